Background: an optimization exercise with open tools, aiming at small area, a short achievable clock period and few clock cycles per item. Do not read the settings as production practice.
Where RTL was checked, it was by simulation tests only, not by an equivalence proof against the original.
The runs stand in the order in which they began. Some may have run side by side, so a run need not build on the results above it, and the first need not be the original design.
Some runs may be left out. An edit can pass the tests and still lose a function that they never use.
For runs 2 and 4, only the layout was checked, not whether the RTL still works.
Power figures rest on the tool's default switching activity, not on a simulated workload.

`flow/design.v`:
```
`timescale 1ns / 1ps
package jrc_pkg;
  localparam int N_RANGES = 2;
  localparam int MAX_JETS = 16;
  localparam int Q_DEPTH  = 2;
  localparam int ADDR_W   = 6;
  localparam int DATA_W   = 64;
  localparam logic [16:0] WEIGHT_ONE  = 17'd65536;
  localparam logic [16:0] WEIGHT_HALF = 17'd32768;
  localparam logic [2:0] REG_PT_MIN  = 3'd0;
  localparam logic [2:0] REG_PT_MAX  = 3'd1;
  localparam logic [2:0] REG_MASK    = 3'd2;
  localparam logic [2:0] REG_FUZZY   = 3'd3;
  localparam logic [2:0] REG_E_INV   = 3'd4;
  localparam logic [2:0] REG_Y_INV   = 3'd5;
  localparam logic [2:0] REG_RANGES  = 3'd6;
  localparam logic [2:0] REG_COUNT   = 3'd7;
  typedef struct packed {
    logic               action;
    logic [3:0]         jet_number;
    logic [19:0]        jet_pt;
    logic signed [15:0] jet_rapidity;
    logic signed [15:0] rapidity_shift;
  } jrc_in_t;
  typedef struct packed {
    logic        matched;
    logic [16:0] cut_weight;
    logic [3:0]  held_jet;
  } jrc_out_t;
  typedef struct packed {
    logic               clear;
    logic               listed;
    logic [3:0]         jet_number;
    logic [19:0]        jet_pt;
    logic signed [15:0] rapidity;
  } jrc_job_t;
  typedef struct packed {
    logic [19:0] pt_minimum;
    logic [19:0] pt_maximum;
    logic        fuzzy_enable;
    logic [23:0] energy_width_inverse;
    logic [23:0] rapidity_width_inverse;
    logic [63:0] rapidity_ranges;
    logic [1:0]  range_count;
  } jrc_cfg_t;
endpackage
`timescale 1ns / 1ps
module jrc_front (
  input  logic              clk,
  input  logic              rst_n,
  input  logic              in_valid,
  output logic              in_ready,
  input  jrc_pkg::jrc_in_t  in_data,
  input  logic [15:0]       accept_mask,
  output logic              job_valid,
  input  logic              job_ready,
  output jrc_pkg::jrc_job_t job_data
);
  logic               valid_r, valid_nxt;
  jrc_pkg::jrc_job_t  job_r, job_nxt;
  logic signed [16:0] y_sum;
  logic signed [15:0] y_sat;
  logic               listed;
  logic               accept;
  always_comb begin
    y_sum = 17'(in_data.jet_rapidity) + 17'(in_data.rapidity_shift);
    if (y_sum[16] != y_sum[15]) begin
      y_sat = y_sum[16] ? 16'sh8000 : 16'sh7FFF;
    end else begin
      y_sat = y_sum[15:0];
    end
    listed = (accept_mask == 16'd0) ||
             ((32'(in_data.jet_number) < 32'(jrc_pkg::MAX_JETS)) &&
              accept_mask[in_data.jet_number]);
    in_ready = !valid_r || job_ready;
    accept   = in_valid && in_ready;
    valid_nxt = valid_r && !job_ready;
    job_nxt   = job_r;
    if (accept) begin
      valid_nxt          = 1'b1;
      job_nxt.clear      = in_data.action;
      job_nxt.listed     = listed;
      job_nxt.jet_number = in_data.jet_number;
      job_nxt.jet_pt     = in_data.jet_pt;
      job_nxt.rapidity   = y_sat;
    end
  end
  always_ff @(posedge clk) begin
    if (!rst_n) begin
      valid_r <= 1'b0;
    end else begin
      valid_r <= valid_nxt;
    end
    job_r <= job_nxt;
  end
  assign job_valid = valid_r;
  assign job_data  = job_r;
endmodule
`timescale 1ns / 1ps
module jrc_queue (
  input  logic              clk,
  input  logic              rst_n,
  input  logic              push_valid,
  output logic              push_ready,
  input  jrc_pkg::jrc_job_t push_data,
  output logic              pop_valid,
  input  logic              pop_ready,
  output jrc_pkg::jrc_job_t pop_data
);
  localparam int PTR_W = (jrc_pkg::Q_DEPTH > 1) ? $clog2(jrc_pkg::Q_DEPTH) : 1;
  localparam int CNT_W = $clog2(jrc_pkg::Q_DEPTH + 1);
  localparam int JOB_W = $bits(push_data);
  logic [JOB_W-1:0]   mem_r [jrc_pkg::Q_DEPTH];
  logic [PTR_W-1:0]   wr_ptr_r, wr_ptr_nxt, rd_ptr_r, rd_ptr_nxt;
  logic [CNT_W-1:0]   count_r, count_nxt;
  logic               push, pop;
  localparam logic [PTR_W-1:0] PTR_ONE  = 1;
  localparam logic [PTR_W-1:0] PTR_LAST = jrc_pkg::Q_DEPTH - 1;
  localparam logic [CNT_W-1:0] CNT_ONE  = 1;
  localparam logic [CNT_W-1:0] CNT_FULL = jrc_pkg::Q_DEPTH;
  function automatic logic [PTR_W-1:0] ptr_inc(input logic [PTR_W-1:0] p);
    logic [PTR_W-1:0] r;
    if (p == PTR_LAST) begin
      r = '0;
    end else begin
      r = p + PTR_ONE;
    end
    ptr_inc = r;
  endfunction
  always_comb begin
    push_ready = (count_r != CNT_FULL);
    pop_valid  = (count_r != '0);
    push       = push_valid && push_ready;
    pop        = pop_valid && pop_ready;
    wr_ptr_nxt = push ? ptr_inc(wr_ptr_r) : wr_ptr_r;
    rd_ptr_nxt = pop ? ptr_inc(rd_ptr_r) : rd_ptr_r;
    count_nxt  = count_r;
    if (push && !pop) begin
      count_nxt = count_r + CNT_ONE;
    end else if (pop && !push) begin
      count_nxt = count_r - CNT_ONE;
    end
  end
  always_ff @(posedge clk) begin
    if (!rst_n) begin
      wr_ptr_r <= '0;
      rd_ptr_r <= '0;
      count_r  <= '0;
    end else begin
      wr_ptr_r <= wr_ptr_nxt;
      rd_ptr_r <= rd_ptr_nxt;
      count_r  <= count_nxt;
    end
  end
  always_ff @(posedge clk) begin
    if (push) begin
      mem_r[wr_ptr_r] <= push_data;
    end
  end
  assign pop_data = mem_r[rd_ptr_r];
endmodule
`timescale 1ns / 1ps
module jrc_back (
  input  logic              clk,
  input  logic              rst_n,
  input  jrc_pkg::jrc_cfg_t cfg,
  input  logic              job_valid,
  output logic              job_ready,
  input  jrc_pkg::jrc_job_t job_data,
  output logic              out_valid,
  input  logic              out_ready,
  output jrc_pkg::jrc_out_t out_data
);
  typedef enum logic [5:0] {
    S_IDLE   = 6'b000001,
    S_BOUND  = 6'b000010,
    S_WEIGHT = 6'b000100,
    S_ROUND  = 6'b001000,
    S_COMB   = 6'b010000,
    S_DONE   = 6'b100000
  } state_t;
  state_t             state_r, state_nxt;
  jrc_pkg::jrc_job_t  job_r, job_nxt;
  logic [1:0]         step_r, step_nxt;      
  logic               range_r, range_nxt;
  logic [16:0]        w_r, w_nxt, rw_r, rw_nxt;
  logic signed [45:0] prod_r, prod_nxt;
  logic               dpos_r, dpos_nxt;
  logic               pend_r, pend_nxt;
  logic               tgt_rw_r, tgt_rw_nxt;
  logic               fin_r, fin_nxt;
  logic               hit_r, hit_nxt;
  logic               full_r, full_nxt;
  logic [3:0]         last_r, last_nxt;
  logic [16:0]        weight_r, weight_nxt;
  logic               out_valid_r, out_valid_nxt;
  jrc_pkg::jrc_out_t  out_r, out_nxt;
  logic [1:0]         count_eff;
  logic [31:0]        rword;
  logic signed [15:0] ra, rb, lo, hi;
  logic signed [20:0] diff;
  logic signed [24:0] inv;
  logic signed [20:0] mul_a;
  logic signed [24:0] mul_b;
  logic               bound_pass;
  logic [16:0]        bound_w;
  logic [33:0]        rnd_sum;
  logic [16:0]        rnd;
  logic               out_free;
  always_comb begin
    count_eff = (cfg.range_count > 2'(jrc_pkg::N_RANGES)) ?
                2'(jrc_pkg::N_RANGES) : cfg.range_count;
    rword = cfg.rapidity_ranges[32*range_r +: 32];
    ra    = rword[15:0];
    rb    = rword[31:16];
    lo    = (ra > rb) ? rb : ra;
    hi    = (ra > rb) ? ra : rb;
    case (step_r)
      2'd0:    diff = $signed({1'b0, job_r.jet_pt}) - $signed({1'b0, cfg.pt_minimum});
      2'd1:    diff = $signed({1'b0, cfg.pt_maximum}) - $signed({1'b0, job_r.jet_pt});
      2'd2:    diff = 21'(job_r.rapidity) - 21'(lo);
      default: diff = 21'(hi) - 21'(job_r.rapidity);
    endcase
    inv = step_r[1] ? $signed({1'b0, cfg.rapidity_width_inverse})
                    : $signed({1'b0, cfg.energy_width_inverse});
    if (cfg.fuzzy_enable) begin
      bound_pass = (prod_r >= -46'sd32767);
      bound_w    = (prod_r > 46'sd32768) ? jrc_pkg::WEIGHT_ONE
                                         : prod_r[16:0] + jrc_pkg::WEIGHT_HALF;
    end else begin
      bound_pass = dpos_r;
      bound_w    = jrc_pkg::WEIGHT_ONE;
    end
    rnd_sum = prod_r[33:0] + 34'(jrc_pkg::WEIGHT_HALF);
    rnd     = rnd_sum[32:16];
    out_free = !out_valid_r || out_ready;
  end
  always_comb begin
    state_nxt     = state_r;
    job_nxt       = job_r;
    step_nxt      = step_r;
    range_nxt     = range_r;
    w_nxt         = w_r;
    rw_nxt        = rw_r;
    dpos_nxt      = dpos_r;
    pend_nxt      = pend_r;
    tgt_rw_nxt    = tgt_rw_r;
    fin_nxt       = fin_r;
    hit_nxt       = hit_r;
    full_nxt      = full_r;
    last_nxt      = last_r;
    weight_nxt    = weight_r;
    out_valid_nxt = out_valid_r && !out_ready;
    out_nxt       = out_r;
    job_ready     = 1'b0;
    mul_a         = '0;
    mul_b         = '0;
    if (((state_r == S_BOUND) || (state_r == S_ROUND)) && pend_r) begin
      if (tgt_rw_r) begin
        rw_nxt = rnd;
      end else begin
        w_nxt = rnd;
      end
    end
    case (state_r)
      S_IDLE: begin
        job_ready = 1'b1;
        if (job_valid) begin
          job_nxt = job_data;
          hit_nxt = 1'b0;
          if (job_data.clear) begin
            full_nxt  = 1'b0;
            state_nxt = S_DONE;
          end else if (full_r || !job_data.listed) begin
            state_nxt = S_DONE;
          end else begin
            w_nxt     = jrc_pkg::WEIGHT_ONE;
            rw_nxt    = jrc_pkg::WEIGHT_ONE;
            step_nxt  = 2'd0;
            range_nxt = 1'b0;
            pend_nxt  = 1'b0;
            state_nxt = S_BOUND;
          end
        end
      end
      S_BOUND: begin
        mul_a     = diff;
        mul_b     = inv;
        dpos_nxt  = (diff > 21'sd0);
        pend_nxt  = 1'b0;
        state_nxt = S_WEIGHT;
      end
      S_WEIGHT: begin
        if (bound_pass) begin
          mul_a      = $signed({4'd0, (step_r[1] ? rw_r : w_r)});
          mul_b      = $signed({8'd0, bound_w});
          pend_nxt   = 1'b1;
          tgt_rw_nxt = step_r[1];
          if ((step_r == 2'd1) && (count_eff == 2'd0)) begin
            fin_nxt   = 1'b1;
            state_nxt = S_ROUND;
          end else if (step_r == 2'd3) begin
            fin_nxt   = 1'b0;
            state_nxt = S_ROUND;
          end else begin
            step_nxt  = step_r + 2'd1;
            state_nxt = S_BOUND;
          end
        end else if (step_r[1] && ((2'(range_r) + 2'd1) < count_eff)) begin
          range_nxt = range_r + 1'b1;
          step_nxt  = 2'd2;
          rw_nxt    = jrc_pkg::WEIGHT_ONE;
          pend_nxt  = 1'b0;
          state_nxt = S_BOUND;
        end else begin
          full_nxt   = 1'b0;
          weight_nxt = '0;
          hit_nxt    = 1'b0;
          state_nxt  = S_DONE;
        end
      end
      S_ROUND: begin
        pend_nxt = 1'b0;
        if (fin_r) begin
          full_nxt   = 1'b1;
          last_nxt   = job_r.jet_number;
          weight_nxt = rnd;
          hit_nxt    = 1'b1;
          state_nxt  = S_DONE;
        end else begin
          state_nxt = S_COMB;
        end
      end
      S_COMB: begin
        mul_a      = $signed({4'd0, w_r});
        mul_b      = $signed({8'd0, rw_r});
        pend_nxt   = 1'b1;
        tgt_rw_nxt = 1'b0;
        fin_nxt    = 1'b1;
        state_nxt  = S_ROUND;
      end
      S_DONE: begin
        if (out_free) begin
          out_valid_nxt      = 1'b1;
          out_nxt.matched    = hit_r;
          out_nxt.cut_weight = weight_r;
          out_nxt.held_jet   = last_r;
          state_nxt          = S_IDLE;
        end
      end
      default: state_nxt = S_IDLE;
    endcase
    prod_nxt = mul_a * mul_b;
  end
  always_ff @(posedge clk) begin
    if (!rst_n) begin
      state_r     <= S_IDLE;
      pend_r      <= 1'b0;
      fin_r       <= 1'b0;
      full_r      <= 1'b0;
      last_r      <= 4'd0;
      weight_r    <= jrc_pkg::WEIGHT_ONE;
      out_valid_r <= 1'b0;
    end else begin
      state_r     <= state_nxt;
      pend_r      <= pend_nxt;
      fin_r       <= fin_nxt;
      full_r      <= full_nxt;
      last_r      <= last_nxt;
      weight_r    <= weight_nxt;
      out_valid_r <= out_valid_nxt;
    end
    job_r    <= job_nxt;
    step_r   <= step_nxt;
    range_r  <= range_nxt;
    w_r      <= w_nxt;
    rw_r     <= rw_nxt;
    prod_r   <= prod_nxt;
    dpos_r   <= dpos_nxt;
    tgt_rw_r <= tgt_rw_nxt;
    hit_r    <= hit_nxt;
    out_r    <= out_nxt;
  end
  assign out_valid = out_valid_r;
  assign out_data  = out_r;
endmodule
`timescale 1ns / 1ps
module fuzzy_jet_region_cut_unit (
  input  logic                          clk,
  input  logic                          rst_n,
  input  logic                          in_valid,
  output logic                          in_ready,
  input  jrc_pkg::jrc_in_t              in_data,
  output logic                          out_valid,
  input  logic                          out_ready,
  output jrc_pkg::jrc_out_t             out_data,
  input  logic                          psel,
  input  logic                          penable,
  input  logic                          pwrite,
  input  logic [jrc_pkg::ADDR_W-1:0]    paddr,
  input  logic [jrc_pkg::DATA_W-1:0]    pwdata,
  output logic [jrc_pkg::DATA_W-1:0]    prdata,
  output logic                          pready
);
  logic [19:0] pt_min_r, pt_min_nxt;
  logic [19:0] pt_max_r, pt_max_nxt;
  logic [15:0] mask_r, mask_nxt;
  logic        fuzzy_r, fuzzy_nxt;
  logic [23:0] e_inv_r, e_inv_nxt;
  logic [23:0] y_inv_r, y_inv_nxt;
  logic [63:0] ranges_r, ranges_nxt;
  logic [1:0]  count_r, count_nxt;
  logic        wr_en;
  logic [2:0]  reg_idx;
  jrc_pkg::jrc_cfg_t cfg;
  logic              fe_valid, fe_ready;
  jrc_pkg::jrc_job_t fe_job;
  logic              q_valid, be_ready;
  jrc_pkg::jrc_job_t q_job;
  assign pready  = 1'b1;
  assign wr_en   = psel && penable && pwrite;
  assign reg_idx = paddr[5:3];
  always_comb begin
    pt_min_nxt = pt_min_r;
    pt_max_nxt = pt_max_r;
    mask_nxt   = mask_r;
    fuzzy_nxt  = fuzzy_r;
    e_inv_nxt  = e_inv_r;
    y_inv_nxt  = y_inv_r;
    ranges_nxt = ranges_r;
    count_nxt  = count_r;
    if (wr_en) begin
      case (reg_idx)
        jrc_pkg::REG_PT_MIN: pt_min_nxt = pwdata[19:0];
        jrc_pkg::REG_PT_MAX: pt_max_nxt = pwdata[19:0];
        jrc_pkg::REG_MASK:   mask_nxt   = pwdata[15:0];
        jrc_pkg::REG_FUZZY:  fuzzy_nxt  = pwdata[0];
        jrc_pkg::REG_E_INV:  e_inv_nxt  = pwdata[23:0];
        jrc_pkg::REG_Y_INV:  y_inv_nxt  = pwdata[23:0];
        jrc_pkg::REG_RANGES: ranges_nxt = pwdata;
        jrc_pkg::REG_COUNT:  count_nxt  = pwdata[1:0];
        default: ;
      endcase
    end
  end
  always_ff @(posedge clk) begin
    if (!rst_n) begin
      pt_min_r <= 20'd0;
      pt_max_r <= 20'hFFFFF;
      mask_r   <= 16'd0;
      fuzzy_r  <= 1'b0;
      e_inv_r  <= 24'd1024;
      y_inv_r  <= 24'd320;
      ranges_r <= 64'd0;
      count_r  <= 2'd0;
    end else begin
      pt_min_r <= pt_min_nxt;
      pt_max_r <= pt_max_nxt;
      mask_r   <= mask_nxt;
      fuzzy_r  <= fuzzy_nxt;
      e_inv_r  <= e_inv_nxt;
      y_inv_r  <= y_inv_nxt;
      ranges_r <= ranges_nxt;
      count_r  <= count_nxt;
    end
  end
  always_comb begin
    case (reg_idx)
      jrc_pkg::REG_PT_MIN: prdata = 64'(pt_min_r);
      jrc_pkg::REG_PT_MAX: prdata = 64'(pt_max_r);
      jrc_pkg::REG_MASK:   prdata = 64'(mask_r);
      jrc_pkg::REG_FUZZY:  prdata = 64'(fuzzy_r);
      jrc_pkg::REG_E_INV:  prdata = 64'(e_inv_r);
      jrc_pkg::REG_Y_INV:  prdata = 64'(y_inv_r);
      jrc_pkg::REG_RANGES: prdata = ranges_r;
      jrc_pkg::REG_COUNT:  prdata = 64'(count_r);
      default:             prdata = '0;
    endcase
  end
  always_comb begin
    cfg.pt_minimum             = pt_min_r;
    cfg.pt_maximum             = pt_max_r;
    cfg.fuzzy_enable           = fuzzy_r;
    cfg.energy_width_inverse   = e_inv_r;
    cfg.rapidity_width_inverse = y_inv_r;
    cfg.rapidity_ranges        = ranges_r;
    cfg.range_count            = count_r;
  end
  jrc_front u_front (
    .clk         (clk),
    .rst_n       (rst_n),
    .in_valid    (in_valid),
    .in_ready    (in_ready),
    .in_data     (in_data),
    .accept_mask (mask_r),
    .job_valid   (fe_valid),
    .job_ready   (fe_ready),
    .job_data    (fe_job)
  );
  jrc_queue u_queue (
    .clk        (clk),
    .rst_n      (rst_n),
    .push_valid (fe_valid),
    .push_ready (fe_ready),
    .push_data  (fe_job),
    .pop_valid  (q_valid),
    .pop_ready  (be_ready),
    .pop_data   (q_job)
  );
  jrc_back u_back (
    .clk       (clk),
    .rst_n     (rst_n),
    .cfg       (cfg),
    .job_valid (q_valid),
    .job_ready (be_ready),
    .job_data  (q_job),
    .out_valid (out_valid),
    .out_ready (out_ready),
    .out_data  (out_data)
  );
endmodule
`timescale 1ns / 1ps
module jet_region_cut (
  input  logic        clk,
  input  logic        rst_n,
  input  logic        in_valid,
  output logic        in_ready,
  input  logic [56:0] in_data,
  output logic        out_valid,
  input  logic        out_ready,
  output logic [21:0] out_data,
  input  logic        psel,
  input  logic        penable,
  input  logic        pwrite,
  input  logic [5:0]  paddr,
  input  logic [63:0] pwdata,
  output logic [63:0] prdata,
  output logic        pready
);
  jrc_pkg::jrc_in_t  in_s;
  jrc_pkg::jrc_out_t out_s;
  assign in_s     = in_data;
  assign out_data = out_s;
  fuzzy_jet_region_cut_unit u_unit (
    .clk       (clk),
    .rst_n     (rst_n),
    .in_valid  (in_valid),
    .in_ready  (in_ready),
    .in_data   (in_s),
    .out_valid (out_valid),
    .out_ready (out_ready),
    .out_data  (out_s),
    .psel      (psel),
    .penable   (penable),
    .pwrite    (pwrite),
    .paddr     (paddr),
    .pwdata    (pwdata),
    .prdata    (prdata),
    .pready    (pready)
  );
endmodule
```
`flow/run.sh`:
```
#!/bin/bash
# synth_recipe.tcl (not shown) runs the flow's synth.tcl, then flattens the netlist and writes it again
# the make line also repeats each setting of config.mk as NAME=value (left out here)
make -C /OpenROAD-flow-scripts/flow DESIGN_CONFIG=/design/flow/config.mk WORK_HOME=/design/flow/orfs CLKGATE_MAP_FILE= SYNTH_SCRIPT=/design/flow/synth_recipe.tcl finish
```
`flow/config.mk`:
```
export PLATFORM = sky130hd
export DESIGN_NAME = jet_region_cut
export DESIGN_NICKNAME = jet_region_cut
export VERILOG_FILES = /design/flow/design.v
export SDC_FILE = /design/flow/constraint.sdc
export NUM_CORES = 4
export LEC_CHECK = 0
export CAP_MARGIN = 20
export CORE_MARGIN = 2
export CORE_UTILIZATION = 40
export SLEW_MARGIN = 20
```
`flow/constraint.sdc`:
```
create_clock -name core_clock -period 12.5 [get_ports {clk}]
set_input_delay 2.5000 -clock core_clock [delete_from_list [all_inputs] [get_ports {clk}]]
set_output_delay 2.5000 -clock core_clock [all_outputs]
set_load 0.01 [all_outputs]
```
==> impl_metrics.csv, run 1 <==
group,metric,value,unit
outcome,status,"timing/DRC/antenna clean",
die,dieArea,0.1070,mm^2
cts,cts.sinks,482,
worst_setup_path,cpMaxStageDelayCell,"fa_1",
cts,cts_max_level,2,
worst_setup_path,timing_worst_setup_path_type,"flip-flop to flip-flop",
logic_synthesis,syn_area,0.04175,mm^2
logic_synthesis,avgSynthCellArea,9.091,um^2
placement,place_ws,35.61,ps
drt,wl_met1,58.75,mm
timing,max_freq,83.25,MHz
timing,setup-tns-final,0,ps
placement,dp.final_hpwl,108.4,mm
die,io_pins,223,
die,start_util,40.34,%
drt,vias,33830,
placement,gp_congestion,0.9820,
cts,cts_tree,"done",
drt,wire_per_inst,21.86,um
timing,setup_viol,0,
worst_setup_path,arrival,12560,ps
worst_setup_path,cpMostUsedCell,"fa_1",
timing,finalCriticalPeriod,12010,ps
drt,top_layer,"met4",
finish,drive_above_1_share,8.769,%
drt,wl_met2,63.87,mm
worst_setup_path,worstPathRequired,13050,ps
grt,grt_usage,25.62,%
timing,maxSlewHeadroom,10.24,%
logic_synthesis,ys_types,87,
drt,drc_errors,0,
timing,skew,44.72,ps
logic_synthesis,seq_area_frac_synth,27.77,%
logic_synthesis,synthFlopType,"dfxtp_1",
cts,clk_pin_slew,60,ps
grt,antenna_found_initial,2,
logic_synthesis,synth.ff_latch_count,482,
logic_synthesis,synth_edf_count,194,
worst_setup_path,cp-end-kind,"flip-flop",
drt,met3_length,9.225,mm
grt,grt_remaining_overflow,0,
cts,clk_latency,680,ps
timing,hold_viol,0,
die,core.rowCount,118,
min_path,hold_class,"flip-flop to flip-flop",
timing,slew_violations,0,
cts,cts_hold_buf,0,
grt,grt_max_degree,80,
timing,rsz0062_at_grt,"yes",
logic_synthesis,synth_cells,4592,
logic_synthesis,yosys_warnings,4,
cts,cts_buffer_depth,3,
die,die_x,327.1,um
flow_run,maxCapViolCount,0,
worst_setup_path,crit_path_max_fanout,11,
worst_setup_path,setup.worst_path.start_class,"flip-flop",
finish,syn_to_final_growth,16.08,%
cts,cts_buffers,57,
drt,drtAntennaViolNets,0,
placement,portBuffers,218,
worst_setup_path,cpPeakStageDelay,550,ps
grt,grt_pass1_wl,208.1,mm
timing,fin_crit_sh,96.10,%
drt,routed_wl,136.9,mm
power,leakage,21.61,nW
timing,setup_ws,487.6,ps
drt,dr.pass1.iters,6,
power,peakVddDrop,132.3,uV
finish,num-nets-final,5680,
drt,vias_per_cell,5.402,
logic_synthesis,ys_async_sr_fraction,0,%
grt,grt_pass1_vias,33980,
die,coreArea,0.1035,mm^2
power,power_density,123.8,mW/mm^2
die,die_h,327.1,um
drt,drt_iter0_drc,2709,
timing,tightest_slew,1312,ps
cts,cts_root_buf,"clkbuf_16",
## state kept, by name, indices dropped and copies added (netlist names), 20 cells and up, named ones only
register              cells
u_unit.pt_max_r          20
u_unit.u_front.job_r     42
u_unit.u_queue.mem_r     84
u_unit.ranges_r          64
u_unit.u_back.job_r      40
u_unit.y_inv_r           24
u_unit.u_back.out_r      22
u_unit.e_inv_r           24
u_unit.pt_min_r          20
u_unit.u_back.prod_r     46
## cell type report
| cell class | instances | area (um^2) |
|---|---|---|
| fillers | 9937 | 55040 |
| clock buffers | 66 | 1470 |
| diodes | 1 | 2.502 |
| inverters | 585 | 2196 |
| multi-input cells | 3305 | 27320 |
| well taps | 1380 | 1727 |
| repair buffers | 401 | 3591 |
| flip-flops and latches | 482 | 11590 |
| clock inverters | 42 | 556.8 |
## cells by family after synthesis
logic type,Yosys count,share of synthesized area (%)
AND/OR/NAND/NOR,1507,15.83
buffers and inverters,805,7.316
AO/OA/AOI/OAI,777,12.69
adder cells (fa/ha/maj),715,28.99
flip-flops,482,27.77
multiplexers,192,5.020
XOR/XNOR,113,2.371
other,1,0.008983
## path summary, 6_finish.rpt
| kind | start | endpoint | slack [ps] | cells past startpoint |
|---|---|---|---|---|
| worst max-delay path | u_unit.u_back.range_r | u_unit.u_back.prod_r[38] | 490 | 48 |
| worst max register to register | u_unit.u_back.range_r | u_unit.u_back.prod_r[38] | 490 | 48 |
| worst min-delay path | u_unit.u_back.weight_r[5] | u_unit.u_back.out_r[9] | 430 | 0 |
| worst min register to register | u_unit.u_back.weight_r[5] | u_unit.u_back.out_r[9] | 430 | 0 |
## per-layer routing
metal	vias up	track usage, %
met5	-	0
met4	0	8.765
met3	220	3.785
met2	1141	42.55
met1	16770	34.18
li1	15690	-
## cells in the mapped netlist, types with 13 or more instances
library cell  count  share of area, %
a211oi_1         58               1.0
clkbuf_1        172               1.5
nand2b_1         42              0.63
a22oi_1          22              0.40
edfxtp_1        194                14
mux2i_1         107               2.6
a21boi_0        155               2.8
and3_1           56              0.84
nor2_1          296               2.7
xor2_1           49               1.0
o21ai_0          71              0.85
o211ai_1         20              0.36
a21o_1           86               1.5
buf_2            23              0.28
nor3_1           59              0.71
and2_1           51              0.76
or3_1            14              0.21
inv_1           582               5.2
fa_1            421                20
nor4_1           20              0.30
xnor2_1          64               1.3
ha_1            293               8.8
nand2_1         795               7.1
nor2b_1          43              0.64
buf_1            24              0.22
mux2_2           77               2.1
nand4_1          23              0.34
o21a_1           30              0.54
o21bai_1         13              0.23
dfxtp_1         288                14
nand3_1          61              0.73
a31oi_1          16              0.24
a21oi_1         187               2.2
## stage by stage
stage                     instance area [um^2]  power [W]  hold WS, ps  utilization, %  std cells
after CTS                                48260   0.005967        435.5           46.63       6259
final                                    48460   0.005999        433.2           46.82       6262
after floorplan                          41750   0.003294        400.3               -       4592
after detailed placement                 46230   0.004152        421.5           44.66       6151
after global placement                   46230   0.004143        415.0           44.66       6151
after global routing                     48460   0.006279        449.0           46.82       6262
## power by group
part / internal [W] / switching [W]
combinational: 0.000860 / 0.00139
clock: 0.00106 / 0.000740
sequential: 0.00182 / 0.000123
## critical path: cells and delay by family, from the launching register on
family	cells	cell delay, ps
AO/OA/AOI/OAI	19	3650
AND/OR/NAND/NOR	6	940
adder cells (fa/ha/maj)	10	4560
flip-flops	1	500
XOR/XNOR	1	150
multiplexers	3	940
buffers and inverters	9	1160
## cell usage in the layout (no fill, tap or decap), types with 12 or more instances in the layout
cell             count
and2_1              50
a211oi_1            58
nand3b_1            12
or3_1               14
clkbuf_16           57
xor2_1              49
buf_4              178
nor3_1              57
mux2_2              77
clkdlybuf4s50_1    214
a21oi_1            183
o21ai_0             70
and3_1              54
nand2b_1            42
inv_1              582
o21a_1              30
xnor2_1             64
nor2b_1             40
edfxtp_1           194
nand3_1             60
o21bai_1            13
fa_1               421
a31oi_1             15
nor4_1              19
a21boi_0           155
ha_1               292
a21o_1              85
a22oi_1             21
o211ai_1            20
nor2_1             293
nand2_1            793
mux2i_1            103
dfxtp_1            287
o21ai_1             13
nand4_1             23
## timing repair
item                                    CTS  global route
setup buffers                             0             2
gates resized for setup                   1            35
pin swaps                                 0            15
endpoints found under the setup margin    2            17
Testbench counts, summed over its fixed seeds: cycles 39,763, items 7,756.
==> run 2, diff against run 1 <==
==> flow/design.v (replaced) <==
`timescale 1ns / 1ps
package jrc_pkg;
  localparam int N_RANGES = 2;
  localparam int MAX_JETS = 16;
  localparam int Q_DEPTH  = 2;
  localparam int ADDR_W   = 6;
  localparam int DATA_W   = 64;
  localparam logic [16:0] WEIGHT_ONE  = 17'd65536;
  localparam logic [16:0] WEIGHT_HALF = 17'd32768;
  localparam logic [2:0] REG_PT_MIN  = 3'd0;
  localparam logic [2:0] REG_PT_MAX  = 3'd1;
  localparam logic [2:0] REG_MASK    = 3'd2;
  localparam logic [2:0] REG_FUZZY   = 3'd3;
  localparam logic [2:0] REG_E_INV   = 3'd4;
  localparam logic [2:0] REG_Y_INV   = 3'd5;
  localparam logic [2:0] REG_RANGES  = 3'd6;
  localparam logic [2:0] REG_COUNT   = 3'd7;
  typedef struct packed {
    logic               action;
    logic [3:0]         jet_number;
    logic [19:0]        jet_pt;
    logic signed [15:0] jet_rapidity;
    logic signed [15:0] rapidity_shift;
  } jrc_in_t;
  typedef struct packed {
    logic        matched;
    logic [16:0] cut_weight;
    logic [3:0]  held_jet;
  } jrc_out_t;
  typedef struct packed {
    logic               clear;
    logic               listed;
    logic [3:0]         jet_number;
    logic [19:0]        jet_pt;
    logic signed [15:0] rapidity;
  } jrc_job_t;
  typedef struct packed {
    logic [19:0] pt_minimum;
    logic [19:0] pt_maximum;
    logic        fuzzy_enable;
    logic [23:0] energy_width_inverse;
    logic [23:0] rapidity_width_inverse;
    logic [63:0] rapidity_ranges;
    logic [1:0]  range_count;
  } jrc_cfg_t;
endpackage
`timescale 1ns / 1ps
`timescale 1ns / 1ps
`timescale 1ns / 1ps
`timescale 1ns / 1ps
module fuzzy_jet_region_cut_unit (
  input  logic                          clk,
  input  logic                          rst_n,
  input  logic                          in_valid,
  output logic                          in_ready,
  input  jrc_pkg::jrc_in_t              in_data,
  output logic                          out_valid,
  input  logic                          out_ready,
  output jrc_pkg::jrc_out_t             out_data,
  input  logic                          psel,
  input  logic                          penable,
  input  logic                          pwrite,
  input  logic [jrc_pkg::ADDR_W-1:0]    paddr,
  input  logic [jrc_pkg::DATA_W-1:0]    pwdata,
  output logic [jrc_pkg::DATA_W-1:0]    prdata,
  output logic                          pready
);
  localparam logic [1:0] C_FAIL  = 2'd0;
  localparam logic [1:0] C_ONE   = 2'd1;
  localparam logic [1:0] C_HALF  = 2'd2;
  localparam logic [1:0] C_MAYBE = 2'd3;
  logic [19:0] pt_min_r;
  logic [19:0] pt_max_r;
  logic [15:0] mask_r;
  logic        fuzzy_r;
  logic [23:0] e_inv_r;
  logic [23:0] y_inv_r;
  logic [63:0] ranges_r;
  logic [1:0]  count_r;
  logic        swap0_r, swap1_r;     
  logic        wr_en;
  logic [2:0]  reg_idx;
  assign pready  = 1'b1;
  assign wr_en   = psel && penable && pwrite;
  assign reg_idx = paddr[5:3];
  always_ff @(posedge clk) begin
    if (!rst_n) begin
      pt_min_r <= 20'd0;
      pt_max_r <= 20'hFFFFF;
      mask_r   <= 16'd0;
      fuzzy_r  <= 1'b0;
      e_inv_r  <= 24'd1024;
      y_inv_r  <= 24'd320;
      ranges_r <= 64'd0;
      count_r  <= 2'd0;
      swap0_r  <= 1'b0;
      swap1_r  <= 1'b0;
    end else if (wr_en) begin
      case (reg_idx)
        jrc_pkg::REG_PT_MIN: pt_min_r <= pwdata[19:0];
        jrc_pkg::REG_PT_MAX: pt_max_r <= pwdata[19:0];
        jrc_pkg::REG_MASK:   mask_r   <= pwdata[15:0];
        jrc_pkg::REG_FUZZY:  fuzzy_r  <= pwdata[0];
        jrc_pkg::REG_E_INV:  e_inv_r  <= pwdata[23:0];
        jrc_pkg::REG_Y_INV:  y_inv_r  <= pwdata[23:0];
        jrc_pkg::REG_RANGES: begin
          ranges_r <= pwdata;
          swap0_r  <= $signed(pwdata[15:0]) > $signed(pwdata[31:16]);
          swap1_r  <= $signed(pwdata[47:32]) > $signed(pwdata[63:48]);
        end
        jrc_pkg::REG_COUNT:  count_r  <= pwdata[1:0];
        default: ;
      endcase
    end
  end
  always_comb begin
    case (reg_idx)
      jrc_pkg::REG_PT_MIN: prdata = 64'(pt_min_r);
      jrc_pkg::REG_PT_MAX: prdata = 64'(pt_max_r);
      jrc_pkg::REG_MASK:   prdata = 64'(mask_r);
      jrc_pkg::REG_FUZZY:  prdata = 64'(fuzzy_r);
      jrc_pkg::REG_E_INV:  prdata = 64'(e_inv_r);
      jrc_pkg::REG_Y_INV:  prdata = 64'(y_inv_r);
      jrc_pkg::REG_RANGES: prdata = ranges_r;
      jrc_pkg::REG_COUNT:  prdata = 64'(count_r);
      default:             prdata = '0;
    endcase
  end
  logic               job_v;
  logic               job_clear;
  logic               job_listed;
  logic [3:0]         job_num;
  logic [19:0]        job_pt;
  logic signed [15:0] job_y;
  logic signed [16:0] y_sum;
  logic signed [15:0] y_sat;
  logic               commit;
  always_comb begin
    y_sum = 17'(in_data.jet_rapidity) + 17'(in_data.rapidity_shift);
    if (y_sum[16] != y_sum[15]) begin
      y_sat = y_sum[16] ? 16'sh8000 : 16'sh7FFF;
    end else begin
      y_sat = y_sum[15:0];
    end
  end
  assign in_ready = !job_v || commit;
  always_ff @(posedge clk) begin
    if (!rst_n) begin
      job_v <= 1'b0;
    end else begin
      job_v <= (in_valid && in_ready) || (job_v && !commit);
    end
    if (in_ready) begin
      job_clear  <= in_data.action;
      job_listed <= (mask_r == 16'd0) || mask_r[in_data.jet_number];
      job_num    <= in_data.jet_number;
      job_pt     <= in_data.jet_pt;
      job_y      <= y_sat;
    end
  end
  function automatic logic [1:0] classify(input logic signed [20:0] d,
                                          input logic [15:0] sfx,
                                          input logic fz);
    logic        neg;
    logic        dz;
    logic [19:0] m;
    logic        big;
    logic [1:0]  c;
    neg = d[20];
    dz  = (d == 21'sd0);
    m   = neg ? ~d[19:0] : d[19:0];
    m[0] = m[0] | neg;
    big = 1'b0;
    for (int i = 0; i < 20; i++) begin
      big = big | (m[i] & sfx[(i >= 15) ? 0 : (15 - i)]);
    end
    if (!fz) begin
      c = (neg || dz) ? C_FAIL : C_ONE;
    end else if (!sfx[0] || dz) begin
      c = C_HALF;
    end else if (big) begin
      c = neg ? C_FAIL : C_ONE;
    end else begin
      c = C_MAYBE;
    end
    classify = c;
  endfunction
  function automatic logic [15:0] suffix_or(input logic [23:0] s);
    logic [15:0] r;
    for (int j = 0; j < 16; j++) begin
      r[j] = |(s >> j);
    end
    suffix_or = r;
  endfunction
  logic [15:0]        e_sfx, y_sfx;
  logic signed [15:0] lo0, hi0, lo1, hi1;
  logic [5:0][20:0]   d;
  logic [5:0][1:0]    cls;
  logic [5:0]         F, H, M;
  logic [1:0]         n_rng;
  always_comb begin
    e_sfx = suffix_or(e_inv_r);
    y_sfx = suffix_or(y_inv_r);
    lo0 = swap0_r ? ranges_r[31:16] : ranges_r[15:0];
    hi0 = swap0_r ? ranges_r[15:0]  : ranges_r[31:16];
    lo1 = swap1_r ? ranges_r[63:48] : ranges_r[47:32];
    hi1 = swap1_r ? ranges_r[47:32] : ranges_r[63:48];
    d[0] = {1'b0, job_pt} - {1'b0, pt_min_r};
    d[1] = {1'b0, pt_max_r} - {1'b0, job_pt};
    d[2] = 21'(job_y) - 21'(lo0);
    d[3] = 21'(hi0) - 21'(job_y);
    d[4] = 21'(job_y) - 21'(lo1);
    d[5] = 21'(hi1) - 21'(job_y);
    for (int b = 0; b < 6; b++) begin
      cls[b] = classify(d[b], (b < 2) ? e_sfx : y_sfx, fuzzy_r);
      F[b]   = (cls[b] == C_FAIL);
      H[b]   = (cls[b] == C_HALF);
      M[b]   = (cls[b] == C_MAYBE);
    end
    n_rng = (count_r == 2'd3) ? 2'd2 : count_r;
  end
  logic        tested;
  logic        slow;
  logic        pt_ok, r0_ok, r1_ok, r_ok;
  logic        r0_m;
  logic [2:0]  h_pt, h_all;
  logic        fast_pass;
  logic [16:0] fast_w;
  logic        full_r;
  logic        busy_r;
  always_comb begin
    tested = !job_clear && job_listed && !full_r;
    pt_ok  = !F[0] && !F[1];
    r0_ok  = !F[2] && !F[3];
    r1_ok  = !F[4] && !F[5];
    r0_m   = M[2] || (!F[2] && M[3]);
    slow   = M[0] || (!F[0] && M[1]) ||
             (pt_ok && (n_rng != 2'd0) &&
              (r0_m || ((n_rng == 2'd2) && !r0_ok && (M[4] || (!F[4] && M[5])))));
    r_ok   = (n_rng == 2'd0) || r0_ok || ((n_rng == 2'd2) && r1_ok);
    h_pt   = 3'(H[0]) + 3'(H[1]);
    if (n_rng == 2'd0) begin
      h_all = h_pt;
    end else if (r0_ok) begin
      h_all = h_pt + 3'(H[2]) + 3'(H[3]);
    end else begin
      h_all = h_pt + 3'(H[4]) + 3'(H[5]);
    end
    fast_pass = pt_ok && r_ok;
    fast_w    = fast_pass ? (jrc_pkg::WEIGHT_ONE >> h_all) : 17'd0;
  end
  logic [2:0]  pos_r, pos_nxt;
  logic [1:0]  ph_r, ph_nxt;
  logic        busy_nxt;
  logic        mul_r, mul_nxt;
  logic        mkind_r, mkind_nxt;      
  logic [1:0]  cnt_r, cnt_nxt;
  logic [16:0] w_r, w_nxt, rw_r, rw_nxt;
  logic [16:0] acc_r, acc_nxt;
  logic [15:0] lo_r, lo_nxt;
  logic [15:0] mx;
  logic [19:0] pp;
  logic [20:0] msum;
  logic        adv;
  logic [16:0] prod;
  logic        res_pass;
  logic [16:0] res_w;
  logic [1:0]  pcls;
  logic        pneg;
  logic        fpass;
  logic [16:0] fval;
  logic        fgen;
  logic [16:0] a_op;
  logic [16:0] a_half;
  logic        eng_done;
  logic        eng_pass;
  logic [16:0] eng_w;
  logic        out_free;
  logic        out_valid_r;
  logic        matched_r;
  logic [16:0] weight_r;
  logic [3:0]  held_r;
  assign out_free = !out_valid_r || out_ready;
  always_comb begin
    if (!mkind_r) begin
      case (pos_r)
        3'd0:    mx = d[0][15:0];
        3'd1:    mx = d[1][15:0];
        3'd2:    mx = d[2][15:0];
        3'd3:    mx = d[3][15:0];
        3'd4:    mx = d[4][15:0];
        default: mx = d[5][15:0];
      endcase
    end else begin
      mx = ((pos_r == 3'd3) || (pos_r == 3'd5)) ? rw_r[15:0] : w_r[15:0];
    end
    pp   = mx * lo_r[3:0];
    msum = acc_r + pp;
    case (pos_r)
      3'd0:    begin pcls = cls[0]; pneg = d[0][20]; end
      3'd1:    begin pcls = cls[1]; pneg = d[1][20]; end
      3'd2:    begin pcls = cls[2]; pneg = d[2][20]; end
      3'd3:    begin pcls = cls[3]; pneg = d[3][20]; end
      3'd4:    begin pcls = cls[4]; pneg = d[4][20]; end
      default: begin pcls = cls[5]; pneg = d[5][20]; end
    endcase
    fgen = 1'b0;
    if (pcls == C_MAYBE) begin
      if (pneg) begin
        fpass = (lo_r != 16'd0) && !lo_r[15];
        fval  = {1'b0, lo_r};
        fgen  = 1'b1;
      end else begin
        fpass = 1'b1;
        fval  = acc_r[0] ? jrc_pkg::WEIGHT_ONE : {1'b0, lo_r};
        fgen  = !acc_r[0];
      end
    end else begin
      fpass = (pcls != C_FAIL);
      fval  = (pcls == C_HALF) ? jrc_pkg::WEIGHT_HALF : jrc_pkg::WEIGHT_ONE;
    end
    a_op   = ((pos_r == 3'd3) || (pos_r == 3'd5)) ? rw_r : w_r;
    a_half = (a_op + 17'd1) >> 1;
    busy_nxt  = busy_r;
    pos_nxt   = pos_r;
    ph_nxt    = ph_r;
    mul_nxt   = mul_r;
    mkind_nxt = mkind_r;
    cnt_nxt   = cnt_r;
    w_nxt     = w_r;
    rw_nxt    = rw_r;
    acc_nxt   = acc_r;
    lo_nxt    = lo_r;
    eng_done  = 1'b0;
    eng_pass  = 1'b0;
    eng_w     = w_r;
    adv       = 1'b0;
    prod      = fval;
    if (!busy_r) begin
      if (job_v && tested && slow) begin
        busy_nxt = 1'b1;
        ph_nxt   = 2'd0;
        mul_nxt  = 1'b0;
        rw_nxt   = jrc_pkg::WEIGHT_ONE;
        if (M[0]) begin
          pos_nxt = 3'd0;
          w_nxt   = jrc_pkg::WEIGHT_ONE;
        end else if (M[1]) begin
          pos_nxt = 3'd1;
          w_nxt   = H[0] ? jrc_pkg::WEIGHT_HALF : jrc_pkg::WEIGHT_ONE;
        end else begin
          w_nxt = jrc_pkg::WEIGHT_ONE >> h_pt;
          if (r0_m) begin
            pos_nxt = M[2] ? 3'd2 : 3'd3;
            rw_nxt  = (!M[2] && H[2]) ? jrc_pkg::WEIGHT_HALF : jrc_pkg::WEIGHT_ONE;
          end else begin
            pos_nxt = M[4] ? 3'd4 : 3'd5;
            rw_nxt  = (!M[4] && H[4]) ? jrc_pkg::WEIGHT_HALF : jrc_pkg::WEIGHT_ONE;
          end
        end
      end
    end else if (mul_r) begin
      acc_nxt = msum[20:4];
      lo_nxt  = {msum[3:0], lo_r[15:4]};
      cnt_nxt = cnt_r + 2'd1;
      if (cnt_r == 2'd3) begin
        mul_nxt = 1'b0;
        ph_nxt  = mkind_r ? 2'd2 : 2'd1;
      end
    end else if (pos_r == 3'd6) begin
      if (ph_r == 2'd2) begin
        eng_done = 1'b1;
        eng_pass = 1'b1;
        eng_w    = {1'b0, acc_r[15:0]};
      end else if (w_r[16]) begin
        eng_done = 1'b1;
        eng_pass = 1'b1;
        eng_w    = rw_r;
      end else if (rw_r[16]) begin
        eng_done = 1'b1;
        eng_pass = 1'b1;
        eng_w    = w_r;
      end else if (rw_r == jrc_pkg::WEIGHT_HALF) begin
        eng_done = 1'b1;
        eng_pass = 1'b1;
        eng_w    = a_half;
      end else begin
        mul_nxt   = 1'b1;
        mkind_nxt = 1'b1;
        cnt_nxt   = 2'd0;
        acc_nxt   = 17'(jrc_pkg::WEIGHT_HALF);
        lo_nxt    = rw_r[15:0];
      end
    end else if ((pcls == C_MAYBE) && (ph_r == 2'd0)) begin
      mul_nxt   = 1'b1;
      mkind_nxt = 1'b0;
      cnt_nxt   = 2'd0;
      acc_nxt   = 17'(jrc_pkg::WEIGHT_HALF);
      lo_nxt    = (pos_r < 3'd2) ? e_inv_r[15:0] : y_inv_r[15:0];
    end else if (ph_r != 2'd2 && !fpass) begin
      if (pos_r >= 3'd2 && pos_r <= 3'd3 && n_rng == 2'd2) begin
        pos_nxt = 3'd4;
        ph_nxt  = 2'd0;
        rw_nxt  = jrc_pkg::WEIGHT_ONE;
      end else begin
        eng_done = 1'b1;
        eng_pass = 1'b0;
      end
    end else begin
      adv  = 1'b1;
      prod = fval;
      if (ph_r == 2'd2) begin
        prod = {1'b0, acc_r[15:0]};
      end else if (pos_r == 3'd0 || pos_r == 3'd2 || pos_r == 3'd4) begin
        prod = fval;
      end else if (a_op[16]) begin
        prod = fval;
      end else if (fval[16]) begin
        prod = a_op;
      end else if (!fgen) begin
        prod = a_half;
      end else begin
        adv       = 1'b0;
        mul_nxt   = 1'b1;
        mkind_nxt = 1'b1;
        cnt_nxt   = 2'd0;
        acc_nxt   = 17'(jrc_pkg::WEIGHT_HALF);
      end
      if (adv) begin
        ph_nxt = 2'd0;
        case (pos_r)
          3'd0: begin
            w_nxt   = prod;
            pos_nxt = 3'd1;
          end
          3'd1: begin
            w_nxt = prod;
            if (n_rng == 2'd0) begin
              eng_done = 1'b1;
              eng_pass = 1'b1;
              eng_w    = prod;
            end else begin
              pos_nxt = 3'd2;
              rw_nxt  = jrc_pkg::WEIGHT_ONE;
            end
          end
          3'd2, 3'd4: begin
            rw_nxt  = prod;
            pos_nxt = pos_r + 3'd1;
          end
          default: begin
            rw_nxt  = prod;
            pos_nxt = 3'd6;
          end
        endcase
      end
    end
    if (eng_done && !out_free) begin
      busy_nxt  = busy_r;
      pos_nxt   = pos_r;
      ph_nxt    = ph_r;
      w_nxt     = w_r;
      rw_nxt    = rw_r;
      mul_nxt   = mul_r;
    end else if (eng_done) begin
      busy_nxt = 1'b0;
    end
  end
  assign commit   = job_v && out_free && (busy_r ? eng_done : !(tested && slow));
  assign res_pass = busy_r ? eng_pass : fast_pass;
  assign res_w    = busy_r ? eng_w : fast_w;
  always_ff @(posedge clk) begin
    if (!rst_n) begin
      busy_r      <= 1'b0;
      out_valid_r <= 1'b0;
      full_r      <= 1'b0;
      weight_r    <= jrc_pkg::WEIGHT_ONE;
      held_r      <= 4'd0;
    end else begin
      busy_r      <= busy_nxt;
      out_valid_r <= commit || (out_valid_r && !out_ready);
      if (commit) begin
        if (job_clear) begin
          full_r <= 1'b0;
        end else if (tested) begin
          full_r   <= res_pass;
          weight_r <= res_pass ? res_w : 17'd0;
          if (res_pass) held_r <= job_num;
        end
      end
    end
    if (commit) begin
      matched_r <= !job_clear && tested && res_pass;
    end
    pos_r   <= pos_nxt;
    ph_r    <= ph_nxt;
    mul_r   <= mul_nxt;
    mkind_r <= mkind_nxt;
    cnt_r   <= cnt_nxt;
    w_r     <= w_nxt;
    rw_r    <= rw_nxt;
    acc_r   <= acc_nxt;
    lo_r    <= lo_nxt;
  end
  assign out_valid          = out_valid_r;
  assign out_data.matched    = matched_r;
  assign out_data.cut_weight = weight_r;
  assign out_data.held_jet   = held_r;
endmodule
`timescale 1ns / 1ps
module jet_region_cut (
  input  logic        clk,
  input  logic        rst_n,
  input  logic        in_valid,
  output logic        in_ready,
  input  logic [56:0] in_data,
  output logic        out_valid,
  input  logic        out_ready,
  output logic [21:0] out_data,
  input  logic        psel,
  input  logic        penable,
  input  logic        pwrite,
  input  logic [5:0]  paddr,
  input  logic [63:0] pwdata,
  output logic [63:0] prdata,
  output logic        pready
);
  jrc_pkg::jrc_in_t  in_s;
  jrc_pkg::jrc_out_t out_s;
  assign in_s     = in_data;
  assign out_data = out_s;
  fuzzy_jet_region_cut_unit u_unit (
    .clk       (clk),
    .rst_n     (rst_n),
    .in_valid  (in_valid),
    .in_ready  (in_ready),
    .in_data   (in_s),
    .out_valid (out_valid),
    .out_ready (out_ready),
    .out_data  (out_s),
    .psel      (psel),
    .penable   (penable),
    .pwrite    (pwrite),
    .paddr     (paddr),
    .pwdata    (pwdata),
    .prdata    (prdata),
    .pready    (pready)
  );
endmodule
==> run 2 against run 1 <==
Maximum frequency rose by 9.5%. Largest cell class unchanged. Largest power group unchanged. Worst hold slack improved by 19 ps. Clock skew fell by 24 ps. Combinational power fell by 41%. Synthesized cell count fell by 16%. Worst setup slack improved by 1000 ps.
==> impl_metrics.csv, run 2 <==
group,metric,value,unit
outcome,status,"timing/DRC/antenna clean",
finish,mostFrequentLayoutCell,"nand2_1",
power,p_int,0.002285,W
timing,setup_ws,1528,ps
logic_synthesis,avgSynthCellArea,7.707,um^2
placement,portBuffers,218,
logic_synthesis,ys_async_sr_fraction,0,%
finish,multi_input_area,0.02050,mm^2
timing,tightest_slew,1379,ps
logic_synthesis,ys_types,102,
timing,skew,21.13,ps
drt,drc_errors,0,
logic_synthesis,yosys_warnings,1,
cts,cts_buffers,40,
timing,maxSlewHeadroom,7.837,%
power,power_density,107.9,mW/mm^2
cts,cts_tree,"done",
cts,cts_setup_buffers,0,
grt,grt_usage,30.34,%
cts,cts_max_level,2,
grt,grt_max_degree,68,
drt,dr.pass1.iters,19,
logic_synthesis,synthTopCellsByArea,"dfxtp_1 (13%), edfxtp_1 (12%), ha_1 (8.2%)",
die,start_util,40.45,%
power,pwr-share-comb,36.2,%
worst_setup_path,setup.worst_path.start_class,"flip-flop",
placement,gp_congestion,1.009,
finish,fill_cells,7347,
logic_synthesis,syn_area,0.02956,mm^2
logic_synthesis,seq_area_frac_synth,25.49,%
timing,slew_violations,0,
grt,grt_pass1_wl,176.0,mm
finish,num-nets-final,4324,
power,p_sw_share,37.62,%
logic_synthesis,synth.largest_area_cell,"dfxtp_1",
grt,grt_remaining_overflow,0,
cts,cts_resized,0,
logic_synthesis,yosys.area.top_type_share,13.41,%
die,coreArea,0.07308,mm^2
drt,routed_wl,118.2,mm
power,clockPowerShare,32.3,%
timing,fin_crit_sh,87.78,%
placement,place_ws,2326,ps
timing,hold_viol,0,
power,peakVddDrop,87.69,uV
finish,reg_top3,"u_unit.ranges_r (64), u_unit.e_inv_r (24), u_unit.y_inv_r (24)",
finish,stdcell_count,4935,
power,switching_power,0.001378,W
drt,drtAntennaViolNets,0,
timing,max_freq,91.14,MHz
timing,setup_viol,0,
worst_setup_path,timing_worst_setup_path_type,"flip-flop to output pin",
finish,drive_above_1_share,6.165,%
drt,vias,30350,
logic_synthesis,synth.ff_latch_count,317,
cts,cts_root_buf,"clkbuf_16",
placement,dp.final_hpwl,91.60,mm
worst_setup_path,cp-end-kind,"output pin",
timing,finalCriticalPeriod,10970,ps
die,die_h,275.9,um
timing,rsz0062_at_grt,"no",
logic_synthesis,synthFlopType,"dfxtp_1",
finish,largest_reg_flops,64,
cts,cts.sinks,317,
finish,regMostFlops,"u_unit.ranges_r",
cts,clk_pin_slew,60,ps
logic_synthesis,yosysMostFrequentCell,"nand2_1",
logic_synthesis,synth_cells,3836,
die,dieArea,0.07610,mm^2
drt,wire_per_inst,23.94,um
grt,antenna_found_initial,5,
die,die_x,275.9,um
worst_setup_path,worstPathRequired,10000,ps
grt,grt_pass1_vias,27900,
die,io_pins,223,
drt,vias_per_cell,6.150,
worst_setup_path,crit_path_max_fanout,18,
cts,clk_latency,590,ps
cts,cts_hold_buf,0,
min_path,hold_class,"flip-flop to flip-flop",
power,p_seq_share,31.5,%
timing,setup-tns-final,0,ps
finish,regArea,0.007537,mm^2
die,core.rowCount,99,
logic_synthesis,yosys-top-cells-count,"nand2_1 (595), a21oi_1 (426), nor2_1 (292)",
cts,cts_buffer_depth,3,
worst_setup_path,arrival,8470,ps
finish,syn_to_final_growth,14.80,%
placement,placedCellCount,4860,
finish,mostFrequentLayoutCells,"nand2_1 (594), a21oi_1 (425), nor2_1 (290)",
drt,drt_iter0_drc,3066,
logic_synthesis,synth_edf_count,119,
power,leakage,13.08,nW
flow_run,maxCapViolCount,0,
run 2: power groups by stage:
stage | combinational (W) | sequential [W] | clock, W
final | 0.00133 | 0.00115 | 0.00118
after global routing | 0.00143 | 0.00115 | 0.00124
after CTS | 0.00130 | 0.00115 | 0.00120
after detailed placement | 0.00129 | 0.00117 | 0
after global placement | 0.00129 | 0.00117 | 0
after floorplan | 0.000885 | 0.00114 | 0
run 2: routing by layer:
| metal | vias up | share of wire [%] | track usage [%] |
|---|---|---|---|
| li1 | 14080 | - | - |
| met4 | 6 | 4.6 | 12.07 |
| met1 | 14500 | 43 | 41.33 |
| met2 | 1486 | 44 | 47.49 |
| met3 | 274 | 8.8 | 5.359 |
| met5 | - | 0.036 | 0 |
run 2: worst max-delay path, stage by stage (launching register included):
cell             delay [ps]
dfxtp_1                 810
buf_4                   390
mux2_2                  420
ha_1                    420
a21o_1                  260
a211oi_1                400
nor4b_1                 530
nor3_1                  250
or4_1                   540
nor4_1                  440
a21o_1                  270
o22ai_1                 110
o2bb2ai_1               170
o211a_2                 320
a21bo_1                 450
mux2_2                  440
o2111ai_1               390
nand4_1                 320
nand2_2                 350
clkdlybuf4s50_1         610
run 2: cell families (layout without fill, tap and decap cells):
| logic type | count (synthesis) | in the layout | share of synthesized area [%] |
|---|---|---|---|
| mux | 171 | 171 | 6.314 |
| compound gates | 1122 | 1122 | 24.48 |
| flops | 317 | 317 | 25.49 |
| simple gates | 1436 | 1436 | 22.84 |
| buf+inv | 421 | 559 | 5.472 |
| fa+ha+maj | 247 | 247 | 11.80 |
| other cells | 1 | 3 | 0.01268 |
| xor+xnor | 121 | 121 | 3.585 |
run 2: worst paths after layout:
path | cells past startpoint | slack, ps | end | start
max | 19 | 1530 | in_ready | u_unit.swap0_r
max reg2reg | 29 | 3290 | u_unit.acc_r[15] | u_unit.swap0_r
min reg2reg | 2 | 450 | u_unit.weight_r[10] | u_unit.weight_r[10]
min | 2 | 450 | u_unit.weight_r[10] | u_unit.weight_r[10]
run 2: metrics by stage:
stage / util (%) / cell area (um^2) / power (W) / hold slack [ps]
6_report: 46.44 / 33940 / 0.003663 / 452.0
5_1_grt: 46.43 / 33940 / 0.003827 / 473.5
4_1_cts: 46.40 / 33910 / 0.003652 / 449.8
3_5_place_dp: 44.60 / 32590 / 0.002462 / 442.7
3_3_place_gp: 44.60 / 32590 / 0.002460 / 427.0
2_1_floorplan: - / 29560 / 0.002027 / 436.3
run 2: final cells by class:
cell class                 count  area share [%]
multi-input combinational   3098           60.39
timing repair buffer         271           7.572
clock buffer                  57           3.410
tap                          959           3.535
antenna                        2         0.01475
clock inverter                16          0.4866
inverter                     215           2.385
sequential                   317           22.21
==> run 3, diff against run 2 <==
--- a/flow/design.v
+++ b/flow/design.v
@@ -145,15 +145,46 @@
   end
-  assign in_ready = !job_v || commit;
+  logic               skid_v;
+  logic               skid_clear;
+  logic               skid_listed;
+  logic [3:0]         skid_num;
+  logic [19:0]        skid_pt;
+  logic signed [15:0] skid_y;
+  logic               in_listed;
+  logic               job_take;
+  assign in_ready  = !skid_v;
+  assign in_listed = (mask_r == 16'd0) || mask_r[in_data.jet_number];
+  assign job_take  = !job_v || commit;
   always_ff @(posedge clk) begin
     if (!rst_n) begin
-      job_v <= 1'b0;
+      job_v  <= 1'b0;
+      skid_v <= 1'b0;
     end else begin
-      job_v <= (in_valid && in_ready) || (job_v && !commit);
+      if (job_take) begin
+        job_v  <= skid_v || in_valid;
+        skid_v <= 1'b0;
+      end else if (in_valid && !skid_v) begin
+        skid_v <= 1'b1;
+      end
+    end
+    if (job_take) begin
+      if (skid_v) begin
+        job_clear  <= skid_clear;
+        job_listed <= skid_listed;
+        job_num    <= skid_num;
+        job_pt     <= skid_pt;
+        job_y      <= skid_y;
+      end else begin
+        job_clear  <= in_data.action;
+        job_listed <= in_listed;
+        job_num    <= in_data.jet_number;
+        job_pt     <= in_data.jet_pt;
+        job_y      <= y_sat;
+      end
     end
-    if (in_ready) begin
-      job_clear  <= in_data.action;
-      job_listed <= (mask_r == 16'd0) || mask_r[in_data.jet_number];
-      job_num    <= in_data.jet_number;
-      job_pt     <= in_data.jet_pt;
-      job_y      <= y_sat;
+    if (!skid_v) begin
+      skid_clear  <= in_data.action;
+      skid_listed <= in_listed;
+      skid_num    <= in_data.jet_number;
+      skid_pt     <= in_data.jet_pt;
+      skid_y      <= y_sat;
     end
@@ -268,2 +299,3 @@
   logic [1:0]  pcls;
+  logic [15:0] pd;
   logic        pneg;
@@ -285,10 +317,3 @@
     if (!mkind_r) begin
-      case (pos_r)
-        3'd0:    mx = d[0][15:0];
-        3'd1:    mx = d[1][15:0];
-        3'd2:    mx = d[2][15:0];
-        3'd3:    mx = d[3][15:0];
-        3'd4:    mx = d[4][15:0];
-        default: mx = d[5][15:0];
-      endcase
+      mx = (pos_r < 3'd2) ? e_inv_r[15:0] : y_inv_r[15:0];
     end else begin
@@ -299,8 +324,8 @@
     case (pos_r)
-      3'd0:    begin pcls = cls[0]; pneg = d[0][20]; end
-      3'd1:    begin pcls = cls[1]; pneg = d[1][20]; end
-      3'd2:    begin pcls = cls[2]; pneg = d[2][20]; end
-      3'd3:    begin pcls = cls[3]; pneg = d[3][20]; end
-      3'd4:    begin pcls = cls[4]; pneg = d[4][20]; end
-      default: begin pcls = cls[5]; pneg = d[5][20]; end
+      3'd0:    begin pcls = cls[0]; pneg = d[0][20]; pd = d[0][15:0]; end
+      3'd1:    begin pcls = cls[1]; pneg = d[1][20]; pd = d[1][15:0]; end
+      3'd2:    begin pcls = cls[2]; pneg = d[2][20]; pd = d[2][15:0]; end
+      3'd3:    begin pcls = cls[3]; pneg = d[3][20]; pd = d[3][15:0]; end
+      3'd4:    begin pcls = cls[4]; pneg = d[4][20]; pd = d[4][15:0]; end
+      default: begin pcls = cls[5]; pneg = d[5][20]; pd = d[5][15:0]; end
     endcase
@@ -398,3 +423,3 @@
       acc_nxt   = 17'(jrc_pkg::WEIGHT_HALF);
-      lo_nxt    = (pos_r < 3'd2) ? e_inv_r[15:0] : y_inv_r[15:0];
+      lo_nxt    = pd;
     end else if (ph_r != 2'd2 && !fpass) begin
==> run 3 against run 2 <==
Clock skew is 6.8 ps higher. Sequential power is 15% higher. Register-to-register slack better by 840 ps. Worst setup slack better by 2600 ps. Flip-flop and latch count is 43 higher. Clock power is 14% higher. Die area is 6.0% higher. Power is 11% higher. Final cell count is 3.9% higher. Critical endpoint is now u_unit.skid_v. Largest cell class unchanged. Highest routed layer is now met4.
==> impl_metrics.csv, run 3 <==
group,metric,value,unit
logic_synthesis,synthFlopType,"dfxtp_1",
cts,cts.sinks,360,
timing,fin_crit_sh,66.93,%
cts,cts_tree,"done",
drt,drtAntennaViolNets,0,
cts,clk_latency,630,ps
timing,maxSlewHeadroom,23.51,%
worst_setup_path,setup.worst_path.start_class,"flip-flop",
cts,cts_resized,0,
logic_synthesis,synth_edf_count,119,
placement,dp.final_hpwl,96.20,mm
logic_synthesis,synth_cells,3963,
die,io_pins,223,
worst_setup_path,crit_path_max_fanout,44,
drt,wire_per_inst,24.08,um
worst_setup_path,cp-end-kind,"flip-flop",
logic_synthesis,synthTopCellsByArea,"dfxtp_1 (15%), edfxtp_1 (11%), ha_1 (7.7%)",
drt,vias,30830,
logic_synthesis,seq_area_frac_synth,26.76,%
finish,largest_reg_flops,64,
die,coreArea,0.07759,mm^2
placement,portBuffers,218,
timing,max_freq,119.5,MHz
finish,drive_above_1_share,6.681,%
finish,num-nets-final,4430,
logic_synthesis,yosys-top-cells-count,"nand2_1 (614), a21oi_1 (383), nor2_1 (273)",
finish,reg_top3,"u_unit.ranges_r (64), u_unit.e_inv_r (24), u_unit.y_inv_r (24)",
power,switching_power,0.001521,W
worst_setup_path,arrival,8780,ps
die,start_util,40.44,%
worst_setup_path,reg2reg_to,"u_unit.skid_v",
logic_synthesis,yosys.area.top_type_share,15.38,%
logic_synthesis,avgSynthCellArea,7.918,um^2
finish,stdcell_count,5127,
cts,cts_hold_buf,0,
logic_synthesis,ys_async_sr_fraction,0,%
power,pwr-share-comb,34.5,%
cts,cts_buffer_depth,3,
timing,finalCriticalPeriod,8366,ps
worst_setup_path,r2r-start,"u_unit.swap1_r",
outcome,status,"timing/DRC/antenna clean",
drt,routed_wl,123.4,mm
power,p_int,0.002542,W
logic_synthesis,yosysMostFrequentCell,"nand2_1",
cts,cts_max_level,2,
placement,gp_congestion,0.9932,
worst_setup_path,timing_worst_setup_path_type,"flip-flop to flip-flop",
cts,cts_buffers,45,
min_path,worstHoldStart,"u_unit.skid_listed",
finish,utilization,46.23,%
flow_run,maxCapViolCount,0,
cts,clk_pin_slew,60,ps
power,p_sw_share,37.43,%
finish,mostFrequentLayoutCells,"nand2_1 (614), a21oi_1 (383), nor2_1 (271)",
finish,syn_to_final_growth,14.31,%
grt,antenna_found_initial,0,
finish,mostFrequentLayoutCell,"nand2_1",
die,die_h,284.1,um
power,leakage,13.67,nW
min_path,hold_class,"flip-flop to flip-flop",
power,p_seq_share,32.5,%
timing,tightest_slew,1147,ps
power,power_density,113.3,mW/mm^2
power,peakVddDrop,109.8,uV
drt,dr.pass1.iters,8,
die,die_x,284.1,um
die,core.rowCount,102,
timing,setup_viol,0,
timing,skew,27.93,ps
logic_synthesis,syn_area,0.03138,mm^2
timing,slew_violations,0,
logic_synthesis,synth.ff_latch_count,360,
timing,setup-tns-final,0,ps
finish,regMostFlops,"u_unit.ranges_r",
timing,hold_viol,0,
drt,drc_errors,0,
logic_synthesis,ys_types,105,
timing,rsz0062_at_grt,"no",
die,dieArea,0.08070,mm^2
worst_setup_path,worstPathRequired,12920,ps
grt,grt_pass1_wl,181.6,mm
drt,vias_per_cell,6.012,
grt,grt_usage,29.32,%
grt,grt_pass1_vias,28460,
cts,cts_root_buf,"clkbuf_16",
grt,grt_max_degree,95,
logic_synthesis,yosys_warnings,1,
placement,placedCellCount,5042,
worst_setup_path,reg2regPathDepth,20,
grt,grt_remaining_overflow,0,
timing,holdWs,454.8,ps
min_path,hold_path_depth,2,
cts,cts_setup_buffers,0,
worst_setup_path,r2r_setup_slack,4130,ps
logic_synthesis,synth.largest_area_cell,"dfxtp_1",
min_path,hold_end,"u_unit.skid_listed",
drt,drt_iter0_drc,3008,
power,clockPowerShare,33.0,%
## run 3: changes by cell type after synthesis, sizes merged, moves of 12 or more
cell    change
or3        -14
a211oi     +12
maj3       +13
nand2      +17
nor2       -18
mux2       +20
a21oi      -42
o211ai     +15
o21ai      -14
dfxtp      +43
buf        +12
mux2i      +17
xnor2      +14
## run 3: worst max-delay path by stage
| stage | slack [ps] | from | depth (start not counted) | endpoint |
|---|---|---|---|---|
| floorplan | 5830 | u_unit.swap0_r | 23 | u_unit.rw_r[0] |
| global placement | 4380 | u_unit.swap1_r | 20 | u_unit.skid_v |
| detailed placement | 4260 | u_unit.swap1_r | 20 | u_unit.skid_v |
| CTS | 4210 | u_unit.swap1_r | 20 | u_unit.skid_v |
| global route | 3830 | u_unit.swap1_r | 20 | u_unit.skid_v |
| finish | 4130 | u_unit.swap1_r | 20 | u_unit.skid_v |
## run 3: power groups by stage
stage / sequential [W] / combinational, W / clock, W
final: 0.00132 / 0.00140 / 0.00134
after global routing: 0.00132 / 0.00150 / 0.00140
after CTS: 0.00132 / 0.00137 / 0.00136
after detailed placement: 0.00134 / 0.00136 / 0
after global placement: 0.00134 / 0.00136 / 0
after floorplan: 0.00131 / 0.000929 / 0
## run 3: routing by layer
metal / global-route usage, % / vias to the layer above / part of all wire [%]
met2: 46.55 / 1320 / 45
met4: 11.41 / 0 / 4.3
met1: 39.43 / 14750 / 43
met3: 5.393 / 257 / 8.1
met5: 0 / - / 0
li1: - / 14500 / -
## run 3: layout make-up
class,count,area [um^2]
fillers,7884,41720
multi-input cells,3166,21360
flip-flops and latches,360,8399
repair buffers,261,2490
clock buffers,66,1329
well taps,1040,1301
inverters,215,809.5
clock inverters,18,182.7
diodes,1,2.502
## run 3: kinds of logic after synthesis
| family | after synthesis | share of synthesized area, % |
|---|---|---|
| flops | 360 | 26.76 |
| mux | 207 | 7.098 |
| simple gates | 1430 | 21.50 |
| fa+ha+maj | 260 | 11.53 |
| compound gates | 1123 | 23.61 |
| buf+inv | 437 | 5.439 |
| xor+xnor | 145 | 4.047 |
| other cells | 1 | 0.01195 |
## run 3: worst max-delay path, stage by stage (launching register included)
cell	delay (ps)
dfxtp_1	680
buf_4	390
mux2_2	390
ha_1	250
or3_1	430
a21oi_1	380
o21ai_0	300
a21oi_1	930
a2111oi_0	190
a211oi_1	410
o2111ai_1	230
nand4b_1	330
nand2_1	310
inv_1	150
a21oi_4	620
nor3_1	140
a31oi_1	380
nand4b_1	270
a21bo_2	260
buf_4	300
nor3_1	780
## run 3: per-stage QoR
stage               setup WS [ps]  cell area, um^2  power, W
CTS                          4205            35860  0.004048
floorplan                    5834            31380  0.002236
detailed placement           4259            34340  0.002708
global placement             4376            34340  0.002705
finish                       4134            35870  0.004063
global route                 3832            35870  0.004220
Testbench counts for the RTL of run 3, summed over its fixed seeds: cycles 9,969, items 7,756.
==> run 4, diff against run 3 <==
--- a/flow/design.v
+++ b/flow/design.v
@@ -267,6 +267,7 @@
     r0_m   = M[2] || (!F[2] && M[3]);
-    slow   = M[0] || (!F[0] && M[1]) ||
-             (pt_ok && (n_rng != 2'd0) &&
-              (r0_m || ((n_rng == 2'd2) && !r0_ok && (M[4] || (!F[4] && M[5])))));
     r_ok   = (n_rng == 2'd0) || r0_ok || ((n_rng == 2'd2) && r1_ok);
+    slow   = pt_ok && r_ok &&
+             (M[0] || M[1] ||
+              ((n_rng != 2'd0) &&
+               (r0_m || ((n_rng == 2'd2) && !r0_ok && (M[4] || (!F[4] && M[5]))))));
     h_pt   = 3'(H[0]) + 3'(H[1]);
@@ -292,4 +293,4 @@
   logic [15:0] mx;
-  logic [19:0] pp;
-  logic [20:0] msum;
+  logic [23:0] pp;
+  logic [24:0] msum;
   logic        adv;
@@ -321,3 +322,3 @@
     end
-    pp   = mx * lo_r[3:0];
+    pp   = mx * lo_r[7:0];
     msum = acc_r + pp;
@@ -387,6 +388,6 @@
     end else if (mul_r) begin
-      acc_nxt = msum[20:4];
-      lo_nxt  = {msum[3:0], lo_r[15:4]};
+      acc_nxt = msum[24:8];
+      lo_nxt  = {msum[7:0], lo_r[15:8]};
       cnt_nxt = cnt_r + 2'd1;
-      if (cnt_r == 2'd3) begin
+      if (cnt_r[0]) begin
         mul_nxt = 1'b0;
--- a/flow/config.mk
+++ b/flow/config.mk
@@ -10,2 +10,3 @@
 export CORE_UTILIZATION = 40
+export SETUP_SLACK_MARGIN = 5
 export SLEW_MARGIN = 20
==> run 4 against run 3 <==
Still clean. Core utilization is 0.066 points higher. Power is 0.91% higher. Maximum frequency is 12% higher. Register-to-register slack better by 1100 ps. Worst hold slack worse by 5.4 ps. Largest cell class unchanged.
==> impl_metrics.csv, run 4 <==
group,metric,value,unit
timing,maxSlewHeadroom,25.27,%
worst_setup_path,cp_cell_sequence,"buf_2, buf_4, nor2b_2, buf_4, a21oi_1, a21oi_1, clkdlybuf4s50_1",
die,core.rowCount,106,
timing,setup-tns-final,0,ps
min_path,hold_class,"flip-flop to flip-flop",
logic_synthesis,synth-simple-area-share,22.37,%
worst_setup_path,reg2regPathDepth,22,
die,io_pins,223,
logic_synthesis,synth_comb_area_leader,"simple AND/OR/NAND/NOR gates",
flow_run,maxCapViolCount,0,
power,p_int,0.002542,W
logic_synthesis,yosys_warnings,1,
logic_synthesis,synth.ff_latch_count,359,
timing,fin_crit_sh,59.60,%
drt,drc_errors,0,
finish,num-nets-final,4812,
logic_synthesis,syn_area,0.03355,mm^2
grt,grt_usage,29.02,%
timing,skew,68.31,ps
drt,drt_iter0_drc,3450,
cts,cts_hold_buf,0,
die,coreArea,0.08329,mm^2
logic_synthesis,synthFlopType,"dfxtp_1",
min_path,worstHoldStart,"u_unit.weight_r[0]",
drt,wire_per_inst,23.53,um
cts,clk_pin_slew,60,ps
timing,finalCriticalPeriod,7450,ps
min_path,hold_path_depth,1,
finish,utilization,46.29,%
logic_synthesis,avgSynthCellArea,7.910,um^2
placement,postPlaceCellArea,0.03668,mm^2
finish,fill_cells,8428,
grt,grt_max_degree,89,
logic_synthesis,synthTopCellsByArea,"dfxtp_1 (14%), edfxtp_1 (11%), ha_1 (7.9%)",
finish,regMostFlops,"u_unit.ranges_r",
die,start_util,40.28,%
power,fin_total_pwr,0.004100,W
placement,portBuffers,218,
finish,multi_input_area,0.02354,mm^2
logic_synthesis,synth_edf_count,118,
worst_setup_path,timing_worst_setup_path_type,"primary input to output pin",
drt,routed_wl,128.7,mm
cts,clk_latency,630,ps
placement,gp_congestion,1.014,
logic_synthesis,yosysMostFrequentCell,"nand2_1",
die,die_h,293.6,um
finish,reg_top3,"u_unit.ranges_r (64), u_unit.e_inv_r (24), u_unit.y_inv_r (24)",
logic_synthesis,ys_types,125,
grt,antenna_found_initial,2,
finish,diodes,0,
logic_synthesis,synth_compound_area_share,21.97,%
grt,grt_pass1_vias,30500,
outcome,status,"timing/DRC/antenna clean",
cts,cts_buffer_depth,3,
power,leakage,14.96,nW
finish,syn_to_final_growth,14.93,%
cts,cts.sinks,359,
logic_synthesis,synth.area.mux_share,6.598,%
finish,mostFrequentLayoutCells,"nand2_1 (651), a21oi_1 (372), inv_1 (305)",
logic_synthesis,synth_cells,4241,
finish,drive_above_1_share,7.813,%
power,switching_power,0.001558,W
power,power_density,106.3,mW/mm^2
drt,drtAntennaViolNets,0,
timing,hold_viol,0,
finish,largest_reg_flops,64,
power,pwr-share-comb,36.2,%
cts,cts_tree,"done",
cts,cts_root_buf,"clkbuf_16",
drt,vias_per_cell,6.019,
placement,dp.final_hpwl,100.4,mm
drt,vias,32920,
drt,dr.pass1.iters,8,
worst_setup_path,worstPathRequired,10000,ps
logic_synthesis,seq_area_frac_synth,24.94,%
worst_setup_path,reg2reg_to,"u_unit.w_r[11]",
power,p_sw_share,38.01,%
min_path,hold_end,"u_unit.weight_r[0]",
logic_synthesis,synthAdderAreaFrac,14.86,%
grt,grt_remaining_overflow,0,
finish,mostFrequentLayoutCell,"nand2_1",
die,die_x,293.6,um
finish,regArea,0.008371,mm^2
timing,setup_viol,0,
power,p_seq_share,32.1,%
placement,place_ws,4055,ps
logic_synthesis,ys_async_sr_fraction,0,%
cts,cts_buffers,44,
power,clockPowerShare,31.7,%
power,peakVddDrop,94.14,uV
timing,setup_ws,5050,ps
logic_synthesis,synth.largest_area_cell,"dfxtp_1",
worst_setup_path,cp-end-kind,"output pin",
grt,grt_pass1_wl,191.2,mm
logic_synthesis,yosys-top-cells-count,"nand2_1 (651), a21oi_1 (379), inv_1 (305)",
worst_setup_path,cpMaxStageDelayCell,"clkdlybuf4s50_1",
timing,tightest_slew,1114,ps
worst_setup_path,crit_path_max_fanout,58,
timing,max_freq,134.2,MHz
finish,fin_area,0.03856,mm^2
worst_setup_path,cpPeakStageDelay,600,ps
logic_synthesis,yosys.area.top_type_share,14.38,%
cts,cts_max_level,2,
die,dieArea,0.08620,mm^2
logic_synthesis,synth_xor_area_share,3.342,%
worst_setup_path,arrival,4950,ps
worst_setup_path,r2r_setup_slack,5220,ps
timing,slew_violations,0,
worst_setup_path,r2r-start,"u_unit.swap0_r",
worst_setup_path,setup.worst_path.start_class,"primary input",
timing,rsz0062_at_grt,"yes",
run 4: changes by cell type after synthesis, sizes merged, moves of 11 or more:
| cell | previous run | this run |
|---|---|---|
| nor3 | 70 | 92 |
| nor2 | 274 | 301 |
| nand2b | 33 | 44 |
| fa | 53 | 110 |
| o21a | 39 | 25 |
| nand2 | 614 | 653 |
| inv | 215 | 307 |
| xor2 | 50 | 36 |
| nand3 | 83 | 97 |
| o21ai | 179 | 220 |
| and2 | 91 | 131 |
| ha | 194 | 212 |
| o211ai | 59 | 40 |
run 4: repair_timing:
item,4_1_cts,5_1_grt
cloned,1,1
gates resized for setup,27,43
setup buffers,5,3
endpoints found under the setup margin,87,151
pin swaps,1,10
run 4: cell type report:
type                            count  area share (%)
Inverter                          308           3.005
Clock inverter                     26          0.6814
Tap cell                         1080           3.505
Clock buffer                       54           3.086
Sequential cell                   359           21.71
Multi-Input combinational cell   3364           61.04
Timing Repair Buffer              279           6.970
run 4: how the worst max path moves through the flow:
stage | startpoint | to | slack, ps | cells past startpoint
final | paddr[3] | prdata[4] | 5050 | 7
after global routing | u_unit.pos_r[1] | u_unit.acc_r[15] | 4920 | 34
after CTS | u_unit.pos_r[1] | u_unit.acc_r[15] | 5000 | 34
after detailed placement | u_unit.pos_r[2] | u_unit.acc_r[15] | 4050 | 26
after global placement | u_unit.pos_r[2] | u_unit.acc_r[15] | 4110 | 26
after floorplan | u_unit.pos_r[2] | u_unit.acc_r[15] | 5150 | 29
run 4: power by group through the flow:
stage / Sequential [W] / Clock, W / Combinational, W
2_1_floorplan: 0.00130 / 0 / 0.000957
3_3_place_gp: 0.00134 / 0 / 0.00142
3_5_place_dp: 0.00134 / 0 / 0.00143
4_1_cts: 0.00131 / 0.00132 / 0.00144
5_1_grt: 0.00132 / 0.00137 / 0.00159
6_report: 0.00132 / 0.00130 / 0.00148
run 4: stage by stage:
stage	hold slack [ps]	std cells
2_1_floorplan	429.8	4241
3_3_place_gp	432.7	5380
3_5_place_dp	440.0	5380
4_1_cts	453.5	5466
5_1_grt	468.6	5470
6_report	449.4	5470
run 4: cell families after synthesis:
logic type,Yosys count
other,1
adders and majority gates,335
xor gates and xnor gates,128
AOI/OAI and AO/OA,1122
muxes,204
DFF,359
and+or+nand+nor,1574
buffers and inverters,518
run 4: worst max-delay path, delay by kind of cell:
kind / cells / cell delay, ps
and+or+nand+nor: 1 / 260
buffers and inverters: 4 / 1600
AOI/OAI and AO/OA: 2 / 530
run 4: routing by layer:
metal / track usage, % / vias up / routed length [um]
li1: - / 15400 / -
met1: 39.61 / 15750 / 54740
met2: 44.96 / 1443 / 56870
met3: 4.758 / 327 / 10520
met4: 13.15 / 0 / 6591
met5: 0 / - / 0
==> run 5, diff against run 4 <==
--- a/flow/design.v
+++ b/flow/design.v
@@ -225,2 +225,54 @@
   endfunction
+  function automatic logic [20:0] sub21(input logic [20:0] x, input logic [20:0] y);
+    logic [20:0] p, g, gg, pp, r;
+    p = x ^ ~y;
+    g = x & ~y;
+    gg = g;
+    pp = p;
+    gg[0] = g[0] | p[0];
+    pp[0] = 1'b0;
+    for (int l = 1; l < 32; l = l * 2) begin
+      for (int i = 2 * l - 1; i < 21; i = i + 2 * l) begin
+        gg[i] = gg[i] | (pp[i] & gg[i - l]);
+        pp[i] = pp[i] & pp[i - l];
+      end
+    end
+    for (int l = 8; l >= 1; l = l / 2) begin
+      for (int i = 3 * l - 1; i < 21; i = i + 2 * l) begin
+        gg[i] = gg[i] | (pp[i] & gg[i - l]);
+        pp[i] = pp[i] & pp[i - l];
+      end
+    end
+    r[0] = ~p[0];
+    for (int i = 1; i < 21; i++) begin
+      r[i] = p[i] ^ gg[i - 1];
+    end
+    sub21 = r;
+  endfunction
+  function automatic logic [16:0] sub17(input logic [16:0] x, input logic [16:0] y);
+    logic [16:0] p, g, gg, pp, r;
+    p = x ^ ~y;
+    g = x & ~y;
+    gg = g;
+    pp = p;
+    gg[0] = g[0] | p[0];
+    pp[0] = 1'b0;
+    for (int l = 1; l < 32; l = l * 2) begin
+      for (int i = 2 * l - 1; i < 17; i = i + 2 * l) begin
+        gg[i] = gg[i] | (pp[i] & gg[i - l]);
+        pp[i] = pp[i] & pp[i - l];
+      end
+    end
+    for (int l = 8; l >= 1; l = l / 2) begin
+      for (int i = 3 * l - 1; i < 17; i = i + 2 * l) begin
+        gg[i] = gg[i] | (pp[i] & gg[i - l]);
+        pp[i] = pp[i] & pp[i - l];
+      end
+    end
+    r[0] = ~p[0];
+    for (int i = 1; i < 17; i++) begin
+      r[i] = p[i] ^ gg[i - 1];
+    end
+    sub17 = r;
+  endfunction
   logic [15:0]        e_sfx, y_sfx;
@@ -238,8 +290,8 @@
     hi1 = swap1_r ? ranges_r[47:32] : ranges_r[63:48];
-    d[0] = {1'b0, job_pt} - {1'b0, pt_min_r};
-    d[1] = {1'b0, pt_max_r} - {1'b0, job_pt};
-    d[2] = 21'(job_y) - 21'(lo0);
-    d[3] = 21'(hi0) - 21'(job_y);
-    d[4] = 21'(job_y) - 21'(lo1);
-    d[5] = 21'(hi1) - 21'(job_y);
+    d[0] = sub21({1'b0, job_pt}, {1'b0, pt_min_r});
+    d[1] = sub21({1'b0, pt_max_r}, {1'b0, job_pt});
+    d[2] = 21'($signed(sub17(17'(job_y), 17'(lo0))));
+    d[3] = 21'($signed(sub17(17'(hi0), 17'(job_y))));
+    d[4] = 21'($signed(sub17(17'(job_y), 17'(lo1))));
+    d[5] = 21'($signed(sub17(17'(hi1), 17'(job_y))));
     for (int b = 0; b < 6; b++) begin
@@ -254,4 +306,6 @@
   logic        slow;
-  logic        pt_ok, r0_ok, r1_ok, r_ok;
-  logic        r0_m;
+  logic        pt_ok;
+  logic [1:0]  r_dead, r_m, r_pass;
+  logic [2:0]  r_h0, r_h1;
+  logic        r_ok;
   logic [2:0]  h_pt, h_all;
@@ -262,19 +316,23 @@
   always_comb begin
-    tested = !job_clear && job_listed && !full_r;
-    pt_ok  = !F[0] && !F[1];
-    r0_ok  = !F[2] && !F[3];
-    r1_ok  = !F[4] && !F[5];
-    r0_m   = M[2] || (!F[2] && M[3]);
-    r_ok   = (n_rng == 2'd0) || r0_ok || ((n_rng == 2'd2) && r1_ok);
-    slow   = pt_ok && r_ok &&
-             (M[0] || M[1] ||
-              ((n_rng != 2'd0) &&
-               (r0_m || ((n_rng == 2'd2) && !r0_ok && (M[4] || (!F[4] && M[5]))))));
-    h_pt   = 3'(H[0]) + 3'(H[1]);
+    tested    = !job_clear && job_listed && !full_r;
+    pt_ok     = !F[0] && !F[1];
+    r_dead[0] = F[2] || F[3];
+    r_dead[1] = F[4] || F[5];
+    r_m[0]    = !r_dead[0] && (M[2] || M[3]);
+    r_m[1]    = !r_dead[1] && (M[4] || M[5]);
+    r_pass[0] = !r_dead[0] && !M[2] && !M[3];
+    r_pass[1] = !r_dead[1] && !M[4] && !M[5];
+    r_h0      = 3'(H[2]) + 3'(H[3]);
+    r_h1      = 3'(H[4]) + 3'(H[5]);
+    r_ok      = (n_rng == 2'd0) || !r_dead[0] || ((n_rng == 2'd2) && !r_dead[1]);
+    slow      = pt_ok && r_ok &&
+                (M[0] || M[1] ||
+                 ((n_rng != 2'd0) && (r_m[0] || ((n_rng == 2'd2) && r_dead[0] && r_m[1]))));
+    h_pt      = 3'(H[0]) + 3'(H[1]);
     if (n_rng == 2'd0) begin
       h_all = h_pt;
-    end else if (r0_ok) begin
-      h_all = h_pt + 3'(H[2]) + 3'(H[3]);
+    end else if (!r_dead[0]) begin
+      h_all = h_pt + r_h0;
     end else begin
-      h_all = h_pt + 3'(H[4]) + 3'(H[5]);
+      h_all = h_pt + r_h1;
     end
@@ -283,20 +341,16 @@
   end
-  logic [2:0]  pos_r, pos_nxt;
-  logic [1:0]  ph_r, ph_nxt;
-  logic        busy_nxt;
-  logic        mul_r, mul_nxt;
-  logic        mkind_r, mkind_nxt;      
-  logic [1:0]  cnt_r, cnt_nxt;
-  logic [16:0] w_r, w_nxt, rw_r, rw_nxt;
-  logic [16:0] acc_r, acc_nxt;
-  logic [15:0] lo_r, lo_nxt;
+  localparam int K = 4;                 
+  logic [2:0]  pos_r;
+  logic        rdy_r;                   
+  logic        mul_r;
+  logic        mkind_r;                 
+  logic [1:0]  cnt_r;
+  logic [16:0] rw_r;
+  logic [16:0] acc_r;
+  logic [15:0] lo_r;
   logic [15:0] mx;
-  logic [23:0] pp;
-  logic [24:0] msum;
-  logic        adv;
-  logic [16:0] prod;
-  logic        res_pass;
-  logic [16:0] res_w;
-  logic [1:0]  pcls;
+  logic [15+K:0] pp;
+  logic [16+K:0] msum;
   logic [15:0] pd;
+  logic [1:0]  pcls;
   logic        pneg;
@@ -304,8 +358,15 @@
   logic [16:0] fval;
-  logic        fgen;
+  logic        fp;
+  logic [16:0] f;
   logic [16:0] a_op;
-  logic [16:0] a_half;
-  logic        eng_done;
-  logic        eng_pass;
+  logic        enter;
+  logic        start_p, start_r, r_lo_rw, r_lo_half;
+  logic        adv;
+  logic [2:0]  pos_nxt;
+  logic        set_w, set_rw;
+  logic [16:0] w_set, rw_set;
+  logic        eng_done, eng_pass;
   logic [16:0] eng_w;
+  logic        res_pass;
+  logic [16:0] res_w;
   logic        out_free;
@@ -316,2 +377,3 @@
   assign out_free = !out_valid_r || out_ready;
+  assign enter    = !busy_r && job_v && tested && slow && out_free;
   always_comb begin
@@ -320,5 +382,5 @@
     end else begin
-      mx = ((pos_r == 3'd3) || (pos_r == 3'd5)) ? rw_r[15:0] : w_r[15:0];
+      mx = (pos_r == 3'd1 || pos_r == 3'd6) ? weight_r[15:0] : rw_r[15:0];
     end
-    pp   = mx * lo_r[7:0];
+    pp   = mx * lo_r[K-1:0];
     msum = acc_r + pp;
@@ -332,55 +394,41 @@
     endcase
-    fgen = 1'b0;
+    if (pneg) begin
+      fpass = (lo_r != 16'd0) && !lo_r[15];
+      fval  = {1'b0, lo_r};
+    end else begin
+      fpass = 1'b1;
+      fval  = acc_r[0] ? jrc_pkg::WEIGHT_ONE : {1'b0, lo_r};
+    end
     if (pcls == C_MAYBE) begin
-      if (pneg) begin
-        fpass = (lo_r != 16'd0) && !lo_r[15];
-        fval  = {1'b0, lo_r};
-        fgen  = 1'b1;
-      end else begin
-        fpass = 1'b1;
-        fval  = acc_r[0] ? jrc_pkg::WEIGHT_ONE : {1'b0, lo_r};
-        fgen  = !acc_r[0];
-      end
+      fp = fpass;
+      f  = fval;
     end else begin
-      fpass = (pcls != C_FAIL);
-      fval  = (pcls == C_HALF) ? jrc_pkg::WEIGHT_HALF : jrc_pkg::WEIGHT_ONE;
+      fp = (pcls != C_FAIL);
+      f  = (pcls == C_HALF) ? jrc_pkg::WEIGHT_HALF : jrc_pkg::WEIGHT_ONE;
     end
-    a_op   = ((pos_r == 3'd3) || (pos_r == 3'd5)) ? rw_r : w_r;
-    a_half = (a_op + 17'd1) >> 1;
-    busy_nxt  = busy_r;
-    pos_nxt   = pos_r;
-    ph_nxt    = ph_r;
-    mul_nxt   = mul_r;
-    mkind_nxt = mkind_r;
-    cnt_nxt   = cnt_r;
-    w_nxt     = w_r;
-    rw_nxt    = rw_r;
-    acc_nxt   = acc_r;
-    lo_nxt    = lo_r;
+    a_op = (pos_r == 3'd1 || pos_r == 3'd6) ? weight_r : rw_r;
+  end
+  always_comb begin
+    start_p   = 1'b0;
+    start_r   = 1'b0;
+    r_lo_rw   = 1'b0;
+    r_lo_half = 1'b0;
+    adv       = 1'b0;
+    pos_nxt   = pos_r + 3'd1;
+    set_w     = 1'b0;
+    set_rw    = 1'b0;
+    w_set     = f;
+    rw_set    = f;
     eng_done  = 1'b0;
     eng_pass  = 1'b0;
-    eng_w     = w_r;
-    adv       = 1'b0;
-    prod      = fval;
+    eng_w     = weight_r;
     if (!busy_r) begin
-      if (job_v && tested && slow) begin
-        busy_nxt = 1'b1;
-        ph_nxt   = 2'd0;
-        mul_nxt  = 1'b0;
-        rw_nxt   = jrc_pkg::WEIGHT_ONE;
-        if (M[0]) begin
+      if (enter) begin
+        set_w = 1'b1;
+        if (M[0] || M[1]) begin
+          w_set   = jrc_pkg::WEIGHT_ONE;
           pos_nxt = 3'd0;
-          w_nxt   = jrc_pkg::WEIGHT_ONE;
-        end else if (M[1]) begin
-          pos_nxt = 3'd1;
-          w_nxt   = H[0] ? jrc_pkg::WEIGHT_HALF : jrc_pkg::WEIGHT_ONE;
         end else begin
-          w_nxt = jrc_pkg::WEIGHT_ONE >> h_pt;
-          if (r0_m) begin
-            pos_nxt = M[2] ? 3'd2 : 3'd3;
-            rw_nxt  = (!M[2] && H[2]) ? jrc_pkg::WEIGHT_HALF : jrc_pkg::WEIGHT_ONE;
-          end else begin
-            pos_nxt = M[4] ? 3'd4 : 3'd5;
-            rw_nxt  = (!M[4] && H[4]) ? jrc_pkg::WEIGHT_HALF : jrc_pkg::WEIGHT_ONE;
-          end
+          w_set   = jrc_pkg::WEIGHT_ONE >> h_pt;
+          pos_nxt = r_m[0] ? 3'd2 : 3'd4;
         end
@@ -388,17 +436,6 @@
     end else if (mul_r) begin
-      acc_nxt = msum[24:8];
-      lo_nxt  = {msum[7:0], lo_r[15:8]};
-      cnt_nxt = cnt_r + 2'd1;
-      if (cnt_r[0]) begin
-        mul_nxt = 1'b0;
-        ph_nxt  = mkind_r ? 2'd2 : 2'd1;
-      end
     end else if (pos_r == 3'd6) begin
-      if (ph_r == 2'd2) begin
-        eng_done = 1'b1;
-        eng_pass = 1'b1;
-        eng_w    = {1'b0, acc_r[15:0]};
-      end else if (w_r[16]) begin
+      eng_pass = 1'b1;
+      if (weight_r[16]) begin
         eng_done = 1'b1;
-        eng_pass = 1'b1;
         eng_w    = rw_r;
@@ -406,89 +443,55 @@
         eng_done = 1'b1;
-        eng_pass = 1'b1;
-        eng_w    = w_r;
-      end else if (rw_r == jrc_pkg::WEIGHT_HALF) begin
+        eng_w    = weight_r;
+      end else if (rdy_r) begin
         eng_done = 1'b1;
-        eng_pass = 1'b1;
-        eng_w    = a_half;
+        eng_w    = {1'b0, acc_r[15:0]};
       end else begin
-        mul_nxt   = 1'b1;
-        mkind_nxt = 1'b1;
-        cnt_nxt   = 2'd0;
-        acc_nxt   = 17'(jrc_pkg::WEIGHT_HALF);
-        lo_nxt    = rw_r[15:0];
-      end
-    end else if ((pcls == C_MAYBE) && (ph_r == 2'd0)) begin
-      mul_nxt   = 1'b1;
-      mkind_nxt = 1'b0;
-      cnt_nxt   = 2'd0;
-      acc_nxt   = 17'(jrc_pkg::WEIGHT_HALF);
-      lo_nxt    = pd;
-    end else if (ph_r != 2'd2 && !fpass) begin
-      if (pos_r >= 3'd2 && pos_r <= 3'd3 && n_rng == 2'd2) begin
+        start_r = 1'b1;
+        r_lo_rw = 1'b1;
+      end
+    end else if (pcls == C_MAYBE && !rdy_r) begin
+      start_p = 1'b1;
+    end else if (!fp && !(rdy_r && mkind_r)) begin
+      if ((pos_r == 3'd2 || pos_r == 3'd3) && n_rng == 2'd2) begin
+        adv     = 1'b1;
         pos_nxt = 3'd4;
-        ph_nxt  = 2'd0;
-        rw_nxt  = jrc_pkg::WEIGHT_ONE;
       end else begin
         eng_done = 1'b1;
-        eng_pass = 1'b0;
+      end
+    end else if (!pos_r[0] && pos_r != 3'd6) begin
+      adv = 1'b1;
+      if (pos_r == 3'd0) begin
+        set_w = 1'b1;
+      end else begin
+        set_rw = 1'b1;
       end
     end else begin
-      adv  = 1'b1;
-      prod = fval;
-      if (ph_r == 2'd2) begin
-        prod = {1'b0, acc_r[15:0]};
-      end else if (pos_r == 3'd0 || pos_r == 3'd2 || pos_r == 3'd4) begin
-        prod = fval;
+      if (rdy_r && mkind_r) begin
+        w_set  = {1'b0, acc_r[15:0]};
+        rw_set = {1'b0, acc_r[15:0]};
+        adv    = 1'b1;
       end else if (a_op[16]) begin
-        prod = fval;
-      end else if (fval[16]) begin
-        prod = a_op;
-      end else if (!fgen) begin
-        prod = a_half;
+        adv = 1'b1;
+      end else if (f[16]) begin
+        w_set  = a_op;
+        rw_set = a_op;
+        adv    = 1'b1;
       end else begin
-        adv       = 1'b0;
-        mul_nxt   = 1'b1;
-        mkind_nxt = 1'b1;
-        cnt_nxt   = 2'd0;
-        acc_nxt   = 17'(jrc_pkg::WEIGHT_HALF);
+        start_r   = 1'b1;
+        r_lo_half = (pcls != C_MAYBE);
       end
       if (adv) begin
-        ph_nxt = 2'd0;
-        case (pos_r)
-          3'd0: begin
-            w_nxt   = prod;
-            pos_nxt = 3'd1;
-          end
-          3'd1: begin
-            w_nxt = prod;
-            if (n_rng == 2'd0) begin
-              eng_done = 1'b1;
-              eng_pass = 1'b1;
-              eng_w    = prod;
-            end else begin
-              pos_nxt = 3'd2;
-              rw_nxt  = jrc_pkg::WEIGHT_ONE;
-            end
-          end
-          3'd2, 3'd4: begin
-            rw_nxt  = prod;
-            pos_nxt = pos_r + 3'd1;
+        if (pos_r == 3'd1) begin
+          set_w = 1'b1;
+          if (n_rng == 2'd0) begin
+            eng_done = 1'b1;
+            eng_pass = 1'b1;
+            eng_w    = w_set;
           end
-          default: begin
-            rw_nxt  = prod;
-            pos_nxt = 3'd6;
-          end
-        endcase
+        end else begin
+          set_rw  = 1'b1;
+          pos_nxt = 3'd6;
+        end
       end
     end
-    if (eng_done && !out_free) begin
-      busy_nxt  = busy_r;
-      pos_nxt   = pos_r;
-      ph_nxt    = ph_r;
-      w_nxt     = w_r;
-      rw_nxt    = rw_r;
-      mul_nxt   = mul_r;
-    end else if (eng_done) begin
-      busy_nxt = 1'b0;
-    end
   end
@@ -505,4 +508,8 @@
     end else begin
-      busy_r      <= busy_nxt;
       out_valid_r <= commit || (out_valid_r && !out_ready);
+      if (enter) begin
+        busy_r <= 1'b1;
+      end else if (commit) begin
+        busy_r <= 1'b0;
+      end
       if (commit) begin
@@ -515,2 +522,4 @@
         end
+      end else if (set_w) begin
+        weight_r <= w_set;
       end
@@ -520,11 +529,33 @@
     end
-    pos_r   <= pos_nxt;
-    ph_r    <= ph_nxt;
-    mul_r   <= mul_nxt;
-    mkind_r <= mkind_nxt;
-    cnt_r   <= cnt_nxt;
-    w_r     <= w_nxt;
-    rw_r    <= rw_nxt;
-    acc_r   <= acc_nxt;
-    lo_r    <= lo_nxt;
+    if (set_rw) begin
+      rw_r <= rw_set;
+    end
+    if (enter || adv) begin
+      pos_r <= pos_nxt;
+      rdy_r <= 1'b0;
+    end
+    if (busy_r && mul_r) begin
+      acc_r <= msum[16+K:K];
+      lo_r  <= {msum[K-1:0], lo_r[15:K]};
+      cnt_r <= cnt_r + 2'd1;
+      if (cnt_r == 2'(16 / K - 1)) begin
+        mul_r <= 1'b0;
+        rdy_r <= 1'b1;
+      end
+    end else if (start_p || start_r) begin
+      acc_r   <= 17'(jrc_pkg::WEIGHT_HALF);
+      if (start_p) begin
+        lo_r <= pd;
+      end else if (r_lo_rw) begin
+        lo_r <= rw_r[15:0];
+      end else if (r_lo_half) begin
+        lo_r <= 16'h8000;
+      end
+      mul_r   <= 1'b1;
+      mkind_r <= start_r;
+      cnt_r   <= 2'd0;
+    end
+    if (!busy_r) begin
+      mul_r <= 1'b0;
+    end
   end
==> run 5 against run 4 <==
Sequential share of layout area rose by 1.3 points. Wire length decreased by 13%. Area after synthesis decreased by 14%. Synthesized cell count decreased by 18%. Worst hold slack improved by 5.5 ps. Worst setup slack better by 70 ps. Largest cell class unchanged.
==> impl_metrics.csv, run 5 <==
group,metric,value,unit
logic_synthesis,ys_async_sr_fraction,0,%
logic_synthesis,yosys-top-cells-count,"nand2_1 (545), dfxtp_1 (243), nor2_1 (227)",
finish,regMostFlops,"u_unit.ranges_r",
timing,fin_crit_sh,59.05,%
min_path,hold_class,"flip-flop to flip-flop",
worst_setup_path,worstPathRequired,10000,ps
logic_synthesis,seq_area_frac_synth,27.30,%
worst_setup_path,crit_start,"paddr[5]",
worst_setup_path,reg2reg_to,"u_unit.weight_r[16]",
logic_synthesis,synthFlopType,"dfxtp_1",
min_path,worstHoldStart,"u_unit.skid_listed",
grt,grt_pass1_wl,165.9,mm
logic_synthesis,ys_types,100,
finish,fill_cells,6934,
finish,reg_top3,"u_unit.ranges_r (64), u_unit.e_inv_r (24), u_unit.y_inv_r (24)",
logic_synthesis,yosys.area.top_type_share,16.95,%
timing,setup-tns-final,0,ps
min_path,hold_path_depth,2,
grt,antenna_found_initial,4,
timing,slew_violations,0,
cts,cts_root_buf,"clkbuf_16",
die,io_pins,223,
cts,cts_max_level,2,
placement,gp_congestion,1.022,
drt,wire_per_inst,24.15,um
worst_setup_path,cp-end-kind,"output pin",
grt,grt_usage,29.28,%
timing,finalCriticalPeriod,7381,ps
die,die_x,271.9,um
cts,cts_buffers,40,
power,peakVddDrop,104.7,uV
logic_synthesis,avgSynthCellArea,8.287,um^2
logic_synthesis,yosys_warnings,1,
drt,dr.pass1.iters,9,
cts,cts_buffer_depth,3,
finish,mostFrequentLayoutCell,"nand2_1",
drt,drc_errors,0,
cts,clk_latency,600,ps
timing,rsz0062_at_grt,"yes",
die,core.rowCount,98,
flow_run,maxCapViolCount,0,
min_path,hold_end,"u_unit.skid_listed",
worst_setup_path,r2r-start,"u_unit.swap0_r",
finish,drive_above_1_share,10.41,%
cts,cts_tree,"done",
finish,largest_reg_flops,64,
timing,hold_viol,0,
finish,utilization,47.95,%
power,leakage,13.15,nW
timing,skew,40.81,ps
drt,drt_iter0_drc,2619,
timing,max_freq,135.5,MHz
placement,dp.final_hpwl,83.75,mm
worst_setup_path,r2r_setup_slack,5150,ps
worst_setup_path,crit_path_max_fanout,47,
logic_synthesis,synth_edf_count,99,
logic_synthesis,synth_cells,3464,
grt,grt_max_degree,104,
logic_synthesis,yosysMostFrequentCell,"nand2_1",
grt,grt_remaining_overflow,0,
timing,tightest_slew,1045,ps
timing,setup_viol,0,
grt,grt_pass1_vias,26500,
timing,setup_ws,5119,ps
cts,cts.sinks,342,
logic_synthesis,syn_area,0.02871,mm^2
logic_synthesis,synth.largest_area_cell,"dfxtp_1",
finish,mostFrequentLayoutCells,"nand2_1 (542), dfxtp_1 (240), nor2_1 (219)",
placement,portBuffers,218,
die,coreArea,0.07124,mm^2
worst_setup_path,arrival,4880,ps
power,power_density,111.5,mW/mm^2
timing,maxSlewHeadroom,29.89,%
worst_setup_path,setup.worst_path.start_class,"primary input",
cts,cts_hold_buf,0,
outcome,status,"timing/DRC/antenna clean",
finish,syn_to_final_growth,19.00,%
placement,place_ws,3735,ps
finish,num-nets-final,4057,
die,die_h,271.9,um
drt,vias,27690,
drt,routed_wl,111.6,mm
logic_synthesis,synth.ff_latch_count,342,
logic_synthesis,synthTopCellsByArea,"dfxtp_1 (17%), edfxtp_1 (10%), ha_1 (8.2%)",
worst_setup_path,reg2regPathDepth,28,
die,start_util,40.29,%
cts,clk_pin_slew,60,ps
worst_setup_path,timing_worst_setup_path_type,"primary input to output pin",
die,dieArea,0.07392,mm^2
drt,drtAntennaViolNets,0,
drt,vias_per_cell,5.990,
run 5: cell count changes after synthesis, sizes merged, moves of 53 or more:
cell	previous run	this run
a21boi	8	165
o21ai	220	158
nor2	301	229
and2	131	78
inv	307	213
a21oi	382	216
nand2	653	546
run 5: per-layer routing:
layer	vias up	global-route usage (%)	routed length, um
li1	12760	-	-
met1	13360	39.30	47390
met2	1301	46.45	49850
met3	261	5.325	9365
met4	4	11.99	4968
met5	-	0	27
run 5: cell families (layout without fill, tap and decap cells):
kind of cell	after synthesis	count (layout)	synth area share [%]
flops	342	342	27.30
xor+xnor	85	85	2.593
other cells	1	3	0.01306
fa+ha+maj	300	300	15.51
buf+inv	404	606	5.483
mux	188	189	7.201
simple gates	1207	1210	19.56
compound gates	937	937	22.33
run 5: worst max path at each step:
stage / endpoint / slack (ps) / cells after the start
2_1_floorplan: u_unit.weight_r[16] / 5080 / 28
3_3_place_gp: u_unit.weight_r[13] / 3820 / 25
3_5_place_dp: u_unit.weight_r[13] / 3730 / 25
4_1_cts: prdata[28] / 4970 / 6
5_1_grt: u_unit.acc_r[15] / 4860 / 31
6_report: prdata[47] / 5120 / 6
run 5: final cells by class:
class / count / area, um^2 / share of cell area, %
Timing Repair Buffer: 318 / 3117 / 9.124
Sequential cell: 342 / 7846 / 22.97
Antenna cell: 2 / 5.005 / 0.01465
Tap cell: 950 / 1189 / 3.480
Inverter: 214 / 809.5 / 2.370
Clock buffer: 51 / 1095 / 3.205
Multi-Input combinational cell: 2722 / 19860 / 58.13
Clock inverter: 23 / 241.5 / 0.7069
run 5: report_power, final:
| group | internal (W) | switching, W |
|---|---|---|
| clock | 0.000690 | 0.000521 |
| sequential | 0.00120 | 0.0000623 |
| combinational | 0.000528 | 0.000813 |
| total | 0.00241 | 0.00140 |
run 5: worst max-delay path, stage by stage:
cell and delay (ps):
clkdlybuf4s50_1 460, buf_4 440, nand2b_4 290, nor2_4 410, and2_1 220, clkdlybuf4s50_1 540
run 5: repair_timing:
item                       in CTS  in global routing
gates cloned                    6                  3
pin swaps                      11                 40
setup buffers                  15                 35
gates resized for setup        62                 60
setup endpoints to repair     192                148
hold endpoints to repair        0                  0
run 5: stage by stage:
| stage | instance area [um^2] | instances | hold slack [ps] | total power, W |
|---|---|---|---|---|
| 2_1_floorplan | 28710 | 3464 | 429.8 | 0.002064 |
| 3_3_place_gp | 31690 | 4487 | 443.5 | 0.002503 |
| 3_5_place_dp | 31690 | 4487 | 448.3 | 0.002507 |
| 4_1_cts | 33550 | 4582 | 457.8 | 0.003744 |
| 5_1_grt | 34150 | 4620 | 480.1 | 0.003972 |
| 6_report | 34160 | 4622 | 454.9 | 0.003810 |
Testbench counts for the RTL of run 5, summed over its fixed seeds: cycles 9,706, items 7,756.
==> run 6, diff against run 5 <==
--- a/flow/config.mk
+++ b/flow/config.mk
@@ -7,2 +7,3 @@
 export LEC_CHECK = 0
+export ABC_AREA = 1
 export CAP_MARGIN = 20
==> run 6 against run 5 <==
Maximum frequency rose by 2.3%. Power rose by 7.5%. Clock skew fell by 8.1 ps. Combinational power rose by 16%.
==> impl_metrics.csv, run 6 <==
group,metric,value,unit
drt,routed_wl,109.7,mm
power,leakage,14.89,nW
placement,postPlaceCellArea,0.03121,mm^2
cts,cts_root_buf,"clkbuf_16",
logic_synthesis,synth.largest_area_cell,"dfxtp_1",
finish,syn_to_final_growth,16.00,%
die,dieArea,0.07304,mm^2
die,die_x,270.3,um
timing,rsz0062_at_grt,"no",
power,power_density,124.5,mW/mm^2
worst_setup_path,worstPathRequired,10000,ps
grt,grt_max_degree,106,
drt,dr.pass1.iters,8,
drt,drc_errors,0,
placement,dp.final_hpwl,85.60,mm
min_path,hold_class,"flip-flop to flip-flop",
timing,maxSlewHeadroom,29.85,%
cts,cts.sinks,342,
grt,grt_remaining_overflow,0,
finish,num-nets-final,4702,
drt,vias_per_cell,5.412,
finish,fin_area,0.03290,mm^2
cts,cts_tree,"done",
worst_setup_path,setup.worst_path.start_class,"primary input",
timing,hold_viol,0,
finish,diodes,0,
die,core.rowCount,97,
timing,skew,32.71,ps
die,start_util,40.43,%
placement,place_ws,4263,ps
timing,tightest_slew,1051,ps
finish,reg_top3,"u_unit.ranges_r (64), u_unit.e_inv_r (24), u_unit.y_inv_r (24)",
timing,max_freq,138.6,MHz
finish,mostFrequentLayoutCell,"nand2_1",
finish,mostFrequentLayoutCells,"nand2_1 (1,027), inv_1 (552), nor2_1 (362)",
drt,drt_iter0_drc,2876,
timing,slew_violations,0,
grt,grt_pass1_wl,163.2,mm
cts,cts_buffer_depth,3,
die,die_h,270.3,um
finish,utilization,46.89,%
cts,clk_pin_slew,60,ps
worst_setup_path,r2r_setup_slack,5580,ps
logic_synthesis,synthTopCellsByArea,"dfxtp_1 (17%), nand2_1 (14%), edfxtp_1 (10%)",
worst_setup_path,timing_worst_setup_path_type,"primary input to output pin",
power,fin_total_pwr,0.004095,W
finish,fill_cells,7361,
logic_synthesis,avgSynthCellArea,6.828,um^2
grt,grt_pass1_vias,26310,
worst_setup_path,crit_path_max_fanout,11,
logic_synthesis,ys_async_sr_fraction,0,%
die,coreArea,0.07015,mm^2
finish,largest_reg_flops,64,
grt,grt_usage,29.17,%
timing,setup_viol,0,
grt,antenna_found_initial,1,
timing,setup-tns-final,0,ps
placement,portBuffers,218,
placement,gp_congestion,1.009,
flow_run,maxCapViolCount,0,
power,peakVddDrop,96.38,uV
cts,cts_hold_buf,0,
drt,wire_per_inst,20.87,um
worst_setup_path,arrival,4720,ps
logic_synthesis,yosys-top-cells-count,"nand2_1 (1,032), inv_1 (556), nor2_1 (368)",
cts,cts_buffers,42,
drt,vias,28450,
logic_synthesis,synthFlopType,"dfxtp_1",
logic_synthesis,synth.ff_latch_count,342,
cts,cts_max_level,2,
drt,drtAntennaViolNets,0,
outcome,status,"timing/DRC/antenna clean",
timing,fin_crit_sh,57.72,%
logic_synthesis,seq_area_frac_synth,27.64,%
logic_synthesis,synth_edf_count,99,
logic_synthesis,yosys_warnings,1,
logic_synthesis,yosys.area.top_type_share,17.15,%
logic_synthesis,syn_area,0.02836,mm^2
worst_setup_path,cp-end-kind,"output pin",
die,io_pins,223,
logic_synthesis,synth_cells,4153,
cts,clk_latency,610,ps
logic_synthesis,ys_types,67,
timing,setup_ws,5285,ps
logic_synthesis,yosysMostFrequentCell,"nand2_1",
timing,finalCriticalPeriod,7215,ps
finish,regMostFlops,"u_unit.ranges_r",
finish,drive_above_1_share,5.467,%
[run 6: cell types whose count changed in the layout (fill, tap and decap cells not counted), moves of 90 or more]
cell / change
nand3_1: +210
nor2_1: +143
a21oi_1: +90
a21boi_0: -156
nand2_1: +485
inv_1: +342
mux2i_1: -100
o21ai_0: +191
[run 6: metrics by stage]
| step | hold slack (ps) | cells |
|---|---|---|
| final | 448.4 | 5257 |
| after detailed placement | 434.0 | 5170 |
| after floorplan | 418.4 | 4153 |
| after CTS | 448.0 | 5252 |
| after global placement | 431.6 | 5170 |
| after global routing | 467.6 | 5257 |
[run 6: cells by family after synthesis]
group,Yosys count,share of synthesized area [%]
flip-flops,342,27.64
adder cells (fa/ha/maj),285,15.17
multiplexers,3,0.1191
AND/OR/NAND/NOR,1849,27.64
buffers and inverters,749,10.32
AO/OA/AOI/OAI,866,17.31
other,1,0.01322
XOR/XNOR,58,1.791
[run 6: final cells by class]
| cell class | count | area (um^2) | area share (%) |
|---|---|---|---|
| clock buffer | 57 | 1179 | 3.583 |
| clock inverter | 21 | 274.0 | 0.8330 |
| inverter | 579 | 2190 | 6.656 |
| multi-input combinational | 3063 | 17740 | 53.92 |
| sequential | 342 | 7845 | 23.85 |
| tap | 940 | 1176 | 3.575 |
| timing repair buffer | 254 | 2486 | 7.558 |
| timing repair inverter | 1 | 7.507 | 0.02282 |
[run 6: what timing repair did]
action                                  in CTS  in global routing
resized for setup                           10                 43
setup buffers                                3                  4
cloned                                       1                  1
hold endpoints to repair                     0                  0
pin swaps                                    0                  4
endpoints found under the setup margin      89                137
[run 6: power by group]
part,internal (W),switching [W],leakage (nW)
Sequential,0.00120,0.0000576,2.89
Clock,0.000753,0.000526,0.703
Combinational,0.000536,0.00102,11.3
[run 6: worst max-delay path, stage by stage]
cell	delay (ps)
dlymetal6s2s_1	230
nor2_2	140
inv_1	110
nor2_4	250
clkinvlp_4	120
buf_4	190
o22ai_1	260
a21oi_1	150
o2111ai_1	160
clkdlybuf4s50_1	600
[run 6: path summary, 6_finish.rpt]
path                                      endpoint  depth (start not counted)               start
worst max register to register    u_unit.acc_r[16]                         38     u_unit.pos_r[0]
worst min register to register  u_unit.skid_num[2]                          2  u_unit.skid_num[2]
worst max-delay path                     prdata[4]                         10            paddr[4]
worst min-delay path            u_unit.skid_num[2]                          2  u_unit.skid_num[2]
[run 6: routing by layer]
layer | part of all wire (%) | track usage, %
met5 | 0.012 | 0
met4 | 4.7 | 11.60
met3 | 8.0 | 4.996
met2 | 45 | 46.60
met1 | 43 | 39.15
==> run 7, diff against run 6 <==
--- a/flow/design.v
+++ b/flow/design.v
@@ -365,2 +365,4 @@
   logic [2:0]  pos_nxt;
+  logic [2:0]  pdsel;
+  logic        nm;
   logic        set_w, set_rw;
@@ -387,8 +389,8 @@
     case (pos_r)
-      3'd0:    begin pcls = cls[0]; pneg = d[0][20]; pd = d[0][15:0]; end
-      3'd1:    begin pcls = cls[1]; pneg = d[1][20]; pd = d[1][15:0]; end
-      3'd2:    begin pcls = cls[2]; pneg = d[2][20]; pd = d[2][15:0]; end
-      3'd3:    begin pcls = cls[3]; pneg = d[3][20]; pd = d[3][15:0]; end
-      3'd4:    begin pcls = cls[4]; pneg = d[4][20]; pd = d[4][15:0]; end
-      default: begin pcls = cls[5]; pneg = d[5][20]; pd = d[5][15:0]; end
+      3'd0:    begin pcls = cls[0]; pneg = d[0][20]; end
+      3'd1:    begin pcls = cls[1]; pneg = d[1][20]; end
+      3'd2:    begin pcls = cls[2]; pneg = d[2][20]; end
+      3'd3:    begin pcls = cls[3]; pneg = d[3][20]; end
+      3'd4:    begin pcls = cls[4]; pneg = d[4][20]; end
+      default: begin pcls = cls[5]; pneg = d[5][20]; end
     endcase
@@ -493,2 +495,7 @@
           pos_nxt = 3'd6;
+          if (weight_r[16] || rw_set[16]) begin
+            eng_done = 1'b1;
+            eng_pass = 1'b1;
+            eng_w    = weight_r[16] ? rw_set : weight_r;
+          end
         end
@@ -496,2 +503,15 @@
     end
+    pdsel = (enter || adv) ? pos_nxt : pos_r;
+    case (pdsel)
+      3'd0:    begin nm = M[0]; pd = d[0][15:0]; end
+      3'd1:    begin nm = M[1]; pd = d[1][15:0]; end
+      3'd2:    begin nm = M[2]; pd = d[2][15:0]; end
+      3'd3:    begin nm = M[3]; pd = d[3][15:0]; end
+      3'd4:    begin nm = M[4]; pd = d[4][15:0]; end
+      3'd5:    begin nm = M[5]; pd = d[5][15:0]; end
+      default: begin nm = 1'b0; pd = d[5][15:0]; end
+    endcase
+    if ((enter || adv) && nm && !eng_done) begin
+      start_p = 1'b1;
+    end
   end
@@ -557,3 +577,3 @@
     end
-    if (!busy_r) begin
+    if (!busy_r && !enter) begin
       mul_r <= 1'b0;
==> flow/flow/run.sh (new file) <==
#!/bin/bash
set -euo pipefail
bash standard.sh SETUP_SLACK_MARGIN=7 finish > standard_flow.log 2>&1
==> flow/standard.sh (new file) <==
#!/bin/bash
# synth_recipe.tcl (not shown) runs the flow's synth.tcl, then flattens the netlist and writes it again
# the make line also repeats each setting of config.mk as NAME=value (left out here)
make -C /OpenROAD-flow-scripts/flow DESIGN_CONFIG=/design/flow/config.mk WORK_HOME=/design/flow/orfs CLKGATE_MAP_FILE= SYNTH_SCRIPT=/design/flow/synth_recipe.tcl "${@:-finish}"
--- a/flow/config.mk
+++ b/flow/config.mk
@@ -11,3 +11,2 @@
 export CORE_UTILIZATION = 40
-export SETUP_SLACK_MARGIN = 5
 export SLEW_MARGIN = 20
removed: flow/run.sh
==> run 7 against run 6 <==
Still clean. Wire length increased by 18%. Die area shrank 0.41%. Via count grew 11%. Synthesized cell count shrank 0.77%. Register-to-register slack improved by 490 ps. Final area is 21% higher. Power fell by 2.8%. Core utilization up 10 points. Worst setup slack improved by 790 ps. Area after synthesis shrank 0.41%. Clock-buffer cell count is 13 lower. Global-route usage is 4.7 points higher.
==> impl_metrics.csv, run 7 <==
group,metric,value,unit
outcome,status,"timing/DRC/antenna clean",
logic_synthesis,yosys-top-cells-count,"nand2_1 (984), inv_1 (537), o21ai_0 (368)",
cts,cts.sinks,342,
timing,setup_viol,0,
placement,portBuffers,218,
finish,syn_to_final_growth,41.16,%
finish,mostFrequentLayoutCell,"nand2_1",
grt,antenna_found_initial,2,
logic_synthesis,seq_area_frac_synth,27.64,%
timing,hold_viol,0,
placement,dp.final_hpwl,89.51,mm
finish,largest_reg_flops,64,
drt,drc_errors,0,
cts,cts_root_buf,"clkbuf_16",
power,leakage,17.57,nW
worst_setup_path,timing_worst_setup_path_type,"flip-flop to flip-flop",
drt,vias,31670,
logic_synthesis,avgSynthCellArea,6.853,um^2
finish,drive_above_1_share,24.66,%
finish,mostFrequentLayoutCells,"nand2_1 (887), inv_1 (492), o21ai_0 (294)",
drt,wl_met2,58.74,mm
timing,skew,11.89,ps
worst_setup_path,arrival,6870,ps
timing,slew_violations,0,
die,coreArea,0.06991,mm^2
cts,clk_pin_slew,60,ps
cts,cts_max_level,2,
cts,clk_latency,580,ps
drt,wl_met1,48.20,mm
die,start_util,40.40,%
logic_synthesis,yosys.area.top_type_share,17.44,%
timing,holdWs,449.7,ps
drt,met3_length,11.00,mm
worst_setup_path,crit_path_max_fanout,8,
worst_setup_path,cpPeakStageDelay,400,ps
placement,postPlaceCellArea,0.03186,mm^2
logic_synthesis,synth_cells,4121,
grt,grt_pass1_vias,29480,
timing,setup-tns-final,0,ps
grt,grt_remaining_overflow,0,
logic_synthesis,synthTopCellsByArea,"dfxtp_1 (17%), nand2_1 (13%), edfxtp_1 (10%)",
cts,cts_hold_buf,0,
timing,rsz0062_at_grt,"yes",
die,core.rowCount,97,
grt,grt_max_degree,97,
finish,regMostFlops,"u_unit.ranges_r",
finish,utilization,57.03,%
timing,max_freq,155.6,MHz
logic_synthesis,synthFlopType,"dfxtp_1",
timing,setup_ws,6072,ps
timing,tightest_slew,1153,ps
logic_synthesis,ys_types,64,
power,power_density,99.84,mW/mm^2
timing,fin_crit_sh,51.42,%
logic_synthesis,ys_async_sr_fraction,0,%
cts,cts_tree,"done",
worst_setup_path,cpMaxStageDelayCell,"fa_2",
drt,wire_per_inst,23.32,um
logic_synthesis,synth.ff_latch_count,342,
worst_setup_path,cp-end-kind,"flip-flop",
finish,reg_top3,"u_unit.ranges_r (64), u_unit.e_inv_r (24), u_unit.y_inv_r (24)",
logic_synthesis,yosysMostFrequentCell,"nand2_1",
die,die_h,269.7,um
timing,finalCriticalPeriod,6428,ps
drt,dr.pass1.iters,6,
die,io_pins,223,
finish,regArea,0.007829,mm^2
logic_synthesis,yosys_warnings,1,
flow_run,maxCapViolCount,0,
placement,gp_congestion,1.010,
finish,fin_area,0.03987,mm^2
cts,cts_buffers,40,
finish,num-nets-final,5002,
drt,routed_wl,129.5,mm
die,dieArea,0.07275,mm^2
min_path,hold_class,"flip-flop to flip-flop",
placement,place_ws,4295,ps
die,die_x,269.7,um
logic_synthesis,synth_edf_count,96,
drt,drtAntennaViolNets,0,
power,peakVddDrop,73.29,uV
grt,grt_usage,33.87,%
drt,vias_per_cell,5.702,
finish,multi_input_area,0.02106,mm^2
timing,maxSlewHeadroom,22.82,%
drt,drt_iter0_drc,3451,
worst_setup_path,setup.worst_path.start_class,"flip-flop",
logic_synthesis,syn_area,0.02824,mm^2
logic_synthesis,synth.largest_area_cell,"dfxtp_1",
grt,grt_pass1_wl,186.0,mm
worst_setup_path,worstPathRequired,12940,ps
drt,top_layer,"met5",
finish,fill_cells,6422,
cts,cts_buffer_depth,3,
[run 7: cell types whose count changed in the layout (fill, tap and decap cells not counted), moves of 44 or more]
cell	change
clkdlybuf4s50_1	-71
o21ai_0	-46
nand3_2	+58
nor2_1	-115
inv_1	-60
nand2_4	+44
a21oi_1	-61
buf_6	+104
buf_4	+179
nand2_1	-140
nor2_4	+71
nand2_2	+50
buf_12	+47
[run 7: power by group]
| group | internal (W) | leakage [nW] | total (W) | switching (W) |
|---|---|---|---|---|
| combinational | 0.000569 | 14.0 | 0.00153 | 0.000957 |
| sequential | 0.00120 | 2.95 | 0.00127 | 0.0000713 |
| clock | 0.000660 | 0.631 | 0.00119 | 0.000526 |
[run 7: area by class of cell]
| type | count | area share, % |
|---|---|---|
| Antenna cell | 1 | 0.006277 |
| Clock buffer | 44 | 2.574 |
| Clock inverter | 29 | 0.6403 |
| Inverter | 556 | 5.747 |
| Multi-Input combinational cell | 3072 | 52.84 |
| Sequential cell | 342 | 19.64 |
| Tap cell | 940 | 2.950 |
| Timing Repair Buffer | 566 | 15.42 |
| Timing Repair inverter | 5 | 0.1883 |
[run 7: routing by layer]
| metal | GRT usage (%) | vias up |
|---|---|---|
| met3 | 5.753 | 541 |
| met5 | 0 | - |
| met2 | 55.90 | 1742 |
| met4 | 23.33 | 2 |
| met1 | 40.27 | 14770 |
| li1 | - | 14620 |
[run 7: cell families after synthesis]
family                   share of synthesized area, %
AO/OA/AOI/OAI                                   17.03
XOR/XNOR                                        1.768
adder cells (fa/ha/maj)                         15.23
buffers and inverters                           10.06
flip-flops                                      27.64
other                                         0.01328
AND/OR/NAND/NOR                                 28.25
[run 7: repair_timing]
action / in CTS / in global routing
gates resized for setup: 889 / 257
endpoints found under the setup margin: 290 / 261
cloned: 41 / 5
pin swaps: 218 / 159
setup buffers: 221 / 75
[run 7: worst paths after layout]
kind | endpoint | slack, ps | cells after the start | start
worst max-delay path | u_unit.lo_r[6] | 6070 | 38 | u_unit.swap1_r
worst min-delay path | u_unit.skid_pt[16] | 450 | 2 | u_unit.skid_pt[16]
worst max register to register | u_unit.lo_r[6] | 6070 | 38 | u_unit.swap1_r
worst min register to register | u_unit.skid_pt[16] | 450 | 2 | u_unit.skid_pt[16]
[run 7: stage by stage]
stage | total power, W | std cells
floorplan | 0.002075 | 4121
global placement | 0.002487 | 5138
detailed placement | 0.002492 | 5138
CTS | 0.003874 | 5473
global route | 0.004140 | 5554
finish | 0.003980 | 5555
[run 7: worst max-delay path: cells and delay by family, from the launching register on]
family,cells,cell delay [ps]
adders and majority gates,2,720
xor gates and xnor gates,1,220
AOI/OAI and AO/OA,9,1840
DFF,1,390
buffers and inverters,5,760
and+or+nand+nor,21,2360
Testbench counts for the RTL of run 7, summed over its fixed seeds: cycles 9,448, items 7,756.
==> run 8, diff against run 7 <==
==> flow/flow/run.sh (replaced) <==
#!/bin/bash
set -euo pipefail
bash standard.sh SETUP_SLACK_MARGIN=6 finish > standard_flow.log 2>&1
==> run 8 against run 7 <==
Non-clock buffer count down 204. Clock power up 6%. Critical path depth down 27. Still clean. Core utilization down 6.7 points. Register-to-register slack better by 60 ps. Global-route usage down 3.9 points. Maximum frequency down 1.6%.
==> impl_metrics.csv, run 8 <==
group,metric,value,unit
outcome,status,"timing/DRC/antenna clean",
logic_synthesis,yosys-top-cells-count,"nand2_1 (984), inv_1 (537), o21ai_0 (368)",
timing,max_freq,153.1,MHz
worst_setup_path,crit_path_max_fanout,13,
placement,gp_congestion,0.9823,
finish,mostFrequentLayoutCells,"nand2_1 (949), inv_1 (517), o21ai_0 (332)",
timing,setup_ws,5966,ps
logic_synthesis,synth.largest_area_cell,"dfxtp_1",
drt,vias_per_cell,5.527,
timing,setup-tns-final,0,ps
min_path,hold_class,"flip-flop to flip-flop",
timing,maxSlewHeadroom,22.37,%
placement,dp.final_hpwl,85.79,mm
logic_synthesis,syn_area,0.02824,mm^2
worst_setup_path,cp-end-kind,"output pin",
die,start_util,40.40,%
logic_synthesis,synth_comb_area_leader,"simple AND/OR/NAND/NOR gates",
worst_setup_path,crit_path_end,"prdata[9]",
finish,drive_above_1_share,12.72,%
drt,dr.pass1.iters,6,
cts,cts_buffers,42,
logic_synthesis,synth.area.mux_share,0,%
worst_setup_path,r2r-start,"u_unit.swap1_r",
grt,grt_pass1_vias,27020,
worst_setup_path,cp_cell_sequence,"buf_4, nor2_1, inv_1, nor2_2, buf_6, clkinvlp_4, buf_12, o22ai_1, a21oi_2, o2111ai_1, clkdlybuf4s15_2",
logic_synthesis,synth_xor_area_share,1.768,%
die,core.rowCount,97,
logic_synthesis,synth_compound_area_share,17.03,%
logic_synthesis,yosys.area.top_type_share,17.44,%
logic_synthesis,synthTopCellsByArea,"dfxtp_1 (17%), nand2_1 (13%), edfxtp_1 (10%)",
drt,drtAntennaViolNets,0,
worst_setup_path,crit_start,"paddr[3]",
logic_synthesis,avgSynthCellArea,6.853,um^2
timing,hold_viol,0,
logic_synthesis,ys_types,64,
worst_setup_path,cpMaxStageDelayCell,"clkdlybuf4s15_2",
logic_synthesis,seq_area_frac_synth,27.64,%
grt,grt_remaining_overflow,0,
worst_setup_path,cpPeakStageDelay,250,ps
worst_setup_path,reg2regPathDepth,39,
worst_setup_path,timing_worst_setup_path_type,"primary input to output pin",
cts,cts_tree,"done",
placement,placedCellCount,5136,
grt,grt_usage,30.00,%
logic_synthesis,ys_async_sr_fraction,0,%
flow_run,maxCapViolCount,0,
placement,place_ws,3893,ps
logic_synthesis,yosys_warnings,1,
cts,clk_pin_slew,60,ps
finish,largest_reg_flops,64,
timing,fin_crit_sh,52.27,%
power,power_density,108.9,mW/mm^2
die,die_x,269.7,um
worst_setup_path,reg2reg_to,"u_unit.acc_r[10]",
finish,regMostFlops,"u_unit.ranges_r",
drt,wire_per_inst,21.36,um
die,dieArea,0.07275,mm^2
placement,postPlaceCellArea,0.03108,mm^2
drt,vias,29490,
cts,cts.sinks,342,
worst_setup_path,setup.worst_path.start_class,"primary input",
die,io_pins,223,
worst_setup_path,r2r_setup_slack,6130,ps
timing,skew,57.54,ps
finish,diodes,0,
logic_synthesis,synth-simple-area-share,28.25,%
placement,portBuffers,218,
timing,finalCriticalPeriod,6534,ps
timing,rsz0062_at_grt,"yes",
logic_synthesis,synth.ff_latch_count,342,
timing,setup_viol,0,
drt,routed_wl,114.0,mm
finish,syn_to_final_growth,24.61,%
die,die_h,269.7,um
timing,tightest_slew,1161,ps
logic_synthesis,synthFlopType,"dfxtp_1",
grt,grt_pass1_wl,167.6,mm
worst_setup_path,critPathBufInv,6,
cts,clk_latency,640,ps
drt,drc_errors,0,
finish,reg_top3,"u_unit.ranges_r (64), u_unit.e_inv_r (24), u_unit.y_inv_r (24)",
logic_synthesis,synthAdderAreaFrac,15.23,%
cts,cts_root_buf,"clkbuf_16",
logic_synthesis,synth_cells,4121,
worst_setup_path,crit_family,"buffers and inverters",
timing,slew_violations,0,
worst_setup_path,arrival,4030,ps
logic_synthesis,synth_edf_count,96,
finish,fill_cells,7088,
grt,antenna_found_initial,1,
finish,mostFrequentLayoutCell,"nand2_1",
logic_synthesis,yosysMostFrequentCell,"nand2_1",
finish,fin_area,0.03519,mm^2
power,leakage,16.11,nW
die,coreArea,0.06991,mm^2
cts,cts_max_level,2,
drt,drt_iter0_drc,3111,
cts,cts_buffer_depth,3,
worst_setup_path,crit_cells,11,
power,peakVddDrop,97.48,uV
finish,stdcell_count,5336,
grt,grt_max_degree,103,
finish,num-nets-final,4781,
worst_setup_path,worstPathRequired,10000,ps
## run 8: changes by cell type in the layout (fill, tap and decap cells not counted), moves of 42 or more
cell and change:
buf_4 -93, nand2_1 +62, nand3_1 +45, nor2_4 -56, nand3_2 -42, buf_6 -97, nor2_1 +61
## run 8: stage by stage
stage                     total power [W]  hold WS (ps)  util (%)
after detailed placement         0.002454         435.5     44.46
after global routing             0.004022         473.1     50.34
after floorplan                  0.002050         418.4         -
final                            0.003834         450.0     50.34
after global placement           0.002447         432.2     44.46
after CTS                        0.003732         451.9     48.04
## run 8: kinds of logic (layout without fill, tap and decap cells)
kind of cell / Yosys count / in the layout
and+or+nand+nor: 1853 / 1855
AOI/OAI and AO/OA: 858 / 858
buffers and inverters: 725 / 998
DFF: 342 / 342
adders and majority gates: 285 / 285
xor gates and xnor gates: 57 / 57
other: 1 / 1
## run 8: worst min-delay path, stage by stage, from the launching register on
cell	delay (ps)
dfxtp_1	300
nand2_1	50
nand2_1	70
## run 8: report_power, final
group | internal [W] | switching (W)
sequential | 0.00120 | 0.0000529
combinational | 0.000471 | 0.000858
clock | 0.000693 | 0.000562
## run 8: worst min-delay path by stage
stage	from	endpoint	slack, ps	cells after the start
after floorplan	u_unit.skid_clear	u_unit.skid_clear	420	2
after global placement	u_unit.skid_clear	u_unit.skid_clear	430	2
after detailed placement	u_unit.skid_clear	u_unit.skid_clear	440	2
after CTS	u_unit.skid_pt[16]	u_unit.skid_pt[16]	450	2
after global routing	u_unit.skid_pt[0]	u_unit.skid_pt[0]	470	2
final	u_unit.skid_pt[16]	u_unit.skid_pt[16]	450	2
## run 8: area by class of cell
class / count / area (um^2) / share of cell area [%]
inverter: 556 / 2155 / 6.122
clock buffer: 50 / 1112 / 3.161
tap: 940 / 1176 / 3.342
multi-input combinational: 3056 / 19030 / 54.07
timing repair buffer: 362 / 3597 / 10.22
clock inverter: 28 / 289.0 / 0.8212
sequential: 342 / 7825 / 22.23
timing repair inverter: 2 / 11.26 / 0.03200
## run 8: timing repair
action / in CTS / in global routing
hold buffers: 0 / 0
gates cloned: 7 / 6
pin swaps: 31 / 91
gates resized for setup: 231 / 258
setup buffers: 36 / 73
endpoints found under the setup margin: 203 / 180
## run 8: routing by layer
metal  GRT usage, %  vias up  wire length, um
li1               -    14160                -
met1          39.91    13700            48030
met4          13.17        2             5894
met2          48.09     1372            51240
met3          4.720      261             8802
met5              0        -               11
==> run 9, diff against run 8 <==
--- a/flow/config.mk
+++ b/flow/config.mk
@@ -10,3 +10,3 @@
 export CORE_MARGIN = 2
-export CORE_UTILIZATION = 40
+export CORE_UTILIZATION = 55
 export SLEW_MARGIN = 20
==> run 9 against run 8 <==
Worst setup slack improved by 6.0 ps. Synthesized cell count unchanged. Die area decreased by 27%. Flip-flop and latch count stayed put. Clock power is 6% higher. Combinational power barely moved. Critical path depth fell by 3. First-iteration DRC count grew 17%. Largest power group unchanged. Critical endpoint is now prdata[15].
==> impl_metrics.csv, run 9 <==
group,metric,value,unit
drt,wl_met2,48.71,mm
worst_setup_path,cpPeakStageDelay,330,ps
drt,dr.pass1.iters,8,
grt,grt_remaining_overflow,0,
drt,wire_per_inst,22.19,um
finish,regArea,0.007820,mm^2
power,p_seq_share,32.3,%
outcome,status,"timing/DRC/antenna clean",
logic_synthesis,yosys-top-cells-count,"nand2_1 (984), inv_1 (537), o21ai_0 (368)",
worst_setup_path,cp-end-kind,"output pin",
die,start_util,55.39,%
logic_synthesis,synth_edf_count,96,
die,core.rowCount,83,
logic_synthesis,yosys_warnings,1,
timing,finalCriticalPeriod,6528,ps
worst_setup_path,setup.worst_path.start_class,"primary input",
finish,mostFrequentLayoutCell,"nand2_1",
power,p_sw_share,37.48,%
logic_synthesis,synth_cells,4121,
logic_synthesis,yosys.area.top_type_share,17.44,%
logic_synthesis,yosysMostFrequentCell,"nand2_1",
placement,dp.final_hpwl,82.99,mm
logic_synthesis,synthFlopType,"dfxtp_1",
placement,postPlaceCellArea,0.03077,mm^2
finish,syn_to_final_growth,23.38,%
finish,drive_above_1_share,13.08,%
power,pwr-share-comb,33.9,%
logic_synthesis,ys_async_sr_fraction,0,%
timing,max_freq,153.2,MHz
drt,vias,30400,
power,switching_power,0.001468,W
logic_synthesis,avgSynthCellArea,6.853,um^2
worst_setup_path,timing_worst_setup_path_type,"primary input to output pin",
logic_synthesis,ys_types,64,
power,clockPowerShare,33.8,%
worst_setup_path,cpMaxStageDelayCell,"clkinv_2",
timing,slew_violations,0,
cts,cts_tree,"done",
logic_synthesis,synth.largest_area_cell,"dfxtp_1",
drt,vias_per_cell,5.987,
timing,rsz0062_at_grt,"yes",
timing,skew,58.22,ps
timing,setup_ws,5972,ps
cts,cts_max_level,2,
cts,cts_root_buf,"clkbuf_16",
finish,fin_area,0.03484,mm^2
grt,grt_pass1_vias,27660,
logic_synthesis,synth.ff_latch_count,342,
finish,regMostFlops,"u_unit.ranges_r",
power,leakage,15.62,nW
cts,cts_buffers,41,
timing,tightest_slew,1095,ps
flow_run,maxCapViolCount,0,
finish,diodes,0,
power,power_density,112.4,mW/mm^2
worst_setup_path,crit_family,"buffers and inverters",
logic_synthesis,synthTopCellsByArea,"dfxtp_1 (17%), nand2_1 (13%), edfxtp_1 (10%)",
drt,drt_iter0_drc,3635,
grt,grt_pass1_wl,164.8,mm
timing,setup-tns-final,0,ps
cts,cts_buffer_depth,3,
power,p_int,0.002448,W
finish,reg_top3,"u_unit.ranges_r (64), u_unit.e_inv_r (24), u_unit.y_inv_r (24)",
die,coreArea,0.05099,mm^2
drt,wl_met1,43.26,mm
min_path,hold_class,"flip-flop to flip-flop",
timing,fin_crit_sh,52.22,%
worst_setup_path,worstPathRequired,10000,ps
worst_setup_path,critPathBufInv,4,
cts,cts.sinks,342,
finish,num-nets-final,4784,
grt,grt_max_degree,93,
die,io_pins,223,
logic_synthesis,syn_area,0.02824,mm^2
grt,antenna_found_initial,0,
worst_setup_path,cp_cell_sequence,"clkbuf_4, inv_4, nor3_4, clkinv_2, o22ai_1, a21oi_1, o2111ai_1, buf_2",
finish,fill_cells,4485,
placement,place_ws,4435,ps
placement,portBuffers,218,
die,dieArea,0.05318,mm^2
finish,largest_reg_flops,64,
timing,maxSlewHeadroom,26.74,%
drt,drc_errors,0,
drt,drtAntennaViolNets,0,
cts,clk_latency,630,ps
die,die_x,230.6,um
timing,hold_viol,0,
drt,routed_wl,112.7,mm
placement,gp_congestion,1.010,
finish,mostFrequentLayoutCells,"nand2_1 (953), inv_1 (516), o21ai_0 (329)",
power,peakVddDrop,108.9,uV
worst_setup_path,crit_path_max_fanout,11,
drt,top_layer,"met4",
timing,setup_viol,0,
drt,met3_length,10.94,mm
cts,clk_pin_slew,60,ps
die,die_h,230.6,um
grt,grt_usage,40.77,%
finish,multi_input_area,0.01903,mm^2
logic_synthesis,seq_area_frac_synth,27.64,%
worst_setup_path,arrival,4030,ps
[run 9: changes by cell type in the layout (fill, tap and decap cells not counted), sizes merged, moves of 5 or more]
cell | previous run | this run
clkdlybuf4s50 | 151 | 176
dlymetal6s2s | 29 | 5
buf | 145 | 155
clkbuf | 61 | 55
clkdlybuf4s15 | 6 | 1
inv | 551 | 546
[run 9: layout make-up]
type                       instances  area share [%]
inverter                         556           6.169
sequential                       342           22.44
clock inverter                    28           1.120
tap                              680           2.442
clock buffer                      47           3.124
multi-input combinational       3058           54.62
timing repair inverter             2         0.03232
timing repair buffer             364           10.05
[run 9: what timing repair did]
action | CTS | global route
hold buffers | 0 | 0
setup buffers | 53 | 53
resized for setup | 250 | 231
hold endpoints to repair | 0 | 0
pin swaps | 42 | 90
setup endpoints to repair | 198 | 190
cloned | 9 | 8
[run 9: power groups by stage]
stage | Combinational (W) | Clock (W) | Sequential [W]
2_1_floorplan | 0.000802 | 0 | 0.00125
3_3_place_gp | 0.00114 | 0 | 0.00128
3_5_place_dp | 0.00116 | 0 | 0.00128
4_1_cts | 0.00120 | 0.00133 | 0.00126
5_1_grt | 0.00144 | 0.00137 | 0.00127
6_report | 0.00133 | 0.00133 | 0.00126
[run 9: tightest hold or removal path, stage by stage (launching register included)]
cell,delay (ps)
dfxtp_1,300
nand2_1,40
nand2_1,70
[run 9: metrics by stage]
stage / cells / total power [W] / hold slack, ps / util (%)
floorplan: 4121 / 0.002050 / 418.4 / -
global placement: 4878 / 0.002426 / 433.4 / 60.33
detailed placement: 4879 / 0.002439 / 434.8 / 60.35
CTS: 5016 / 0.003788 / 452.0 / 65.67
global route: 5077 / 0.004078 / 472.0 / 68.34
finish: 5077 / 0.003916 / 445.7 / 68.34
[run 9: metal layers]
metal	global-route usage, %	vias to the layer above
li1	-	14160
met1	52.34	14040
met2	61.94	1761
met3	7.300	438
met4	29.25	0
met5	0	-
[run 9: kinds of logic (layout without fill, tap and decap cells)]
group	Yosys count	in the layout	share of synthesized area [%]
AO/OA/AOI/OAI	858	858	17.03
other	1	1	0.01328
AND/OR/NAND/NOR	1853	1857	28.25
flip-flops	342	342	27.64
adder cells (fa/ha/maj)	285	285	15.23
XOR/XNOR	57	57	1.768
buffers and inverters	725	997	10.06
[run 9: final timing paths]
path | startpoint | to | slack (ps) | cells past startpoint
max reg2reg | u_unit.pos_r[1] | u_unit.acc_r[16] | 6110 | 36
max | paddr[5] | prdata[15] | 5970 | 8
min reg2reg | u_unit.skid_pt[5] | u_unit.skid_pt[5] | 450 | 2
min | u_unit.skid_pt[5] | u_unit.skid_pt[5] | 450 | 2
==> run 10, diff against run 9 <==
--- a/flow/config.mk
+++ b/flow/config.mk
@@ -10,3 +10,5 @@
 export CORE_MARGIN = 2
-export CORE_UTILIZATION = 55
+export CORE_UTILIZATION = 40
+export CTS_BUF_LIST = sky130_fd_sc_hd__clkbuf_8
+export CTS_CLUSTER_SIZE = 30
 export SLEW_MARGIN = 20
==> run 10 against run 9 <==
Critical path depth unchanged. Die area rose by 37%. Maximum frequency decreased by 0.40%. Flip-flop and latch count unchanged. Clock-buffer cell count grew 21. Clock skew fell by 7.5 ps. Worst hold slack improved by 3.5 ps. Wire length increased by 1.5%. Non-clock buffer count down 11. Sequential share of layout area down 0.083 points. Clock power shrank 11%. Synthesized cell count is the same.
==> impl_metrics.csv, run 10 <==
group,metric,value,unit
cts,clk_pin_slew,60,ps
logic_synthesis,synth.largest_area_cell,"dfxtp_1",
min_path,hold_path_depth,2,
drt,routed_wl,114.3,mm
timing,maxSlewHeadroom,23.22,%
cts,cts_buffer_depth,3,
power,power_density,107.3,mW/mm^2
finish,stdcell_count,5374,
worst_setup_path,reg2regPathDepth,39,
worst_setup_path,crit_path_max_fanout,7,
power,peakVddDrop,65.67,uV
drt,vias,29550,
worst_setup_path,worstPathRequired,10000,ps
drt,drc_errors,0,
finish,num-nets-final,4797,
worst_setup_path,cpMaxStageDelayCell,"a221oi_4",
die,core.rowCount,97,
logic_synthesis,yosys-top-cells-count,"nand2_1 (984), inv_1 (537), o21ai_0 (368)",
die,die_x,269.7,um
logic_synthesis,synthFlopType,"dfxtp_1",
timing,tightest_slew,1148,ps
finish,largest_reg_flops,64,
cts,cts_root_buf,"clkbuf_8",
finish,mostFrequentLayoutCells,"nand2_1 (952), inv_1 (532), o21ai_0 (332)",
grt,grt_pass1_wl,168.4,mm
cts,cts_buffers,66,
grt,antenna_found_initial,1,
power,leakage,15.99,nW
die,start_util,40.40,%
outcome,status,"timing/DRC/antenna clean",
timing,fin_crit_sh,52.43,%
logic_synthesis,ys_types,64,
worst_setup_path,reg2reg_to,"u_unit.acc_r[13]",
drt,wire_per_inst,21.28,um
die,io_pins,223,
finish,drive_above_1_share,13.33,%
min_path,hold_class,"flip-flop to flip-flop",
placement,postPlaceCellArea,0.03108,mm^2
timing,skew,50.70,ps
logic_synthesis,synth_cells,4121,
timing,rsz0062_at_grt,"yes",
grt,grt_remaining_overflow,0,
finish,reg_top3,"u_unit.ranges_r (64), u_unit.e_inv_r (24), u_unit.y_inv_r (24)",
min_path,hold_end,"u_unit.skid_pt[16]",
placement,gp_congestion,0.9823,
finish,fin_area,0.03500,mm^2
worst_setup_path,cp_cell_sequence,"buf_2, inv_4, nor2_1, buf_6, buf_4, a221oi_4, o2111ai_2, dlygate4sd2_1",
worst_setup_path,timing_worst_setup_path_type,"primary input to output pin",
drt,vias_per_cell,5.499,
timing,setup_viol,0,
drt,drt_iter0_drc,3002,
timing,setup-tns-final,0,ps
die,die_h,269.7,um
logic_synthesis,avgSynthCellArea,6.853,um^2
drt,drtAntennaViolNets,0,
logic_synthesis,synthTopCellsByArea,"dfxtp_1 (17%), nand2_1 (13%), edfxtp_1 (10%)",
logic_synthesis,synth_edf_count,96,
cts,cts_hold_buf,0,
die,coreArea,0.06991,mm^2
logic_synthesis,yosys_warnings,1,
logic_synthesis,ys_async_sr_fraction,0,%
die,dieArea,0.07275,mm^2
grt,grt_max_degree,103,
worst_setup_path,setup.worst_path.start_class,"primary input",
finish,syn_to_final_growth,23.91,%
finish,mostFrequentLayoutCell,"nand2_1",
cts,cts_max_level,3,
worst_setup_path,r2r_setup_slack,6190,ps
logic_synthesis,synth.ff_latch_count,342,
power,fin_total_pwr,0.003757,W
logic_synthesis,seq_area_frac_synth,27.64,%
logic_synthesis,yosysMostFrequentCell,"nand2_1",
timing,max_freq,152.6,MHz
timing,finalCriticalPeriod,6554,ps
worst_setup_path,cpPeakStageDelay,380,ps
drt,dr.pass1.iters,7,
min_path,worstHoldStart,"u_unit.skid_pt[16]",
cts,clk_latency,700,ps
placement,dp.final_hpwl,85.79,mm
placement,placedCellCount,5136,
worst_setup_path,arrival,4050,ps
cts,cts_tree,"done",
grt,grt_usage,30.22,%
cts,cts.sinks,342,
finish,fill_cells,7154,
worst_setup_path,r2r-start,"u_unit.swap1_r",
finish,regMostFlops,"u_unit.ranges_r",
worst_setup_path,cp-end-kind,"output pin",
timing,slew_violations,0,
logic_synthesis,yosys.area.top_type_share,17.44,%
logic_synthesis,syn_area,0.02824,mm^2
placement,portBuffers,218,
flow_run,maxCapViolCount,0,
timing,hold_viol,0,
grt,grt_pass1_vias,27360,
==> run 10: cell counts after synthesis <==
No cell type changed its count.
==> run 10: layout make-up <==
type,count,area [um^2],share of cell area (%)
antenna,2,5.005,0.01430
multi-input combinational,3057,19050,54.44
timing repair buffer,353,3426,9.789
sequential,342,7825,22.36
tap,940,1176,3.361
inverter,556,2157,6.164
clock buffer,68,935.9,2.674
timing repair inverter,2,11.26,0.03218
clock inverter,54,407.9,1.166
==> run 10: worst max-delay path by stage <==
| stage | start | endpoint | cells after the start |
|---|---|---|---|
| final | paddr[5] | prdata[5] | 8 |
| after global routing | u_unit.swap1_r | u_unit.acc_r[0] | 44 |
| after CTS | paddr[3] | prdata[12] | 11 |
| after detailed placement | u_unit.swap0_r | u_unit.lo_r[4] | 41 |
| after global placement | u_unit.swap0_r | u_unit.lo_r[2] | 40 |
| after floorplan | u_unit.swap1_r | u_unit.lo_r[0] | 44 |
==> run 10: routing by layer <==
| metal | wire [um] | track usage, % | vias up | part of all wire (%) |
|---|---|---|---|---|
| li1 | - | - | 14210 | - |
| met1 | 47790 | 39.57 | 13700 | 42 |
| met4 | 6361 | 15.29 | 0 | 5.6 |
| met5 | 0 | 0 | - | 0 |
| met2 | 50860 | 47.70 | 1369 | 44 |
| met3 | 9331 | 5.513 | 279 | 8.2 |
==> run 10: repair_timing <==
| item | CTS | global route |
|---|---|---|
| pin swaps | 27 | 95 |
| gates cloned | 8 | 5 |
| resized for setup | 251 | 248 |
| setup endpoints to repair | 203 | 185 |
| setup buffers | 37 | 64 |
==> run 10: cell families after synthesis <==
group / Yosys count / synth area share, %
simple gates: 1853 / 28.25
flops: 342 / 27.64
buf+inv: 725 / 10.06
compound gates: 858 / 17.03
other cells: 1 / 0.01328
fa+ha+maj: 285 / 15.23
xor+xnor: 57 / 1.768
==> run 10: metrics by stage <==
stage | utilization, % | worst slack [ps] | hold WS, ps
after floorplan | - | 6118 | 418.4
after global placement | 44.46 | 4000 | 432.2
after detailed placement | 44.46 | 3893 | 435.5
after CTS | 48.10 | 5950 | 452.2
after global routing | 50.06 | 5879 | 472.9
final | 50.06 | 5946 | 449.3
==> run 10: worst max-delay path, delay by kind of cell <==
family	cells	cell delay, ps
AOI/OAI and AO/OA	2	560
buffers and inverters	5	930
and+or+nand+nor	1	60
==> run 10: where the power goes <==
part / switching [W] / internal [W]
clock network: 0.000583 / 0.000592
registers: 0.0000536 / 0.00120
logic: 0.000856 / 0.000474
total: 0.00149 / 0.00226
==> run 11, diff against run 10 <==
--- a/flow/design.v
+++ b/flow/design.v
@@ -365,4 +365,2 @@
   logic [2:0]  pos_nxt;
-  logic [2:0]  pdsel;
-  logic        nm;
   logic        set_w, set_rw;
@@ -389,8 +387,8 @@
     case (pos_r)
-      3'd0:    begin pcls = cls[0]; pneg = d[0][20]; end
-      3'd1:    begin pcls = cls[1]; pneg = d[1][20]; end
-      3'd2:    begin pcls = cls[2]; pneg = d[2][20]; end
-      3'd3:    begin pcls = cls[3]; pneg = d[3][20]; end
-      3'd4:    begin pcls = cls[4]; pneg = d[4][20]; end
-      default: begin pcls = cls[5]; pneg = d[5][20]; end
+      3'd0:    begin pcls = cls[0]; pneg = d[0][20]; pd = d[0][15:0]; end
+      3'd1:    begin pcls = cls[1]; pneg = d[1][20]; pd = d[1][15:0]; end
+      3'd2:    begin pcls = cls[2]; pneg = d[2][20]; pd = d[2][15:0]; end
+      3'd3:    begin pcls = cls[3]; pneg = d[3][20]; pd = d[3][15:0]; end
+      3'd4:    begin pcls = cls[4]; pneg = d[4][20]; pd = d[4][15:0]; end
+      default: begin pcls = cls[5]; pneg = d[5][20]; pd = d[5][15:0]; end
     endcase
@@ -495,7 +493,2 @@
           pos_nxt = 3'd6;
-          if (weight_r[16] || rw_set[16]) begin
-            eng_done = 1'b1;
-            eng_pass = 1'b1;
-            eng_w    = weight_r[16] ? rw_set : weight_r;
-          end
         end
@@ -503,15 +496,2 @@
     end
-    pdsel = (enter || adv) ? pos_nxt : pos_r;
-    case (pdsel)
-      3'd0:    begin nm = M[0]; pd = d[0][15:0]; end
-      3'd1:    begin nm = M[1]; pd = d[1][15:0]; end
-      3'd2:    begin nm = M[2]; pd = d[2][15:0]; end
-      3'd3:    begin nm = M[3]; pd = d[3][15:0]; end
-      3'd4:    begin nm = M[4]; pd = d[4][15:0]; end
-      3'd5:    begin nm = M[5]; pd = d[5][15:0]; end
-      default: begin nm = 1'b0; pd = d[5][15:0]; end
-    endcase
-    if ((enter || adv) && nm && !eng_done) begin
-      start_p = 1'b1;
-    end
   end
@@ -577,3 +557,3 @@
     end
-    if (!busy_r && !enter) begin
+    if (!busy_r) begin
       mul_r <= 1'b0;
--- a/flow/config.mk
+++ b/flow/config.mk
@@ -11,4 +11,2 @@
 export CORE_UTILIZATION = 40
-export CTS_BUF_LIST = sky130_fd_sc_hd__clkbuf_8
-export CTS_CLUSTER_SIZE = 30
 export SLEW_MARGIN = 20
==> run 11 against run 10 <==
Still clean. First-iteration DRC count up 5.2%. Clock skew decreased by 17 ps. Worst hold slack worse by 0.71 ps. Sequential power hardly changed. Clock-buffer cell count is 19 lower. Flip-flop and latch count unchanged. Area after synthesis up 0.41%. Core utilization shrank 1.3 points. Sequential share of layout area rose by 0.57 points. Synthesized cell count up 0.78%. Largest cell class unchanged. Largest power group unchanged. Highest routed layer unchanged.
==> impl_metrics.csv, run 11 <==
group,metric,value,unit
min_path,hold_class,"flip-flop to flip-flop",
logic_synthesis,synth_cells,4153,
worst_setup_path,timing_worst_setup_path_type,"primary input to output pin",
logic_synthesis,synth_edf_count,99,
die,dieArea,0.07304,mm^2
finish,multi_input_area,0.01845,mm^2
worst_setup_path,crit_start,"paddr[3]",
power,p_seq_share,29.7,%
worst_setup_path,worstPathRequired,10000,ps
cts,clk_latency,620,ps
finish,regArea,0.007845,mm^2
power,pwr-share-comb,38.8,%
logic_synthesis,yosys_warnings,1,
placement,placedCellCount,5171,
finish,drive_above_1_share,9.833,%
timing,maxSlewHeadroom,22.25,%
power,p_int,0.002578,W
worst_setup_path,crit_path_end,"prdata[0]",
drt,vias_per_cell,5.516,
finish,fill_cells,7231,
logic_synthesis,synth.ff_latch_count,342,
cts,cts_buffer_depth,3,
finish,mostFrequentLayoutCell,"nand2_1",
worst_setup_path,cpMaxStageDelayCell,"clkinvlp_4",
worst_setup_path,critPathBufInv,5,
timing,setup_viol,0,
flow_run,maxCapViolCount,0,
die,coreArea,0.07015,mm^2
worst_setup_path,setup.worst_path.start_class,"primary input",
finish,regMostFlops,"u_unit.ranges_r",
power,switching_power,0.001681,W
grt,antenna_found_initial,2,
timing,setup-tns-final,0,ps
grt,grt_pass1_vias,26380,
drt,routed_wl,110.2,mm
grt,grt_usage,29.00,%
worst_setup_path,reg2regPathDepth,31,
worst_setup_path,r2r-start,"u_unit.job_pt[0]",
logic_synthesis,synthTopCellsByArea,"dfxtp_1 (17%), nand2_1 (14%), edfxtp_1 (10%)",
die,die_x,270.3,um
logic_synthesis,yosys-top-cells-count,"nand2_1 (1,032), inv_1 (556), nor2_1 (368)",
worst_setup_path,cpPeakStageDelay,210,ps
cts,cts_hold_buf,0,
min_path,worstHoldStart,"u_unit.skid_pt[18]",
timing,fin_crit_sh,52.24,%
cts,cts_max_level,2,
finish,syn_to_final_growth,20.62,%
timing,tightest_slew,1137,ps
power,power_density,124.5,mW/mm^2
power,leakage,15.68,nW
drt,vias,29310,
worst_setup_path,cpMostUsedCell,"nor2_4",
worst_setup_path,r2r_setup_slack,6330,ps
drt,drc_errors,0,
drt,drtAntennaViolNets,0,
timing,skew,33.62,ps
worst_setup_path,crit_path_max_fanout,6,
power,p_sw_share,39.47,%
worst_setup_path,crit_cells,10,
logic_synthesis,yosys.area.top_type_share,17.15,%
worst_setup_path,reg2reg_to,"u_unit.job_pt[12]",
cts,cts_buffers,41,
finish,largest_reg_flops,64,
worst_setup_path,cp_cell_sequence,"buf_4, nor2_4, inv_2, nor2_4, clkinvlp_4, buf_12, o22ai_4, a221oi_4, o2111ai_2, buf_2",
drt,wire_per_inst,20.75,um
finish,mostFrequentLayoutCells,"nand2_1 (1,011), inv_1 (544), nor2_1 (359)",
logic_synthesis,ys_async_sr_fraction,0,%
logic_synthesis,ys_types,67,
worst_setup_path,cp-end-kind,"output pin",
grt,grt_pass1_wl,162.9,mm
timing,hold_viol,0,
placement,portBuffers,218,
die,core.rowCount,97,
grt,grt_max_degree,97,
logic_synthesis,avgSynthCellArea,6.828,um^2
die,io_pins,223,
cts,cts_root_buf,"clkbuf_16",
timing,max_freq,153.1,MHz
logic_synthesis,syn_area,0.02836,mm^2
timing,rsz0062_at_grt,"yes",
timing,finalCriticalPeriod,6531,ps
logic_synthesis,synthFlopType,"dfxtp_1",
logic_synthesis,yosysMostFrequentCell,"nand2_1",
power,clockPowerShare,31.5,%
placement,gp_congestion,1.008,
finish,stdcell_count,5314,
finish,reg_top3,"u_unit.ranges_r (64), u_unit.e_inv_r (24), u_unit.y_inv_r (24)",
finish,num-nets-final,4759,
logic_synthesis,synth.largest_area_cell,"dfxtp_1",
grt,grt_remaining_overflow,0,
worst_setup_path,arrival,4030,ps
die,start_util,40.43,%
die,die_h,270.3,um
logic_synthesis,seq_area_frac_synth,27.64,%
drt,drt_iter0_drc,3159,
cts,cts.sinks,342,
power,peakVddDrop,105.6,uV
placement,dp.final_hpwl,84.34,mm
timing,slew_violations,0,
outcome,status,"timing/DRC/antenna clean",
cts,cts_tree,"done",
cts,clk_pin_slew,60,ps
worst_setup_path,crit_family,"buffers and inverters",
drt,dr.pass1.iters,6,
run 11: cell type report:
type                    instances  area share [%]
diodes                          1        0.007316
repair inverters                3         0.06950
inverters                     579           6.551
flip-flops and latches        342           22.93
clock buffers                  49           3.332
well taps                     940           3.438
multi-input cells            3064           53.94
repair buffers                309           8.698
clock inverters                27           1.024
run 11: power groups by stage:
stage	combinational [W]	clock (W)	sequential [W]
6_report	0.00165	0.00134	0.00126
5_1_grt	0.00183	0.00140	0.00127
4_1_cts	0.00154	0.00136	0.00126
3_5_place_dp	0.00151	0	0.00129
3_3_place_gp	0.00150	0	0.00129
2_1_floorplan	0.00106	0	0.00126
run 11: kinds of logic after synthesis:
family	count (synthesis)	synth area share, %
simple gates	1849	27.64
fa+ha+maj	285	15.17
other cells	1	0.01322
compound gates	866	17.31
xor+xnor	58	1.791
flops	342	27.64
buf+inv	749	10.32
mux	3	0.1191
run 11: worst min-delay path by stage:
stage                               endpoint  slack [ps]  cells after the start
after floorplan            u_unit.skid_clear         420                      2
after global placement    u_unit.skid_num[2]         430                      2
after detailed placement   u_unit.skid_clear         440                      2
after CTS                 u_unit.skid_pt[18]         450                      2
after global routing      u_unit.skid_num[2]         480                      2
final                     u_unit.skid_pt[18]         450                      2
run 11: through the flow:
step | setup WS (ps) | utilization (%) | cell area, um^2 | hold slack (ps) | power [W]
floorplan | 6225 | - | 28360 | 418.4 | 0.002317
global placement | 4498 | 44.50 | 31220 | 432.5 | 0.002787
detailed placement | 4499 | 44.50 | 31220 | 437.7 | 0.002799
CTS | 5953 | 47.37 | 33230 | 453.4 | 0.004166
global route | 5931 | 48.76 | 34200 | 479.8 | 0.004505
finish | 5969 | 48.76 | 34210 | 448.6 | 0.004259
run 11: per-layer routing:
| metal | up-vias | GRT usage, % | wire, um |
|---|---|---|---|
| met3 | 260 | 4.294 | 8989 |
| met5 | - | 0 | 0 |
| li1 | 14070 | - | - |
| met1 | 13640 | 39.98 | 47340 |
| met2 | 1345 | 45.01 | 48330 |
| met4 | 0 | 12.79 | 5589 |
run 11: what timing repair did:
item                       4_1_cts  5_1_grt
cloned                           6        4
setup endpoints to repair      188      178
setup buffers                   23       33
pin swaps                       14       28
gates resized for setup        199      144
run 11: tightest hold or removal path, delay by kind of cell, from the launching register on:
| kind | cells | cell delay (ps) |
|---|---|---|
| flip-flops | 1 | 300 |
| AND/OR/NAND/NOR | 2 | 120 |
Testbench counts for the RTL of run 11, summed over its fixed seeds: cycles 9,706, items 7,756.
==> run 12, diff against run 11 <==
--- a/flow/design.v
+++ b/flow/design.v
@@ -365,2 +365,4 @@
   logic [2:0]  pos_nxt;
+  logic [2:0]  pdsel;
+  logic        nm;
   logic        set_w, set_rw;
@@ -387,8 +389,8 @@
     case (pos_r)
-      3'd0:    begin pcls = cls[0]; pneg = d[0][20]; pd = d[0][15:0]; end
-      3'd1:    begin pcls = cls[1]; pneg = d[1][20]; pd = d[1][15:0]; end
-      3'd2:    begin pcls = cls[2]; pneg = d[2][20]; pd = d[2][15:0]; end
-      3'd3:    begin pcls = cls[3]; pneg = d[3][20]; pd = d[3][15:0]; end
-      3'd4:    begin pcls = cls[4]; pneg = d[4][20]; pd = d[4][15:0]; end
-      default: begin pcls = cls[5]; pneg = d[5][20]; pd = d[5][15:0]; end
+      3'd0:    begin pcls = cls[0]; pneg = d[0][20]; end
+      3'd1:    begin pcls = cls[1]; pneg = d[1][20]; end
+      3'd2:    begin pcls = cls[2]; pneg = d[2][20]; end
+      3'd3:    begin pcls = cls[3]; pneg = d[3][20]; end
+      3'd4:    begin pcls = cls[4]; pneg = d[4][20]; end
+      default: begin pcls = cls[5]; pneg = d[5][20]; end
     endcase
@@ -493,2 +495,7 @@
           pos_nxt = 3'd6;
+          if (weight_r[16] || rw_set[16]) begin
+            eng_done = 1'b1;
+            eng_pass = 1'b1;
+            eng_w    = weight_r[16] ? rw_set : weight_r;
+          end
         end
@@ -496,2 +503,15 @@
     end
+    pdsel = (enter || adv) ? pos_nxt : pos_r;
+    case (pdsel)
+      3'd0:    begin nm = M[0]; pd = d[0][15:0]; end
+      3'd1:    begin nm = M[1]; pd = d[1][15:0]; end
+      3'd2:    begin nm = M[2]; pd = d[2][15:0]; end
+      3'd3:    begin nm = M[3]; pd = d[3][15:0]; end
+      3'd4:    begin nm = M[4]; pd = d[4][15:0]; end
+      3'd5:    begin nm = M[5]; pd = d[5][15:0]; end
+      default: begin nm = 1'b0; pd = d[5][15:0]; end
+    endcase
+    if ((enter || adv) && nm && !eng_done) begin
+      start_p = 1'b1;
+    end
   end
@@ -557,3 +577,3 @@
     end
-    if (!busy_r) begin
+    if (!busy_r && !enter) begin
       mul_r <= 1'b0;
==> flow/flow/run.sh (replaced) <==
#!/bin/bash
# The standard layout (standard.sh: the standard synthesis, floorplan, placement,
# CTS, routing and finish) with two changes:
#  - ORFS's timing repair aims 6 ns under the clock period, not at most 5 ns;
#  - every input and output port still gets its own buffer (buffer_ports), but the
#    buffer is sky130_fd_sc_hd__buf_2 instead of the clkdlybuf4s50_1 it picks itself.
# The full make output goes to standard_flow.log here; ORFS's own logs are under orfs/logs.
set -euo pipefail
bash standard.sh SETUP_SLACK_MARGIN=6 "BUFFER_PORTS_ARGS=-buffer_cell sky130_fd_sc_hd__buf_2" finish > standard_flow.log 2>&1
--- a/flow/config.mk
+++ b/flow/config.mk
@@ -11,2 +11,4 @@
 export CORE_UTILIZATION = 40
+export CTS_BUF_LIST = sky130_fd_sc_hd__clkbuf_8
+export CTS_CLUSTER_SIZE = 30
 export SLEW_MARGIN = 20
==> run 12 against run 11 <==
Still clean. Core utilization is 0.37 points higher. Synthesized cell count fell by 0.77%. Worst setup slack worse by 7.8 ps. Wire length up 5.0%. Power decreased by 12%. Clock skew increased by 25 ps. Area after synthesis shrank 0.41%. First-iteration DRC count fell by 0.79%. Critical endpoint unchanged. Largest cell class unchanged. Highest routed layer unchanged.
==> impl_metrics.csv, run 12 <==
group,metric,value,unit
cts,cts.sinks,342,
power,leakage,15.88,nW
worst_setup_path,setup.worst_path.start_class,"primary input",
cts,cts_buffers,61,
grt,grt_usage,29.82,%
grt,use_met1,40.31,%
logic_synthesis,seq_area_frac_synth,27.64,%
logic_synthesis,syn_area,0.02824,mm^2
power,p_int,0.002279,W
finish,drive_above_1_share,18.06,%
logic_synthesis,synth_cells,4121,
logic_synthesis,synthTopCellsByArea,"dfxtp_1 (17%), nand2_1 (13%), edfxtp_1 (10%)",
power,peakVddDrop,98.89,uV
cts,cts_tree,"done",
timing,finalCriticalPeriod,6538,ps
drt,drc_errors,0,
grt,grt_use_met2,48.66,%
cts,cts_buffer_depth,3,
logic_synthesis,yosys.area.top_type_share,17.44,%
worst_setup_path,timing_worst_setup_path_type,"primary input to output pin",
drt,drtAntennaViolNets,0,
power,p_seq_share,33.3,%
placement,dp.final_hpwl,86.27,mm
timing,skew,58.96,ps
logic_synthesis,ys_async_sr_fraction,0,%
logic_synthesis,synthFlopType,"dfxtp_1",
placement,placedCellCount,5137,
timing,slew_violations,0,
timing,setup_viol,0,
cts,clk_latency,740,ps
drt,vias,29660,
cts,clk_pin_slew,50,ps
drt,routed_wl,115.7,mm
min_path,hold_class,"flip-flop to flip-flop",
die,coreArea,0.06991,mm^2
timing,fin_crit_sh,52.31,%
timing,setup_ws,5962,ps
die,io_pins,223,
grt,antenna_found_initial,4,
cts,cts_max_level,2,
die,die_x,269.7,um
finish,mostFrequentLayoutCells,"nand2_1 (950), inv_1 (537), o21ai_0 (331)",
logic_synthesis,yosysMostFrequentCell,"nand2_1",
power,power_density,109.3,mW/mm^2
timing,setup-tns-final,0,ps
grt,grt_use_met3,3.678,%
worst_setup_path,worstPathRequired,10000,ps
timing,maxSlewHeadroom,20.42,%
drt,vias_per_cell,5.506,
timing,rsz0062_at_grt,"yes",
placement,gp_congestion,0.9696,
drt,wire_per_inst,21.48,um
power,pwr-share-comb,35.2,%
grt,grt_pass1_vias,26710,
logic_synthesis,avgSynthCellArea,6.853,um^2
logic_synthesis,synth.largest_area_cell,"dfxtp_1",
placement,portBuffers,218,
flow_run,maxCapViolCount,0,
logic_synthesis,synth_edf_count,96,
power,clockPowerShare,31.5,%
timing,tightest_slew,1190,ps
die,start_util,40.40,%
placement,place_ws,3729,ps
grt,grt_pass1_wl,165.9,mm
finish,syn_to_final_growth,21.62,%
finish,largest_reg_flops,64,
grt,grt_remaining_overflow,0,
worst_setup_path,cp-end-kind,"output pin",
die,die_h,269.7,um
worst_setup_path,crit_path_max_fanout,14,
drt,drt_iter0_drc,3134,
logic_synthesis,synth.ff_latch_count,342,
outcome,status,"timing/DRC/antenna clean",
drt,dr.pass1.iters,6,
timing,hold_viol,0,
finish,reg_top3,"u_unit.ranges_r (64), u_unit.e_inv_r (24), u_unit.y_inv_r (24)",
finish,regMostFlops,"u_unit.ranges_r",
timing,max_freq,152.9,MHz
logic_synthesis,yosys-top-cells-count,"nand2_1 (984), inv_1 (537), o21ai_0 (368)",
finish,num-nets-final,4812,
die,core.rowCount,97,
finish,mostFrequentLayoutCell,"nand2_1",
power,p_sw_share,39.30,%
die,dieArea,0.07275,mm^2
cts,cts_root_buf,"clkbuf_8",
power,switching_power,0.001475,W
worst_setup_path,arrival,4040,ps
grt,grt_most_used_layer,"met2",
finish,stdcell_count,5387,
finish,fill_cells,7102,
logic_synthesis,ys_types,64,
logic_synthesis,yosys_warnings,1,
grt,grt_max_degree,81,
[run 12: cell type report]
| cell class | count | area, um^2 | area share (%) |
|---|---|---|---|
| Clock inverter | 48 | 430.4 | 1.253 |
| Inverter | 556 | 2166 | 6.305 |
| Sequential cell | 342 | 7828 | 22.79 |
| Timing Repair Buffer | 368 | 2613 | 7.606 |
| Antenna cell | 1 | 2.502 | 0.007285 |
| Tap cell | 940 | 1176 | 3.424 |
| Timing Repair inverter | 2 | 13.76 | 0.04007 |
| Clock buffer | 68 | 935.9 | 2.725 |
| Multi-Input combinational cell | 3062 | 19180 | 55.85 |
[run 12: final timing paths]
check / cells past startpoint / endpoint / slack, ps / from
worst min-delay path: 2 / u_unit.skid_pt[8] / 450 / u_unit.skid_pt[8]
worst min register to register: 2 / u_unit.skid_pt[8] / 450 / u_unit.skid_pt[8]
worst max-delay path: 11 / prdata[0] / 5960 / paddr[4]
worst max register to register: 43 / u_unit.lo_r[3] / 6100 / u_unit.swap1_r
[run 12: cells by family (layout without fill, tap and decap cells)]
logic type	Yosys count	count (layout)	share of synthesized area [%]
simple gates	1853	1861	28.25
compound gates	858	858	17.03
buf+inv	725	1042	10.06
flops	342	342	27.64
fa+ha+maj	285	285	15.23
xor+xnor	57	57	1.768
other cells	1	2	0.01328
[run 12: metrics by stage]
stage	cell area, um^2	hold WS [ps]	utilization, %	total power [W]
finish	34350	448.4	49.14	0.003754
global route	34350	472.2	49.14	0.003941
CTS	32300	453.1	46.21	0.003648
detailed placement	30000	436.4	42.92	0.002436
global placement	30000	433.1	42.92	0.002429
floorplan	28250	418.4	-	0.002050
[run 12: worst max-delay path, cell delays in order]
cell,delay [ps]
buf_4,140
nor2_2,40
inv_1,80
nor2_2,40
buf_6,130
clkinvlp_4,90
buf_12,150
o22ai_1,100
a221oi_2,330
o2111ai_2,220
buf_2,190
[run 12: power by group through the flow]
stage | logic, W | clock network (W) | registers [W]
finish | 0.00132 | 0.00118 | 0.00125
detailed placement | 0.00116 | 0 | 0.00127
global route | 0.00144 | 0.00125 | 0.00125
floorplan | 0.000802 | 0 | 0.00125
CTS | 0.00120 | 0.00120 | 0.00125
global placement | 0.00116 | 0 | 0.00127
[run 12: timing repair]
action | 4_1_cts | 5_1_grt
hold buffers | 0 | 0
endpoints found under the setup margin | 195 | 148
setup buffers | 32 | 81
gates cloned | 4 | 16
gates resized for setup | 135 | 267
pin swaps | 22 | 108
[run 12: per-layer routing]
| layer | routed length, um | up-vias |
|---|---|---|
| met1 | 48260 | 13770 |
| met4 | 5292 | 0 |
| met3 | 9236 | 250 |
| met2 | 52930 | 1415 |
| met5 | 0 | - |
| li1 | - | 14220 |
Testbench counts for the RTL of run 12, summed over its fixed seeds: cycles 9,448, items 7,756.
==> run 13, diff against run 12 <==
==> flow/flow/run.sh (replaced) <==
#!/bin/bash
# The standard layout (standard.sh: the standard synthesis, floorplan, placement,
# CTS, routing and finish) with two changes:
#  - ORFS's timing repair aims 6 ns under the clock period, not at most 5 ns;
#  - every input and output port still gets its own buffer (buffer_ports), but the
#    buffer is sky130_fd_sc_hd__buf_1 instead of the clkdlybuf4s50_1 it picks itself.
# The full make output goes to standard_flow.log here; ORFS's own logs are under orfs/logs.
set -euo pipefail
bash standard.sh SETUP_SLACK_MARGIN=6 "BUFFER_PORTS_ARGS=-buffer_cell sky130_fd_sc_hd__buf_1" finish > standard_flow.log 2>&1
==> run 13 against run 12 <==
Power rose by 0.88%. Clock-buffer cell count rose by 1. Critical path depth did not move. Clock power rose by 3%. Sequential power barely moved. Final area fell by 1.2%. First-iteration DRC count rose by 9.9%. Critical path type unchanged. Worst hold slack improved by 1.3 ps.
==> impl_metrics.csv, run 13 <==
group,metric,value,unit
timing,max_freq,151.5,MHz
cts,cts_buffer_depth,3,
die,io_pins,223,
finish,mostFrequentLayoutCells,"nand2_1 (957), inv_1 (533), o21ai_0 (319)",
drt,dr.pass1.iters,8,
power,peakVddDrop,72.03,uV
die,start_util,40.40,%
power,p_seq_share,33.0,%
power,pwr-share-comb,34.8,%
power,clockPowerShare,32.2,%
power,p_sw_share,39.13,%
finish,fill_cells,7177,
drt,vias_per_cell,5.584,
worst_setup_path,reg2regPathDepth,45,
die,core.rowCount,97,
logic_synthesis,synth.largest_area_cell,"dfxtp_1",
logic_synthesis,synth_edf_count,96,
grt,antenna_found_initial,2,
power,p_int,0.002305,W
timing,skew,54.78,ps
worst_setup_path,worstPathRequired,10000,ps
timing,hold_viol,0,
timing,maxSlewHeadroom,25.45,%
power,leakage,14.98,nW
die,dieArea,0.07275,mm^2
die,die_x,269.7,um
logic_synthesis,syn_area,0.02824,mm^2
finish,largest_reg_flops,64,
worst_setup_path,cp-end-kind,"output pin",
logic_synthesis,yosys-top-cells-count,"nand2_1 (984), inv_1 (537), o21ai_0 (368)",
worst_setup_path,reg2reg_to,"u_unit.acc_r[10]",
timing,fin_crit_sh,52.79,%
drt,wire_per_inst,21.08,um
placement,gp_congestion,1.005,
die,coreArea,0.06991,mm^2
grt,grt_pass1_wl,163.8,mm
cts,cts_tree,"done",
timing,setup_viol,0,
grt,grt_pass1_vias,26800,
drt,vias,30100,
worst_setup_path,timing_worst_setup_path_type,"primary input to output pin",
worst_setup_path,r2r_setup_slack,6010,ps
worst_setup_path,cpMostUsedCell,"buf_4",
timing,rsz0062_at_grt,"yes",
timing,finalCriticalPeriod,6599,ps
worst_setup_path,r2r-start,"u_unit.swap1_r",
finish,drive_above_1_share,13.44,%
min_path,hold_class,"flip-flop to flip-flop",
logic_synthesis,synthTopCellsByArea,"dfxtp_1 (17%), nand2_1 (13%), edfxtp_1 (10%)",
worst_setup_path,arrival,4100,ps
finish,syn_to_final_growth,20.17,%
power,switching_power,0.001482,W
die,die_h,269.7,um
finish,regArea,0.007824,mm^2
min_path,hold_end,"u_unit.skid_pt[8]",
finish,multi_input_area,0.01904,mm^2
timing,tightest_slew,1115,ps
worst_setup_path,crit_start,"paddr[5]",
worst_setup_path,cpMaxStageDelayCell,"a221oi_2",
logic_synthesis,yosys.area.top_type_share,17.44,%
drt,drc_errors,0,
cts,cts_root_buf,"clkbuf_8",
power,fin_total_pwr,0.003787,W
worst_setup_path,cpPeakStageDelay,310,ps
logic_synthesis,ys_async_sr_fraction,0,%
timing,setup-tns-final,0,ps
finish,regMostFlops,"u_unit.ranges_r",
outcome,status,"timing/DRC/antenna clean",
logic_synthesis,yosys_warnings,1,
grt,grt_max_degree,113,
drt,drtAntennaViolNets,0,
cts,clk_latency,680,ps
cts,cts_buffers,66,
min_path,hold_path_depth,2,
timing,slew_violations,0,
drt,drt_iter0_drc,3445,
logic_synthesis,seq_area_frac_synth,27.64,%
worst_setup_path,crit_path_max_fanout,7,
worst_setup_path,cp_cell_sequence,"buf_2, inv_2, nor2_2, buf_6, buf_4, buf_4, nand2_1, o21ai_0, a221oi_2, o2111ai_1, buf_1",
placement,portBuffers,218,
logic_synthesis,yosysMostFrequentCell,"nand2_1",
timing,holdWs,449.7,ps
cts,cts_hold_buf,0,
logic_synthesis,synthFlopType,"dfxtp_1",
min_path,worstHoldStart,"u_unit.skid_pt[8]",
logic_synthesis,synth.ff_latch_count,342,
grt,grt_usage,29.20,%
worst_setup_path,setup.worst_path.start_class,"primary input",
power,power_density,111.6,mW/mm^2
flow_run,maxCapViolCount,0,
grt,grt_remaining_overflow,0,
placement,dp.final_hpwl,83.87,mm
finish,mostFrequentLayoutCell,"nand2_1",
cts,cts_max_level,3,
logic_synthesis,avgSynthCellArea,6.853,um^2
logic_synthesis,synth_cells,4121,
drt,routed_wl,113.6,mm
finish,num-nets-final,4815,
finish,reg_top3,"u_unit.ranges_r (64), u_unit.e_inv_r (24), u_unit.y_inv_r (24)",
cts,cts.sinks,342,
logic_synthesis,ys_types,64,
cts,clk_pin_slew,50,ps
run 13: cell counts after synthesis:
Identical to the previous run, type by type.
run 13: kinds of logic (layout without fill, tap and decap cells):
kind of cell	Yosys count	after routing	share of synthesized area (%)
xor gates and xnor gates	57	57	1.768
AOI/OAI and AO/OA	858	858	17.03
DFF	342	342	27.64
buffers and inverters	725	1046	10.06
adders and majority gates	285	285	15.23
other	1	3	0.01328
and+or+nand+nor	1853	1859	28.25
run 13: layer usage:
metal | vias to the layer above | GRT usage [%] | wire [um]
li1 | 14250 | - | -
met1 | 13970 | 39.42 | 46840
met2 | 1561 | 46.89 | 51160
met3 | 317 | 4.070 | 9827
met4 | 0 | 12.00 | 5793
met5 | - | 0 | 0
run 13: how the worst max path moves through the flow:
| stage | end | cells after the start |
|---|---|---|
| after global placement | u_unit.lo_r[5] | 41 |
| after CTS | prdata[0] | 10 |
| final | prdata[1] | 11 |
| after floorplan | u_unit.lo_r[0] | 44 |
| after global routing | u_unit.acc_r[3] | 45 |
| after detailed placement | u_unit.lo_r[4] | 38 |
run 13: layout make-up:
class,count,area share (%)
repair inverters,3,0.08111
clock inverters,51,1.305
diodes,2,0.01475
well taps,940,3.466
clock buffers,69,2.798
multi-input cells,3060,56.09
flip-flops and latches,342,23.05
inverters,556,6.371
repair buffers,367,6.817
run 13: stage by stage:
step	instances	utilization, %	worst slack [ps]	cell area [um^2]
after floorplan	4121	-	6118	28250
after global placement	5137	42.53	3977	29730
after detailed placement	5137	42.53	3811	29730
after CTS	5286	45.62	5993	31890
after global routing	5390	48.55	5792	33940
final	5390	48.55	5901	33940
run 13: worst max-delay path: cells and delay by family:
kind / cells / cell delay [ps]
buf+inv: 6 / 850
compound gates: 3 / 660
simple gates: 2 / 90
run 13: what timing repair did:
item | CTS | global route
setup buffers | 25 | 87
setup endpoints to repair | 211 | 147
cloned | 4 | 15
pin swaps | 18 | 97
gates resized for setup | 125 | 288
run 13: power groups by stage:
stage	Sequential, W	Combinational (W)	Clock, W
final	0.00125	0.00132	0.00122
after global routing	0.00125	0.00144	0.00128
after CTS	0.00125	0.00117	0.00123
after detailed placement	0.00127	0.00114	0
after global placement	0.00127	0.00113	0
after floorplan	0.00125	0.000802	0
==> run 14, diff against run 13 <==
==> flow/flow/run.sh (replaced) <==
#!/bin/bash
# The standard layout (standard.sh: the standard synthesis, floorplan, placement,
# CTS, routing and finish) with two changes:
#  - ORFS's timing repair aims 6 ns under the clock period, not at most 5 ns;
#  - every input and output port still gets its own buffer (buffer_ports), but the
#    buffer is sky130_fd_sc_hd__buf_2 instead of the clkdlybuf4s50_1 it picks itself.
# The full make output goes to standard_flow.log here; ORFS's own logs are under orfs/logs.
set -euo pipefail
bash standard.sh SETUP_SLACK_MARGIN=6 REMOVE_ABC_BUFFERS=1 "BUFFER_PORTS_ARGS=-buffer_cell sky130_fd_sc_hd__buf_2" finish > standard_flow.log 2>&1
==> run 14 against run 13 <==
Critical path depth unchanged. Clock power rose by 7%. Via count down 1.1%. Highest routed layer unchanged. Final cell count about the same. Critical path type unchanged. Area after synthesis is the same.
==> impl_metrics.csv, run 14 <==
group,metric,value,unit
worst_setup_path,arrival,4030,ps
cts,clk_latency,700,ps
cts,cts_root_buf,"clkbuf_8",
timing,slew_violations,0,
worst_setup_path,cpMaxStageDelayCell,"a221oi_2",
drt,drt_iter0_drc,3443,
timing,hold_viol,0,
drt,drc_errors,0,
grt,grt_max_degree,110,
logic_synthesis,yosys-top-cells-count,"nand2_1 (984), inv_1 (537), o21ai_0 (368)",
placement,portBuffers,218,
timing,fin_crit_sh,52.22,%
grt,grt_pass1_wl,167.5,mm
logic_synthesis,seq_area_frac_synth,27.64,%
logic_synthesis,synth_edf_count,96,
outcome,status,"timing/DRC/antenna clean",
worst_setup_path,crit_path_max_fanout,7,
drt,vias,29780,
finish,num-nets-final,4810,
logic_synthesis,synth_cells,4121,
die,die_h,269.7,um
worst_setup_path,worstPathRequired,10000,ps
worst_setup_path,timing_worst_setup_path_type,"primary input to output pin",
finish,syn_to_final_growth,21.04,%
timing,setup-tns-final,0,ps
placement,dp.final_hpwl,84.15,mm
worst_setup_path,cpPeakStageDelay,350,ps
cts,cts_tree,"done",
min_path,hold_class,"flip-flop to flip-flop",
power,peakVddDrop,64.02,uV
logic_synthesis,yosys.area.top_type_share,17.44,%
logic_synthesis,yosys_warnings,1,
drt,dr.pass1.iters,6,
logic_synthesis,syn_area,0.02824,mm^2
timing,maxSlewHeadroom,24.57,%
timing,finalCriticalPeriod,6528,ps
power,power_density,113.4,mW/mm^2
die,start_util,40.40,%
drt,routed_wl,113.3,mm
drt,vias_per_cell,5.526,
finish,drive_above_1_share,17.97,%
flow_run,maxCapViolCount,0,
finish,reg_top3,"u_unit.ranges_r (64), u_unit.e_inv_r (24), u_unit.y_inv_r (24)",
worst_setup_path,cp_cell_sequence,"buf_8, inv_6, nor2_2, buf_6, buf_6, buf_6, nand2_1, o21ai_1, a221oi_2, o2111ai_2, buf_2",
grt,grt_remaining_overflow,0,
finish,regArea,0.007823,mm^2
worst_setup_path,cp-end-kind,"output pin",
cts,cts_max_level,3,
die,io_pins,223,
grt,grt_usage,29.91,%
placement,gp_congestion,1.015,
logic_synthesis,synth.ff_latch_count,342,
logic_synthesis,avgSynthCellArea,6.853,um^2
finish,mostFrequentLayoutCells,"nand2_1 (947), inv_1 (537), o21ai_0 (328)",
die,dieArea,0.07275,mm^2
finish,fill_cells,7166,
timing,skew,65.62,ps
finish,mostFrequentLayoutCell,"nand2_1",
logic_synthesis,yosysMostFrequentCell,"nand2_1",
timing,setup_viol,0,
timing,max_freq,153.2,MHz
finish,fin_area,0.03419,mm^2
finish,regMostFlops,"u_unit.ranges_r",
timing,tightest_slew,1131,ps
logic_synthesis,ys_async_sr_fraction,0,%
logic_synthesis,ys_types,64,
worst_setup_path,setup.worst_path.start_class,"primary input",
timing,rsz0062_at_grt,"yes",
drt,wire_per_inst,21.02,um
cts,clk_pin_slew,50,ps
cts,cts_buffers,68,
logic_synthesis,synthFlopType,"dfxtp_1",
die,die_x,269.7,um
logic_synthesis,synth.largest_area_cell,"dfxtp_1",
drt,drtAntennaViolNets,0,
finish,multi_input_area,0.01899,mm^2
die,core.rowCount,97,
finish,utilization,48.90,%
placement,postPlaceCellArea,0.02999,mm^2
grt,grt_pass1_vias,27170,
cts,cts_buffer_depth,3,
die,coreArea,0.06991,mm^2
finish,largest_reg_flops,64,
logic_synthesis,synthTopCellsByArea,"dfxtp_1 (17%), nand2_1 (13%), edfxtp_1 (10%)",
grt,antenna_found_initial,4,
power,fin_total_pwr,0.003878,W
cts,cts.sinks,342,
worst_setup_path,cpMostUsedCell,"buf_6",
power,leakage,15.77,nW
[run 14: cell counts after synthesis]
No cell type changed its count.
[run 14: area by class of cell]
class / instances / area share, %
Multi-Input combinational cell: 3060 / 55.55
Inverter: 556 / 6.387
Clock buffer: 79 / 3.181
Antenna cell: 2 / 0.01464
Sequential cell: 342 / 22.88
Clock inverter: 47 / 1.281
Timing Repair Buffer: 363 / 7.262
Tap cell: 940 / 3.440
[run 14: worst paths after layout]
kind | from | endpoint | slack (ps) | cells after the start
worst max register to register | u_unit.job_pt[0] | u_unit.acc_r[16] | 6090 | 38
worst min register to register | u_unit.skid_pt[19] | u_unit.skid_pt[19] | 440 | 2
worst max-delay path | paddr[5] | prdata[1] | 5970 | 11
worst min-delay path | u_unit.skid_pt[19] | u_unit.skid_pt[19] | 440 | 2
[run 14: worst max-delay path: cells and delay by family]
family                 cells  cell delay, ps
AND/OR/NAND/NOR            2             100
buffers and inverters      6             800
AO/OA/AOI/OAI              3             640
[run 14: metrics by stage]
step / instances / hold slack [ps] / setup slack [ps]
final: 5389 / 443.8 / 5972
after global routing: 5388 / 460.9 / 5805
after CTS: 5325 / 447.4 / 5962
after global placement: 5135 / 431.6 / 3430
after floorplan: 3952 / 418.4 / 3404
after detailed placement: 5135 / 433.4 / 3205
[run 14: power by group]
group	switching (W)	internal (W)
clock	0.000574	0.000734
combinational	0.000872	0.000448
sequential	0.0000522	0.00120
[run 14: cell families after synthesis]
group                    after synthesis  share of synthesized area, %
AO/OA/AOI/OAI                        858                         17.03
flip-flops                           342                         27.64
buffers and inverters                725                         10.06
XOR/XNOR                              57                         1.768
AND/OR/NAND/NOR                     1853                         28.25
adder cells (fa/ha/maj)              285                         15.23
other                                  1                       0.01328
[run 14: layer usage]
layer / vias to the layer above / part of all wire (%) / GRT usage, %
li1: 14250 / - / -
met1: 13760 / 42 / 40.10
met2: 1465 / 44 / 47.25
met3: 306 / 8.5 / 4.871
met4: 0 / 5.5 / 13.55
met5: - / 0 / 0
[run 14: repair_timing]
item                                    in CTS  in global routing
endpoints found under the hold margin        0                  0
endpoints found under the setup margin     228                153
resized for setup                          178                211
cloned                                       8                  3
setup buffers                               56                 58
pin swaps                                   32                100
hold buffers                                 0                  0
==> run 15, diff against run 14 <==
--- a/flow/flow/run.sh
+++ b/flow/flow/run.sh
@@ -4,2 +4,4 @@
 #  - ORFS's timing repair aims 6 ns under the clock period, not at most 5 ns;
+#  - the buffers ABC put in the synthesized netlist are removed at floorplan
+#    (REMOVE_ABC_BUFFERS=1), leaving buffering to the resizer;
 #  - every input and output port still gets its own buffer (buffer_ports), but the
==> run 15 against run 14 <==
Non-clock buffer count stayed put. Synthesized cell count did not move. Clock power hardly changed. Via count stayed put. Final cell count unchanged. Flip-flop and latch count unchanged.
==> impl_metrics.csv, run 15 <==
group,metric,value,unit
min_path,hold_class,"flip-flop to flip-flop",
placement,portBuffers,218,
logic_synthesis,seq_area_frac_synth,27.64,%
die,io_pins,223,
timing,fin_crit_sh,52.22,%
logic_synthesis,synthFlopType,"dfxtp_1",
outcome,status,"timing/DRC/antenna clean",
logic_synthesis,synth_edf_count,96,
power,leakage,15.77,nW
grt,grt_max_degree,110,
finish,num-nets-final,4810,
finish,fill_cells,7166,
power,p_seq_share,32.2,%
logic_synthesis,yosysMostFrequentCell,"nand2_1",
worst_setup_path,cp-end-kind,"output pin",
timing,hold_viol,0,
worst_setup_path,crit_path_max_fanout,7,
grt,grt_pass1_wl,167.5,mm
logic_synthesis,synth_cells,4121,
logic_synthesis,ys_async_sr_fraction,0,%
cts,cts_max_level,3,
cts,cts_root_buf,"clkbuf_8",
grt,grt_pass1_vias,27170,
timing,setup-tns-final,0,ps
worst_setup_path,arrival,4030,ps
logic_synthesis,synth.ff_latch_count,342,
power,clockPowerShare,33.7,%
grt,grt_remaining_overflow,0,
timing,maxSlewHeadroom,24.57,%
timing,slew_violations,0,
finish,mostFrequentLayoutCell,"nand2_1",
finish,syn_to_final_growth,21.04,%
timing,rsz0062_at_grt,"yes",
timing,skew,65.62,ps
timing,setup_viol,0,
die,die_x,269.7,um
power,fin_total_pwr,0.003878,W
logic_synthesis,avgSynthCellArea,6.853,um^2
cts,clk_pin_slew,50,ps
drt,drc_errors,0,
logic_synthesis,synth_compound_area_share,17.03,%
cts,cts_tree,"done",
grt,antenna_found_initial,4,
finish,reg_top3,"u_unit.ranges_r (64), u_unit.e_inv_r (24), u_unit.y_inv_r (24)",
logic_synthesis,yosys.area.top_type_share,17.44,%
cts,clk_latency,700,ps
power,pwr-share-comb,34.0,%
drt,drtAntennaViolNets,0,
power,power_density,113.4,mW/mm^2
timing,finalCriticalPeriod,6528,ps
cts,cts.sinks,342,
logic_synthesis,ys_types,64,
drt,routed_wl,113.3,mm
logic_synthesis,synthAdderAreaFrac,15.23,%
worst_setup_path,timing_worst_setup_path_type,"primary input to output pin",
placement,gp_congestion,1.015,
die,start_util,40.40,%
logic_synthesis,yosys_warnings,1,
placement,dp.final_hpwl,84.15,mm
drt,wire_per_inst,21.02,um
drt,drt_iter0_drc,3443,
power,p_sw_share,38.63,%
logic_synthesis,synth_comb_area_leader,"simple AND/OR/NAND/NOR gates",
worst_setup_path,r2r_setup_slack,6090,ps
die,core.rowCount,97,
logic_synthesis,synthTopCellsByArea,"dfxtp_1 (17%), nand2_1 (13%), edfxtp_1 (10%)",
logic_synthesis,synth_xor_area_share,1.768,%
flow_run,maxCapViolCount,0,
worst_setup_path,worstPathRequired,10000,ps
logic_synthesis,yosys-top-cells-count,"nand2_1 (984), inv_1 (537), o21ai_0 (368)",
die,die_h,269.7,um
drt,vias_per_cell,5.526,
worst_setup_path,setup.worst_path.start_class,"primary input",
logic_synthesis,synth.largest_area_cell,"dfxtp_1",
finish,drive_above_1_share,17.97,%
timing,max_freq,153.2,MHz
logic_synthesis,syn_area,0.02824,mm^2
logic_synthesis,synth-simple-area-share,28.25,%
finish,mostFrequentLayoutCells,"nand2_1 (947), inv_1 (537), o21ai_0 (328)",
die,dieArea,0.07275,mm^2
finish,regMostFlops,"u_unit.ranges_r",
cts,cts_buffers,68,
grt,grt_usage,29.91,%
finish,largest_reg_flops,64,
power,switching_power,0.001498,W
drt,dr.pass1.iters,6,
die,coreArea,0.06991,mm^2
power,peakVddDrop,64.02,uV
drt,vias,29780,
power,p_int,0.002380,W
logic_synthesis,synth.area.mux_share,0,%
timing,tightest_slew,1131,ps
cts,cts_buffer_depth,3,
==> run 15: cell counts after synthesis <==
Identical to the previous run, type by type.
==> run 15: metrics by stage <==
step                      utilization, %  area (um^2)  hold slack [ps]  setup WS, ps  instances
final                              48.90        34190            443.8          5972       5389
after global routing               48.90        34180            460.9          5805       5388
after CTS                          47.04        32880            447.4          5962       5325
after detailed placement           42.90        29990            433.4          3205       5135
after global placement             42.90        29990            431.6          3430       5135
after floorplan                        -        27490            418.4          3404       3952
==> run 15: path summary, 6_finish.rpt <==
| check | endpoint | cells past startpoint | startpoint |
|---|---|---|---|
| hold reg to reg | u_unit.skid_pt[19] | 2 | u_unit.skid_pt[19] |
| setup / recovery | prdata[1] | 11 | paddr[5] |
| setup reg to reg | u_unit.acc_r[16] | 38 | u_unit.job_pt[0] |
| hold / removal | u_unit.skid_pt[19] | 2 | u_unit.skid_pt[19] |
==> run 15: cells by family after synthesis <==
logic type	count (synthesis)
simple gates	1853
xor+xnor	57
buf+inv	725
flops	342
compound gates	858
fa+ha+maj	285
other cells	1
==> run 15: critical path, cell delays in order <==
cell and delay (ps):
buf_8 140, inv_6 80, nor2_2 40, buf_6 130
buf_6 130, buf_6 130, nand2_1 60, o21ai_1 70
a221oi_2 350, o2111ai_2 220, buf_2 190
==> run 15: layout make-up <==
class                           instances  area (um^2)  area share [%]
Antenna cell                            2        5.005         0.01464
Clock buffer                           79         1087           3.181
Clock inverter                         47        437.9           1.281
Inverter                              556         2183           6.387
Multi-Input combinational cell       3060        18990           55.55
Sequential cell                       342         7823           22.88
Tap cell                              940         1176           3.440
Timing Repair Buffer                  363         2482           7.262
==> run 15: routing by layer <==
layer | vias up | part of all wire, % | GRT usage [%] | routed length, um
met3 | 306 | 8.5 | 4.871 | 9640
met5 | - | 0 | 0 | 0
li1 | 14250 | - | - | -
met1 | 13760 | 42 | 40.10 | 47020
met4 | 0 | 5.5 | 13.55 | 6225
met2 | 1465 | 44 | 47.25 | 50370
==> run 15: what timing repair did <==
item                                    in CTS  in global routing
pin swaps                                   32                100
resized for setup                          178                211
hold buffers                                 0                  0
setup buffers                               56                 58
gates cloned                                 8                  3
endpoints found under the setup margin     228                153
==> run 15: power by group through the flow <==
stage | Clock (W) | Sequential, W | Combinational [W]
3_5_place_dp | 0 | 0.00127 | 0.00116
5_1_grt | 0.00137 | 0.00125 | 0.00144
4_1_cts | 0.00133 | 0.00125 | 0.00121
2_1_floorplan | 0 | 0.00125 | 0.000769
6_report | 0.00131 | 0.00125 | 0.00132
3_3_place_gp | 0 | 0.00127 | 0.00115
==> run 16, diff against run 15 <==
--- a/flow/flow/run.sh
+++ b/flow/flow/run.sh
@@ -3,3 +3,3 @@
 # CTS, routing and finish) with two changes:
-#  - ORFS's timing repair aims 6 ns under the clock period, not at most 5 ns;
+#  - ORFS's timing repair aims 6.3 ns under the clock period, not at most 5 ns;
 #  - the buffers ABC put in the synthesized netlist are removed at floorplan
@@ -10,2 +10,2 @@
 set -euo pipefail
-bash standard.sh SETUP_SLACK_MARGIN=6 REMOVE_ABC_BUFFERS=1 "BUFFER_PORTS_ARGS=-buffer_cell sky130_fd_sc_hd__buf_2" finish > standard_flow.log 2>&1
+bash standard.sh SETUP_SLACK_MARGIN=6.3 REMOVE_ABC_BUFFERS=1 "BUFFER_PORTS_ARGS=-buffer_cell sky130_fd_sc_hd__buf_2" finish > standard_flow.log 2>&1
==> run 16 against run 15 <==
Power grew 2.2%. Clock skew grew 5.4 ps. Synthesized cell count is the same. Register-to-register slack gained 80 ps. Flip-flop and latch count is the same. Worst hold slack is the same. Final cell count grew 1.1%. Maximum frequency grew 1.4%. Via count grew 1.9%. Combinational power grew 6%. Critical endpoint is now prdata[4]. Largest cell class unchanged.
==> impl_metrics.csv, run 16 <==
group,metric,value,unit
outcome,status,"timing/DRC/antenna clean",
cts,cts_tree,"done",
worst_setup_path,r2r-start,"u_unit.job_pt[0]",
logic_synthesis,syn_area,0.02824,mm^2
power,pwr-share-comb,35.4,%
finish,regMostFlops,"u_unit.ranges_r",
worst_setup_path,cpPeakStageDelay,310,ps
logic_synthesis,seq_area_frac_synth,27.64,%
worst_setup_path,r2r_setup_slack,6170,ps
drt,dr.pass1.iters,8,
logic_synthesis,synth_edf_count,96,
timing,setup-tns-final,0,ps
grt,grt_remaining_overflow,0,
power,peakVddDrop,66.72,uV
placement,gp_congestion,1.015,
cts,cts_buffer_depth,3,
placement,place_ws,3205,ps
power,p_seq_share,31.6,%
worst_setup_path,setup.worst_path.start_class,"primary input",
grt,grt_max_degree,110,
timing,max_freq,155.3,MHz
timing,skew,71.01,ps
die,start_util,40.40,%
worst_setup_path,worstPathRequired,10000,ps
worst_setup_path,cpMostUsedCell,"buf_4",
cts,cts_root_buf,"clkbuf_8",
worst_setup_path,crit_start,"paddr[4]",
timing,finalCriticalPeriod,6439,ps
timing,maxSlewHeadroom,24.29,%
logic_synthesis,avgSynthCellArea,6.853,um^2
drt,drc_errors,0,
die,die_h,269.7,um
worst_setup_path,timing_worst_setup_path_type,"primary input to output pin",
finish,mostFrequentLayoutCells,"nand2_1 (908), inv_1 (523), o21ai_0 (319)",
drt,vias_per_cell,5.566,
finish,num-nets-final,4871,
power,power_density,110.0,mW/mm^2
logic_synthesis,ys_async_sr_fraction,0,%
cts,cts_max_level,3,
die,core.rowCount,97,
logic_synthesis,synth.ff_latch_count,342,
timing,tightest_slew,1136,ps
worst_setup_path,crit_path_max_fanout,6,
logic_synthesis,yosys.area.top_type_share,17.44,%
flow_run,maxCapViolCount,0,
power,switching_power,0.001544,W
power,p_sw_share,38.95,%
drt,routed_wl,116.5,mm
placement,dp.final_hpwl,84.15,mm
timing,rsz0062_at_grt,"yes",
placement,portBuffers,218,
grt,grt_pass1_wl,170.8,mm
cts,cts.sinks,342,
placement,placedCellCount,5135,
logic_synthesis,yosys_warnings,1,
worst_setup_path,cp_cell_sequence,"buf_12, clkinvlp_4, nor3_4, buf_4, clkbuf_16, buf_4, a221oi_4, o2111ai_2, buf_2",
logic_synthesis,synth_cells,4121,
timing,setup_viol,0,
grt,grt_pass1_vias,27730,
finish,drive_above_1_share,23.09,%
logic_synthesis,synth.largest_area_cell,"dfxtp_1",
finish,mostFrequentLayoutCell,"nand2_1",
finish,stdcell_count,5450,
drt,vias,30340,
timing,hold_viol,0,
cts,cts_buffers,68,
worst_setup_path,arrival,3940,ps
finish,syn_to_final_growth,27.58,%
timing,setup_ws,6061,ps
logic_synthesis,yosys-top-cells-count,"nand2_1 (984), inv_1 (537), o21ai_0 (368)",
worst_setup_path,reg2regPathDepth,33,
cts,clk_pin_slew,50,ps
logic_synthesis,yosysMostFrequentCell,"nand2_1",
die,io_pins,223,
cts,clk_latency,700,ps
drt,drt_iter0_drc,3685,
drt,wire_per_inst,21.37,um
logic_synthesis,synthTopCellsByArea,"dfxtp_1 (17%), nand2_1 (13%), edfxtp_1 (10%)",
grt,antenna_found_initial,4,
worst_setup_path,cp-end-kind,"output pin",
die,coreArea,0.06991,mm^2
logic_synthesis,synthFlopType,"dfxtp_1",
finish,reg_top3,"u_unit.ranges_r (64), u_unit.e_inv_r (24), u_unit.y_inv_r (24)",
die,die_x,269.7,um
worst_setup_path,crit_path_end,"prdata[4]",
finish,largest_reg_flops,64,
finish,utilization,51.54,%
power,clockPowerShare,33.0,%
timing,slew_violations,0,
min_path,hold_class,"flip-flop to flip-flop",
power,p_int,0.002419,W
worst_setup_path,reg2reg_to,"u_unit.acc_r[15]",
logic_synthesis,ys_types,64,
grt,grt_usage,30.54,%
die,dieArea,0.07275,mm^2
timing,fin_crit_sh,51.51,%
power,leakage,16.46,nW
drt,drtAntennaViolNets,0,
worst_setup_path,cpMaxStageDelayCell,"a221oi_4",
-- run 16: kinds of logic (layout without fill, tap and decap cells) --
| kind of cell | count (synthesis) | count (layout) | synth area share (%) |
|---|---|---|---|
| XOR/XNOR | 57 | 57 | 1.768 |
| other | 1 | 3 | 0.01328 |
| adder cells (fa/ha/maj) | 285 | 285 | 15.23 |
| AND/OR/NAND/NOR | 1853 | 1861 | 28.25 |
| AO/OA/AOI/OAI | 858 | 858 | 17.03 |
| buffers and inverters | 725 | 1104 | 10.06 |
| flip-flops | 342 | 342 | 27.64 |
-- run 16: critical path, delay by kind of cell --
kind	cells	cell delay (ps)
and+or+nand+nor	1	60
AOI/OAI and AO/OA	2	500
buffers and inverters	6	870
-- run 16: layout make-up --
| class | count | area [um^2] |
|---|---|---|
| fillers | 6908 | 33880 |
| repair buffers | 419 | 3131 |
| clock buffers | 79 | 1087 |
| flip-flops and latches | 342 | 7829 |
| clock inverters | 47 | 437.9 |
| multi-input cells | 3062 | 20120 |
| well taps | 940 | 1176 |
| repair inverters | 3 | 28.78 |
| diodes | 2 | 5.005 |
| inverters | 556 | 2217 |
-- run 16: worst min-delay path by stage --
stage,start,end,cells past startpoint
2_1_floorplan,u_unit.skid_clear,u_unit.skid_clear,2
3_3_place_gp,u_unit.skid_pt[18],u_unit.skid_pt[18],2
3_5_place_dp,u_unit.skid_pt[7],u_unit.skid_pt[7],2
4_1_cts,u_unit.skid_pt[18],u_unit.skid_pt[18],2
5_1_grt,u_unit.skid_pt[18],u_unit.skid_pt[18],2
6_report,u_unit.skid_pt[19],u_unit.skid_pt[19],2
-- run 16: metrics by stage --
stage	hold WS, ps	cell area, um^2	power, W
after floorplan	418.4	27490	0.002020
after global placement	431.6	29990	0.002424
after detailed placement	433.4	29990	0.002432
after CTS	447.4	33850	0.003826
after global routing	460.9	36030	0.004148
final	443.8	36030	0.003963
-- run 16: power by group through the flow --
| stage | logic (W) | registers (W) | clock network, W |
|---|---|---|---|
| finish | 0.00140 | 0.00125 | 0.00131 |
| global route | 0.00152 | 0.00125 | 0.00137 |
| CTS | 0.00125 | 0.00125 | 0.00133 |
| detailed placement | 0.00116 | 0.00127 | 0 |
| global placement | 0.00115 | 0.00127 | 0 |
| floorplan | 0.000769 | 0.00125 | 0 |
-- run 16: repair_timing --
action	CTS	global route
hold endpoints to repair	0	0
endpoints found under the setup margin	242	162
setup buffers	94	73
gates resized for setup	316	367
hold buffers	0	0
pin swaps	83	160
cloned	14	5
-- run 16: per-layer routing --
| metal | share of wire (%) | up-vias | track usage, % |
|---|---|---|---|
| li1 | - | 14380 | - |
| met3 | 8.9 | 326 | 5.423 |
| met5 | 0 | - | 0 |
| met4 | 5.4 | 0 | 14.81 |
| met2 | 45 | 1545 | 48.27 |
| met1 | 41 | 14080 | 40.27 |

separate check: timing with driven ports:
The flow's constraints put no driver on any port. The routed layouts listed below were extracted and timed again, unchanged, in two steps.
Step 1 sets driving cells, clkbuf_16 on the clock port and buf_2 on the other inputs (assumed; they add their load-dependent delay and slew).
Step 2 adds t to the input delays and takes it off the output delays; t is the mean of the earliest and latest rising clock arrival at the registers after step 1. Input paths then give back, and output paths get back, about the clock's delay inside the block.
Three values: ideal ports, drivers, drivers and shift; two values: the first two.
| run | t (ns) | setup WS [ns] | slew at the worst register clock pin (ns) | cell pins on the clock port's net |
|---|---|---|---|---|
| run 1 | 0.723 | 0.488 / 0.488 / 0.488 | 0.08 / 0.08 | 1 |
| run 2 | 0.641 | 1.528 / 1.461 / 2.103 | 0.07 / 0.07 | 1 |
| run 3 | 0.683 | 4.134 / 4.134 / 4.134 | 0.06 / 0.06 | 1 |
| run 4 | 0.663 | 5.050 / 5.025 / 5.025 | 0.06 / 0.06 | 1 |
| run 5 | 0.639 | 5.119 / 5.078 / 5.078 | 0.07 / 0.07 | 1 |
| run 6 | 0.658 | 5.285 / 5.236 / 5.236 | 0.07 / 0.07 | 1 |
| run 7 | 0.646 | 6.072 / 6.048 / 6.048 | 0.07 / 0.07 | 1 |
| run 8 | 0.673 | 5.966 / 5.934 / 5.934 | 0.07 / 0.07 | 1 |
| run 9 | 0.667 | 5.972 / 5.945 / 5.945 | 0.07 / 0.07 | 1 |
| run 10 | 0.742 | 5.946 / 5.923 / 5.888 | 0.07 / 0.07 | 1 |
| run 11 | 0.669 | 5.969 / 5.892 / 5.892 | 0.07 / 0.07 | 1 |
| run 12 | 0.774 | 5.962 / 5.924 / 5.924 | 0.07 / 0.07 | 1 |
| run 13 | 0.726 | 5.901 / 5.841 / 5.841 | 0.07 / 0.07 | 1 |
| run 14 | 0.724 | 5.972 / 5.903 / 5.903 | 0.08 / 0.08 | 1 |
| run 15 | 0.724 | 5.972 / 5.903 / 5.903 | 0.08 / 0.08 | 1 |
| run 16 | 0.728 | 6.061 / 6.014 / 6.014 | 0.08 / 0.08 | 1 |
After both steps every run listed still meets setup and hold. The setup slack of run 11, which loses most, moves by -0.077 ns with the drivers and by -0.077 ns with both steps.
